Context: an optimization exercise on an open-source flow, tuned for small area and a short achievable clock period. The choices shown serve that exercise and are no tape-out recipe. RTL that was checked went through simulation tests only; none was proved equivalent to the original. Runs are listed by start time; runs that overlapped did not see each other's results, and the first one shown may already differ from the original design. The series may have gaps, and a smaller design here may also do less where the tests do not look. For run 25, only the layout was checked, not whether the RTL still works. Power and IR drop assume default switching activity.

--- design/flow/config.mk ---
export PLATFORM = sky130hd
export DESIGN_NAME = maze_video_top
export DESIGN_NICKNAME = maze_video_top
export VERILOG_FILES = /design/flow/design.v
export SDC_FILE = /design/flow/constraint.sdc
export NUM_CORES = 4
export LEC_CHECK = 0
export CAP_MARGIN = 20
export CORE_MARGIN = 2
export CORE_UTILIZATION = 40
export SLEW_MARGIN = 20
--- design/flow/constraint.sdc ---
create_clock -name core_clock -period 5.0 [get_ports {clk}]
set_input_delay 1.0000 -clock core_clock [delete_from_list [all_inputs] [get_ports {clk}]]
set_output_delay 1.0000 -clock core_clock [all_outputs]
set_load 0.01 [all_outputs]
--- design/flow/design.v ---
module raster_timing (
  input  logic       clk,
  input  logic       reset,
  output logic [7:0] sx,
  output logic [8:0] sy,
  output logic       active,
  output logic       frame_start
);
  localparam logic [7:0] SX_LAST = 8'(256 - 1);
  localparam logic [8:0] SY_LAST = 9'(300 - 1);
  localparam logic [7:0] SX_ACT = 8'(224);
  localparam logic [8:0] SY_ACT = 9'(288);
  logic [7:0] sx_q;
  logic [8:0] sy_q;
  always_ff @(posedge clk) begin
    if (reset) begin
      sx_q <= '0;
      sy_q <= '0;
    end else if (sx_q == SX_LAST) begin
      sx_q <= '0;
      if (sy_q == SY_LAST) begin
        sy_q <= '0;
      end else begin
        sy_q <= sy_q + 1'b1;
      end
    end else begin
      sx_q <= sx_q + 1'b1;
    end
  end
  assign sx = sx_q;
  assign sy = sy_q;
  assign active = (sx_q < SX_ACT) && (sy_q < SY_ACT);
  assign frame_start = (sx_q == '0) && (sy_q == '0);
endmodule
module sprite_regs (
  input  logic                      clk,
  input  logic                      reset,
  input  logic [8-1:0]    awaddr,
  input  logic                      awvalid,
  output logic                      awready,
  input  logic [32-1:0]    wdata,
  input  logic [32/8-1:0]  wstrb,
  input  logic                      wvalid,
  output logic                      wready,
  output logic [1:0]                bresp,
  output logic                      bvalid,
  input  logic                      bready,
  input  logic [8-1:0]    araddr,
  input  logic                      arvalid,
  output logic                      arready,
  output logic [32-1:0]    rdata,
  output logic [1:0]                rresp,
  output logic                      rvalid,
  input  logic                      rready,
  input  logic                      frame_start,
  output logic [4-1:0]   scene_enable,
  output logic [4*9-1:0] scene_pos_x,
  output logic [4*9-1:0] scene_pos_y,
  output logic [4*12-1:0] scene_color,
  output logic [11:0]               scene_bg
);
  localparam logic [3:0] SEL_CTRL    = 4'd0;
  localparam logic [3:0] SEL_POS0    = 4'd1;
  localparam logic [3:0] SEL_POS1    = 4'd2;
  localparam logic [3:0] SEL_POS2    = 4'd3;
  localparam logic [3:0] SEL_POS3    = 4'd4;
  localparam logic [3:0] SEL_COLOR0  = 4'd5;
  localparam logic [3:0] SEL_COLOR1  = 4'd6;
  localparam logic [3:0] SEL_COLOR2  = 4'd7;
  localparam logic [3:0] SEL_COLOR3  = 4'd8;
  localparam logic [3:0] SEL_BG      = 4'd9;
  localparam logic [3:0] SEL_INVALID = 4'd10;
  localparam logic [1:0] RESP_OKAY   = 2'b00;
  localparam logic [1:0] RESP_SLVERR = 2'b10;
  logic [4-1:0]    ctrl_q;
  logic [4*9-1:0]  pos_x_q;
  logic [4*9-1:0]  pos_y_q;
  logic [4*12-1:0] color_q;
  logic [11:0]                bg_q;
  logic [3:0]             wr_sel;
  logic [3:0]             rd_sel;
  logic [32-1:0] wr_old;
  logic [32-1:0] rd_word;
  logic [32-1:0] wr_word;
  logic                   wr_fire;
  logic                   rd_fire;
  function automatic logic [3:0] decode(input logic [8-1:0] addr);
    case (addr)
      8'h00:              decode = SEL_CTRL;
      8'h04:          decode = SEL_POS0;
      8'h04 + 8'd4:   decode = SEL_POS1;
      8'h04 + 8'd8:   decode = SEL_POS2;
      8'h04 + 8'd12:  decode = SEL_POS3;
      8'h14:        decode = SEL_COLOR0;
      8'h14 + 8'd4: decode = SEL_COLOR1;
      8'h14 + 8'd8: decode = SEL_COLOR2;
      8'h14 + 8'd12: decode = SEL_COLOR3;
      8'h24:                decode = SEL_BG;
      default:                decode = SEL_INVALID;
    endcase
  endfunction
  function automatic logic [1:0] enemy_of(input logic [3:0] sel);
    case (sel)
      SEL_POS1, SEL_COLOR1: enemy_of = 2'd1;
      SEL_POS2, SEL_COLOR2: enemy_of = 2'd2;
      SEL_POS3, SEL_COLOR3: enemy_of = 2'd3;
      default:              enemy_of = 2'd0;
    endcase
  endfunction
  logic [1:0] wr_e;
  logic [1:0] rd_e;
  assign wr_sel = decode(awaddr);
  assign rd_sel = decode(araddr);
  assign wr_e = enemy_of(wr_sel);
  assign rd_e = enemy_of(rd_sel);
  always_comb begin
    wr_old = '0;
    case (wr_sel)
      SEL_CTRL: wr_old = 32'(ctrl_q);
      SEL_POS0, SEL_POS1, SEL_POS2, SEL_POS3:
        wr_old = {7'd0, pos_y_q[9*wr_e +: 9], 7'd0, pos_x_q[9*wr_e +: 9]};
      SEL_COLOR0, SEL_COLOR1, SEL_COLOR2, SEL_COLOR3:
        wr_old = 32'(color_q[12*wr_e +: 12]);
      SEL_BG: wr_old = 32'(bg_q);
      default: wr_old = '0;
    endcase
  end
  always_comb begin
    rd_word = '0;
    case (rd_sel)
      SEL_CTRL: rd_word = 32'(ctrl_q);
      SEL_POS0, SEL_POS1, SEL_POS2, SEL_POS3:
        rd_word = {7'd0, pos_y_q[9*rd_e +: 9], 7'd0, pos_x_q[9*rd_e +: 9]};
      SEL_COLOR0, SEL_COLOR1, SEL_COLOR2, SEL_COLOR3:
        rd_word = 32'(color_q[12*rd_e +: 12]);
      SEL_BG: rd_word = 32'(bg_q);
      default: rd_word = '0;
    endcase
  end
  always_comb begin
    wr_word = wr_old;
    for (int b = 0; b < 32 / 8; b++) begin
      if (wstrb[b]) begin
        wr_word[8*b +: 8] = wdata[8*b +: 8];
      end
    end
  end
  assign wr_fire = awvalid && awready && wvalid && wready;
  assign rd_fire = arvalid && arready;
  always_ff @(posedge clk) begin
    if (reset) begin
      awready <= 1'b0;
      wready <= 1'b0;
      bvalid <= 1'b0;
      bresp <= RESP_OKAY;
    end else begin
      awready <= awvalid && wvalid && !awready && !bvalid;
      wready <= awvalid && wvalid && !awready && !bvalid;
      if (wr_fire) begin
        bvalid <= 1'b1;
        bresp <= (wr_sel == SEL_INVALID) ? RESP_SLVERR : RESP_OKAY;
      end else if (bvalid && bready) begin
        bvalid <= 1'b0;
      end
    end
  end
  always_ff @(posedge clk) begin
    if (reset) begin
      ctrl_q <= '0;
      pos_x_q <= '0;
      pos_y_q <= '0;
      color_q <= '0;
      bg_q <= '0;
    end else if (wr_fire) begin
      case (wr_sel)
        SEL_CTRL: ctrl_q <= wr_word[4-1:0];
        SEL_POS0, SEL_POS1, SEL_POS2, SEL_POS3: begin
          pos_x_q[9*wr_e +: 9] <= wr_word[8:0];
          pos_y_q[9*wr_e +: 9] <= wr_word[24:16];
        end
        SEL_COLOR0, SEL_COLOR1, SEL_COLOR2, SEL_COLOR3:
          color_q[12*wr_e +: 12] <= wr_word[11:0];
        SEL_BG: bg_q <= wr_word[11:0];
        default: begin
        end
      endcase
    end
  end
  always_ff @(posedge clk) begin
    if (reset) begin
      arready <= 1'b0;
      rvalid <= 1'b0;
      rdata <= '0;
      rresp <= RESP_OKAY;
    end else begin
      arready <= arvalid && !arready && !rvalid;
      if (rd_fire) begin
        rvalid <= 1'b1;
        rdata <= rd_word;
        rresp <= (rd_sel == SEL_INVALID) ? RESP_SLVERR : RESP_OKAY;
      end else if (rvalid && rready) begin
        rvalid <= 1'b0;
      end
    end
  end
  always_ff @(posedge clk) begin
    if (reset) begin
      scene_enable <= '0;
      scene_pos_x <= '0;
      scene_pos_y <= '0;
      scene_color <= '0;
      scene_bg <= '0;
    end else if (frame_start) begin
      scene_enable <= ctrl_q;
      scene_pos_x <= pos_x_q;
      scene_pos_y <= pos_y_q;
      scene_color <= color_q;
      scene_bg <= bg_q;
    end
  end
endmodule
module enemy_sprite (
  input  logic                       clk,
  input  logic                       reset,
  input  logic [7:0]                 sx,
  input  logic [8:0]                 sy,
  input  logic                       active,
  input  logic [4-1:0]    scene_enable,
  input  logic [4*9-1:0]  scene_pos_x,
  input  logic [4*9-1:0]  scene_pos_y,
  input  logic [4*12-1:0] scene_color,
  input  logic [11:0]                scene_bg,
  output logic [11:0]                rgb,
  output logic [7:0]                 pixel_x,
  output logic [8:0]                 pixel_y,
  output logic                       de
);
  localparam int COL_W = $clog2(8);
  localparam int ROW_W = $clog2(8);
  localparam logic [COL_W-1:0] COL_LAST = COL_W'(8 - 1);
  logic [4-1:0] hit;
  logic [1:0]              win_id;
  logic                    win;
  logic [11:0]             pix_color;
  function automatic logic [8-1:0] ghost_row(input logic [ROW_W-1:0] r);
    case (r)
      3'd0: ghost_row = 8'b0011_1100;
      3'd1: ghost_row = 8'b0111_1110;
      3'd2: ghost_row = 8'b1101_1011;
      3'd3: ghost_row = 8'b1101_1011;
      3'd4: ghost_row = 8'b1111_1111;
      3'd5: ghost_row = 8'b1111_1111;
      3'd6: ghost_row = 8'b1111_1111;
      default: ghost_row = 8'b1101_1011;
    endcase
  endfunction
  always_comb begin
    logic [8:0] sx_ext;
    logic [8:0] px;
    logic [8:0] py;
    logic [8:0] dx;
    logic [8:0] dy;
    logic [8-1:0] row_bits;
    logic in_box;
    sx_ext = {1'b0, sx};
    for (int i = 0; i < 4; i++) begin
      px = scene_pos_x[9*i +: 9];
      py = scene_pos_y[9*i +: 9];
      dx = sx_ext - px;
      dy = sy - py;
      in_box = (sx_ext >= px) && (dx < 8) && (sy >= py) && (dy < 8);
      row_bits = ghost_row(dy[ROW_W-1:0]);
      hit[i] = scene_enable[i] && in_box && row_bits[COL_LAST - dx[COL_W-1:0]];
    end
  end
  always_comb begin
    win = 1'b0;
    win_id = 2'd0;
    for (int i = 4 - 1; i >= 0; i--) begin
      if (hit[i]) begin
        win = 1'b1;
        win_id = 2'(i);
      end
    end
  end
  assign pix_color = win ? scene_color[12*win_id +: 12] : scene_bg;
  always_ff @(posedge clk) begin
    if (reset) begin
      rgb <= '0;
      pixel_x <= '0;
      pixel_y <= '0;
      de <= 1'b0;
    end else begin
      de <= active;
      pixel_x <= sx;
      pixel_y <= sy;
      rgb <= active ? pix_color : '0;
    end
  end
endmodule
module maze_video_top (
  input  logic                     clk,
  input  logic                     reset,
  input  logic [8-1:0]   awaddr,
  input  logic                     awvalid,
  output logic                     awready,
  input  logic [32-1:0]   wdata,
  input  logic [32/8-1:0] wstrb,
  input  logic                     wvalid,
  output logic                     wready,
  output logic [1:0]               bresp,
  output logic                     bvalid,
  input  logic                     bready,
  input  logic [8-1:0]   araddr,
  input  logic                     arvalid,
  output logic                     arready,
  output logic [32-1:0]   rdata,
  output logic [1:0]               rresp,
  output logic                     rvalid,
  input  logic                     rready,
  output logic [11:0]              rgb,
  output logic [7:0]               pixel_x,
  output logic [8:0]               pixel_y,
  output logic                     de
);
  logic [7:0] sx;
  logic [8:0] sy;
  logic       active;
  logic       frame_start;
  logic [4-1:0]    scene_enable;
  logic [4*9-1:0]  scene_pos_x;
  logic [4*9-1:0]  scene_pos_y;
  logic [4*12-1:0] scene_color;
  logic [11:0]                scene_bg;
  raster_timing u_timing (
    .clk         (clk),
    .reset       (reset),
    .sx          (sx),
    .sy          (sy),
    .active      (active),
    .frame_start (frame_start)
  );
  sprite_regs u_regs (
    .clk          (clk),
    .reset        (reset),
    .awaddr       (awaddr),
    .awvalid      (awvalid),
    .awready      (awready),
    .wdata        (wdata),
    .wstrb        (wstrb),
    .wvalid       (wvalid),
    .wready       (wready),
    .bresp        (bresp),
    .bvalid       (bvalid),
    .bready       (bready),
    .araddr       (araddr),
    .arvalid      (arvalid),
    .arready      (arready),
    .rdata        (rdata),
    .rresp        (rresp),
    .rvalid       (rvalid),
    .rready       (rready),
    .frame_start  (frame_start),
    .scene_enable (scene_enable),
    .scene_pos_x  (scene_pos_x),
    .scene_pos_y  (scene_pos_y),
    .scene_color  (scene_color),
    .scene_bg     (scene_bg)
  );
  enemy_sprite u_sprite (
    .clk          (clk),
    .reset        (reset),
    .sx           (sx),
    .sy           (sy),
    .active       (active),
    .scene_enable (scene_enable),
    .scene_pos_x  (scene_pos_x),
    .scene_pos_y  (scene_pos_y),
    .scene_color  (scene_color),
    .scene_bg     (scene_bg),
    .rgb          (rgb),
    .pixel_x      (pixel_x),
    .pixel_y      (pixel_y),
    .de           (de)
  );
endmodule
--- design/flow/run.sh ---
#!/bin/bash
# synth_recipe.tcl (not shown) runs the flow's synth.tcl, then flattens the netlist and writes it again
# the make line also repeats each setting of config.mk as NAME=value (left out here)
make -C /OpenROAD-flow-scripts/flow DESIGN_CONFIG=/design/flow/config.mk WORK_HOME=/design/flow/orfs CLKGATE_MAP_FILE= SYNTH_SCRIPT=/design/flow/synth_recipe.tcl finish
==> notes.md, run 1 <==
* Async set-reset flop share out of synthesis at 0%
* Synth Register Bits at 346
* Clock buffer count from CTS at 40
* Worst clock skew on the final layout at 0.0108 ns
* Slew at the pin closest to its max-slew limit at 1.04 ns
* Number of hold violations in the final report at 0
* Via/cell ratio at 5.93
* Part of the Yosys area used for sequential elements at 36.0%
* Die extent in x at 223 um
* Number of maximum-capacitance constraint violations at 0
* Slowest Stage Delay on Critical Path at 0.82 ns
* TritonCTS sink count at 346
* Via count of the routed design at 18700
* Layout Nets at 2645
* Endpoint class of the critical path: flip-flop
* Number of global-route vias before repair at 17700
* Worst max-slew margin expressed relative to the limit at 30.6%
* Most used cells in the layout excluding fill and tap cells: nand2_1 (427), dfxtp_1 (346), nor2_1 (275)
* DRC Markers at 0
* Total congestion overflow at 0
* Max Fanout on Critical Path at 12
* RSZ-0062 raised after global routing: no
* Achievable Freq at 0.226 GHz
* Number of optimization iterations in the first detailed-route pass at 7
* Worst-skew pair later-pin latency at 0.58 ns
* Detailed router's first-iteration violation count at 2075
* Mean instance size in the synthesized netlist at 7.83 um^2
* Reported leakage power at 7.74 nW
* Total wirelength of the detailed-routed design at 67800 um
* Gate power share at 7.5%
* Count of flip-flops with a built-in enable after synthesis at 0
* Share of power burned in the clock network at 49.0%
* Number of nets with antenna violations after routing at 0
* Register area at 6930 um^2
* Count of warnings emitted by yosys at 3
* Ratio of cells with drive above 1 in the final layout at 7.27%
* Final weighted congestion in routability-driven placement at 0.925
* Outcome: complete, no violations
* Most frequent cell on the critical path: inv_1
* Post-CTS Resized at 0
* Layout Area Growth over Synthesis at 15.6%
* Starting density of the core at 40.4%
* Number of antenna violations at the first check in global routing at 1
* Most common library cell in the layout ignoring fill and taps: nand2_1
* Critical path data required time at 5.40 ns
* Slew Limit Fails at 0
* CTS Hold Bufs at 0
* Switching Power at 1.59 mW
* Synth unique cells at 87
* Switching fraction of total power at 25.0%
* Max H-tree Level at 2
* Crit path time final at 4.43 ns
* Dominant register cell in the synthesized netlist: dfxtp_1
* Wire length of the first global-routing pass at 105000 um
* Cell count after synthesis at 2458
* Post-synthesis cell area at 19300 um^2
* Worst Path Arrival at 4.84 ns
* R2r setup slk at 0.57 ns
* Dominant delay contributor by cell family on the critical path: compound AO/OA/AOI/OAI gates
* Startpoint types: flip-flop
* Overall die area at 49900 um^2
* IO buf count at 105
* Average routed wire per standard cell at 21.6 um
* Beginning of the critical path: u_timing.sx_q[0]
* Sequential power share at 43.5%
* Cell Chain, Critical Path: inv_1 > ha_1 > inv_1 > fa_1 > a211oi_1 > o21bai_1 > a2111oi_0 > nor3b_1 > nand4_1 > o22a_1 > or3_1 > buf_4 > mux2i_1 > o211ai_2
* Largest voltage drop on the vdd net at 0.226 mV
* Number of setup violations in the final report at 0
* Hold Crit Start: u_regs.scene_color[27]
* Clock tree from TritonCTS: built
* Clock Tree Root: clkbuf_16
* Number of buffers between clock root and the deepest sink at 3
* Layout fillers at 4787
* Multi-input logic area at 11300 um^2
* Setup Crit Path Kind: flip-flop to flip-flop
* Standard cell with the maximum stage delay on the critical path: a2111oi_0
* FP Rows at 80
* Power density over cell area at 286 nW/um^2
* Worst min-delay path category: flip-flop to flip-flop
* RR Startpoint: u_timing.sx_q[0]
* Placeable core area at 47600 um^2
* Buffers plus inverters on the worst setup path at 3
* Worst hold-check slack at 0.452 ns
* Post CTS Setup Buffer Count at 0
* Total GRT Usage at 26.9%
* Number of top-level design ports at 130
* Final-layout setup total negative slack at 0 ns
* Maximum number of pins on one net before global-route repair at 137
* Detailed-placement wirelength estimate at 47700 um
* Total inserted antenna cells at 0
* Clk pin slew, worst setup/hold paths at 0.06 ns
* Chip Height at 223 um
* Final period util at 88.7%
* Internal power consumption at 4.77 mW
## state kept, by name, indices dropped and copies added, names as in the netlist, 4 cells and up
register / count
u_regs.scene_color: 48
u_regs.scene_enable: 4
u_regs.rdata: 21
u_regs.bg_q: 12
u_regs.scene_pos_x: 36
u_regs.scene_bg: 12
u_timing.sx_q: 8
u_regs.pos_x_q: 36
u_regs.ctrl_q: 4
u_regs.pos_y_q: 36
u_regs.color_q: 48
u_sprite.rgb: 12
u_regs.scene_pos_y: 36
u_timing.sy_q: 9
u_sprite.pixel_x: 8
u_sprite.pixel_y: 9
## cell usage after synthesis, types with 32 or more instances
cell type  instances  area, um^2
a21oi_1          231        1160
a22oi_1          139        1040
clkbuf_1         118         443
dfxtp_1          346        6930
ha_1              76         951
inv_1            100         375
mux2i_1           71         711
nand2_1          427        1600
nand3_1           37         185
nor2_1           275        1030
nor2b_1           32         200
nor3_1            33         165
o21ai_0           59         295
## final timing paths
path	endpoint	depth (start not counted)
max	u_sprite.rgb[7]	14
min	u_regs.scene_color[27]	2
max reg2reg	u_sprite.rgb[7]	14
min reg2reg	u_regs.scene_color[27]	2
## metrics by stage
stage,util [%],area [um^2],instances,setup slack [ns],total power [mW]
2_1_floorplan,-,19300,2470,0.917,3.15
3_3_place_gp,43.8,20900,3075,0.558,3.30
3_5_place_dp,43.8,20900,3075,0.532,3.30
4_1_cts,46.7,22300,3145,0.642,6.42
5_1_grt,46.7,22300,3145,0.342,6.57
6_report,46.7,22300,3145,0.566,6.37
## cell type report
cell class                 instances  area share [%]
inverter                         103            1.74
sequential                       346            31.1
tap                              615            3.46
clock buffer                      55            5.29
timing repair buffer             159            6.71
multi-input combinational       1852            50.7
clock inverter                    15            1.04
## power by group through the flow
stage	Sequential (mW)	Combinational (mW)	Clock [mW]
6_report	2.77	0.475	3.12
5_1_grt	2.77	0.515	3.29
4_1_cts	2.77	0.472	3.18
3_5_place_dp	2.83	0.471	0
3_3_place_gp	2.83	0.464	0
2_1_floorplan	2.83	0.314	0
## worst register-to-register path, cell delays in order (launching register included)
cell	delay [ns]
dfxtp_1	0.34
inv_1	0.34
ha_1	0.24
inv_1	0.06
fa_1	0.42
a211oi_1	0.39
o21bai_1	0.13
a2111oi_0	0.82
nor3b_1	0.13
nand4_1	0.14
o22a_1	0.24
or3_1	0.14
buf_4	0.31
mux2i_1	0.37
o211ai_2	0.20
## per-layer routing
layer / GRT usage [%] / vias up / routed length (um) / share of wire, %
met4: 9.44 / 2 / 2230 / 3.3
met5: 0 / - / 13 / 0.019
met2: 41.3 / 796 / 29600 / 44
li1: - / 8840 / - / -
met3: 5.02 / 154 / 5600 / 8.3
met1: 37.5 / 8868 / 30400 / 45
## kinds of logic after synthesis
kind of cell	Yosys count	synth area share, %
AO/OA/AOI/OAI	666	23.5
other	1	0.0195
XOR/XNOR	26	1.18
multiplexers	75	4.04
flip-flops	346	36.0
buffers and inverters	272	5.90
AND/OR/NAND/NOR	988	23.6
adder cells (fa/ha/maj)	84	5.77
==> run 2: changes to the inputs <==
==> design/flow/design.v (replaced) <==
module raster_timing (
  input  logic       clk,
  input  logic       reset,
  output logic [7:0] sx,
  output logic [8:0] sy,
  output logic       active,
  output logic       frame_start,
  output logic       first,
  output logic [7:0] pixel_x,
  output logic [8:0] pixel_y
);
  localparam logic [8:0] SY_LAST = 9'(300 - 1);
  localparam logic [7:0] SX_ACT = 8'(224);
  localparam logic [8:0] SY_ACT = 9'(288);
  logic line_end;
  assign sx = pixel_x + {7'd0, !first};
  assign line_end = (&pixel_x) && !first;
  always_comb begin
    if (!line_end)             sy = pixel_y;
    else if (pixel_y == SY_LAST) sy = '0;
    else                       sy = pixel_y + 1'b1;
  end
  always_ff @(posedge clk) begin
    if (reset) begin
      pixel_x <= '0;
      pixel_y <= '0;
    end else begin
      pixel_x <= sx;
      pixel_y <= sy;
    end
  end
  always_ff @(posedge clk) begin
    first <= reset;
  end
  assign active = (sx < SX_ACT) && (sy < SY_ACT);
  assign frame_start = first || (line_end && (pixel_y == SY_LAST));
endmodule
module sprite_regs (
  input  logic                      clk,
  input  logic                      reset,
  input  logic [8-1:0]    awaddr,
  input  logic                      awvalid,
  output logic                      awready,
  input  logic [32-1:0]    wdata,
  input  logic [32/8-1:0]  wstrb,
  input  logic                      wvalid,
  output logic                      wready,
  output logic [1:0]                bresp,
  output logic                      bvalid,
  input  logic                      bready,
  input  logic [8-1:0]    araddr,
  input  logic                      arvalid,
  output logic                      arready,
  output logic [32-1:0]    rdata,
  output logic [1:0]                rresp,
  output logic                      rvalid,
  input  logic                      rready,
  input  logic                      frame_start,
  output logic [4*8-1:0] scene_pos_x,
  output logic [4*9-1:0] scene_pos_y,
  output logic [4*12-1:0] scene_color,
  output logic [11:0]               scene_bg
);
  localparam logic [1:0] RESP_OKAY   = 2'b00;
  localparam logic [1:0] RESP_SLVERR = 2'b10;
  logic [3:0]  ctrl_q;
  logic [3:0][8:0]  pos_x_q;
  logic [3:0][8:0]  pos_y_q;
  logic [3:0][11:0] color_q;
  logic [11:0] bg_q;
  logic       wr_ctrl, wr_bg, wr_valid;
  logic [3:0] wr_pos, wr_color;
  logic       rd_ctrl, rd_bg, rd_valid;
  logic [3:0] rd_pos, rd_color;
  always_comb begin
    wr_ctrl = (awaddr == 8'h00);
    wr_bg = (awaddr == 8'h24);
    rd_ctrl = (araddr == 8'h00);
    rd_bg = (araddr == 8'h24);
    for (int i = 0; i < 4; i++) begin
      wr_pos[i] = (awaddr == 8'h04 + 8'(4 * i));
      wr_color[i] = (awaddr == 8'h14 + 8'(4 * i));
      rd_pos[i] = (araddr == 8'h04 + 8'(4 * i));
      rd_color[i] = (araddr == 8'h14 + 8'(4 * i));
    end
    wr_valid = wr_ctrl || wr_bg || (|wr_pos) || (|wr_color);
    rd_valid = rd_ctrl || rd_bg || (|rd_pos) || (|rd_color);
  end
  logic wr_fire;
  assign wr_fire = awvalid && awready && wvalid;
  always_ff @(posedge clk) begin
    if (reset) begin
      awready <= 1'b0;
      bvalid <= 1'b0;
    end else begin
      awready <= awvalid && wvalid && !awready && !bvalid;
      bvalid <= wr_fire || (bvalid && !bready);
    end
  end
  assign wready = awready;
  always_ff @(posedge clk) begin
    if (!bvalid) bresp <= wr_valid ? RESP_OKAY : RESP_SLVERR;
  end
  always_ff @(posedge clk) begin
    if (reset) begin
      ctrl_q <= '0;
      bg_q <= '0;
      for (int i = 0; i < 4; i++) begin
        pos_x_q[i] <= '0;
        pos_y_q[i] <= '0;
        color_q[i] <= '0;
      end
    end else if (wr_fire) begin
      if (wr_ctrl && wstrb[0]) ctrl_q <= wdata[3:0];
      if (wr_bg && wstrb[0]) bg_q[7:0] <= wdata[7:0];
      if (wr_bg && wstrb[1]) bg_q[11:8] <= wdata[11:8];
      for (int i = 0; i < 4; i++) begin
        if (wr_pos[i] && wstrb[0]) pos_x_q[i][7:0] <= wdata[7:0];
        if (wr_pos[i] && wstrb[1]) pos_x_q[i][8] <= wdata[8];
        if (wr_pos[i] && wstrb[2]) pos_y_q[i][7:0] <= wdata[23:16];
        if (wr_pos[i] && wstrb[3]) pos_y_q[i][8] <= wdata[24];
        if (wr_color[i] && wstrb[0]) color_q[i][7:0] <= wdata[7:0];
        if (wr_color[i] && wstrb[1]) color_q[i][11:8] <= wdata[11:8];
      end
    end
  end
  logic [32-1:0] rd_word;
  always_comb begin
    rd_word = '0;
    if (rd_ctrl) rd_word[3:0] = ctrl_q;
    if (rd_bg) rd_word[11:0] = bg_q;
    for (int i = 0; i < 4; i++) begin
      if (rd_pos[i]) rd_word = {7'd0, pos_y_q[i], 7'd0, pos_x_q[i]};
      if (rd_color[i]) rd_word[11:0] = color_q[i];
    end
  end
  logic rd_fire;
  assign rd_fire = arvalid && arready;
  always_ff @(posedge clk) begin
    if (reset) begin
      arready <= 1'b0;
      rvalid <= 1'b0;
    end else begin
      arready <= arvalid && !arready && !rvalid;
      rvalid <= rd_fire || (rvalid && !rready);
    end
  end
  always_ff @(posedge clk) begin
    if (!rvalid) begin
      rdata <= rd_word;
      rresp <= rd_valid ? RESP_OKAY : RESP_SLVERR;
    end
  end
  always_ff @(posedge clk) begin
    if (frame_start) begin
      for (int i = 0; i < 4; i++) begin
        scene_pos_x[8*i +: 8] <= pos_x_q[i][7:0] |
                                 {{3{pos_x_q[i][8] || !ctrl_q[i]}}, 5'd0};
        scene_pos_y[9*i +: 9] <= pos_y_q[i];
        scene_color[12*i +: 12] <= color_q[i];
      end
      scene_bg <= bg_q;
    end
  end
endmodule
module enemy_sprite (
  input  logic                       clk,
  input  logic                       reset,
  input  logic [7:0]                 sx,
  input  logic [8:0]                 sy,
  input  logic                       active,
  input  logic                       first,
  input  logic [4*8-1:0]  scene_pos_x,
  input  logic [4*9-1:0]  scene_pos_y,
  input  logic [4*12-1:0] scene_color,
  input  logic [11:0]                scene_bg,
  output logic [11:0]                rgb,
  output logic                       de
);
  logic [4-1:0] hit;
  logic [11:0]             pix_color;
  function automatic logic [7:0] ghost_row(input logic [2:0] r);
    case (r)
      3'd0: ghost_row = 8'b0011_1100;
      3'd1: ghost_row = 8'b0111_1110;
      3'd2: ghost_row = 8'b1101_1011;
      3'd3: ghost_row = 8'b1101_1011;
      3'd4: ghost_row = 8'b1111_1111;
      3'd5: ghost_row = 8'b1111_1111;
      3'd6: ghost_row = 8'b1111_1111;
      default: ghost_row = 8'b1101_1011;
    endcase
  endfunction
  always_comb begin
    logic [8:0] dx;
    logic [9:0] dy;
    logic [7:0] row_bits;
    for (int i = 0; i < 4; i++) begin
      dx = {1'b0, sx} - {1'b0, scene_pos_x[8*i +: 8]};
      dy = {1'b0, sy} - {1'b0, scene_pos_y[9*i +: 9]};
      row_bits = ghost_row(dy[2:0]);
      hit[i] = (dx[8:3] == '0) && (dy[9:3] == '0) && row_bits[3'd7 - dx[2:0]];
    end
  end
  always_comb begin
    if (hit[0])      pix_color = scene_color[11:0];
    else if (hit[1]) pix_color = scene_color[23:12];
    else if (hit[2]) pix_color = scene_color[35:24];
    else if (hit[3]) pix_color = scene_color[47:36];
    else             pix_color = scene_bg;
  end
  always_ff @(posedge clk) begin
    if (reset || first || !active) rgb <= '0;
    else                           rgb <= pix_color;
  end
  always_ff @(posedge clk) begin
    if (reset) de <= 1'b0;
    else       de <= active;
  end
endmodule
module maze_video_top (
  input  logic                     clk,
  input  logic                     reset,
  input  logic [8-1:0]   awaddr,
  input  logic                     awvalid,
  output logic                     awready,
  input  logic [32-1:0]   wdata,
  input  logic [32/8-1:0] wstrb,
  input  logic                     wvalid,
  output logic                     wready,
  output logic [1:0]               bresp,
  output logic                     bvalid,
  input  logic                     bready,
  input  logic [8-1:0]   araddr,
  input  logic                     arvalid,
  output logic                     arready,
  output logic [32-1:0]   rdata,
  output logic [1:0]               rresp,
  output logic                     rvalid,
  input  logic                     rready,
  output logic [11:0]              rgb,
  output logic [7:0]               pixel_x,
  output logic [8:0]               pixel_y,
  output logic                     de
);
  logic [7:0] sx;
  logic [8:0] sy;
  logic       active;
  logic       frame_start;
  logic       first;
  logic [4*8-1:0]  scene_pos_x;
  logic [4*9-1:0]  scene_pos_y;
  logic [4*12-1:0] scene_color;
  logic [11:0]                scene_bg;
  raster_timing u_timing (
    .clk         (clk),
    .reset       (reset),
    .sx          (sx),
    .sy          (sy),
    .active      (active),
    .frame_start (frame_start),
    .first       (first),
    .pixel_x     (pixel_x),
    .pixel_y     (pixel_y)
  );
  sprite_regs u_regs (
    .clk          (clk),
    .reset        (reset),
    .awaddr       (awaddr),
    .awvalid      (awvalid),
    .awready      (awready),
    .wdata        (wdata),
    .wstrb        (wstrb),
    .wvalid       (wvalid),
    .wready       (wready),
    .bresp        (bresp),
    .bvalid       (bvalid),
    .bready       (bready),
    .araddr       (araddr),
    .arvalid      (arvalid),
    .arready      (arready),
    .rdata        (rdata),
    .rresp        (rresp),
    .rvalid       (rvalid),
    .rready       (rready),
    .frame_start  (frame_start),
    .scene_pos_x  (scene_pos_x),
    .scene_pos_y  (scene_pos_y),
    .scene_color  (scene_color),
    .scene_bg     (scene_bg)
  );
  enemy_sprite u_sprite (
    .clk          (clk),
    .reset        (reset),
    .sx           (sx),
    .sy           (sy),
    .active       (active),
    .first        (first),
    .scene_pos_x  (scene_pos_x),
    .scene_pos_y  (scene_pos_y),
    .scene_color  (scene_color),
    .scene_bg     (scene_bg),
    .rgb          (rgb),
    .de           (de)
  );
endmodule
==> notes.md, run 2 <==
* Synth unique cells at 76 (-13%)
* Cell Chain, Critical Path: and4_1 > and3_1 > nand4_1 > xnor2_1 > ha_1 > a21oi_1 > a2bb2oi_1 > nor3b_1 > o2111ai_1 > or4_4 > and3b_4 > nand2b_1 > buf_12 > o211ai_1
* Register area at 7960 um^2 (+15%)
* Number of buffers between clock root and the deepest sink at 3 (unchanged)
* Number of optimization iterations in the first detailed-route pass at 5 (-2)
* CTS Hold Bufs at 0 (unchanged)
* Reported leakage power at 7.89 nW (+2.0%)
* Largest registers: u_regs.color_q (48), u_regs.scene_color (48)
* Max H-tree Level at 2 (unchanged)
* Placeable core area at 38800 um^2 (-19%)
* Outcome: complete, no violations
* Post-synthesis cell area at 15800 um^2 (-18%)
* Slew Limit Fails at 0 (unchanged)
* Top cell type by total area after synthesis: edfxtp_1
* Number of nets with antenna violations after routing at 0 (unchanged)
* Max Fanout on Critical Path at 13 (+1)
* Worst min-delay path category: flip-flop to flip-flop
* Worst clock skew on the final layout at 0.0168 ns (+0.00593 ns)
* Most used cells in the layout excluding fill and tap cells: nor2_1 (186), dfxtp_1 (171), edfxtp_1 (151)
* Clk pin slew, worst setup/hold paths at 0.06 ns (about the same)
* Part of the Yosys area used for sequential elements at 50.4% (+14 points)
* Async set-reset flop share out of synthesis at 0% (unchanged)
* Worst Path Arrival at 5.03 ns (+0.19 ns)
* Slew at the pin closest to its max-slew limit at 1.02 ns (-0.0221 ns)
* Ranking of synthesized cells by area: edfxtp_1 (29%), dfxtp_1 (22%), mux2i_1 (8.6%), ha_1 (5.6%), nor2_1 (4.4%)
* DRC Markers at 0 (unchanged)
* Die extent in x at 203 um (-9.3%)
* Count of warnings emitted by yosys at 3 (unchanged)
* Standard cell with the maximum stage delay on the critical path: xnor2_1
* Starting density of the core at 40.7% (+0.24 points)
* Slowest Stage Delay on Critical Path at 0.71 ns (-0.11 ns)
* Number of top-level design ports at 130 (unchanged)
* Worst max-slew margin expressed relative to the limit at 31.9% (+1.3 points)
* Cell area after layout at 18700 um^2 (-16%)
* RSZ-0062 raised after global routing: no
* Util after Layout at 48.2% (+1.5 points)
* Number of antenna violations at the first check in global routing at 1 (unchanged)
* Final period util at 92.7% (+4.0 points)
* Detailed-placement wirelength estimate at 31100 um (-35%)
* Worst slack after detailed placement at 0.345 ns (-0.187 ns)
* Via count of the routed design at 12000 (-36%)
* Clock Tree Root: clkbuf_16
* Post CTS Setup Buffer Count at 0 (unchanged)
* Total wirelength of the detailed-routed design at 43800 um (-35%)
* Average routed wire per standard cell at 20.1 um (-6.9%)
* Final-layout setup total negative slack at 0 ns (unchanged)
* Number of global-route vias before repair at 11500 (-35%)
* Cell count after synthesis at 1518 (-38%)
* TritonCTS sink count at 322 (-6.9%)
* Post-CTS Resized at 0 (unchanged)
* Detailed router's first-iteration violation count at 831 (-60%)
* IO buf count at 105 (unchanged)
* Crit path time final at 4.63 ns (+0.201 ns)
* Clock tree from TritonCTS: built
* Synth Register Bits at 322 (-6.9%)
* Placed standard-cell area at 17500 um^2 (-16%)
* Worst-skew pair later-pin latency at 0.53 ns (-0.05 ns)
* Leading post-synthesis cells by instance count: nor2_1 (186), dfxtp_1 (171), edfxtp_1 (151)
* Final weighted congestion in routability-driven placement at 0.878 (-5.1%)
* Most frequent cell after synthesis: nor2_1
* Fraction of post-synthesis cell area in the top cell type by area at 28.7% (-7.2 points)
* Chip Height at 203 um (-9.3%)
* Most common library cell in the layout ignoring fill and taps: nor2_1
* Maximum number of pins on one net before global-route repair at 123 (-10%)
* Achievable Freq at 0.216 GHz (-4.3%)
* FP Rows at 72 (-10%)
* Endpoint class of the critical path: flip-flop
* Number of hold violations in the final report at 0 (unchanged)
* Total GRT Usage at 21.2% (-5.7 points)
* Layout Nets at 1772 (-33%)
* Overall die area at 41100 um^2 (-18%)
* Largest voltage drop on the vdd net at 0.193 mV (-15%)
* Count of flip-flops with a built-in enable after synthesis at 151 (+151)
* Total inserted antenna cells at 0 (unchanged)
* Layout Area Growth over Synthesis at 18.6%
* Power density over cell area at 320 nW/um^2 (+12%)
* Layout fillers at 3489 (-27%)
* Number of maximum-capacitance constraint violations at 0 (unchanged)
* Dominant register cell in the synthesized netlist: dfxtp_1
* Startpoint types: flip-flop
* Ratio of cells with drive above 1 in the final layout at 6.98% (-0.29 points)
* Mean instance size in the synthesized netlist at 10.4 um^2 (+33%)
* Total congestion overflow at 0 (unchanged)
* Via/cell ratio at 5.51 (-7.2%)
* Multi-input logic area at 7270 um^2 (-36%)
* Wire length of the first global-routing pass at 67100 um (-36%)
* Critical path data required time at 5.40 ns (about the same)
* Number of setup violations in the final report at 0 (unchanged)
* Setup Crit Path Kind: flip-flop to flip-flop
* Clock buffer count from CTS at 36 (-10%)
* Setup slack after layout at 0.366 ns (-0.201 ns)
==> run 2: changes by cell type in the layout (fill, tap and decap cells not counted), sizes merged, moves of 21 or more <==
cell    previous run  this run
nand3             37        72
edfxtp             0       151
o21ai             64        41
mux2i             71       135
buf               56        35
nand2            427        89
nor2             275       186
a21oi            235        69
dfxtp            346       171
a22oi            139        12
==> run 2: final timing paths <==
check,from,endpoint,slack (ns),cells past startpoint
max,u_timing.pixel_x[2],u_sprite.rgb[10],0.37,14
min,u_regs.pos_x_q[31],u_regs.scene_pos_x[28],0.45,0
max reg2reg,u_timing.pixel_x[2],u_sprite.rgb[10],0.37,14
min reg2reg,u_regs.pos_x_q[31],u_regs.scene_pos_x[28],0.45,0
==> run 2: cells by family (layout without fill, tap and decap cells) <==
kind of cell    count (synthesis)  after routing  share of synthesized area, %
xor+xnor                       33             33                          2.02
compound gates                254            254                          10.9
mux                           145            145                          9.27
fa+ha+maj                      79             79                          6.64
simple gates                  530            530                          16.6
flops                         322            322                          50.4
other cells                     1             13                        0.0238
buf+inv                       154            286                          4.07
==> run 2: metrics by stage <==
step | power (mW) | hold WS, ns | std cells
2_1_floorplan | 3.14 | 0.424 | 1530
3_3_place_gp | 3.28 | 0.438 | 2114
3_5_place_dp | 3.30 | 0.442 | 2114
4_1_cts | 6.04 | 0.455 | 2180
5_1_grt | 6.18 | 0.470 | 2180
6_report | 5.99 | 0.446 | 2180
==> run 2: layout make-up <==
type | instances | area share, %
Sequential cell | 322 | 42.5
Inverter | 82 | 1.64
Tap cell | 518 | 3.46
Clock buffer | 46 | 5.23
Clock inverter | 20 | 1.27
Timing Repair Buffer | 138 | 7.03
Multi-Input combinational cell | 1054 | 38.8
==> run 2: power by group <==
part / leakage (nW) / total [mW] / internal [mW] / switching (mW)
clock: 0.586 / 2.75 / 1.65 / 1.10
sequential: 2.93 / 2.81 / 2.80 / 0.0181
combinational: 4.38 / 0.428 / 0.180 / 0.247
total: 7.89 / 5.99 / 4.63 / 1.36
==> run 2: worst max-delay path, delay by kind of cell (launching register included) <==
| family | cells | cell delay [ns] |
|---|---|---|
| AND/OR/NAND/NOR | 7 | 2.12 |
| XOR/XNOR | 1 | 0.71 |
| buffers and inverters | 1 | 0.16 |
| AO/OA/AOI/OAI | 4 | 0.66 |
| flip-flops | 1 | 0.42 |
| adder cells (fa/ha/maj) | 1 | 0.43 |
==> run 2: layer usage <==
metal | global-route usage [%] | part of all wire, %
met5 | 0 | 0
met4 | 6.26 | 2.5
met3 | 3.18 | 5.4
met2 | 34.1 | 46
met1 | 29.5 | 46
==> run 3: changes to the inputs <==
==> design/flow/design.v (replaced) <==
module raster_timing (
  input  logic       clk,
  input  logic       reset,
  output logic [7:0] nx,
  output logic [8:0] ny,
  output logic       vis,
  output logic       frame_start,
  output logic [7:0] pixel_x,
  output logic [8:0] pixel_y,
  output logic       de
);
  localparam logic [8:0] SY_LAST = 9'(300 - 1);
  localparam logic [7:0] SX_ACT = 8'(224);
  localparam logic [8:0] SY_ACT = 9'(288);
  logic first;
  logic next_act;
  function automatic logic [8:0] next_y(input logic [7:0] x, input logic [8:0] y);
    if (x != 8'hFF)        next_y = y;
    else if (y == SY_LAST) next_y = '0;
    else                   next_y = y + 1'b1;
  endfunction
  always_ff @(posedge clk) begin
    if (reset) begin
      nx <= 8'd1;
      ny <= '0;
    end else begin
      nx <= nx + 1'b1;
      ny <= next_y(nx, ny);
    end
  end
  always_ff @(posedge clk) begin
    if (reset) begin
      pixel_x <= '0;
      pixel_y <= '0;
    end else if (!first) begin
      pixel_x <= pixel_x + 1'b1;
      pixel_y <= next_y(pixel_x, pixel_y);
    end
  end
  always_ff @(posedge clk) begin
    first <= reset;
  end
  assign next_act = (nx < SX_ACT) && (ny < SY_ACT);
  always_ff @(posedge clk) begin
    if (reset) begin
      vis <= 1'b0;
      de <= 1'b0;
    end else begin
      vis <= next_act;
      de <= vis || first;
    end
  end
  always_ff @(posedge clk) begin
    if (reset) frame_start <= 1'b1;
    else       frame_start <= (nx == '0) && (ny == '0);
  end
endmodule
module sprite_regs (
  input  logic                      clk,
  input  logic                      reset,
  input  logic [8-1:0]    awaddr,
  input  logic                      awvalid,
  output logic                      awready,
  input  logic [32-1:0]    wdata,
  input  logic [32/8-1:0]  wstrb,
  input  logic                      wvalid,
  output logic                      wready,
  output logic [1:0]                bresp,
  output logic                      bvalid,
  input  logic                      bready,
  input  logic [8-1:0]    araddr,
  input  logic                      arvalid,
  output logic                      arready,
  output logic [32-1:0]    rdata,
  output logic [1:0]                rresp,
  output logic                      rvalid,
  input  logic                      rready,
  input  logic                      frame_start,
  output logic [4*8-1:0] scene_x,
  output logic [4*9-1:0] scene_y,
  output logic [4*12-1:0] scene_color,
  output logic [11:0]               scene_bg
);
  localparam logic [1:0] RESP_OKAY   = 2'b00;
  localparam logic [1:0] RESP_SLVERR = 2'b10;
  logic [3:0]  ctrl_q;
  logic [3:0][8:0]  pos_x_q;
  logic [3:0][8:0]  pos_y_q;
  logic [3:0][11:0] color_q;
  logic [11:0] bg_q;
  logic       wr_ctrl, wr_bg, wr_valid;
  logic [3:0] wr_pos, wr_color;
  logic       rd_ctrl, rd_bg, rd_valid;
  logic [3:0] rd_pos, rd_color;
  always_comb begin
    wr_ctrl = (awaddr == 8'h00);
    wr_bg = (awaddr == 8'h24);
    rd_ctrl = (araddr == 8'h00);
    rd_bg = (araddr == 8'h24);
    for (int i = 0; i < 4; i++) begin
      wr_pos[i] = (awaddr == 8'h04 + 8'(4 * i));
      wr_color[i] = (awaddr == 8'h14 + 8'(4 * i));
      rd_pos[i] = (araddr == 8'h04 + 8'(4 * i));
      rd_color[i] = (araddr == 8'h14 + 8'(4 * i));
    end
    wr_valid = wr_ctrl || wr_bg || (|wr_pos) || (|wr_color);
    rd_valid = rd_ctrl || rd_bg || (|rd_pos) || (|rd_color);
  end
  logic wr_fire;
  assign wr_fire = awvalid && awready && wvalid;
  always_ff @(posedge clk) begin
    if (reset) begin
      awready <= 1'b0;
      bvalid <= 1'b0;
    end else begin
      awready <= awvalid && wvalid && !awready && !bvalid;
      bvalid <= wr_fire || (bvalid && !bready);
    end
  end
  assign wready = awready;
  always_ff @(posedge clk) begin
    if (!bvalid) bresp <= wr_valid ? RESP_OKAY : RESP_SLVERR;
  end
  logic [32-1:0] wdata_r;
  logic [3:0]             lane_we;
  assign wdata_r = reset ? '0 : wdata;
  assign lane_we = wr_fire ? wstrb : 4'd0;
  always_ff @(posedge clk) begin
    if (reset || (wr_ctrl && lane_we[0])) ctrl_q <= wdata_r[3:0];
    if (reset || (wr_bg && lane_we[0])) bg_q[7:0] <= wdata_r[7:0];
    if (reset || (wr_bg && lane_we[1])) bg_q[11:8] <= wdata_r[11:8];
    for (int i = 0; i < 4; i++) begin
      if (reset || (wr_pos[i] && lane_we[0])) pos_x_q[i][7:0] <= wdata_r[7:0];
      if (reset || (wr_pos[i] && lane_we[1])) pos_x_q[i][8] <= wdata_r[8];
      if (reset || (wr_pos[i] && lane_we[2])) pos_y_q[i][7:0] <= wdata_r[23:16];
      if (reset || (wr_pos[i] && lane_we[3])) pos_y_q[i][8] <= wdata_r[24];
      if (reset || (wr_color[i] && lane_we[0])) color_q[i][7:0] <= wdata_r[7:0];
      if (reset || (wr_color[i] && lane_we[1])) color_q[i][11:8] <= wdata_r[11:8];
    end
  end
  logic [32-1:0] rd_word;
  always_comb begin
    rd_word = '0;
    if (rd_ctrl) rd_word[3:0] = ctrl_q;
    if (rd_bg) rd_word[11:0] = bg_q;
    for (int i = 0; i < 4; i++) begin
      if (rd_pos[i]) rd_word = {7'd0, pos_y_q[i], 7'd0, pos_x_q[i]};
      if (rd_color[i]) rd_word[11:0] = color_q[i];
    end
  end
  logic rd_fire;
  assign rd_fire = arvalid && arready;
  always_ff @(posedge clk) begin
    if (reset) begin
      arready <= 1'b0;
      rvalid <= 1'b0;
    end else begin
      arready <= arvalid && !arready && !rvalid;
      rvalid <= rd_fire || (rvalid && !rready);
    end
  end
  always_ff @(posedge clk) begin
    if (!rvalid) begin
      rdata <= rd_word;
      rresp <= rd_valid ? RESP_OKAY : RESP_SLVERR;
    end
  end
  always_ff @(posedge clk) begin
    logic kill;
    if (frame_start) begin
      for (int i = 0; i < 4; i++) begin
        kill = !ctrl_q[i] || pos_x_q[i][8] || (&pos_x_q[i][7:5])
            || (pos_y_q[i][8] && (|pos_y_q[i][7:5]));
        scene_x[8*i +: 8] <= kill ? {4'b1110, pos_x_q[i][3:0]} : pos_x_q[i][7:0];
        scene_y[9*i +: 9] <= pos_y_q[i];
        scene_color[12*i +: 12] <= color_q[i];
      end
      scene_bg <= bg_q;
    end
  end
endmodule
module enemy_sprite (
  input  logic                       clk,
  input  logic                       reset,
  input  logic [7:0]                 nx,
  input  logic [8:0]                 ny,
  input  logic                       vis,
  input  logic [4*8-1:0]  scene_x,
  input  logic [4*9-1:0]  scene_y,
  input  logic [4*12-1:0] scene_color,
  input  logic [11:0]                scene_bg,
  output logic [11:0]                rgb
);
  function automatic logic [191:0] low_table(input logic rows);
    logic [2:0] b, a, d;
    logic [1:0] cls;
    low_table = '0;
    for (int k = 0; k < 64; k++) begin
      b = 3'(k >> 3);
      a = 3'(k);
      d = b - a;
      if (!rows)      cls = d[2] ? ~d[1:0] : d[1:0];
      else if (d == 3'd0) cls = 2'd0;
      else if (d == 3'd1) cls = 2'd1;
      else if (d == 3'd2 || d == 3'd3 || d == 3'd7) cls = 2'd2;
      else            cls = 2'd3;
      low_table[3*k +: 3] = {b >= a, cls};
    end
  endfunction
  localparam logic [191:0] COL_TAB = low_table(1'b0);
  localparam logic [191:0] ROW_TAB = low_table(1'b1);
  function automatic logic ghost(input logic [1:0] rc, input logic [1:0] cc);
    case (rc)
      2'd0:    ghost = cc[1];
      2'd1:    ghost = cc != 2'd0;
      2'd2:    ghost = cc != 2'd2;
      default: ghost = 1'b1;
    endcase
  endfunction
  function automatic logic sum_zero5(input logic [4:0] p, input logic [4:0] q,
                                     input logic cin);
    logic [4:0] z;
    z = p ^ q;
    sum_zero5 = (z[0] == cin) && (z[4:1] == (p[3:0] | q[3:0]));
  endfunction
  function automatic logic sum_zero6(input logic [5:0] p, input logic [5:0] q,
                                     input logic cin);
    logic [5:0] z;
    z = p ^ q;
    sum_zero6 = (z[0] == cin) && (z[5:1] == (p[4:0] | q[4:0]));
  endfunction
  logic [4-1:0] hit_next;
  logic [4-1:0] hit;
  always_comb begin
    logic [2:0] xd, yd;
    logic [1:0] cc, rc;
    for (int i = 0; i < 4; i++) begin
      xd = nx[2:0] - scene_x[8*i +: 3];
      yd = ny[2:0] - scene_y[9*i +: 3];
      cc = xd[2] ? ~xd[1:0] : xd[1:0];
      case (yd)
        3'd0: rc = 2'd0;
        3'd1: rc = 2'd1;
        3'd4, 3'd5, 3'd6: rc = 2'd3;
        default: rc = 2'd2;
      endcase
      hit_next[i] = sum_zero5(nx[7:3], ~scene_x[8*i+3 +: 5], nx[2:0] >= scene_x[8*i +: 3])
                 && sum_zero6(ny[8:3], ~scene_y[9*i+3 +: 6], ny[2:0] >= scene_y[9*i +: 3])
                 && ghost(rc, cc);
    end
  end
  always_ff @(posedge clk) begin
    hit <= hit_next;
  end
  logic [4:0] sel;
  assign sel[0] = hit[0];
  assign sel[1] = !hit[0] && hit[1];
  assign sel[2] = !hit[0] && !hit[1] && hit[2];
  assign sel[3] = !hit[0] && !hit[1] && !hit[2] && hit[3];
  assign sel[4] = !(|hit);
  always_ff @(posedge clk) begin
    if (reset || !vis) begin
      rgb <= '0;
    end else begin
      rgb <= ({12{sel[0]}} & scene_color[11:0])
           | ({12{sel[1]}} & scene_color[23:12])
           | ({12{sel[2]}} & scene_color[35:24])
           | ({12{sel[3]}} & scene_color[47:36])
           | ({12{sel[4]}} & scene_bg);
    end
  end
endmodule
module maze_video_top (
  input  logic                     clk,
  input  logic                     reset,
  input  logic [8-1:0]   awaddr,
  input  logic                     awvalid,
  output logic                     awready,
  input  logic [32-1:0]   wdata,
  input  logic [32/8-1:0] wstrb,
  input  logic                     wvalid,
  output logic                     wready,
  output logic [1:0]               bresp,
  output logic                     bvalid,
  input  logic                     bready,
  input  logic [8-1:0]   araddr,
  input  logic                     arvalid,
  output logic                     arready,
  output logic [32-1:0]   rdata,
  output logic [1:0]               rresp,
  output logic                     rvalid,
  input  logic                     rready,
  output logic [11:0]              rgb,
  output logic [7:0]               pixel_x,
  output logic [8:0]               pixel_y,
  output logic                     de
);
  logic [7:0] nx;
  logic [8:0] ny;
  logic       vis;
  logic       frame_start;
  logic [4*8-1:0]  scene_x;
  logic [4*9-1:0]  scene_y;
  logic [4*12-1:0] scene_color;
  logic [11:0]                scene_bg;
  raster_timing u_timing (
    .clk         (clk),
    .reset       (reset),
    .nx          (nx),
    .ny          (ny),
    .vis    (vis),
    .frame_start (frame_start),
    .pixel_x     (pixel_x),
    .pixel_y     (pixel_y),
    .de          (de)
  );
  sprite_regs u_regs (
    .clk          (clk),
    .reset        (reset),
    .awaddr       (awaddr),
    .awvalid      (awvalid),
    .awready      (awready),
    .wdata        (wdata),
    .wstrb        (wstrb),
    .wvalid       (wvalid),
    .wready       (wready),
    .bresp        (bresp),
    .bvalid       (bvalid),
    .bready       (bready),
    .araddr       (araddr),
    .arvalid      (arvalid),
    .arready      (arready),
    .rdata        (rdata),
    .rresp        (rresp),
    .rvalid       (rvalid),
    .rready       (rready),
    .frame_start  (frame_start),
    .scene_x     (scene_x),
    .scene_y     (scene_y),
    .scene_color  (scene_color),
    .scene_bg     (scene_bg)
  );
  enemy_sprite u_sprite (
    .clk          (clk),
    .reset        (reset),
    .nx           (nx),
    .ny           (ny),
    .vis     (vis),
    .scene_x     (scene_x),
    .scene_y     (scene_y),
    .scene_color  (scene_color),
    .scene_bg     (scene_bg),
    .rgb          (rgb)
  );
endmodule
==> design/flow/flow/run.sh (new file) <==
#!/bin/bash
set -euo pipefail
bash standard.sh MATCH_CELL_FOOTPRINT=0 \
  "BUFFER_PORTS_ARGS=-buffer_cell sky130_fd_sc_hd__buf_1" finish > standard.log 2>&1
==> design/flow/standard.sh (new file) <==
#!/bin/bash
# synth_recipe.tcl (not shown) runs the flow's synth.tcl, then flattens the netlist and writes it again
# the make line also repeats each setting of config.mk as NAME=value (left out here)
make -C /OpenROAD-flow-scripts/flow DESIGN_CONFIG=/design/flow/config.mk WORK_HOME=/design/flow/orfs CLKGATE_MAP_FILE= SYNTH_SCRIPT=/design/flow/synth_recipe.tcl "${@:-finish}"
--- a/design/flow/config.mk
+++ b/design/flow/config.mk
@@ -8,4 +8,8 @@
 export CAP_MARGIN = 20
 export CORE_MARGIN = 2
 export CORE_UTILIZATION = 40
+export CTS_BUF_LIST = sky130_fd_sc_hd__clkbuf_16
+export CTS_CLUSTER_DIAMETER = 80
+export CTS_CLUSTER_SIZE = 24
+export SETUP_SLACK_MARGIN = 2.8
 export SLEW_MARGIN = 20
removed: design/flow/run.sh
==> notes.md, run 3 <==
* Outcome: complete, no violations
* RSZ-0062 raised after global routing: yes
* Cell count after synthesis at 1168 (-23%)
* Count of flip-flops with a built-in enable after synthesis at 287 (+90%)
* Layout Area Growth over Synthesis at 15.9%
* Number of nets with antenna violations after routing at 0 (unchanged)
* Via count of the routed design at 9652 (-20%)
* Number of top-level design ports at 130 (unchanged)
* Critical path data required time at 5.41 ns (about the same)
* Placeable core area at 37700 um^2 (-3.0%)
* Number of optimization iterations in the first detailed-route pass at 5 (unchanged)
* Worst clock skew on the final layout at 0.0218 ns (+0.00504 ns)
* Leading post-synthesis cells by instance count: edfxtp_1 (287), nor2_1 (106), nand2_1 (68)
* Post-synthesis cell area at 15300 um^2 (-3.0%)
* DRC Markers at 0 (unchanged)
* Number of buffers between clock root and the deepest sink at 3 (unchanged)
* Ranking of synthesized cells by area: edfxtp_1 (56%), dfxtp_1 (7.6%), ha_1 (5.4%), xnor2_1 (2.7%), nor2_1 (2.6%)
* Number of global-route vias before repair at 9629 (-16%)
* Die extent in x at 200 um (-1.5%)
* Worst-skew pair later-pin latency at 0.53 ns (about the same)
* Mean instance size in the synthesized netlist at 13.1 um^2 (+26%)
* CTS Hold Bufs at 0 (unchanged)
* Average routed wire per standard cell at 20.8 um (+3.4%)
* Most frequent cell after synthesis: edfxtp_1
* Fraction of post-synthesis cell area in the top cell type by area at 56.3% (+28 points)
* Largest voltage drop on the vdd net at 0.258 mV (+34%)
* Slew at the pin closest to its max-slew limit at 0.956 ns (-0.0625 ns)
* Most common library cell in the layout ignoring fill and taps: edfxtp_1
* Starting density of the core at 40.6% (about the same)
* Via/cell ratio at 5.29 (-3.9%)
* Setup slack after layout at 2.67 ns (+2.31 ns)
* Top cell type by total area after synthesis: edfxtp_1
* Number of maximum-capacitance constraint violations at 0 (unchanged)
* Part of the Yosys area used for sequential elements at 63.9% (+13 points)
* Total wirelength of the detailed-routed design at 37900 um (-13%)
* Max H-tree Level at 1 (-1)
* R2r setup slk at 2.67 ns (+2.31 ns)
* Synth Register Bits at 345 (+7.1%)
* Maximum number of pins on one net before global-route repair at 54 (-56%)
* Clock Tree Root: clkbuf_16
* IO buf count at 105 (unchanged)
* Max Fanout on Critical Path at 4 (-9)
* Total inserted antenna cells at 0 (unchanged)
* Achievable Freq at 0.430 GHz (+99%)
* Chip Height at 200 um (-1.5%)
* Number of antenna violations at the first check in global routing at 0 (-1)
* Clk pin slew, worst setup/hold paths at 0.10 ns (+0.04 ns)
* Count of warnings emitted by yosys at 3 (unchanged)
* Final-layout setup total negative slack at 0 ns (unchanged)
* Post-layout total power at 5.79 mW (-3.4%)
* Clock buffer count from CTS at 18 (-50%)
* Number of hold violations in the final report at 0 (unchanged)
* Crit path time final at 2.33 ns (-2.31 ns)
* Setup Crit Path Kind: flip-flop to flip-flop
* Total congestion overflow at 0 (unchanged)
* Detailed router's first-iteration violation count at 856 (+3.0%)
* Slew Limit Fails at 0 (unchanged)
* Final period util at 46.5% (-46 points)
* Worst reg2reg path depth at 9 (-5)
* Wire length of the first global-routing pass at 56200 um (-16%)
* Layout Nets at 1435 (-19%)
* Largest registers: u_regs.color_q (48), u_regs.scene_color (48)
* Most used cells in the layout excluding fill and tap cells: edfxtp_1 (287), nor2_1 (100), buf_1 (96)
* FP Rows at 71 (-1.4%)
* Worst Path Arrival at 2.74 ns (-2.29 ns)
* TritonCTS sink count at 345 (+7.1%)
* Overall die area at 39900 um^2 (-3.0%)
* Power density over cell area at 326 nW/um^2 (+2.0%)
* Endpoint class of the critical path: flip-flop
* Ratio of cells with drive above 1 in the final layout at 14.1% (+7.1 points)
* Dominant register cell in the synthesized netlist: edfxtp_1
* Startpoint types: flip-flop
* Clock tree from TritonCTS: built
* Worst slack after detailed placement at 1.48 ns (+1.14 ns)
* Detailed-placement wirelength estimate at 26300 um (-15%)
* Reported leakage power at 6.15 nW (-22%)
* Worst max-slew margin expressed relative to the limit at 36.2% (+4.3 points)
* Final weighted congestion in routability-driven placement at 0.894 (+1.8%)
* Hold Path Cell Cnt at 0 (unchanged)
* Worst min-delay path category: flip-flop to flip-flop
* Synth unique cells at 65 (-14%)
* Async set-reset flop share out of synthesis at 0% (unchanged)
* Total GRT Usage at 18.9% (-2.3 points)
* Number of setup violations in the final report at 0 (unchanged)
==> run 3: cell count changes after synthesis, sizes merged, moves of 35 or more <==
cell    change
inv        -45
dfxtp     -113
nor2       -79
xnor2      +35
nand3      -49
mux2i     -128
edfxtp    +136
==> run 3: cells by family after synthesis <==
kind of cell	synth area share, %
AOI/OAI and AO/OA	9.59
xor gates and xnor gates	5.09
adders and majority gates	6.44
buffers and inverters	2.68
DFF	63.9
muxes	0.605
other	0.0245
and+or+nand+nor	11.7
==> run 3: final cells by class <==
| class | count | area, um^2 |
|---|---|---|
| Clock buffer | 19 | 475 |
| Clock inverter | 13 | 58.8 |
| Fill cell | 3396 | 19900 |
| Inverter | 37 | 144 |
| Multi-Input combinational cell | 746 | 5670 |
| Sequential cell | 345 | 9800 |
| Tap cell | 511 | 639 |
| Timing Repair Buffer | 154 | 956 |
==> run 3: path summary, 6_finish.rpt <==
kind | start | to
max | u_timing.nx[0] | u_sprite.hit[3]
max reg2reg | u_timing.nx[0] | u_sprite.hit[3]
min reg2reg | u_regs.color_q[45] | u_regs.scene_color[45]
min | u_regs.color_q[45] | u_regs.scene_color[45]
==> run 3: report_power, final <==
| group | switching [mW] | internal, mW |
|---|---|---|
| Sequential | 0.131 | 3.36 |
| Clock | 0.903 | 0.701 |
| Combinational | 0.394 | 0.297 |
==> run 3: repair_timing <==
action | in CTS | in global routing
cloned | 0 | 4
resized for setup | 79 | 55
setup buffers | 12 | 21
setup endpoints to repair | 86 | 98
pin swaps | 30 | 34
==> run 3: worst max-delay path: stages, from the launching register on <==
cell,delay [ns]
dfxtp_4,0.37
inv_6,0.08
ha_4,0.13
inv_2,0.04
fa_2,0.36
xnor2_2,0.18
and3_1,0.21
o21ai_2,0.23
nand4_1,0.29
a2111oi_4,0.32
==> run 3: metrics by stage <==
stage / instance area [um^2] / cells / hold WS, ns / utilization, %
floorplan: 15500 / 1180 / 0.408 / -
global placement: 16400 / 1755 / 0.422 / 43.5
detailed placement: 16400 / 1756 / 0.427 / 43.6
CTS: 17300 / 1800 / 0.452 / 46.0
global route: 17700 / 1825 / 0.466 / 47.1
finish: 17700 / 1825 / 0.455 / 47.1
==> run 3: per-layer routing <==
metal  GRT usage (%)  wire [um]  vias to the layer above
met2            32.7      18800                      301
met1            25.2      16200                     4734
met4            5.05        811                        0
li1                -          -                     4576
met5               0          0                        -
met3            1.99       2080                       41
==> run 4: changes to the inputs <==
--- a/design/flow/config.mk
+++ b/design/flow/config.mk
@@ -11,5 +11,5 @@
 export CTS_BUF_LIST = sky130_fd_sc_hd__clkbuf_16
 export CTS_CLUSTER_DIAMETER = 80
 export CTS_CLUSTER_SIZE = 24
-export SETUP_SLACK_MARGIN = 2.8
+export SETUP_SLACK_MARGIN = 3.0
 export SLEW_MARGIN = 20
==> notes.md, run 4 <==
* Worst max-slew margin expressed relative to the limit at 41.3% (+5.1 points)
* Most common library cell in the layout ignoring fill and taps: edfxtp_1
* Reported leakage power at 6.81 nW (+11%)
* Via/cell ratio at 5.33 (+0.80%)
* Startpoint types: input port
* Wire length of the first global-routing pass at 57700 um (+2.7%)
* Clock Tree Root: clkbuf_16
* Mean instance size in the synthesized netlist at 13.1 um^2 (unchanged)
* Setup Crit Path Kind: input port to flip-flop
* RSZ-0062 raised after global routing: yes
* Async set-reset flop share out of synthesis at 0% (unchanged)
* Count of warnings emitted by yosys at 3 (unchanged)
* CTS Hold Bufs at 0 (unchanged)
* RR Startpoint: u_timing.nx[0]
* Worst reg2reg path depth at 8 (-1)
* Clock tree from TritonCTS: built
* Number of global-route vias before repair at 10100 (+4.5%)
* IO buf count at 105 (unchanged)
* Final period util at 48.0% (+1.5 points)
* Chip Height at 200 um (unchanged)
* TritonCTS sink count at 345 (unchanged)
* Leading post-synthesis cells by instance count: edfxtp_1 (287), nor2_1 (106), nand2_1 (68)
* Worst-skew pair later-pin latency at 0.52 ns (about the same)
* Ratio of cells with drive above 1 in the final layout at 26.8% (+13 points)
* Most used cells in the layout excluding fill and tap cells: edfxtp_1 (287), nor2_1 (97), buf_4 (74)
* Capture instance of the worst register-to-register path: u_sprite.hit[3]
* Number of nets with antenna violations after routing at 0 (unchanged)
* Number of antenna violations at the first check in global routing at 0 (unchanged)
* Cell count after synthesis at 1168 (unchanged)
* R2r setup slk at 2.66 ns (about the same)
* Number of setup violations in the final report at 0 (unchanged)
* Fraction of post-synthesis cell area in the top cell type by area at 56.3% (unchanged)
* Clock buffer count from CTS at 19 (+1)
* Non-filler instance count after layout at 1886 (+3.3%)
* Worst Path Arrival at 2.66 ns (-0.08 ns)
* Number of hold violations in the final report at 0 (unchanged)
* Max Fanout on Critical Path at 5 (+1)
* Dominant register cell in the synthesized netlist: edfxtp_1
* Total congestion overflow at 0 (unchanged)
* Max H-tree Level at 1 (unchanged)
* Endpoint class of the critical path: flip-flop
* Detailed router's first-iteration violation count at 889 (+3.9%)
* Post-synthesis cell area at 15300 um^2 (unchanged)
* Final-layout setup total negative slack at 0 ns (unchanged)
* Slew Limit Fails at 0 (unchanged)
* Synth unique cells at 65 (unchanged)
* Critical path data required time at 5.26 ns (-0.15 ns)
* FP Rows at 71 (unchanged)
* Count of flip-flops with a built-in enable after synthesis at 287 (unchanged)
* Synth Register Bits at 345 (unchanged)
* Detailed-placement wirelength estimate at 26700 um (+1.2%)
* Layout Nets at 1497 (+4.3%)
* Total inserted antenna cells at 0 (unchanged)
* Post-layout total power at 5.88 mW (+1.6%)
* Number of buffers between clock root and the deepest sink at 3 (unchanged)
* Overall die area at 39900 um^2 (unchanged)
* Number of optimization iterations in the first detailed-route pass at 5 (unchanged)
* Beginning of the critical path: araddr[1]
* Cell Count Post-Placement at 1759 (+0.17%)
* Worst min-delay path category: flip-flop to flip-flop
* Most frequent cell after synthesis: edfxtp_1
* Number of maximum-capacitance constraint violations at 0 (unchanged)
* Number of top-level design ports at 130 (unchanged)
* Total wirelength of the detailed-routed design at 39500 um (+4.1%)
* CP endpoint: u_regs.rdata[2]
* Ranking of synthesized cells by area: edfxtp_1 (56%), dfxtp_1 (7.6%), ha_1 (5.4%), xnor2_1 (2.7%), nor2_1 (2.6%)
* Util after Layout at 50.1% (+3.0 points)
* DRC Markers at 0 (unchanged)
* Placeable core area at 37700 um^2 (unchanged)
* Via count of the routed design at 10100 (+4.2%)
* Largest voltage drop on the vdd net at 0.284 mV (+10%)
* Top cell type by total area after synthesis: edfxtp_1
* Power density over cell area at 311 nW/um^2 (-4.6%)
* Final weighted congestion in routability-driven placement at 0.876 (-2.0%)
* Layout Area Growth over Synthesis at 23.4%
* Maximum number of pins on one net before global-route repair at 67 (+24%)
* Die extent in x at 200 um (unchanged)
* Largest registers: u_regs.color_q (48), u_regs.scene_color (48)
* Crit path time final at 2.40 ns (+0.0749 ns)
* Clk pin slew, worst setup/hold paths at 0.09 ns (about the same)
* Achievable Freq at 0.416 GHz (-3.1%)
* Part of the Yosys area used for sequential elements at 63.9% (unchanged)
* Total GRT Usage at 19.3% (+0.43 points)
* Starting density of the core at 40.6% (unchanged)
* Worst clock skew on the final layout at 0.0112 ns (-0.0106 ns)
* Outcome: complete, no violations
* Slew at the pin closest to its max-slew limit at 0.879 ns (-0.0772 ns)
* Average routed wire per standard cell at 20.9 um (+0.75%)
## run 4: cell types whose count changed in the layout (fill, tap and decap cells not counted), sizes merged
cell and delta:
and2 +1, or2 -1, clkinv +3, clkinvlp +1, inv -4, clkbuf +31, buf +30
## run 4: metrics by stage
stage	instance area (um^2)	setup WS [ns]	hold WS (ns)
finish	18900	2.60	0.434
global route	18900	2.57	0.454
CTS	18100	2.60	0.420
detailed placement	16600	1.59	0.431
global placement	16600	1.63	0.426
floorplan	15700	2.22	0.417
## run 4: per-layer routing
| metal | GRT usage, % | vias up | wire length, um |
|---|---|---|---|
| li1 | - | 4696 | - |
| met1 | 25.3 | 5017 | 16500 |
| met2 | 34.3 | 278 | 19900 |
| met3 | 2.28 | 63 | 2010 |
| met4 | 4.33 | 0 | 1030 |
| met5 | 0 | - | 0 |
## run 4: timing repair
| item | in CTS | in global routing |
|---|---|---|
| endpoints found under the setup margin | 213 | 255 |
| cloned | 2 | 2 |
| setup buffers | 45 | 46 |
| pin swaps | 36 | 53 |
| gates resized for setup | 213 | 111 |
## run 4: worst min path at each step
stage,start,endpoint,slack [ns],depth (start not counted)
6_report,u_regs.arready,u_regs.arready,0.43,1
5_1_grt,u_regs.arready,u_regs.arready,0.45,1
4_1_cts,u_regs.arready,u_regs.arready,0.42,1
3_5_place_dp,u_regs.color_q[5],u_regs.scene_color[5],0.43,0
3_3_place_gp,u_regs.color_q[6],u_regs.scene_color[6],0.43,0
2_1_floorplan,u_regs.color_q[4],u_regs.scene_color[4],0.42,0
## run 4: worst max-delay path: stages
cell and delay [ns]:
buf_12 0.10, or4b_4 0.55, or3_1 0.33, a22o_1 0.20, a221oi_2 0.31, o221ai_2 0.16
## run 4: cell families after synthesis
group	Yosys count	share of synthesized area (%)
flops	345	63.9
simple gates	346	11.7
buf+inv	90	2.68
mux	8	0.605
fa+ha+maj	74	6.44
compound gates	215	9.59
other cells	1	0.0245
xor+xnor	89	5.09
## run 4: power by group
part           switching [mW]  internal [mW]
Sequential              0.134           3.36
Clock                   0.928          0.713
Combinational           0.410          0.337
Total                    1.47           4.41
## run 4: layout make-up
type | count | area (um^2)
tap | 511 | 639
clock inverter | 13 | 80.1
multi-input combinational | 746 | 5860
fill | 3323 | 18800
timing repair buffer | 215 | 1830
clock buffer | 19 | 475
sequential | 345 | 9860
inverter | 37 | 146
==> run 5: changes to the inputs <==
--- a/design/flow/config.mk
+++ b/design/flow/config.mk
@@ -11,5 +11,5 @@
 export CTS_BUF_LIST = sky130_fd_sc_hd__clkbuf_16
 export CTS_CLUSTER_DIAMETER = 80
 export CTS_CLUSTER_SIZE = 24
-export SETUP_SLACK_MARGIN = 3.0
+export SETUP_SLACK_MARGIN = 2.6
 export SLEW_MARGIN = 20
==> notes.md, run 5 <==
* Hold Crit Start: u_regs.color_q[45]
* Number of setup violations in the final report at 0 (unchanged)
* Clock buffer count from CTS at 20 (+1)
* Async set-reset flop share out of synthesis at 0% (unchanged)
* Clock Tree Root: clkbuf_16
* Chip Height at 200 um (unchanged)
* Cell Chain, Critical Path: inv_1 > ha_1 > fa_2 > xor2_2 > nor2_1 > a311oi_1 > a21oi_1 > a2111oi_4
* Multiplexer fraction of the synthesized cell area at 0.605% (unchanged)
* Number of hold violations in the final report at 0 (unchanged)
* Dominant delay contributor by cell family on the critical path: adder cells
* Number of top-level design ports at 130 (unchanged)
* Final weighted congestion in routability-driven placement at 0.926 (+5.8%)
* Count of warnings emitted by yosys at 3 (unchanged)
* Overall die area at 39900 um^2 (unchanged)
* Wire length of the first global-routing pass at 58500 um (+1.4%)
* Die extent in x at 200 um (unchanged)
* Worst-skew pair later-pin latency at 0.57 ns (+0.05 ns)
* Util after Layout at 45.9% (-4.2 points)
* Average routed wire per standard cell at 22.3 um (+6.7%)
* Slew Limit Fails at 0 (unchanged)
* Fraction of post-synthesis cell area in the top cell type by area at 56.3% (unchanged)
* Leading post-synthesis cells by instance count: edfxtp_1 (287), nor2_1 (106), nand2_1 (68)
* Starting density of the core at 40.6% (unchanged)
* Number of global-route vias before repair at 9384 (-6.8%)
* Xor/xnor cell area share of the yosys netlist at 5.09% (unchanged)
* Most frequent cell after synthesis: edfxtp_1
* Crit path time final at 2.44 ns (+0.0397 ns)
* Top cell type by total area after synthesis: edfxtp_1
* Number of nets with antenna violations after routing at 0 (unchanged)
* FP Rows at 71 (unchanged)
* Detailed router's first-iteration violation count at 997 (+12%)
* Via/cell ratio at 5.37 (+0.76%)
* Number of logic stages on the critical path including buffering at 8 (+2)
* Post-layout total power at 5.93 mW (+0.78%)
* Simple-gate share of the synthesized area at 11.7% (unchanged)
* Total inserted antenna cells at 0 (unchanged)
* Layout Area Growth over Synthesis at 13.0%
* Maximum number of pins on one net before global-route repair at 84 (+25%)
* Number of buffers between clock root and the deepest sink at 3 (unchanged)
* Layout Nets at 1405 (-6.1%)
* Clk pin slew, worst setup/hold paths at 0.09 ns (about the same)
* Total GRT Usage at 20.2% (+0.93 points)
* Standard cell with the maximum stage delay on the critical path: fa_2
* Critical path data required time at 5.44 ns (+0.18 ns)
* Worst slack after detailed placement at 1.52 ns (-0.0693 ns)
* Most used cells in the layout excluding fill and tap cells: edfxtp_1 (287), nor2_1 (103), buf_1 (99)
* Setup Crit Path Kind: flip-flop to flip-flop
* Ratio of cells with drive above 1 in the final layout at 9.88% (-17 points)
* Post-synthesis cell area at 15300 um^2 (unchanged)
* IO buf count at 105 (unchanged)
* Largest family of logic cells by synthesized area: simple AND/OR/NAND/NOR gates
* Most common library cell in the layout ignoring fill and taps: edfxtp_1
* Worst Path Arrival at 2.88 ns (+0.22 ns)
* Dominant register cell in the synthesized netlist: edfxtp_1
* Layout fillers at 3438 (+3.5%)
* Buffers plus inverters on the worst setup path at 1 (unchanged)
* Synthesized-area fraction occupied by adder cells at 6.44% (unchanged)
* Beginning of the critical path: u_timing.ny[0]
* Endpoint class of the critical path: flip-flop
* Outcome: complete, no violations
* Number of maximum-capacitance constraint violations at 0 (unchanged)
* Ranking of synthesized cells by area: edfxtp_1 (56%), dfxtp_1 (7.6%), ha_1 (5.4%), xnor2_1 (2.7%), nor2_1 (2.6%)
* Synth Register Bits at 345 (unchanged)
* Max H-tree Level at 1 (unchanged)
* Detailed-placement wirelength estimate at 29400 um (+10%)
* Placeable core area at 37700 um^2 (unchanged)
* Count of flip-flops with a built-in enable after synthesis at 287 (unchanged)
* Worst reg2reg path depth at 8 (unchanged)
* Synth unique cells at 65 (unchanged)
* Cell count after synthesis at 1168 (unchanged)
* Max Fanout on Critical Path at 5 (unchanged)
* Startpoint types: flip-flop
* Clock tree from TritonCTS: built
* RSZ-0062 raised after global routing: yes
* Largest registers: u_regs.color_q (48), u_regs.scene_color (48)
* Worst max-slew margin expressed relative to the limit at 23.8% (-18 points)
* Final-layout setup total negative slack at 0 ns (unchanged)
* Final period util at 48.8% (+0.79 points)
* Mean instance size in the synthesized netlist at 13.1 um^2 (unchanged)
* Via count of the routed design at 9652 (-4.0%)
* Slowest Stage Delay on Critical Path at 0.58 ns (+0.03 ns)
* Part of the Yosys area used for sequential elements at 63.9% (unchanged)
* RR Startpoint: u_timing.ny[0]
* Largest voltage drop on the vdd net at 0.229 mV (-19%)
* Setup slack after layout at 2.56 ns (-0.0397 ns)
* Reported leakage power at 5.94 nW (-13%)
* DRC Markers at 0 (unchanged)
* TritonCTS sink count at 345 (unchanged)
* Achievable Freq at 0.410 GHz (-1.6%)
* Post-synthesis compound-gate area fraction at 9.59% (unchanged)
* Worst clock skew on the final layout at 0.0305 ns (+0.0192 ns)
* Total wirelength of the detailed-routed design at 40100 um (+1.6%)
* Power density over cell area at 343 nW/um^2 (+10%)
* Worst min-delay path category: flip-flop to flip-flop
* Slew at the pin closest to its max-slew limit at 1.14 ns (+0.262 ns)
* Hold Path Cell Cnt at 0 (-1)
* Total congestion overflow at 0 (unchanged)
* Number of optimization iterations in the first detailed-route pass at 8 (+3)
* Number of antenna violations at the first check in global routing at 0 (unchanged)
-- run 5: cell counts after synthesis --
No cell type changed its count.
-- run 5: metal layers --
layer	part of all wire, %	vias up	global-route usage, %
met5	0	-	0
met4	2.6	0	6.04
met3	6.7	46	2.60
met2	48	347	33.1
met1	43	4750	28.2
li1	-	4509	-
-- run 5: final cells by class --
| type | instances | area [um^2] | share of cell area (%) |
|---|---|---|---|
| multi-input combinational | 745 | 5490 | 31.7 |
| timing repair buffer | 123 | 574 | 3.32 |
| clock inverter | 16 | 156 | 0.904 |
| clock buffer | 20 | 500 | 2.89 |
| inverter | 37 | 141 | 0.818 |
| sequential | 345 | 9790 | 56.6 |
| tap | 511 | 639 | 3.70 |
-- run 5: logic make-up (layout without fill, tap and decap cells) --
family / count (synthesis) / in the layout
simple gates: 346 / 346
flops: 345 / 345
compound gates: 215 / 215
buf+inv: 90 / 196
xor+xnor: 89 / 89
fa+ha+maj: 74 / 74
mux: 8 / 8
other cells: 1 / 13
-- run 5: worst paths after layout --
| kind | endpoint | slack [ns] |
|---|---|---|
| max | u_sprite.hit[3] | 2.56 |
| min | u_regs.scene_color[45] | 0.45 |
| max reg2reg | u_sprite.hit[3] | 2.56 |
| min reg2reg | u_regs.scene_color[45] | 0.45 |
-- run 5: report_power, final --
group	total, mW	internal [mW]	switching [mW]
sequential	3.51	3.36	0.148
combinational	0.627	0.250	0.377
clock	1.79	0.815	0.974
total	5.93	4.43	1.50
-- run 5: through the flow --
| step | instances | area, um^2 | hold WS, ns |
|---|---|---|---|
| floorplan | 1180 | 15400 | 0.412 |
| global placement | 1756 | 16300 | 0.425 |
| detailed placement | 1756 | 16300 | 0.432 |
| CTS | 1793 | 17100 | 0.447 |
| global route | 1797 | 17300 | 0.450 |
| finish | 1797 | 17300 | 0.447 |
-- run 5: timing repair --
action                     CTS  global route
setup buffers                1             3
pin swaps                    5            10
hold buffers                 0             0
resized for setup           39            36
hold endpoints to repair     0             0
setup endpoints to repair  107            84
==> run 6: changes to the inputs <==
--- a/design/flow/config.mk
+++ b/design/flow/config.mk
@@ -11,5 +11,5 @@
 export CTS_BUF_LIST = sky130_fd_sc_hd__clkbuf_16
 export CTS_CLUSTER_DIAMETER = 80
 export CTS_CLUSTER_SIZE = 24
-export SETUP_SLACK_MARGIN = 2.6
+export SETUP_SLACK_MARGIN = 1.8
 export SLEW_MARGIN = 20
==> notes.md, run 6 <==
* Final-layout setup total negative slack at 0 ns (unchanged)
* Placeable core area at 37700 um^2 (unchanged)
* Detailed router's first-iteration violation count at 916 (-8.1%)
* Standard cell with the maximum stage delay on the critical path: or4b_2
* Worst Path Arrival at 3.29 ns (+0.41 ns)
* Power density over cell area at 354 nW/um^2 (+3.2%)
* Slew Limit Fails at 0 (unchanged)
* Ratio of cells with drive above 1 in the final layout at 6.74% (-3.1 points)
* Count of flip-flops with a built-in enable after synthesis at 287 (unchanged)
* Crit path time final at 2.91 ns (+0.471 ns)
* Number of buffers between clock root and the deepest sink at 3 (unchanged)
* Worst min-delay path category: flip-flop to flip-flop
* TritonCTS sink count at 345 (unchanged)
* R2r setup slk at 2.28 ns (-0.28 ns)
* Mean instance size in the synthesized netlist at 13.1 um^2 (unchanged)
* Max H-tree Level at 1 (unchanged)
* Number of maximum-capacitance constraint violations at 0 (unchanged)
* Largest registers: u_regs.color_q (48), u_regs.scene_color (48)
* Endpoint class of the critical path: flip-flop
* Hold Crit Start: u_regs.bvalid
* RR Startpoint: u_timing.nx[0]
* Starting density of the core at 40.6% (unchanged)
* DRC Markers at 0 (unchanged)
* Total congestion overflow at 0 (unchanged)
* Via count of the routed design at 9676 (+0.25%)
* Hold-critical path endpoint: u_regs.awready
* Dominant delay contributor by cell family on the critical path: simple AND/OR/NAND/NOR gates
* Achievable Freq at 0.343 GHz (-16%)
* Async set-reset flop share out of synthesis at 0% (unchanged)
* Count of warnings emitted by yosys at 3 (unchanged)
* Clock tree from TritonCTS: built
* Final weighted congestion in routability-driven placement at 0.887 (-4.3%)
* Number of top-level design ports at 130 (unchanged)
* Cell Chain, Critical Path: buf_1 > buf_4 > or4b_2 > nor2_1 > a222oi_1 > o21ai_1
* Startpoint types: input port
* Worst clock skew on the final layout at 0.0402 ns (+0.00973 ns)
* Clock Tree Root: clkbuf_16
* Dominant register cell in the synthesized netlist: edfxtp_1
* Wire length of the first global-routing pass at 57600 um (-1.6%)
* Capture instance of the worst register-to-register path: u_sprite.hit[3]
* Number of nets with antenna violations after routing at 0 (unchanged)
* Part of the Yosys area used for sequential elements at 63.9% (unchanged)
* Slowest Stage Delay on Critical Path at 0.94 ns (+0.36 ns)
* Post-synthesis cell area at 15300 um^2 (unchanged)
* Fraction of post-synthesis cell area in the top cell type by area at 56.3% (unchanged)
* Total wirelength of the detailed-routed design at 39600 um (-1.2%)
* Chip Height at 200 um (unchanged)
* Via/cell ratio at 5.37 (about the same)
* Setup slack after layout at 2.09 ns (-0.471 ns)
* Largest voltage drop on the vdd net at 0.274 mV (+20%)
* RSZ-0062 raised after global routing: no
* Most frequent cell after synthesis: edfxtp_1
* Post-layout total power at 6.03 mW (+1.8%)
* Clk pin slew, worst setup/hold paths at 0.09 ns (about the same)
* Worst max-slew margin expressed relative to the limit at 23.7% (-0.070 points)
* Synth Register Bits at 345 (unchanged)
* Most used cells in the layout excluding fill and tap cells: edfxtp_1 (287), nor2_1 (106), buf_1 (104)
* Layout fillers at 3398 (-1.2%)
* FP Rows at 71 (unchanged)
* IO buf count at 105 (unchanged)
* Number of optimization iterations in the first detailed-route pass at 6 (-2)
* Number of antenna violations at the first check in global routing at 0 (unchanged)
* Synth unique cells at 65 (unchanged)
* Top cell type by total area after synthesis: edfxtp_1
* Worst reg2reg path depth at 9 (+1)
* Critical path data required time at 5.37 ns (-0.07 ns)
* Clock buffer count from CTS at 22 (+10%)
* Slew at the pin closest to its max-slew limit at 1.14 ns (+0.00104 ns)
* Overall die area at 39900 um^2 (unchanged)
* Buffers plus inverters on the worst setup path at 2 (+1)
* Total inserted antenna cells at 0 (unchanged)
* Most common library cell in the layout ignoring fill and taps: edfxtp_1
* Ranking of synthesized cells by area: edfxtp_1 (56%), dfxtp_1 (7.6%), ha_1 (5.4%), xnor2_1 (2.7%), nor2_1 (2.6%)
* Maximum number of pins on one net before global-route repair at 52 (-38%)
* Layout Nets at 1408 (+0.21%)
* Number of global-route vias before repair at 9160 (-2.4%)
* Leading post-synthesis cells by instance count: edfxtp_1 (287), nor2_1 (106), nand2_1 (68)
* Average routed wire per standard cell at 22.0 um (-1.4%)
* Die extent in x at 200 um (unchanged)
* Number of hold violations in the final report at 0 (unchanged)
* Hold Path Cell Cnt at 1 (+1)
* Beginning of the critical path: araddr[5]
* Number of setup violations in the final report at 0 (unchanged)
* Detailed-placement wirelength estimate at 28500 um (-3.1%)
* Outcome: complete, no violations
* Worst slack after detailed placement at 1.49 ns (-0.0290 ns)
* Reported leakage power at 5.88 nW (-1.0%)
* Final period util at 58.2% (+9.4 points)
* Cell count after synthesis at 1168 (unchanged)
* Worst-skew pair later-pin latency at 0.57 ns (about the same)
* Total GRT Usage at 19.9% (-0.32 points)
* Layout Area Growth over Synthesis at 11.4%
* Max Fanout on Critical Path at 18 (+13)
* Setup Crit Path Kind: input port to flip-flop
-- run 6: changes by cell type in the layout (fill, tap and decap cells not counted), moves of 3 or more --
cell	before	now
buf_1	99	104
clkbuf_16	20	23
dfxtp_1	53	57
dfxtp_2	3	0
nor2_1	103	106
nor4_1	9	12
o21bai_1	13	21
o21bai_4	7	0
o221ai_1	3	7
o221ai_2	4	0
-- run 6: logic make-up (layout without fill, tap and decap cells) --
| logic type | Yosys count | after routing | synth area share (%) |
|---|---|---|---|
| other cells | 1 | 13 | 0.0245 |
| fa+ha+maj | 74 | 74 | 6.44 |
| buf+inv | 90 | 200 | 2.68 |
| mux | 8 | 8 | 0.605 |
| compound gates | 215 | 215 | 9.59 |
| flops | 345 | 345 | 63.9 |
| simple gates | 346 | 346 | 11.7 |
| xor+xnor | 89 | 89 | 5.09 |
-- run 6: cell type report --
class                           instances  area (um^2)  area share, %
Clock buffer                           23          576           3.37
Inverter                               37          139          0.814
Timing Repair Buffer                  124          554           3.25
Sequential cell                       345         9780           57.3
Tap cell                              511          639           3.75
Multi-Input combinational cell        745         5210           30.5
Clock inverter                         16          163          0.953
-- run 6: where the power goes --
group	switching [mW]	internal, mW	leakage, nW
Combinational	0.361	0.229	2.21
Clock	1.05	0.890	0.369
Sequential	0.136	3.36	3.30
-- run 6: per-stage QoR --
| step | cells | instance area, um^2 | hold WS (ns) | util [%] |
|---|---|---|---|---|
| after global placement | 1761 | 16300 | 0.427 | 43.3 |
| after CTS | 1801 | 17100 | 0.445 | 45.3 |
| after floorplan | 1180 | 15400 | 0.412 | - |
| final | 1801 | 17100 | 0.446 | 45.3 |
| after detailed placement | 1762 | 16300 | 0.432 | 43.3 |
| after global routing | 1801 | 17100 | 0.455 | 45.3 |
-- run 6: worst max-delay path by stage --
stage                            to  slack, ns  cells after the start
floorplan           u_regs.rdata[0]       2.21                      6
global placement    u_regs.rdata[7]       1.47                      6
detailed placement  u_regs.rdata[7]       1.49                      6
CTS                 u_regs.rdata[7]       2.04                      6
global route        u_regs.rdata[7]       2.01                      6
finish              u_regs.rdata[6]       2.09                      6
-- run 6: timing repair --
item,in CTS,in global routing
hold buffers,0,0
gates resized for setup,0,1
setup endpoints to repair,0,1
setup buffers,0,0
-- run 6: per-layer routing --
layer	up-vias	part of all wire, %	GRT usage (%)
li1	4519	-	-
met1	4734	44	28.3
met3	49	6.9	2.82
met2	374	47	32.0
met4	0	2.6	5.29
met5	-	0	0
==> run 7: changes to the inputs <==
--- a/design/flow/config.mk
+++ b/design/flow/config.mk
@@ -11,5 +11,5 @@
 export CTS_BUF_LIST = sky130_fd_sc_hd__clkbuf_16
 export CTS_CLUSTER_DIAMETER = 80
 export CTS_CLUSTER_SIZE = 24
-export SETUP_SLACK_MARGIN = 1.8
+export SETUP_SLACK_MARGIN = 2.2
 export SLEW_MARGIN = 20
==> notes.md, run 7 <==
* Outcome: complete, no violations
* Hold Crit Start: u_regs.pos_y_q[30]
* Clock tree from TritonCTS: built
* Maximum number of pins on one net before global-route repair at 52 (unchanged)
* Worst slack after detailed placement at 1.49 ns (unchanged)
* Most used cells in the layout excluding fill and tap cells: edfxtp_1 (287), nor2_1 (105), buf_1 (104)
* Largest voltage drop on the vdd net at 0.273 mV (-0.26%)
* Number of buffers between clock root and the deepest sink at 3 (unchanged)
* Most common library cell in the layout ignoring fill and taps: edfxtp_1
* Top cell type by total area after synthesis: edfxtp_1
* Post-layout total power at 6.03 mW (about the same)
* Number of maximum-capacitance constraint violations at 0 (unchanged)
* Number of optimization iterations in the first detailed-route pass at 5 (-1)
* Most frequent cell after synthesis: edfxtp_1
* Worst max-slew margin expressed relative to the limit at 23.3% (-0.45 points)
* Worst hold-check slack at 0.447 ns (+0.00121 ns)
* Slew at the pin closest to its max-slew limit at 1.15 ns (+0.00677 ns)
* Setup slack after layout at 2.29 ns (+0.206 ns)
* Async set-reset flop share out of synthesis at 0% (unchanged)
* Cell count after synthesis at 1168 (unchanged)
* Fraction of post-synthesis cell area in the top cell type by area at 56.3% (unchanged)
* DRC Markers at 0 (unchanged)
* Number of nets with antenna violations after routing at 0 (unchanged)
* Util after Layout at 45.4% (+0.070 points)
* Worst-skew pair later-pin latency at 0.56 ns (about the same)
* Layout Nets at 1408 (unchanged)
* Hold Path Cell Cnt at 0 (-1)
* Clock Tree Root: clkbuf_16
* Total GRT Usage at 19.9% (about the same)
* Clk pin slew, worst setup/hold paths at 0.08 ns (about the same)
* Max H-tree Level at 1 (unchanged)
* Wire length of the first global-routing pass at 57600 um (about the same)
* Overall die area at 39900 um^2 (unchanged)
* Worst Path Arrival at 2.96 ns (-0.33 ns)
* Critical path data required time at 5.26 ns (-0.11 ns)
* RSZ-0062 raised after global routing: yes
* Part of the Yosys area used for sequential elements at 63.9% (unchanged)
* Dominant register cell in the synthesized netlist: edfxtp_1
* Ratio of cells with drive above 1 in the final layout at 7.29% (+0.54 points)
* Die extent in x at 200 um (unchanged)
* Power density over cell area at 353 nW/um^2 (-0.15%)
* Total inserted antenna cells at 0 (unchanged)
* Chip Height at 200 um (unchanged)
* Number of hold violations in the final report at 0 (unchanged)
* Setup Crit Path Kind: input port to flip-flop
* Final period util at 54.1% (-4.1 points)
* Worst clock skew on the final layout at 0.0384 ns (-0.00179 ns)
* CTS Hold Bufs at 0 (unchanged)
* Count of warnings emitted by yosys at 3 (unchanged)
* Via/cell ratio at 5.38 (+0.10%)
* Leading post-synthesis cells by instance count: edfxtp_1 (287), nor2_1 (106), nand2_1 (68)
* Number of top-level design ports at 130 (unchanged)
* Layout Area Growth over Synthesis at 11.6%
* Synth unique cells at 65 (unchanged)
* Capture instance of the worst register-to-register path: u_sprite.hit[3]
* TritonCTS sink count at 345 (unchanged)
* Startpoint types: input port
* Total congestion overflow at 0 (unchanged)
* FP Rows at 71 (unchanged)
* Mean instance size in the synthesized netlist at 13.1 um^2 (unchanged)
* Worst reg2reg path depth at 9 (unchanged)
* Count of flip-flops with a built-in enable after synthesis at 287 (unchanged)
* Placeable core area at 37700 um^2 (unchanged)
* Worst min-delay path category: flip-flop to flip-flop
* Number of setup violations in the final report at 0 (unchanged)
* Ranking of synthesized cells by area: edfxtp_1 (56%), dfxtp_1 (7.6%), ha_1 (5.4%), xnor2_1 (2.7%), nor2_1 (2.6%)
* Synth Register Bits at 345 (unchanged)
* Via count of the routed design at 9686 (+0.10%)
* R2r setup slk at 2.40 ns (+0.12 ns)
* Total wirelength of the detailed-routed design at 39700 um (+0.19%)
* Slew Limit Fails at 0 (unchanged)
* Hold-critical path endpoint: u_regs.scene_y[30]
* Max Fanout on Critical Path at 11 (-7)
* Starting density of the core at 40.6% (unchanged)
* Detailed-placement wirelength estimate at 28500 um (unchanged)
* Clock buffer count from CTS at 22 (unchanged)
* Final weighted congestion in routability-driven placement at 0.887 (unchanged)
* Average routed wire per standard cell at 22.0 um (+0.19%)
* Reported leakage power at 5.88 nW (+0.16%)
* Number of antenna violations at the first check in global routing at 0 (unchanged)
* Crit path time final at 2.71 ns (-0.206 ns)
* Final-layout setup total negative slack at 0 ns (unchanged)
* IO buf count at 105 (unchanged)
* Endpoint class of the critical path: flip-flop
* Post-synthesis cell area at 15300 um^2 (unchanged)
* Detailed router's first-iteration violation count at 915 (-0.11%)
* RR Startpoint: u_timing.nx[0]
* Number of global-route vias before repair at 9158 (-0.022%)
* Largest registers: u_regs.color_q (48), u_regs.scene_color (48)
* Achievable Freq at 0.370 GHz (+7.6%)
## run 7: cell counts after synthesis
No cell type changed its count.
## run 7: how the worst max path moves through the flow
stage                          from  slack, ns                 to  cells past startpoint
final                     araddr[2]       2.29    u_regs.rdata[1]                      6
after global routing      araddr[5]       2.19    u_regs.rdata[7]                      7
after CTS                 awaddr[1]       2.20  u_regs.pos_y_q[2]                      4
after detailed placement  araddr[3]       1.49    u_regs.rdata[7]                      6
after global placement    araddr[3]       1.47    u_regs.rdata[7]                      6
after floorplan           araddr[0]       2.21    u_regs.rdata[0]                      6
## run 7: kinds of logic after synthesis
family / share of synthesized area (%)
muxes: 0.605
AOI/OAI and AO/OA: 9.59
other: 0.0245
DFF: 63.9
adders and majority gates: 6.44
xor gates and xnor gates: 5.09
buffers and inverters: 2.68
and+or+nand+nor: 11.7
## run 7: layer usage
| metal | share of wire (%) | up-vias | global-route usage [%] |
|---|---|---|---|
| li1 | - | 4517 | - |
| met4 | 2.8 | 0 | 5.29 |
| met1 | 44 | 4754 | 28.3 |
| met3 | 6.5 | 55 | 2.84 |
| met5 | 0 | - | 0 |
| met2 | 47 | 360 | 32.0 |
## run 7: final cells by class
| class | instances | area, um^2 |
|---|---|---|
| multi-input combinational | 745 | 5230 |
| fill | 3395 | 20600 |
| clock inverter | 16 | 163 |
| inverter | 37 | 139 |
| tap | 511 | 639 |
| sequential | 345 | 9780 |
| timing repair buffer | 124 | 554 |
| clock buffer | 23 | 576 |
## run 7: critical path: stages
cell and delay (ns):
buf_1 0.39, or4b_4 0.58, or3_1 0.33, a22o_1 0.22, a221oi_2 0.24, o221ai_1 0.20
## run 7: timing repair
item / CTS / global route
setup endpoints to repair: 13 / 34
gates resized for setup: 3 / 7
cloned: 0 / 0
setup buffers: 0 / 0
## run 7: per-stage QoR
step / instances / instance area (um^2)
detailed placement: 1762 / 16300
CTS: 1801 / 17100
floorplan: 1180 / 15400
global placement: 1761 / 16300
global route: 1801 / 17100
finish: 1801 / 17100
## run 7: power breakdown
| group | internal [mW] | switching [mW] |
|---|---|---|
| combinational | 0.230 | 0.362 |
| clock | 0.890 | 1.05 |
| sequential | 3.36 | 0.136 |
==> run 8: changes to the inputs <==
==> design/flow/flow/run.sh (replaced) <==
#!/bin/bash
set -euo pipefail
bash standard.sh MATCH_CELL_FOOTPRINT=0 ADDER_MAP_FILE= \
  "BUFFER_PORTS_ARGS=-buffer_cell sky130_fd_sc_hd__buf_1" finish > standard.log 2>&1
--- a/design/flow/config.mk
+++ b/design/flow/config.mk
@@ -11,5 +11,5 @@
 export CTS_BUF_LIST = sky130_fd_sc_hd__clkbuf_16
 export CTS_CLUSTER_DIAMETER = 80
 export CTS_CLUSTER_SIZE = 24
-export SETUP_SLACK_MARGIN = 2.2
+export SETUP_SLACK_MARGIN = 2.8
 export SLEW_MARGIN = 20
==> notes.md, run 8 <==
* Overall die area at 40000 um^2 (+0.36%)
* Worst Path Arrival at 2.59 ns (-0.37 ns)
* Reported leakage power at 5.93 nW (+0.78%)
* Final period util at 43.5% (-11 points)
* Synth unique cells at 79 (+22%)
* Most common library cell in the layout ignoring fill and taps: edfxtp_1
* Hold-critical path endpoint: u_regs.scene_color[34]
* RR Startpoint: u_timing.nx[0]
* Hold Path Cell Cnt at 0 (unchanged)
* Fraction of post-synthesis cell area in the top cell type by area at 56.1% (-0.20 points)
* Final-layout setup total negative slack at 0 ns (unchanged)
* Leading post-synthesis cells by instance count: edfxtp_1 (287), nor2_1 (123), nand2_1 (101)
* Max Fanout on Critical Path at 6 (-5)
* Worst-skew pair later-pin latency at 0.53 ns (-0.03 ns)
* Total congestion overflow at 0 (unchanged)
* TritonCTS sink count at 345 (unchanged)
* Slew Limit Fails at 0 (unchanged)
* Worst min-delay path category: flip-flop to flip-flop
* Average routed wire per standard cell at 19.7 um (-11%)
* Post-synthesis cell area at 15400 um^2 (+0.36%)
* RSZ-0062 raised after global routing: yes
* Slew at the pin closest to its max-slew limit at 0.885 ns (-0.264 ns)
* Worst max-slew margin expressed relative to the limit at 40.9% (+18 points)
* Chip Height at 200 um (+0.18%)
* Mean instance size in the synthesized netlist at 12.1 um^2 (-8.0%)
* Async set-reset flop share out of synthesis at 0% (unchanged)
* Largest registers: u_regs.color_q (48), u_regs.scene_color (48)
* Achievable Freq at 0.460 GHz (+24%)
* Top cell type by total area after synthesis: edfxtp_1
* Most used cells in the layout excluding fill and tap cells: edfxtp_1 (287), nor2_1 (115), buf_1 (99)
* Ranking of synthesized cells by area: edfxtp_1 (56%), dfxtp_1 (7.6%), xnor2_1 (3.3%), nor2_1 (3.0%), nand2_1 (2.5%)
* Number of maximum-capacitance constraint violations at 0 (unchanged)
* Fraction of met2 tracks used by global routing at 32.4% (+0.45 points)
* Startpoint types: flip-flop
* Die extent in x at 200 um (+0.18%)
* Cell count after synthesis at 1274 (+9.1%)
* Post-layout total power at 5.75 mW (-4.6%)
* Number of global-route vias before repair at 10200 (+11%)
* Total GRT Usage at 19.0% (-0.86 points)
* Critical path data required time at 5.42 ns (+0.16 ns)
* Met1 GRT Util at 25.5% (-2.8 points)
* Number of buffers between clock root and the deepest sink at 3 (unchanged)
* Number of nets with antenna violations after routing at 0 (unchanged)
* Worst clock skew on the final layout at 0.0321 ns (-0.00631 ns)
* Starting density of the core at 40.7% (+0.050 points)
* Dominant register cell in the synthesized netlist: edfxtp_1
* Total wirelength of the detailed-routed design at 37700 um (-4.9%)
* Capture instance of the worst register-to-register path: u_sprite.hit[2]
* Layout Nets at 1450 (+3.0%)
* Via count of the routed design at 10400 (+7.3%)
* Detailed router's first-iteration violation count at 827 (-9.6%)
* Outcome: complete, no violations
* Number of hold violations in the final report at 0 (unchanged)
* Power density over cell area at 326 nW/um^2 (-7.7%)
* Worst reg2reg path depth at 7 (-2)
* FP Rows at 71 (unchanged)
* Wire length of the first global-routing pass at 57600 um (about the same)
* Hold Crit Start: u_regs.color_q[34]
* Part of the Yosys area used for sequential elements at 63.6% (-0.23 points)
* Ratio of cells with drive above 1 in the final layout at 13.9% (+6.6 points)
* IO buf count at 105 (unchanged)
* Via/cell ratio at 5.42 (+0.84%)
* Crit path time final at 2.17 ns (-0.532 ns)
* Synth Register Bits at 345 (unchanged)
* Number of top-level design ports at 130 (unchanged)
* Clock buffer count from CTS at 19 (-14%)
* Maximum number of pins on one net before global-route repair at 66 (+27%)
* Met3 routing resource usage after global routing at 2.79% (-0.046 points)
* Layout Area Growth over Synthesis at 15.0%
* Number of antenna violations at the first check in global routing at 0 (unchanged)
* Clock Tree Root: clkbuf_16
* Count of warnings emitted by yosys at 3 (unchanged)
* Busiest layer in global routing: met2
* Count of flip-flops with a built-in enable after synthesis at 287 (unchanged)
* Max H-tree Level at 1 (unchanged)
* Non-filler instance count after layout at 1916 (+6.4%)
* Clk pin slew, worst setup/hold paths at 0.10 ns (+0.02 ns)
* Number of optimization iterations in the first detailed-route pass at 6 (+1)
* Detailed-placement wirelength estimate at 26600 um (-6.5%)
* Most frequent cell after synthesis: edfxtp_1
* Number of setup violations in the final report at 0 (unchanged)
* R2r setup slk at 2.83 ns (+0.43 ns)
* Final weighted congestion in routability-driven placement at 0.860 (-3.0%)
* Largest voltage drop on the vdd net at 0.201 mV (-26%)
* DRC Markers at 0 (unchanged)
* Cell Count Post-Placement at 1842 (+4.5%)
* Endpoint class of the critical path: flip-flop
* Clock tree from TritonCTS: built
* Placeable core area at 37800 um^2 (+0.24%)
* Setup Crit Path Kind: flip-flop to flip-flop
[run 8: cell types whose count changed after synthesis, moves of 9 or more]
| cell | previous run | this run |
|---|---|---|
| a221oi_1 | 2 | 19 |
| a22oi_1 | 24 | 12 |
| a31oi_1 | 5 | 14 |
| clkbuf_1 | 29 | 40 |
| ha_1 | 66 | 0 |
| inv_1 | 37 | 23 |
| nand2_1 | 68 | 101 |
| nor2_1 | 106 | 123 |
| nor2b_1 | 26 | 59 |
| nor3_1 | 7 | 20 |
| o21ai_0 | 18 | 62 |
| xnor2_1 | 47 | 58 |
[run 8: cell families (layout without fill, tap and decap cells)]
kind of cell             after synthesis  count (layout)  synth area share [%]
AND/OR/NAND/NOR                      433             433                  14.2
flip-flops                           345             345                  63.6
AO/OA/AOI/OAI                        277             277                  11.9
XOR/XNOR                             100             100                  5.92
buffers and inverters                 97             215                  2.87
multiplexers                          13              13                 0.879
adder cells (fa/ha/maj)                8               8                 0.521
other                                  1              14                0.0244
[run 8: through the flow]
stage	hold slack [ns]	util (%)	worst slack, ns	instance area, um^2
floorplan	0.421	-	2.54	15600
global placement	0.432	43.4	1.48	16400
detailed placement	0.434	43.4	1.50	16400
CTS	0.450	45.9	2.79	17300
global route	0.468	46.8	2.72	17700
finish	0.452	46.8	2.83	17700
[run 8: critical path, stage by stage, from the launching register on]
cell and delay [ns]:
dfxtp_4 0.36, buf_8 0.10, and2b_2 0.23, o22ai_4 0.21
xnor2_4 0.15, a41o_1 0.26, o311a_1 0.38, a2111oi_4 0.37
[run 8: layout make-up]
| type | count | area (um^2) |
|---|---|---|
| Fill cell | 3417 | 20100 |
| Tap cell | 511 | 639 |
| Sequential cell | 345 | 9820 |
| Timing Repair Buffer | 157 | 933 |
| Multi-Input combinational cell | 844 | 5610 |
| Clock inverter | 15 | 91.3 |
| Inverter | 24 | 97.6 |
| Antenna cell | 1 | 2.50 |
| Clock buffer | 19 | 475 |
[run 8: worst max-delay path by stage]
stage               cells after the start               start  slack, ns                to
finish                                  7      u_timing.nx[0]       2.83   u_sprite.hit[2]
global route                            7  u_regs.scene_y[31]       2.72   u_sprite.hit[3]
CTS                                     5               reset       2.79    u_timing.ny[3]
detailed placement                      6           araddr[5]       1.50  u_regs.rdata[18]
global placement                        6           araddr[5]       1.48  u_regs.rdata[18]
floorplan                               8           araddr[3]       2.54   u_regs.rdata[1]
[run 8: routing by layer]
layer  up-vias  wire [um]
met3        55       2180
met5         -          0
met1      5132      16400
met2       301      18300
li1       4903          -
met4         0        866
[run 8: report_power, final]
group / internal, mW / switching [mW]
registers: 3.36 / 0.153
logic: 0.253 / 0.354
clock network: 0.715 / 0.915
[run 8: timing repair]
action	CTS	global route
pin swaps	10	15
setup endpoints to repair	60	112
gates cloned	1	0
gates resized for setup	62	43
setup buffers	19	19
hold buffers	0	0
==> run 9: changes to the inputs <==
--- a/design/flow/config.mk
+++ b/design/flow/config.mk
@@ -11,5 +11,5 @@
 export CTS_BUF_LIST = sky130_fd_sc_hd__clkbuf_16
 export CTS_CLUSTER_DIAMETER = 80
 export CTS_CLUSTER_SIZE = 24
-export SETUP_SLACK_MARGIN = 2.8
+export SETUP_SLACK_MARGIN = 2.6
 export SLEW_MARGIN = 20
==> notes.md, run 9 <==
* IO buf count at 105 (unchanged)
* Final-layout setup total negative slack at 0 ns (unchanged)
* Synth Register Bits at 345 (unchanged)
* Fraction of met2 tracks used by global routing at 32.6% (+0.18 points)
* Clock tree from TritonCTS: built
* Number of buffers between clock root and the deepest sink at 3 (unchanged)
* Sequential power share at 59.4% (-1.7 points)
* Total congestion overflow at 0 (unchanged)
* Met1 GRT Util at 25.6% (+0.059 points)
* Startpoint types: input port
* Gate power share at 9.4% (-1.2 points)
* Wire length of the first global-routing pass at 57600 um (about the same)
* Fraction of post-synthesis cell area in the top cell type by area at 56.1% (unchanged)
* Die extent in x at 200 um (unchanged)
* Reported leakage power at 5.75 nW (-3.1%)
* Busiest layer in global routing: met2
* Max Fanout on Critical Path at 8 (+2)
* Starting density of the core at 40.7% (unchanged)
* Mean instance size in the synthesized netlist at 12.1 um^2 (unchanged)
* Capture instance of the worst register-to-register path: u_sprite.hit[3]
* Maximum number of pins on one net before global-route repair at 70 (+6.1%)
* Switching fraction of total power at 25.0% (+0.26 points)
* Final period util at 47.5% (+4.0 points)
* Number of hold violations in the final report at 0 (unchanged)
* Dominant register cell in the synthesized netlist: edfxtp_1
* Setup Crit Path Kind: input port to flip-flop
* Count of flip-flops with a built-in enable after synthesis at 287 (unchanged)
* Register area at 9810 um^2 (-0.15%)
* Total wirelength of the detailed-routed design at 37800 um (+0.16%)
* Number of optimization iterations in the first detailed-route pass at 6 (unchanged)
* Buffers plus inverters on the worst setup path at 1 (unchanged)
* Power density over cell area at 344 nW/um^2 (+5.6%)
* Detailed-placement wirelength estimate at 26800 um (+0.54%)
* Worst clock skew on the final layout at 0.0361 ns (+0.00399 ns)
* Largest registers: u_regs.color_q (48), u_regs.scene_color (48)
* Number of antenna violations at the first check in global routing at 0 (unchanged)
* R2r setup slk at 2.69 ns (-0.14 ns)
* Clk pin slew, worst setup/hold paths at 0.09 ns (about the same)
* Leading post-synthesis cells by instance count: edfxtp_1 (287), nor2_1 (123), nand2_1 (101)
* Hold-critical path endpoint: u_regs.scene_y[13]
* Part of the Yosys area used for sequential elements at 63.6% (unchanged)
* FP Rows at 71 (unchanged)
* Post-layout total power at 5.94 mW (+3.3%)
* Clock Tree Root: clkbuf_16
* RSZ-0062 raised after global routing: yes
* Hold Path Cell Cnt at 0 (unchanged)
* Top cell type by total area after synthesis: edfxtp_1
* Via count of the routed design at 10300 (-0.91%)
* Layout Nets at 1426 (-1.7%)
* Internal power consumption at 4.46 mW (+3.0%)
* Slew Limit Fails at 0 (unchanged)
* Async set-reset flop share out of synthesis at 0% (unchanged)
* Achievable Freq at 0.421 GHz (-8.4%)
* Worst-skew pair later-pin latency at 0.54 ns (about the same)
* Cell count after synthesis at 1274 (unchanged)
* Largest voltage drop on the vdd net at 0.261 mV (+30%)
* Number of setup violations in the final report at 0 (unchanged)
* Layout Area Growth over Synthesis at 12.5%
* Layout fillers at 3457 (+1.2%)
* Worst reg2reg path depth at 6 (-1)
* Max H-tree Level at 1 (unchanged)
* Via/cell ratio at 5.44 (+0.34%)
* TritonCTS sink count at 345 (unchanged)
* Met3 routing resource usage after global routing at 2.44% (-0.35 points)
* Slew at the pin closest to its max-slew limit at 1.04 ns (+0.157 ns)
* Ranking of synthesized cells by area: edfxtp_1 (56%), dfxtp_1 (7.6%), xnor2_1 (3.3%), nor2_1 (3.0%), nand2_1 (2.5%)
* Number of top-level design ports at 130 (unchanged)
* Multi-input logic area at 5460 um^2 (-2.6%)
* Most used cells in the layout excluding fill and tap cells: edfxtp_1 (287), nor2_1 (119), nand2_1 (100)
* Number of global-route vias before repair at 10100 (-1.2%)
* Switching Power at 1.48 mW (+4.4%)
* Dominant delay contributor by cell family on the critical path: simple AND/OR/NAND/NOR gates
* Cell Chain, Critical Path: buf_1 > and3_1 > nand2_1 > nor2_1 > a21o_1
* Average routed wire per standard cell at 20.0 um (+1.4%)
* Detailed router's first-iteration violation count at 888 (+7.4%)
* Clock buffer count from CTS at 20 (+1)
* DRC Markers at 0 (unchanged)
* Worst max-slew margin expressed relative to the limit at 30.5% (-10 points)
* Crit path time final at 2.37 ns (+0.200 ns)
* Endpoint class of the critical path: flip-flop
* Placeable core area at 37800 um^2 (unchanged)
* Hold Crit Start: u_regs.pos_y_q[13]
* Number of maximum-capacitance constraint violations at 0 (unchanged)
* Ratio of cells with drive above 1 in the final layout at 10.1% (-3.8 points)
* Number of nets with antenna violations after routing at 0 (unchanged)
* Worst Path Arrival at 2.56 ns (-0.03 ns)
* Worst min-delay path category: flip-flop to flip-flop
* Final weighted congestion in routability-driven placement at 0.865 (+0.59%)
* Slowest Stage Delay on Critical Path at 0.51 ns (+0.13 ns)
* Outcome: complete, no violations
* Most common library cell in the layout ignoring fill and taps: edfxtp_1
* Overall die area at 40000 um^2 (unchanged)
* Critical path data required time at 5.19 ns (-0.23 ns)
* Chip Height at 200 um (unchanged)
* Most frequent cell after synthesis: edfxtp_1
* Share of power burned in the clock network at 31.2% (+2.9 points)
* RR Startpoint: u_timing.ny[1]
* Count of warnings emitted by yosys at 3 (unchanged)
* Total GRT Usage at 19.0% (-0.040 points)
* Post-synthesis cell area at 15400 um^2 (unchanged)
* Total inserted antenna cells at 0 (-1)
* Synth unique cells at 79 (unchanged)
* Standard cell with the maximum stage delay on the critical path: a21o_1
run 9: cell count changes in the layout (fill, tap and decap cells not counted), moves of 3 or more:
cell	change
buf_4	-14
dfxtp_1	+8
buf_12	-6
dfxtp_2	-6
buf_6	-5
nand2_1	+4
nor2_1	+4
nor2_2	-4
clkbuf_2	+3
nand2_2	-3
nor2b_1	+3
nor2b_2	-3
o21bai_1	+3
run 9: cell families after synthesis:
| family | Yosys count | share of synthesized area (%) |
|---|---|---|
| flops | 345 | 63.6 |
| mux | 13 | 0.879 |
| buf+inv | 97 | 2.87 |
| other cells | 1 | 0.0244 |
| compound gates | 277 | 11.9 |
| fa+ha+maj | 8 | 0.521 |
| simple gates | 433 | 14.2 |
| xor+xnor | 100 | 5.92 |
run 9: worst max path at each step:
stage,cells past startpoint,slack [ns],endpoint,start
after global placement,6,1.50,u_regs.rdata[18],araddr[5]
after global routing,5,2.53,u_regs.color_q[15],wvalid
final,5,2.63,u_regs.color_q[13],wvalid
after CTS,4,2.57,u_regs.pos_x_q[31],awaddr[3]
after floorplan,3,2.46,u_regs.pos_y_q[18],awaddr[5]
after detailed placement,6,1.45,u_regs.rdata[23],araddr[5]
run 9: through the flow:
stage                     util (%)  std cells  worst slack (ns)  cell area (um^2)  hold slack [ns]
after global placement        43.2       1842              1.50             16300            0.431
after global routing          45.8       1892              2.53             17300            0.464
after detailed placement      43.2       1842              1.45             16300            0.434
final                         45.8       1892              2.63             17300            0.449
after floorplan                  -       1286              2.46             15500            0.421
after CTS                     45.5       1887              2.57             17200            0.452
run 9: final cells by class:
| cell class | instances | area share (%) |
|---|---|---|
| sequential | 345 | 56.7 |
| multi-input combinational | 844 | 31.6 |
| tap | 511 | 3.70 |
| timing repair buffer | 132 | 3.57 |
| clock buffer | 20 | 2.89 |
| clock inverter | 16 | 1.01 |
| inverter | 24 | 0.521 |
run 9: worst reg2reg max path: stages (launching register included):
cell and delay [ns]:
dfxtp_1 0.49, nor2b_1 0.32, a21oi_1 0.08, maj3_1 0.41, xnor2_1 0.31, nand4_1 0.29
a211oi_2 0.34
run 9: repair_timing:
action	CTS	global route
resized for setup	32	26
setup buffers	9	5
endpoints found under the hold margin	0	0
pin swaps	3	3
endpoints found under the setup margin	71	72
hold buffers	0	0
run 9: layer usage:
metal | wire (um) | vias to the layer above | share of wire, %
met5 | 0 | - | 0
met4 | 762 | 0 | 2.0
met3 | 2260 | 57 | 6.0
met2 | 18300 | 333 | 48
met1 | 16500 | 5059 | 44
li1 | - | 4847 | -
run 9: power by group through the flow:
| stage | Sequential [mW] | Combinational, mW | Clock (mW) |
|---|---|---|---|
| global route | 3.56 | 0.619 | 1.99 |
| floorplan | 3.54 | 0.391 | 0 |
| detailed placement | 3.60 | 0.532 | 0 |
| CTS | 3.53 | 0.549 | 1.90 |
| finish | 3.53 | 0.558 | 1.86 |
| global placement | 3.59 | 0.521 | 0 |
==> run 10: changes to the inputs <==
--- a/design/flow/config.mk
+++ b/design/flow/config.mk
@@ -8,8 +8,8 @@
 export CAP_MARGIN = 20
 export CORE_MARGIN = 2
 export CORE_UTILIZATION = 40
-export CTS_BUF_LIST = sky130_fd_sc_hd__clkbuf_16
-export CTS_CLUSTER_DIAMETER = 80
-export CTS_CLUSTER_SIZE = 24
-export SETUP_SLACK_MARGIN = 2.6
+export CTS_BUF_LIST = sky130_fd_sc_hd__clkbuf_8
+export CTS_CLUSTER_DIAMETER = 60
+export CTS_CLUSTER_SIZE = 16
+export SETUP_SLACK_MARGIN = 2.8
 export SLEW_MARGIN = 20
==> notes.md, run 10 <==
* Outcome: complete, no violations
* Slew at the pin closest to its max-slew limit at 1.04 ns (-0.000612 ns)
* Layout Area Growth over Synthesis at 14.0%
* Worst Path Arrival at 1.19 ns (-1.37 ns)
* Clock tree from TritonCTS: built
* Average routed wire per standard cell at 19.7 um (-1.4%)
* Worst clock skew on the final layout at 0.0487 ns (+0.0126 ns)
* Largest registers: u_regs.color_q (48), u_regs.scene_color (48)
* Endpoint class of the critical path: primary output
* Final period util at 43.8% (-3.6 points)
* Total GRT Usage at 19.2% (+0.16 points)
* Number of setup violations in the final report at 0 (unchanged)
* Clock buffer count from CTS at 29 (+45%)
* Post-synthesis cell area at 15400 um^2 (unchanged)
* Sequential power share at 60.4% (+1.0 points)
* Die extent in x at 200 um (unchanged)
* Worst max-slew margin expressed relative to the limit at 30.5% (-0.054 points)
* Switching fraction of total power at 25.1% (+0.15 points)
* Async set-reset flop share out of synthesis at 0% (unchanged)
* Worst min-delay path category: flip-flop to flip-flop
* Dominant delay contributor by cell family on the critical path: flip-flops
* Overall die area at 40000 um^2 (unchanged)
* Achievable Freq at 0.456 GHz (+8.3%)
* Number of global-route vias before repair at 10300 (+2.7%)
* Detailed-placement wirelength estimate at 26600 um (-0.54%)
* CTS Hold Bufs at 0 (unchanged)
* Worst-skew pair later-pin latency at 0.63 ns (+0.09 ns)
* Worst hold-check slack at 0.432 ns (-0.0169 ns)
* Leading post-synthesis cells by instance count: edfxtp_1 (287), nor2_1 (123), nand2_1 (101)
* Synth Register Bits at 345 (unchanged)
* Mean instance size in the synthesized netlist at 12.1 um^2 (unchanged)
* Slowest Stage Delay on Critical Path at 0.42 ns (-0.09 ns)
* Number of optimization iterations in the first detailed-route pass at 5 (-1)
* Part of the Yosys area used for sequential elements at 63.6% (unchanged)
* Count of flip-flops with a built-in enable after synthesis at 287 (unchanged)
* Cell count after synthesis at 1274 (unchanged)
* Number of top-level design ports at 130 (unchanged)
* Number of buffers between clock root and the deepest sink at 3 (unchanged)
* Most common library cell in the layout ignoring fill and taps: edfxtp_1
* Via/cell ratio at 5.38 (-1.1%)
* TritonCTS sink count at 345 (unchanged)
* Layout fillers at 3455 (-0.058%)
* Startpoint types: flip-flop
* Dominant register cell in the synthesized netlist: edfxtp_1
* Slew Limit Fails at 0 (unchanged)
* Total wirelength of the detailed-routed design at 37800 um (-0.12%)
* Max H-tree Level at 1 (unchanged)
* Top cell type by total area after synthesis: edfxtp_1
* Most used cells in the layout excluding fill and tap cells: edfxtp_1 (287), nor2_1 (117), nand2_1 (97)
* Final weighted congestion in routability-driven placement at 0.860 (-0.59%)
* Largest voltage drop on the vdd net at 0.163 mV (-37%)
* Standard cell with the maximum stage delay on the critical path: edfxtp_1
* Count of warnings emitted by yosys at 3 (unchanged)
* FP Rows at 71 (unchanged)
* Number of maximum-capacitance constraint violations at 0 (unchanged)
* Wire length of the first global-routing pass at 57900 um (+0.48%)
* Critical path data required time at 4.00 ns (-1.19 ns)
* Post-layout total power at 5.82 mW (-2.2%)
* IO buf count at 105 (unchanged)
* Total inserted antenna cells at 0 (unchanged)
* Number of hold violations in the final report at 0 (unchanged)
* Most frequent cell after synthesis: edfxtp_1
* Detailed router's first-iteration violation count at 767 (-14%)
* Ratio of cells with drive above 1 in the final layout at 15.2% (+5.2 points)
* Clk pin slew, worst setup/hold paths at 0.09 ns (about the same)
* Max Fanout on Critical Path at 1 (-7)
* Synth unique cells at 79 (unchanged)
* Clock Tree Root: clkbuf_8
* Layout Nets at 1442 (+1.1%)
* Number of nets with antenna violations after routing at 0 (unchanged)
* Util after Layout at 46.4% (+0.59 points)
* Reported leakage power at 5.91 nW (+2.9%)
* Share of power burned in the clock network at 29.4% (-1.8 points)
* Setup Crit Path Kind: flip-flop to primary output
* Via count of the routed design at 10300 (+0.18%)
* Switching Power at 1.46 mW (-1.6%)
* Total congestion overflow at 0 (unchanged)
* Fraction of post-synthesis cell area in the top cell type by area at 56.1% (unchanged)
* Placeable core area at 37800 um^2 (unchanged)
* DRC Markers at 0 (unchanged)
* Buffers plus inverters on the worst setup path at 1 (unchanged)
* Chip Height at 200 um (unchanged)
* Number of antenna violations at the first check in global routing at 0 (unchanged)
* Maximum number of pins on one net before global-route repair at 66 (-5.7%)
* RSZ-0062 raised after global routing: yes
* Cell Chain, Critical Path: clkbuf_2
* Final-layout setup total negative slack at 0 ns (unchanged)
* Internal power consumption at 4.35 mW (-2.4%)
* Power density over cell area at 332 nW/um^2 (-3.4%)
* Ranking of synthesized cells by area: edfxtp_1 (56%), dfxtp_1 (7.6%), xnor2_1 (3.3%), nor2_1 (3.0%), nand2_1 (2.5%)
* Starting density of the core at 40.7% (unchanged)
* Gate power share at 10.1% (+0.7 points)
* Crit path time final at 2.19 ns (-0.182 ns)
## run 10: per-stage QoR
step / worst slack, ns / area, um^2 / instances
floorplan: 2.54 / 15600 / 1286
global route: 2.69 / 17500 / 1917
CTS: 2.77 / 17400 / 1916
detailed placement: 1.50 / 16400 / 1842
finish: 2.81 / 17500 / 1917
global placement: 1.48 / 16400 / 1842
## run 10: power groups by stage
stage               Combinational [mW]  Sequential [mW]  Clock, mW
floorplan                        0.396             3.54          0
global placement                 0.540             3.58          0
detailed placement               0.550             3.58          0
CTS                              0.586             3.52       1.76
global route                     0.651             3.54       1.86
finish                           0.590             3.51       1.71
## run 10: final cells by class
type,count,area [um^2],share of cell area [%]
sequential,345,9850,56.2
multi-input combinational,844,5550,31.7
timing repair buffer,139,747,4.26
tap,511,639,3.65
clock buffer,31,427,2.44
clock inverter,23,213,1.21
inverter,24,93.8,0.536
## run 10: per-layer routing
metal  up-vias  GRT usage (%)  wire length (um)  share of wire [%]
li1       4893              -                 -                  -
met1      5029           25.3             16300                 43
met2       321           32.1             18100                 48
met3        72           3.23              2250                5.9
met4         0           6.69              1080                2.9
met5         -              0                 0                  0
## run 10: logic make-up (layout without fill, tap and decap cells)
family / count (synthesis) / count (layout) / synth area share [%]
flip-flops: 345 / 345 / 63.6
AND/OR/NAND/NOR: 433 / 433 / 14.2
adder cells (fa/ha/maj): 8 / 8 / 0.521
AO/OA/AOI/OAI: 277 / 277 / 11.9
buffers and inverters: 97 / 217 / 2.87
multiplexers: 13 / 13 / 0.879
XOR/XNOR: 100 / 100 / 5.92
other: 1 / 13 / 0.0244
## run 10: path summary, 6_finish.rpt
| check | start | end | slack [ns] | cells after the start |
|---|---|---|---|---|
| worst max register to register | u_timing.ny[0] | u_sprite.hit[3] | 2.82 | 6 |
| worst max-delay path | u_regs.rdata[8] | rdata[8] | 2.81 | 1 |
| worst min-delay path | u_regs.awready | u_regs.awready | 0.43 | 1 |
| worst min register to register | u_regs.awready | u_regs.awready | 0.43 | 1 |
## run 10: timing repair
action,in CTS,in global routing
pin swaps,9,5
setup buffers,19,1
setup endpoints to repair,46,91
gates cloned,1,0
gates resized for setup,58,58
==> run 11: changes to the inputs <==
==> design/flow/config.mk (replaced) <==
export PLATFORM = sky130hd
export DESIGN_NAME = maze_video_top
export DESIGN_NICKNAME = maze_video_top
export VERILOG_FILES = /design/flow/design.v
export SDC_FILE = /design/flow/constraint.sdc
export NUM_CORES = 4
export LEC_CHECK = 0
export CAP_MARGIN = 5
export CORE_MARGIN = 2
export CORE_UTILIZATION = 40
export CTS_BUF_LIST = sky130_fd_sc_hd__clkbuf_16
export CTS_CLUSTER_DIAMETER = 80
export CTS_CLUSTER_SIZE = 24
export SETUP_SLACK_MARGIN = 2.8
export SLEW_MARGIN = 5
==> notes.md, run 11 <==
* Mean instance size in the synthesized netlist at 12.1 um^2 (unchanged)
* Final weighted congestion in routability-driven placement at 0.860 (unchanged)
* Post-layout total power at 5.75 mW (-1.1%)
* Gate power share at 10.6% (+0.5 points)
* Multi-input logic area at 5610 um^2 (+1.1%)
* Maximum number of pins on one net before global-route repair at 66 (unchanged)
* Hold Crit Start: u_regs.color_q[34]
* Register area at 9820 um^2 (-0.25%)
* Switching fraction of total power at 24.7% (-0.41 points)
* Most common library cell in the layout ignoring fill and taps: edfxtp_1
* Util after Layout at 46.8% (+0.41 points)
* Standard cell with the maximum stage delay on the critical path: o311a_1
* Dominant register cell in the synthesized netlist: edfxtp_1
* Final-layout setup total negative slack at 0 ns (unchanged)
* Largest voltage drop on the vdd net at 0.201 mV (+23%)
* Hold Path Cell Cnt at 0 (-1)
* Leading post-synthesis cells by instance count: edfxtp_1 (287), nor2_1 (123), nand2_1 (101)
* Die extent in x at 200 um (unchanged)
* Number of logic stages on the critical path including buffering at 7 (+6)
* Overall die area at 40000 um^2 (unchanged)
* Number of antenna violations at the first check in global routing at 0 (unchanged)
* Non-filler instance count after layout at 1916 (-0.052%)
* Clock tree from TritonCTS: built
* Cell Count Post-Placement at 1842 (unchanged)
* Number of global-route vias before repair at 10200 (-1.4%)
* Layout fillers at 3417 (-1.1%)
* Via/cell ratio at 5.42 (+0.79%)
* FP Rows at 71 (unchanged)
* Worst clock skew on the final layout at 0.0321 ns (-0.0165 ns)
* Max H-tree Level at 1 (unchanged)
* Detailed-placement wirelength estimate at 26600 um (unchanged)
* Power density over cell area at 326 nW/um^2 (-1.9%)
* Number of setup violations in the final report at 0 (unchanged)
* Worst-skew pair later-pin latency at 0.53 ns (-0.10 ns)
* Worst slack after detailed placement at 1.50 ns (unchanged)
* Capture instance of the worst register-to-register path: u_sprite.hit[2]
* Worst min-delay path category: flip-flop to flip-flop
* Async set-reset flop share out of synthesis at 0% (unchanged)
* Post-synthesis cell area at 15400 um^2 (unchanged)
* Clock Tree Root: clkbuf_16
* Setup slack after layout at 2.83 ns (+0.0172 ns)
* Placed standard-cell area at 16400 um^2 (unchanged)
* Count of warnings emitted by yosys at 3 (unchanged)
* Internal power consumption at 4.33 mW (-0.52%)
* Number of buffers between clock root and the deepest sink at 3 (unchanged)
* DRC Markers at 0 (unchanged)
* Top cell type by total area after synthesis: edfxtp_1
* Dominant delay contributor by cell family on the critical path: compound AO/OA/AOI/OAI gates
* Endpoint class of the critical path: flip-flop
* Layout Nets at 1450 (+0.55%)
* Number of optimization iterations in the first detailed-route pass at 6 (+1)
* Cell Chain, Critical Path: buf_8 > and2b_2 > o22ai_4 > xnor2_4 > a41o_1 > o311a_1 > a2111oi_4
* Average routed wire per standard cell at 19.7 um (about the same)
* Slew at the pin closest to its max-slew limit at 0.885 ns (-0.157 ns)
* Worst reg2reg path depth at 7 (+1)
* Ranking of synthesized cells by area: edfxtp_1 (56%), dfxtp_1 (7.6%), xnor2_1 (3.3%), nor2_1 (3.0%), nand2_1 (2.5%)
* Slowest Stage Delay on Critical Path at 0.38 ns (-0.04 ns)
* Synth Register Bits at 345 (unchanged)
* Buffers plus inverters on the worst setup path at 1 (unchanged)
* Starting density of the core at 40.7% (unchanged)
* Placeable core area at 37800 um^2 (unchanged)
* Number of top-level design ports at 130 (unchanged)
* Hold-critical path endpoint: u_regs.scene_color[34]
* R2r setup slk at 2.83 ns (about the same)
* Count of flip-flops with a built-in enable after synthesis at 287 (unchanged)
* Startpoint types: flip-flop
* Chip Height at 200 um (unchanged)
* Cell area after layout at 17700 um^2 (+0.88%)
* TritonCTS sink count at 345 (unchanged)
* Cell count after synthesis at 1274 (unchanged)
* Wire length of the first global-routing pass at 57600 um (-0.50%)
* Total congestion overflow at 0 (unchanged)
* Share of power burned in the clock network at 28.3% (-1.1 points)
* Clk pin slew, worst setup/hold paths at 0.10 ns (about the same)
* Largest registers: u_regs.color_q (48), u_regs.scene_color (48)
* Sequential power share at 61.1% (+0.7 points)
* Via count of the routed design at 10400 (+0.74%)
* Achievable Freq at 0.460 GHz (+0.79%)
* Slew Limit Fails at 0 (unchanged)
* IO buf count at 105 (unchanged)
* Detailed router's first-iteration violation count at 827 (+7.8%)
* Part of the Yosys area used for sequential elements at 63.6% (unchanged)
* Most used cells in the layout excluding fill and tap cells: edfxtp_1 (287), nor2_1 (115), buf_1 (99)
* Setup Crit Path Kind: flip-flop to flip-flop
* Max Fanout on Critical Path at 6 (+5)
* Fraction of post-synthesis cell area in the top cell type by area at 56.1% (unchanged)
* RR Startpoint: u_timing.nx[0]
* Most frequent cell after synthesis: edfxtp_1
* Worst Path Arrival at 2.59 ns (+1.40 ns)
* Ratio of cells with drive above 1 in the final layout at 13.9% (-1.3 points)
* Critical path data required time at 5.42 ns (+1.42 ns)
* Reported leakage power at 5.93 nW (+0.35%)
* Worst hold-check slack at 0.452 ns (+0.0195 ns)
* Crit path time final at 2.17 ns (-0.0172 ns)
* Clock buffer count from CTS at 19 (-34%)
* Number of maximum-capacitance constraint violations at 0 (unchanged)
* Switching Power at 1.42 mW (-2.7%)
* Total wirelength of the detailed-routed design at 37700 um (about the same)
* RSZ-0062 raised after global routing: yes
* Synth unique cells at 79 (unchanged)
* Number of hold violations in the final report at 0 (unchanged)
* Total GRT Usage at 19.0% (-0.12 points)
* Outcome: complete, no violations
* Layout Area Growth over Synthesis at 15.0%
* Worst max-slew margin expressed relative to the limit at 40.9% (+10 points)
* Number of nets with antenna violations after routing at 0 (unchanged)
* Final period util at 43.5% (-0.34 points)
## run 11: routing by layer
metal  part of all wire, %  global-route usage [%]  vias up
met2                    48                    32.4      301
met5                     0                       0        -
met4                   2.3                    5.24        0
met3                   5.8                    2.79       55
li1                      -                       -     4903
met1                    43                    25.5     5132
## run 11: cells by family after synthesis
logic type | after synthesis | share of synthesized area [%]
compound gates | 277 | 11.9
xor+xnor | 100 | 5.92
fa+ha+maj | 8 | 0.521
buf+inv | 97 | 2.87
flops | 345 | 63.6
mux | 13 | 0.879
other cells | 1 | 0.0244
simple gates | 433 | 14.2
## run 11: how the worst max path moves through the flow
stage                                   from                to  slack (ns)
after floorplan                    araddr[3]   u_regs.rdata[1]        2.54
after global placement             araddr[5]  u_regs.rdata[18]        1.48
after detailed placement           araddr[5]  u_regs.rdata[18]        1.50
after CTS                              reset    u_timing.ny[3]        2.79
after global routing      u_regs.scene_y[31]   u_sprite.hit[3]        2.72
final                         u_timing.nx[0]   u_sprite.hit[2]        2.83
## run 11: power by group through the flow
stage                     clock [mW]  sequential, mW  combinational, mW
after global placement             0            3.58              0.540
final                           1.63            3.52              0.607
after global routing            1.77            3.54              0.669
after CTS                       1.68            3.52              0.588
after floorplan                    0            3.54              0.396
after detailed placement           0            3.58              0.550
## run 11: final cells by class
cell class	count	share of cell area, %
Antenna cell	1	0.0142
Clock buffer	19	2.69
Clock inverter	15	0.517
Inverter	24	0.552
Multi-Input combinational cell	844	31.7
Sequential cell	345	55.6
Tap cell	511	3.62
Timing Repair Buffer	157	5.28
## run 11: repair_timing
| action | in CTS | in global routing |
|---|---|---|
| endpoints found under the setup margin | 60 | 115 |
| cloned | 1 | 0 |
| gates resized for setup | 62 | 44 |
| setup buffers | 19 | 19 |
| endpoints found under the hold margin | 0 | 0 |
| hold buffers | 0 | 0 |
| pin swaps | 10 | 15 |
==> run 12: changes to the inputs <==
==> design/flow/config.mk (replaced) <==
export PLATFORM = sky130hd
export DESIGN_NAME = maze_video_top
export DESIGN_NICKNAME = maze_video_top
export VERILOG_FILES = /design/flow/design.v
export SDC_FILE = /design/flow/constraint.sdc
export NUM_CORES = 4
export LEC_CHECK = 0
export CAP_MARGIN = 20
export CORE_MARGIN = 2
export CORE_UTILIZATION = 60
export CTS_BUF_LIST = sky130_fd_sc_hd__clkbuf_8
export CTS_CLUSTER_DIAMETER = 60
export CTS_CLUSTER_SIZE = 16
export SETUP_SLACK_MARGIN = 2.8
export SLEW_MARGIN = 20
==> notes.md, run 12 <==
* IO buf count at 105 (unchanged)
* Sequential power share at 62.2% (+1.1 points)
* Endpoint class of the critical path: primary output
* Leading post-synthesis cells by instance count: edfxtp_1 (287), nor2_1 (123), nand2_1 (101)
* Fraction of post-synthesis cell area in the top cell type by area at 56.1% (unchanged)
* Number of optimization iterations in the first detailed-route pass at 8 (+2)
* Number of global-route vias before repair at 9721 (-4.7%)
* Worst min-delay path category: flip-flop to flip-flop
* Wire length of the first global-routing pass at 54300 um (-5.8%)
* Detailed-placement wirelength estimate at 24900 um (-6.3%)
* Total inserted antenna cells at 0 (-1)
* Cell Chain, Critical Path: clkbuf_2
* Number of maximum-capacitance constraint violations at 0 (unchanged)
* Ranking of synthesized cells by area: edfxtp_1 (56%), dfxtp_1 (7.6%), xnor2_1 (3.3%), nor2_1 (3.0%), nand2_1 (2.5%)
* Total wirelength of the detailed-routed design at 36000 um (-4.6%)
* Overall die area at 26900 um^2 (-33%)
* Number of setup violations in the final report at 0 (unchanged)
* CTS Hold Bufs at 0 (unchanged)
* Largest voltage drop on the vdd net at 0.296 mV (+47%)
* Switching Power at 1.44 mW (+1.3%)
* Gate power share at 10.2% (-0.4 points)
* Via/cell ratio at 6.01 (+11%)
* Power density over cell area at 330 nW/um^2 (+1.5%)
* Slew Limit Fails at 0 (unchanged)
* Post-layout total power at 5.67 mW (-1.5%)
* Cell Count Post-Placement at 1660 (-9.9%)
* Dominant delay contributor by cell family on the critical path: flip-flops
* Max Fanout on Critical Path at 1 (-5)
* Layout Nets at 1440 (-0.69%)
* Die extent in x at 164 um (-18%)
* Ratio of cells with drive above 1 in the final layout at 13.3% (-0.56 points)
* Average routed wire per standard cell at 20.8 um (+5.5%)
* Detailed router's first-iteration violation count at 816 (-1.3%)
* Clock Tree Root: clkbuf_8
* Async set-reset flop share out of synthesis at 0% (unchanged)
* Internal power consumption at 4.23 mW (-2.5%)
* Final period util at 44.1% (+0.65 points)
* Most common library cell in the layout ignoring fill and taps: edfxtp_1
* Total GRT Usage at 26.9% (+7.9 points)
* Largest registers: u_regs.color_q (48), u_regs.scene_color (48)
* Chip Height at 164 um (-18%)
* Outcome: complete, no violations
* Clock buffer count from CTS at 28 (+9)
* Most frequent cell after synthesis: edfxtp_1
* Switching fraction of total power at 25.4% (+0.70 points)
* RSZ-0062 raised after global routing: yes
* Dominant register cell in the synthesized netlist: edfxtp_1
* Number of hold violations in the final report at 0 (unchanged)
* Synth Register Bits at 345 (unchanged)
* Slowest Stage Delay on Critical Path at 0.45 ns (+0.07 ns)
* TritonCTS sink count at 345 (unchanged)
* Startpoint types: flip-flop
* Number of antenna violations at the first check in global routing at 0 (unchanged)
* Standard cell with the maximum stage delay on the critical path: edfxtp_1
* Count of flip-flops with a built-in enable after synthesis at 287 (unchanged)
* Placeable core area at 25200 um^2 (-33%)
* Count of warnings emitted by yosys at 3 (unchanged)
* Synth unique cells at 79 (unchanged)
* Maximum number of pins on one net before global-route repair at 71 (+7.6%)
* Non-filler instance count after layout at 1733 (-9.6%)
* Layout Area Growth over Synthesis at 11.6%
* Max H-tree Level at 1 (unchanged)
* Layout fillers at 1904 (-44%)
* Worst max-slew margin expressed relative to the limit at 30.9% (-10 points)
* Part of the Yosys area used for sequential elements at 63.6% (unchanged)
* Worst Path Arrival at 1.21 ns (-1.38 ns)
* Util after Layout at 68.1% (+21 points)
* Critical path data required time at 4.00 ns (-1.42 ns)
* Buffers plus inverters on the worst setup path at 1 (unchanged)
* Most used cells in the layout excluding fill and tap cells: edfxtp_1 (287), nor2_1 (117), nand2_1 (97)
* Final-layout setup total negative slack at 0 ns (unchanged)
* Clk pin slew, worst setup/hold paths at 0.11 ns (about the same)
* Share of power burned in the clock network at 27.6% (-0.7 points)
* Worst clock skew on the final layout at 0.0169 ns (-0.0152 ns)
* DRC Markers at 0 (unchanged)
* Via count of the routed design at 10400 (+0.23%)
* Slew at the pin closest to its max-slew limit at 1.03 ns (+0.143 ns)
* Cell count after synthesis at 1274 (unchanged)
* Number of top-level design ports at 130 (unchanged)
* Reported leakage power at 5.83 nW (-1.7%)
* Setup Crit Path Kind: flip-flop to primary output
* Final weighted congestion in routability-driven placement at 0.892 (+3.7%)
* Number of nets with antenna violations after routing at 0 (unchanged)
* Top cell type by total area after synthesis: edfxtp_1
* Mean instance size in the synthesized netlist at 12.1 um^2 (unchanged)
* Worst-skew pair later-pin latency at 0.60 ns (+0.07 ns)
* FP Rows at 58 (-18%)
* Crit path time final at 2.21 ns (+0.0323 ns)
* Post-synthesis cell area at 15400 um^2 (unchanged)
* Total congestion overflow at 0 (unchanged)
* Clock tree from TritonCTS: built
* Achievable Freq at 0.453 GHz (-1.5%)
* Number of buffers between clock root and the deepest sink at 3 (unchanged)
* Starting density of the core at 61.0% (+20 points)
-- run 12: timing repair --
action                                  4_1_cts  5_1_grt
gates resized for setup                      53       38
setup buffers                                10       11
endpoints found under the setup margin       41      131
pin swaps                                     5       10
cloned                                        0        0
-- run 12: cell families (layout without fill, tap and decap cells) --
kind of cell | count (synthesis) | in the layout | share of synthesized area (%)
DFF | 345 | 345 | 63.6
xor gates and xnor gates | 100 | 100 | 5.92
AOI/OAI and AO/OA | 277 | 277 | 11.9
buffers and inverters | 97 | 214 | 2.87
adders and majority gates | 8 | 8 | 0.521
muxes | 13 | 13 | 0.879
other | 1 | 13 | 0.0244
and+or+nand+nor | 433 | 433 | 14.2
-- run 12: stage by stage --
stage	hold WS (ns)	area, um^2	setup WS, ns
after floorplan	0.421	15600	2.54
after global placement	0.431	16200	1.50
after detailed placement	0.435	16200	1.48
after CTS	0.459	16900	2.78
after global routing	0.463	17100	2.70
final	0.449	17100	2.79
-- run 12: metal layers --
layer	wire length [um]	track usage (%)
met4	1010	8.01
met5	0	0
met1	15800	38.7
met2	17000	43.1
met3	2280	3.74
-- run 12: area by class of cell --
type / count / area, um^2 / share of cell area [%]
Tap cell: 330 / 413 / 2.41
Sequential cell: 345 / 9830 / 57.3
Clock buffer: 33 / 454 / 2.65
Timing Repair Buffer: 138 / 692 / 4.04
Inverter: 24 / 93.8 / 0.547
Multi-Input combinational cell: 844 / 5550 / 32.4
Clock inverter: 19 / 113 / 0.657
-- run 12: worst paths after layout --
| kind | start | to | slack (ns) | depth (start not counted) |
|---|---|---|---|---|
| hold reg to reg | u_regs.color_q[10] | u_regs.scene_color[10] | 0.45 | 0 |
| hold / removal | u_regs.color_q[10] | u_regs.scene_color[10] | 0.45 | 0 |
| setup / recovery | u_regs.rdata[8] | rdata[8] | 2.79 | 1 |
| setup reg to reg | u_regs.scene_x[16] | u_sprite.hit[2] | 2.84 | 7 |
-- run 12: power by group through the flow --
stage               sequential, mW  clock (mW)  combinational [mW]
floorplan                     3.54           0               0.396
CTS                           3.52        1.59               0.552
finish                        3.52        1.56               0.579
global route                  3.55        1.70               0.634
detailed placement            3.59           0               0.531
global placement              3.59           0               0.523
==> run 13: changes to the inputs <==
--- a/design/flow/config.mk
+++ b/design/flow/config.mk
@@ -7,9 +7,9 @@
 export LEC_CHECK = 0
 export CAP_MARGIN = 20
 export CORE_MARGIN = 2
-export CORE_UTILIZATION = 60
+export CORE_UTILIZATION = 40
 export CTS_BUF_LIST = sky130_fd_sc_hd__clkbuf_8
 export CTS_CLUSTER_DIAMETER = 60
 export CTS_CLUSTER_SIZE = 16
-export SETUP_SLACK_MARGIN = 2.8
+export SETUP_SLACK_MARGIN = 3.0
 export SLEW_MARGIN = 20
==> notes.md, run 13 <==
* Outcome: complete, no violations
* Number of nets with antenna violations after routing at 0 (unchanged)
* Register area at 9880 um^2 (+0.53%)
* Number of hold violations in the final report at 0 (unchanged)
* Final-layout setup total negative slack at 0 ns (unchanged)
* Die extent in x at 200 um (+22%)
* Number of top-level design ports at 130 (unchanged)
* Largest registers: u_regs.color_q (48), u_regs.scene_color (48)
* FP Rows at 71 (+22%)
* Worst hold-check slack at 0.446 ns (-0.00327 ns)
* Most frequent cell after synthesis: edfxtp_1
* Chip Height at 200 um (+22%)
* Endpoint class of the critical path: flip-flop
* Synth unique cells at 79 (unchanged)
* Part of the Yosys area used for sequential elements at 63.6% (unchanged)
* Number of setup violations in the final report at 0 (unchanged)
* Ratio of cells with drive above 1 in the final layout at 28.9% (+16 points)
* Multi-input logic area at 6080 um^2 (+9.5%)
* Number of buffers between clock root and the deepest sink at 3 (unchanged)
* Via/cell ratio at 5.40 (-10%)
* Largest voltage drop on the vdd net at 0.215 mV (-27%)
* Top sig layer: met4
* Worst Path Arrival at 2.74 ns (+1.53 ns)
* RSZ-0062 raised after global routing: yes
* Final weighted congestion in routability-driven placement at 0.864 (-3.1%)
* RR Startpoint: u_timing.ny[5]
* IO buf count at 105 (unchanged)
* Layout fillers at 3282 (+72%)
* Total congestion overflow at 0 (unchanged)
* Hold Path Cell Cnt at 0 (unchanged)
* Detailed router's first-iteration violation count at 887 (+8.7%)
* DRC Markers at 0 (unchanged)
* Critical path data required time at 5.51 ns (+1.51 ns)
* Achievable Freq at 0.448 GHz (-1.2%)
* Fraction of post-synthesis cell area in the top cell type by area at 56.1% (unchanged)
* Clk pin slew, worst setup/hold paths at 0.10 ns (about the same)
* Total wirelength of the detailed-routed design at 40100 um (+11%)
* Cell count after synthesis at 1274 (unchanged)
* Most used cells in the layout excluding fill and tap cells: edfxtp_1 (287), nor2_1 (110), buf_4 (89)
* Worst clock skew on the final layout at 0.0287 ns (+0.0117 ns)
* Via count of the routed design at 10800 (+3.6%)
* Detailed-placement wirelength estimate at 26700 um (+7.1%)
* Non-filler instance count after layout at 1996 (+15%)
* Cell Count Post-Placement at 1841 (+11%)
* Max Fanout on Critical Path at 6 (+5)
* Clock Tree Root: clkbuf_8
* Startpoint types: flip-flop
* Overall die area at 40000 um^2 (+49%)
* Power density over cell area at 314 nW/um^2 (-5.0%)
* Met2 Wirelength at 19100 um (+13%)
* Hold Crit Start: u_regs.color_q[25]
* Final period util at 44.7% (+0.54 points)
* Clock buffer count from CTS at 30 (+7.1%)
* Maximum number of pins on one net before global-route repair at 64 (-9.9%)
* TritonCTS sink count at 345 (unchanged)
* Total inserted antenna cells at 0 (unchanged)
* Async set-reset flop share out of synthesis at 0% (unchanged)
* Slew Limit Fails at 0 (unchanged)
* Worst min-delay path category: flip-flop to flip-flop
* Crit path time final at 2.23 ns (+0.0270 ns)
* Slew at the pin closest to its max-slew limit at 0.911 ns (-0.117 ns)
* Max H-tree Level at 1 (unchanged)
* Mean instance size in the synthesized netlist at 12.1 um^2 (unchanged)
* Dominant register cell in the synthesized netlist: edfxtp_1
* Layout Area Growth over Synthesis at 23.9%
* Count of warnings emitted by yosys at 3 (unchanged)
* Number of global-route vias before repair at 10500 (+8.2%)
* Total GRT Usage at 19.8% (-7.1 points)
* Reported leakage power at 6.73 nW (+15%)
* Average routed wire per standard cell at 20.1 um (-3.3%)
* Clock tree from TritonCTS: built
* Wire length of the first global-routing pass at 60000 um (+10%)
* Top cell type by total area after synthesis: edfxtp_1
* Count of flip-flops with a built-in enable after synthesis at 287 (unchanged)
* Number of optimization iterations in the first detailed-route pass at 5 (-3)
* Ranking of synthesized cells by area: edfxtp_1 (56%), dfxtp_1 (7.6%), xnor2_1 (3.3%), nor2_1 (3.0%), nand2_1 (2.5%)
* Met3 WL at 2490 um (+8.9%)
* Worst-skew pair later-pin latency at 0.62 ns (+0.02 ns)
* Setup Crit Path Kind: flip-flop to flip-flop
* Number of antenna violations at the first check in global routing at 0 (unchanged)
* Starting density of the core at 40.7% (-20 points)
* Placeable core area at 37800 um^2 (+50%)
* Number of maximum-capacitance constraint violations at 0 (unchanged)
* Worst max-slew margin expressed relative to the limit at 39.1% (+8.2 points)
* Post-synthesis cell area at 15400 um^2 (unchanged)
* Most common library cell in the layout ignoring fill and taps: edfxtp_1
* Capture instance of the worst register-to-register path: u_sprite.hit[2]
* Layout Nets at 1520 (+5.6%)
* Synth Register Bits at 345 (unchanged)
* Hold-critical path endpoint: u_regs.scene_color[25]
* Leading post-synthesis cells by instance count: edfxtp_1 (287), nor2_1 (123), nand2_1 (101)
* Length of routed wiring on met1 at 17200 um (+9.1%)
* Worst reg2reg path depth at 7 (unchanged)
* R2r setup slk at 2.77 ns (-0.07 ns)
run 13: cell counts after synthesis:
No cell type changed its count.
run 13: cells by family after synthesis:
logic type / count (synthesis) / synth area share, %
compound gates: 277 / 11.9
xor+xnor: 100 / 5.92
fa+ha+maj: 8 / 0.521
buf+inv: 97 / 2.87
flops: 345 / 63.6
mux: 13 / 0.879
other cells: 1 / 0.0244
simple gates: 433 / 14.2
run 13: worst max-delay path by stage:
stage,end,slack [ns],from
after detailed placement,u_regs.rdata[18],1.49,araddr[5]
final,u_sprite.hit[2],2.77,u_timing.ny[5]
after global routing,u_sprite.hit[2],2.72,u_timing.ny[5]
after CTS,rdata[8],2.76,u_regs.rdata[8]
after floorplan,u_regs.rdata[1],2.54,araddr[3]
after global placement,u_regs.rdata[18],1.49,araddr[5]
run 13: where the power goes:
group | total, mW | internal, mW | switching (mW)
sequential | 3.51 | 3.36 | 0.153
clock | 1.75 | 0.751 | 1.00
combinational | 0.711 | 0.313 | 0.398
total | 5.97 | 4.42 | 1.55
run 13: critical path: stages, from the launching register on:
cell	delay, ns
dfxtp_4	0.41
clkinvlp_4	0.15
nand2_4	0.10
mux2_2	0.14
o21ai_0	0.06
a211o_1	0.28
or4_4	0.57
a2111oi_4	0.41
run 13: cell type report:
type	instances	share of cell area, %
sequential	345	51.9
multi-input combinational	844	31.9
timing repair buffer	215	8.78
tap	511	3.36
clock buffer	30	2.17
clock inverter	26	1.25
inverter	24	0.526
timing repair inverter	1	0.0263
run 13: routing by layer:
layer	vias to the layer above	global-route usage (%)
li1	5054	-
met1	5301	26.8
met2	357	33.1
met3	73	2.82
met4	0	6.53
met5	-	0
run 13: per-stage QoR:
| step | util (%) | power [mW] | cell area [um^2] | setup WS (ns) |
|---|---|---|---|---|
| after floorplan | - | 3.94 | 15800 | 2.54 |
| after global placement | 43.8 | 4.13 | 16500 | 1.49 |
| after detailed placement | 43.8 | 4.14 | 16500 | 1.49 |
| after CTS | 48.6 | 5.95 | 18400 | 2.76 |
| after global routing | 50.4 | 6.22 | 19000 | 2.72 |
| final | 50.4 | 5.97 | 19000 | 2.77 |
run 13: repair_timing:
| item | CTS | global route |
|---|---|---|
| setup buffers | 61 | 34 |
| hold buffers | 0 | 0 |
| setup endpoints to repair | 126 | 108 |
| cloned | 1 | 3 |
| resized for setup | 252 | 114 |
| hold endpoints to repair | 0 | 0 |
| pin swaps | 25 | 55 |
==> run 14: changes to the inputs <==
--- a/design/flow/design.v
+++ b/design/flow/design.v
@@ -31,10 +31,15 @@
   always_ff @(posedge clk) begin
     if (reset) begin
       pixel_x <= '0;
+    end else begin
+      pixel_x <= nx - 1'b1;
+    end
+  end
+  always_ff @(posedge clk) begin
+    if (reset) begin
       pixel_y <= '0;
-    end else if (!first) begin
-      pixel_x <= pixel_x + 1'b1;
-      pixel_y <= next_y(pixel_x, pixel_y);
+    end else if (nx == 8'd1) begin
+      pixel_y <= ny;
     end
   end
   always_ff @(posedge clk) begin
--- a/design/flow/config.mk
+++ b/design/flow/config.mk
@@ -7,9 +7,9 @@
 export LEC_CHECK = 0
 export CAP_MARGIN = 20
 export CORE_MARGIN = 2
-export CORE_UTILIZATION = 40
+export CORE_UTILIZATION = 60
 export CTS_BUF_LIST = sky130_fd_sc_hd__clkbuf_8
 export CTS_CLUSTER_DIAMETER = 60
 export CTS_CLUSTER_SIZE = 16
-export SETUP_SLACK_MARGIN = 3.0
+export SETUP_SLACK_MARGIN = 2.8
 export SLEW_MARGIN = 20
==> notes.md, run 14 <==
* Worst min-delay path category: flip-flop to flip-flop
* Register area at 9840 um^2 (-0.47%)
* Die extent in x at 164 um (-18%)
* Post-synthesis cell area at 15300 um^2 (-0.57%)
* DRC Markers at 0 (unchanged)
* Worst reg2reg path depth at 8 (+1)
* Internal power consumption at 4.28 mW (-3.2%)
* Top cell type by total area after synthesis: edfxtp_1
* Clock tree from TritonCTS: built
* Multi-input logic area at 5430 um^2 (-11%)
* Max H-tree Level at 1 (unchanged)
* Standard cell with the maximum stage delay on the critical path: edfxtp_1
* Endpoint class of the critical path: primary output
* IO buf count at 105 (unchanged)
* RSZ-0062 raised after global routing: yes
* Switching Power at 1.45 mW (-6.8%)
* Synth Register Bits at 345 (unchanged)
* Worst max-slew margin expressed relative to the limit at 26.7% (-12 points)
* Util after Layout at 67.6% (+17 points)
* Number of hold violations in the final report at 0 (unchanged)
* Async set-reset flop share out of synthesis at 0% (unchanged)
* Worst slack after detailed placement at 1.87 ns (+0.379 ns)
* Total congestion overflow at 0 (unchanged)
* Average routed wire per standard cell at 21.6 um (+7.6%)
* Detailed router's first-iteration violation count at 974 (+9.8%)
* Gate power share at 10.4% (-1.5 points)
* Worst clock skew on the final layout at 0.0528 ns (+0.0242 ns)
* Via/cell ratio at 5.96 (+10%)
* Clock Tree Root: clkbuf_8
* Outcome: complete, no violations
* Power density over cell area at 337 nW/um^2 (+7.5%)
* Slew at the pin closest to its max-slew limit at 1.09 ns (+0.183 ns)
* Total wirelength of the detailed-routed design at 36800 um (-8.2%)
* Hold Crit Start: u_regs.awready
* Final weighted congestion in routability-driven placement at 0.905 (+4.8%)
* Ratio of cells with drive above 1 in the final layout at 12.9% (-16 points)
* Part of the Yosys area used for sequential elements at 64.0% (+0.36 points)
* Worst hold-check slack at 0.428 ns (-0.0179 ns)
* Crit path time final at 2.22 ns (-0.00959 ns)
* Critical path data required time at 4.00 ns (-1.51 ns)
* Final period util at 44.5% (-0.19 points)
* Total GRT Usage at 27.4% (+7.6 points)
* Number of antenna violations at the first check in global routing at 0 (unchanged)
* Worst Path Arrival at 1.22 ns (-1.52 ns)
* Layout fillers at 1871 (-43%)
* Switching fraction of total power at 25.3% (-0.74 points)
* R2r setup slk at 2.85 ns (+0.08 ns)
* Most used cells in the layout excluding fill and tap cells: edfxtp_1 (287), nor2_1 (123), buf_1 (92)
* Number of maximum-capacitance constraint violations at 0 (unchanged)
* Reported leakage power at 5.88 nW (-13%)
* FP Rows at 58 (-18%)
* Largest voltage drop on the vdd net at 0.339 mV (+58%)
* Total inserted antenna cells at 0 (unchanged)
* Hold-critical path endpoint: u_regs.awready
* Synth unique cells at 71 (-10%)
* Placeable core area at 25100 um^2 (-33%)
* Startpoint types: flip-flop
* Chip Height at 164 um (-18%)
* Setup Crit Path Kind: flip-flop to primary output
* Worst-skew pair later-pin latency at 0.62 ns (about the same)
* Starting density of the core at 60.8% (+20 points)
* Setup slack after layout at 2.78 ns (+0.00959 ns)
* Detailed-placement wirelength estimate at 26000 um (-2.6%)
* Count of warnings emitted by yosys at 3 (unchanged)
* Mean instance size in the synthesized netlist at 12.2 um^2 (+1.1%)
* Number of optimization iterations in the first detailed-route pass at 5 (unchanged)
* Number of global-route vias before repair at 9462 (-10%)
* CTS Hold Bufs at 0 (unchanged)
* Number of setup violations in the final report at 0 (unchanged)
* Hold Path Cell Cnt at 1 (+1)
* Sequential power share at 61.4% (+2.6 points)
* Fraction of post-synthesis cell area in the top cell type by area at 56.4% (+0.32 points)
* Dominant register cell in the synthesized netlist: edfxtp_1
* Dominant delay contributor by cell family on the critical path: flip-flops
* Slew Limit Fails at 0 (unchanged)
* Via count of the routed design at 10100 (-6.0%)
* Leading post-synthesis cells by instance count: edfxtp_1 (287), nor2_1 (129), nand2_1 (91)
* Final-layout setup total negative slack at 0 ns (unchanged)
* Number of top-level design ports at 130 (unchanged)
* Clock buffer count from CTS at 28 (-6.7%)
* Number of buffers between clock root and the deepest sink at 3 (unchanged)
* Slowest Stage Delay on Critical Path at 0.44 ns (-0.13 ns)
* Overall die area at 26800 um^2 (-33%)
* Max Fanout on Critical Path at 1 (-5)
* Largest registers: u_regs.color_q (48), u_regs.scene_color (48)
* Share of power burned in the clock network at 28.2% (-1.1 points)
* Most frequent cell after synthesis: edfxtp_1
* Count of flip-flops with a built-in enable after synthesis at 287 (unchanged)
* Buffers plus inverters on the worst setup path at 1 (unchanged)
* Layout Area Growth over Synthesis at 11.1%
* Ranking of synthesized cells by area: edfxtp_1 (56%), dfxtp_1 (7.6%), nor2_1 (3.2%), nor2b_1 (2.3%), nand2_1 (2.2%)
* Cell count after synthesis at 1253 (-1.6%)
* Maximum number of pins on one net before global-route repair at 58 (-9.4%)
* Number of nets with antenna violations after routing at 0 (unchanged)
* Layout Nets at 1410 (-7.2%)
* Cell Chain, Critical Path: clkbuf_2
* RR Startpoint: u_timing.nx[1]
* Wire length of the first global-routing pass at 54300 um (-9.4%)
* Clk pin slew, worst setup/hold paths at 0.10 ns (about the same)
* Achievable Freq at 0.450 GHz (+0.43%)
* Most common library cell in the layout ignoring fill and taps: edfxtp_1
* Capture instance of the worst register-to-register path: u_sprite.hit[0]
* TritonCTS sink count at 345 (unchanged)
## run 14: cell count changes in the layout (fill, tap and decap cells not counted), moves of 16 or more
cell	delta
mux2i_1	+16
buf_1	+54
dfxtp_2	-19
dfxtp_1	+25
buf_4	-67
nand2b_1	+17
buf_6	-40
a22oi_1	+24
## run 14: layer usage
| metal | part of all wire [%] | track usage (%) | vias up |
|---|---|---|---|
| li1 | - | - | 4784 |
| met1 | 40 | 37.4 | 4837 |
| met2 | 48 | 46.2 | 449 |
| met3 | 8.1 | 3.28 | 67 |
| met4 | 3.6 | 8.89 | 0 |
| met5 | 0 | 0 | - |
## run 14: cell families after synthesis
group	share of synthesized area, %
AOI/OAI and AO/OA	11.3
xor gates and xnor gates	4.61
adders and majority gates	0.721
buffers and inverters	2.98
DFF	64.0
muxes	2.15
other	0.0245
and+or+nand+nor	14.2
## run 14: stage by stage
stage / std cells / power [mW] / area (um^2)
after floorplan: 1265 / 3.95 / 15600
after global placement: 1634 / 4.13 / 16000
after detailed placement: 1634 / 4.15 / 16000
after CTS: 1690 / 5.74 / 16700
after global routing: 1702 / 5.94 / 17000
final: 1702 / 5.73 / 17000
## run 14: power by group through the flow
stage / combinational (mW) / sequential (mW) / clock (mW)
detailed placement: 0.564 / 3.59 / 0
CTS: 0.574 / 3.52 / 1.64
finish: 0.595 / 3.52 / 1.61
floorplan: 0.410 / 3.54 / 0
global route: 0.652 / 3.54 / 1.74
global placement: 0.554 / 3.58 / 0
## run 14: what timing repair did
action	in CTS	in global routing
setup buffers	5	12
pin swaps	2	6
gates resized for setup	31	39
endpoints found under the setup margin	39	76
## run 14: cell type report
cell class	count	share of cell area [%]
well taps	330	2.43
flip-flops and latches	345	57.9
clock inverters	21	1.05
repair buffers	131	3.74
clock buffers	30	2.43
multi-input cells	824	32.0
inverters	21	0.464
## run 14: how the worst max path moves through the flow
stage / from / end / cells after the start
floorplan: araddr[2] / u_regs.rdata[0] / 7
global placement: araddr[2] / u_regs.rdata[3] / 7
detailed placement: araddr[2] / u_regs.rdata[3] / 7
CTS: u_regs.rdata[3] / rdata[3] / 1
global route: u_regs.rdata[0] / rdata[0] / 1
finish: u_regs.rdata[3] / rdata[3] / 1
## run 14: worst register-to-register path, stage by stage, from the launching register on
cell       delay [ns]
dfxtp_4          0.53
nor2b_1          0.21
mux2i_2          0.11
xnor2_2          0.32
buf_4            0.18
nand2_1          0.06
o22ai_1          0.19
a2111oi_2        0.10
o311a_1          0.40
==> run 15: changes to the inputs <==
--- a/design/flow/config.mk
+++ b/design/flow/config.mk
@@ -11,5 +11,5 @@
 export CTS_BUF_LIST = sky130_fd_sc_hd__clkbuf_8
 export CTS_CLUSTER_DIAMETER = 60
 export CTS_CLUSTER_SIZE = 16
-export SETUP_SLACK_MARGIN = 2.8
+export SETUP_SLACK_MARGIN = 2.7
 export SLEW_MARGIN = 20
==> notes.md, run 15 <==
* Multi-input logic area at 5300 um^2 (-2.2%)
* Die extent in x at 164 um (unchanged)
* Wire length of the first global-routing pass at 53300 um (-1.8%)
* Clk pin slew, worst setup/hold paths at 0.09 ns (about the same)
* Synth unique cells at 71 (unchanged)
* Power density over cell area at 347 nW/um^2 (+2.9%)
* Number of buffers between clock root and the deepest sink at 3 (unchanged)
* Max Fanout on Critical Path at 8 (+7)
* Clock buffer count from CTS at 28 (unchanged)
* Most common library cell in the layout ignoring fill and taps: edfxtp_1
* Crit path time final at 2.25 ns (+0.0275 ns)
* Average routed wire per standard cell at 21.4 um (-1.3%)
* Async set-reset flop share out of synthesis at 0% (unchanged)
* Maximum number of pins on one net before global-route repair at 73 (+26%)
* Slowest Stage Delay on Critical Path at 0.53 ns (+0.09 ns)
* Part of the Yosys area used for sequential elements at 64.0% (unchanged)
* Final period util at 45.0% (+0.55 points)
* Synth Register Bits at 345 (unchanged)
* Share of power burned in the clock network at 29.8% (+1.6 points)
* Detailed router's first-iteration violation count at 975 (+0.10%)
* Largest voltage drop on the vdd net at 0.264 mV (-22%)
* TritonCTS sink count at 345 (unchanged)
* Total inserted antenna cells at 0 (unchanged)
* Final-layout setup total negative slack at 0 ns (unchanged)
* Worst-skew pair later-pin latency at 0.61 ns (about the same)
* Cell Chain, Critical Path: buf_1 > nor4_1 > nand3_1 > o21bai_2
* Reported leakage power at 5.79 nW (-1.5%)
* Post-synthesis cell area at 15300 um^2 (unchanged)
* Standard cell with the maximum stage delay on the critical path: o21bai_2
* Detailed-placement wirelength estimate at 25800 um (-0.76%)
* Endpoint class of the critical path: flip-flop
* Worst min-delay path category: flip-flop to flip-flop
* Placeable core area at 25100 um^2 (unchanged)
* Number of top-level design ports at 130 (unchanged)
* Number of optimization iterations in the first detailed-route pass at 5 (unchanged)
* Via/cell ratio at 5.99 (+0.51%)
* Final weighted congestion in routability-driven placement at 0.897 (-0.88%)
* FP Rows at 58 (unchanged)
* Achievable Freq at 0.444 GHz (-1.2%)
* Layout fillers at 1892 (+1.1%)
* Layout Area Growth over Synthesis at 10.3%
* Most used cells in the layout excluding fill and tap cells: edfxtp_1 (287), nor2_1 (125), buf_1 (100)
* CTS Hold Bufs at 0 (unchanged)
* Overall die area at 26800 um^2 (unchanged)
* Worst clock skew on the final layout at 0.0157 ns (-0.0372 ns)
* Via count of the routed design at 10100 (-0.020%)
* Mean instance size in the synthesized netlist at 12.2 um^2 (unchanged)
* Setup Crit Path Kind: input port to flip-flop
* Post-layout total power at 5.85 mW (+2.1%)
* Clock Tree Root: clkbuf_8
* Register area at 9830 um^2 (about the same)
* Starting density of the core at 60.8% (unchanged)
* Internal power consumption at 4.41 mW (+3.0%)
* Switching fraction of total power at 24.6% (-0.66 points)
* Critical path data required time at 5.25 ns (+1.25 ns)
* Ratio of cells with drive above 1 in the final layout at 11.0% (-1.9 points)
* Top cell type by total area after synthesis: edfxtp_1
* Fraction of post-synthesis cell area in the top cell type by area at 56.4% (unchanged)
* Largest registers: u_regs.color_q (48), u_regs.scene_color (48)
* Total GRT Usage at 26.7% (-0.70 points)
* Number of hold violations in the final report at 0 (unchanged)
* Gate power share at 9.9% (-0.5 points)
* Outcome: complete, no violations
* Number of antenna violations at the first check in global routing at 0 (unchanged)
* Max H-tree Level at 1 (unchanged)
* Leading post-synthesis cells by instance count: edfxtp_1 (287), nor2_1 (129), nand2_1 (91)
* Number of nets with antenna violations after routing at 0 (unchanged)
* Ranking of synthesized cells by area: edfxtp_1 (56%), dfxtp_1 (7.6%), nor2_1 (3.2%), nor2b_1 (2.3%), nand2_1 (2.2%)
* Number of setup violations in the final report at 0 (unchanged)
* Chip Height at 164 um (unchanged)
* Total wirelength of the detailed-routed design at 36200 um (-1.8%)
* Slew at the pin closest to its max-slew limit at 1.13 ns (+0.0310 ns)
* Count of warnings emitted by yosys at 3 (unchanged)
* Dominant register cell in the synthesized netlist: edfxtp_1
* Total congestion overflow at 0 (unchanged)
* Sequential power share at 60.3% (-1.1 points)
* Switching Power at 1.44 mW (-0.54%)
* Startpoint types: input port
* Slew Limit Fails at 0 (unchanged)
* DRC Markers at 0 (unchanged)
* Number of maximum-capacitance constraint violations at 0 (unchanged)
* Worst max-slew margin expressed relative to the limit at 24.9% (-1.9 points)
* Layout Nets at 1403 (-0.50%)
* Cell count after synthesis at 1253 (unchanged)
* Clock tree from TritonCTS: built
* Count of flip-flops with a built-in enable after synthesis at 287 (unchanged)
* Number of global-route vias before repair at 9438 (-0.25%)
* Most frequent cell after synthesis: edfxtp_1
* RSZ-0062 raised after global routing: yes
* IO buf count at 105 (unchanged)
* Worst Path Arrival at 2.50 ns (+1.28 ns)
==> run 15: critical path, delay by kind of cell <==
| kind | cells | cell delay [ns] |
|---|---|---|
| buf+inv | 1 | 0.16 |
| compound gates | 1 | 0.53 |
| simple gates | 2 | 0.81 |
==> run 15: power groups by stage <==
stage          registers (mW)  logic [mW]  clock network, mW
6_report                 3.53       0.581               1.74
5_1_grt                  3.55       0.635               1.87
4_1_cts                  3.53       0.560               1.77
3_5_place_dp             3.59       0.551                  0
3_3_place_gp             3.59       0.543                  0
2_1_floorplan            3.55       0.406                  0
==> run 15: cell families after synthesis <==
| logic type | count (synthesis) | share of synthesized area [%] |
|---|---|---|
| AO/OA/AOI/OAI | 262 | 11.3 |
| XOR/XNOR | 77 | 4.61 |
| adder cells (fa/ha/maj) | 11 | 0.721 |
| buffers and inverters | 96 | 2.98 |
| flip-flops | 345 | 64.0 |
| multiplexers | 32 | 2.15 |
| other | 1 | 0.0245 |
| AND/OR/NAND/NOR | 429 | 14.2 |
==> run 15: routing by layer <==
layer | wire, um | track usage (%) | up-vias
met5 | 0 | 0 | -
met4 | 1120 | 7.85 | 0
met3 | 2530 | 2.87 | 68
met2 | 18000 | 46.5 | 397
met1 | 14500 | 35.6 | 4923
li1 | - | - | 4747
==> run 15: worst paths after layout <==
path,cells after the start,slack [ns],end,from
worst max-delay path,4,2.75,u_regs.pos_y_q[31],awaddr[3]
worst min-delay path,2,0.45,u_timing.de,u_timing.first
worst max register to register,7,2.80,u_sprite.hit[0],u_regs.scene_x[0]
worst min register to register,2,0.45,u_timing.de,u_timing.first
==> run 15: final cells by class <==
class                      instances  area share (%)
sequential                       345            58.3
multi-input combinational        824            31.5
timing repair buffer             124            3.57
tap                              330            2.45
clock buffer                      29            2.37
clock inverter                    20            1.38
inverter                          21           0.468
==> run 15: repair_timing <==
action,4_1_cts,5_1_grt
resized for setup,28,22
endpoints found under the setup margin,48,40
setup buffers,8,8
pin swaps,3,3
==> run 15: stage by stage <==
stage	instance area (um^2)	std cells	hold slack (ns)	utilization [%]	worst slack, ns
after global placement	15900	1628	0.416	63.4	1.30
after floorplan	15500	1265	0.411	-	2.53
after detailed placement	15900	1628	0.428	63.4	1.23
after CTS	16700	1685	0.450	66.5	2.70
after global routing	16900	1693	0.460	67.1	2.62
final	16900	1693	0.448	67.1	2.75
==> run 16: changes to the inputs <==
--- a/design/flow/config.mk
+++ b/design/flow/config.mk
@@ -11,5 +11,5 @@
 export CTS_BUF_LIST = sky130_fd_sc_hd__clkbuf_8
 export CTS_CLUSTER_DIAMETER = 60
 export CTS_CLUSTER_SIZE = 16
-export SETUP_SLACK_MARGIN = 2.7
+export SETUP_SLACK_MARGIN = 2.9
 export SLEW_MARGIN = 20
==> notes.md, run 16 <==
* Dominant register cell in the synthesized netlist: edfxtp_1
* Post-layout total power at 5.77 mW (-1.4%)
* Max H-tree Level at 1 (unchanged)
* Worst min-delay path category: flip-flop to flip-flop
* Starting density of the core at 60.8% (unchanged)
* Post-synthesis cell area at 15300 um^2 (unchanged)
* Worst-skew pair later-pin latency at 0.60 ns (about the same)
* R2r setup slk at 2.84 ns (+0.04 ns)
* Final weighted congestion in routability-driven placement at 0.936 (+4.3%)
* Detailed-placement wirelength estimate at 25800 um (about the same)
* Total congestion overflow at 0 (unchanged)
* Number of maximum-capacitance constraint violations at 0 (unchanged)
* Part of the Yosys area used for sequential elements at 64.0% (unchanged)
* Endpoint class of the critical path: primary output
* Max Fanout on Critical Path at 1 (-7)
* Largest voltage drop on the vdd net at 0.287 mV (+8.4%)
* TritonCTS sink count at 345 (unchanged)
* Worst max-slew margin expressed relative to the limit at 41.3% (+16 points)
* Most used cells in the layout excluding fill and tap cells: edfxtp_1 (287), nor2_1 (119), nand2_1 (85)
* Number of setup violations in the final report at 0 (unchanged)
* Achievable Freq at 0.442 GHz (-0.54%)
* Die extent in x at 164 um (unchanged)
* Clock buffer count from CTS at 26 (-7.1%)
* Layout Area Growth over Synthesis at 15.2%
* Clock Tree Root: clkbuf_8
* Synth unique cells at 71 (unchanged)
* Leading post-synthesis cells by instance count: edfxtp_1 (287), nor2_1 (129), nand2_1 (91)
* Clk pin slew, worst setup/hold paths at 0.11 ns (+0.02 ns)
* Count of flip-flops with a built-in enable after synthesis at 287 (unchanged)
* Top cell type by total area after synthesis: edfxtp_1
* Slowest Stage Delay on Critical Path at 0.49 ns (-0.04 ns)
* Overall die area at 26800 um^2 (unchanged)
* Final period util at 45.3% (+0.24 points)
* Placed standard-cell area at 16100 um^2 (+1.3%)
* RSZ-0062 raised after global routing: yes
* Outcome: complete, no violations
* Clock tree from TritonCTS: built
* FP Rows at 58 (unchanged)
* Worst Path Arrival at 1.26 ns (-1.24 ns)
* Dominant delay contributor by cell family on the critical path: flip-flops
* Number of buffers between clock root and the deepest sink at 3 (unchanged)
* DRC Markers at 0 (unchanged)
* Chip Height at 164 um (unchanged)
* Total GRT Usage at 27.2% (+0.56 points)
* Number of optimization iterations in the first detailed-route pass at 7 (+2)
* Standard cell with the maximum stage delay on the critical path: edfxtp_1
* Mean instance size in the synthesized netlist at 12.2 um^2 (unchanged)
* Final-layout setup total negative slack at 0 ns (unchanged)
* Number of hold violations in the final report at 0 (unchanged)
* RR Startpoint: u_timing.nx[5]
* Critical path data required time at 4.00 ns (-1.25 ns)
* Power density over cell area at 328 nW/um^2 (-5.5%)
* Number of antenna violations at the first check in global routing at 1 (+1)
* Via count of the routed design at 10300 (+1.9%)
* Most frequent cell after synthesis: edfxtp_1
* Count of warnings emitted by yosys at 3 (unchanged)
* Detailed router's first-iteration violation count at 897 (-8.0%)
* Startpoint types: flip-flop
* Cell Chain, Critical Path: clkbuf_2
* Via/cell ratio at 5.92 (-1.2%)
* IO buf count at 105 (unchanged)
* Total wirelength of the detailed-routed design at 37400 um (+3.4%)
* Slew at the pin closest to its max-slew limit at 0.878 ns (-0.247 ns)
* Wire length of the first global-routing pass at 54600 um (+2.3%)
* Reported leakage power at 6.31 nW (+8.9%)
* Maximum number of pins on one net before global-route repair at 52 (-29%)
* Synth Register Bits at 345 (unchanged)
* Hold Crit Start: u_regs.bg_q[4]
* Average routed wire per standard cell at 21.4 um (+0.32%)
* Total inserted antenna cells at 0 (unchanged)
* Beginning of the critical path: u_regs.rdata[3]
* Ratio of cells with drive above 1 in the final layout at 20.6% (+9.6 points)
* Cell area after layout at 17600 um^2 (+4.4%)
* Buffers plus inverters on the worst setup path at 1 (unchanged)
* Placeable core area at 25100 um^2 (unchanged)
* Cell count after synthesis at 1253 (unchanged)
* Setup Crit Path Kind: flip-flop to primary output
* Number of nets with antenna violations after routing at 0 (unchanged)
* Fraction of post-synthesis cell area in the top cell type by area at 56.4% (unchanged)
* Largest registers: u_regs.color_q (48), u_regs.scene_color (48)
* Async set-reset flop share out of synthesis at 0% (unchanged)
* Number of top-level design ports at 130 (unchanged)
* Slew Limit Fails at 0 (unchanged)
* Worst clock skew on the final layout at 0.0490 ns (+0.0334 ns)
* Layout Nets at 1454 (+3.6%)
* Ranking of synthesized cells by area: edfxtp_1 (56%), dfxtp_1 (7.6%), nor2_1 (3.2%), nor2b_1 (2.3%), nand2_1 (2.2%)
* Crit path time final at 2.26 ns (+0.0122 ns)
* Number of global-route vias before repair at 9406 (-0.34%)
* Most common library cell in the layout ignoring fill and taps: edfxtp_1
==> run 16: changes by cell type in the layout (fill, tap and decap cells not counted), sizes merged <==
| cell | previous run | this run |
|---|---|---|
| clkbuf | 34 | 78 |
| buf | 119 | 128 |
| bufinv | 5 | 4 |
| inv | 34 | 35 |
| clkinvlp | 1 | 0 |
==> run 16: area by class of cell <==
cell class                      count  area, um^2
Fill cell                        1898        7510
Clock inverter                     19         170
Clock buffer                       29         399
Inverter                           21        78.8
Multi-Input combinational cell    824        5580
Tap cell                          330         413
Sequential cell                   345        9860
Timing Repair Buffer              177        1090
==> run 16: report_power, final <==
group / switching, mW / total [mW] / internal, mW
clock: 0.870 / 1.59 / 0.719
combinational: 0.377 / 0.654 / 0.277
sequential: 0.162 / 3.52 / 3.36
==> run 16: through the flow <==
stage	util [%]	setup slack, ns	hold slack (ns)	std cells
6_report	70.1	2.74	0.452	1745
3_3_place_gp	64.3	1.70	0.426	1631
4_1_cts	67.7	2.73	0.425	1700
2_1_floorplan	-	2.72	0.411	1265
5_1_grt	70.1	2.72	0.470	1745
3_5_place_dp	64.3	1.63	0.434	1631
==> run 16: metal layers <==
layer	part of all wire (%)	vias to the layer above	track usage, %
li1	-	4864	-
met1	40	4951	36.8
met2	50	436	47.0
met3	6.8	72	3.40
met4	3.0	0	7.46
met5	0	-	0
==> run 16: what timing repair did <==
action | CTS | global route
endpoints found under the setup margin | 96 | 92
gates resized for setup | 58 | 88
hold buffers | 0 | 0
pin swaps | 7 | 17
setup buffers | 21 | 45
hold endpoints to repair | 0 | 0
==> run 16: kinds of logic after synthesis <==
group | synth area share (%)
DFF | 64.0
muxes | 2.15
xor gates and xnor gates | 4.61
AOI/OAI and AO/OA | 11.3
and+or+nand+nor | 14.2
other | 0.0245
buffers and inverters | 2.98
adders and majority gates | 0.721
==> run 16: worst paths after layout <==
path                                      endpoint  cells after the start
worst min-delay path            u_regs.scene_bg[4]                      0
worst max register to register     u_sprite.hit[0]                      6
worst max-delay path                      rdata[3]                      1
worst min register to register  u_regs.scene_bg[4]                      0
==> run 17: changes to the inputs <==
--- a/design/flow/config.mk
+++ b/design/flow/config.mk
@@ -7,9 +7,9 @@
 export LEC_CHECK = 0
 export CAP_MARGIN = 20
 export CORE_MARGIN = 2
-export CORE_UTILIZATION = 60
+export CORE_UTILIZATION = 70
 export CTS_BUF_LIST = sky130_fd_sc_hd__clkbuf_8
 export CTS_CLUSTER_DIAMETER = 60
 export CTS_CLUSTER_SIZE = 16
-export SETUP_SLACK_MARGIN = 2.9
+export SETUP_SLACK_MARGIN = 2.8
 export SLEW_MARGIN = 20
==> notes.md, run 17 <==
* FP Rows at 54 (-6.9%)
* Via count of the routed design at 10300 (+0.068%)
* Average routed wire per standard cell at 21.9 um (+2.1%)
* Outcome: complete, no violations
* Startpoint types: input port
* Cell count after synthesis at 1253 (unchanged)
* Final weighted congestion in routability-driven placement at 0.902 (-3.6%)
* Via/cell ratio at 6.23 (+5.3%)
* Largest voltage drop on the vdd net at 0.367 mV (+28%)
* Leading post-synthesis cells by instance count: edfxtp_1 (287), nor2_1 (129), nand2_1 (91)
* CTS Hold Bufs at 0 (unchanged)
* Overall die area at 23000 um^2 (-14%)
* Layout Nets at 1415 (-2.7%)
* TritonCTS sink count at 345 (unchanged)
* Layout fillers at 1377 (-27%)
* Worst max-slew margin expressed relative to the limit at 24.9% (-16 points)
* Count of warnings emitted by yosys at 3 (unchanged)
* Layout Area Growth over Synthesis at 10.5%
* Starting density of the core at 70.7% (+9.8 points)
* Number of global-route vias before repair at 9481 (+0.80%)
* Number of nets with antenna violations after routing at 0 (unchanged)
* Post-synthesis cell area at 15300 um^2 (unchanged)
* Standard cell with the maximum stage delay on the critical path: o21bai_2
* Clock buffer count from CTS at 28 (+7.7%)
* Total GRT Usage at 31.5% (+4.2 points)
* Detailed router's first-iteration violation count at 1117 (+25%)
* Placeable core area at 21600 um^2 (-14%)
* Clk pin slew, worst setup/hold paths at 0.10 ns (about the same)
* Largest registers: u_regs.color_q (48), u_regs.scene_color (48)
* Worst-skew pair later-pin latency at 0.58 ns (-0.02 ns)
* Async set-reset flop share out of synthesis at 0% (unchanged)
* Number of hold violations in the final report at 0 (unchanged)
* Synth Register Bits at 345 (unchanged)
* Number of setup violations in the final report at 0 (unchanged)
* R2r setup slk at 2.78 ns (-0.06 ns)
* IO buf count at 105 (unchanged)
* Total wirelength of the detailed-routed design at 36300 um (-3.0%)
* Final period util at 44.8% (-0.52 points)
* Number of buffers between clock root and the deepest sink at 3 (unchanged)
* Die extent in x at 152 um (-7.2%)
* Final-layout setup total negative slack at 0 ns (unchanged)
* Reported leakage power at 5.86 nW (-7.2%)
* Cell Chain, Critical Path: buf_1 > nor2_2 > nand2_1 > nor2_1 > nand2_1 > o21bai_2
* Chip Height at 152 um (-7.2%)
* RSZ-0062 raised after global routing: yes
* Dominant register cell in the synthesized netlist: edfxtp_1
* Most frequent cell after synthesis: edfxtp_1
* Slowest Stage Delay on Critical Path at 0.53 ns (+0.04 ns)
* Clock tree from TritonCTS: built
* Number of antenna violations at the first check in global routing at 1 (unchanged)
* Detailed-placement wirelength estimate at 25400 um (-1.6%)
* Number of optimization iterations in the first detailed-route pass at 6 (-1)
* Number of top-level design ports at 130 (unchanged)
* Max H-tree Level at 1 (unchanged)
* Slew at the pin closest to its max-slew limit at 1.12 ns (+0.243 ns)
* Total congestion overflow at 0 (unchanged)
* Most used cells in the layout excluding fill and tap cells: edfxtp_1 (287), nor2_1 (123), buf_1 (97)
* Fraction of post-synthesis cell area in the top cell type by area at 56.4% (unchanged)
* Max Fanout on Critical Path at 8 (+7)
* Most common library cell in the layout ignoring fill and taps: edfxtp_1
* DRC Markers at 0 (unchanged)
* Worst min-delay path category: flip-flop to flip-flop
* Slew Limit Fails at 0 (unchanged)
* Maximum number of pins on one net before global-route repair at 56 (+7.7%)
* Count of flip-flops with a built-in enable after synthesis at 287 (unchanged)
* Achievable Freq at 0.447 GHz (+1.2%)
* Most frequent cell on the critical path: nand2_1
* Worst clock skew on the final layout at 0.0245 ns (-0.0245 ns)
* Part of the Yosys area used for sequential elements at 64.0% (unchanged)
* Ratio of cells with drive above 1 in the final layout at 12.5% (-8.2 points)
* Synth unique cells at 71 (unchanged)
* Top cell type by total area after synthesis: edfxtp_1
* Ranking of synthesized cells by area: edfxtp_1 (56%), dfxtp_1 (7.6%), nor2_1 (3.2%), nor2b_1 (2.3%), nand2_1 (2.2%)
* Post-layout total power at 5.58 mW (-3.2%)
* Crit path time final at 2.24 ns (-0.0259 ns)
* Worst Path Arrival at 2.46 ns (+1.20 ns)
* Mean instance size in the synthesized netlist at 12.2 um^2 (unchanged)
* Wire length of the first global-routing pass at 53200 um (-2.5%)
* Number of maximum-capacitance constraint violations at 0 (unchanged)
* Clock Tree Root: clkbuf_8
* Power density over cell area at 331 nW/um^2 (+0.94%)
* Endpoint class of the critical path: flip-flop
* Critical path data required time at 5.22 ns (+1.22 ns)
* Setup Crit Path Kind: input port to flip-flop
[run 17: cell counts after synthesis]
No cell type changed its count.
[run 17: critical path: cells and delay by family]
kind / cells / cell delay (ns)
simple gates: 4 / 0.83
compound gates: 1 / 0.53
buf+inv: 1 / 0.10
[run 17: final timing paths]
path	start	end	depth (start not counted)
hold / removal	u_regs.color_q[18]	u_regs.scene_color[18]	0
setup reg to reg	u_sprite.hit[2]	u_sprite.rgb[2]	3
setup / recovery	awaddr[1]	u_regs.pos_x_q[6]	6
hold reg to reg	u_regs.color_q[18]	u_regs.scene_color[18]	0
[run 17: power breakdown]
group	internal [mW]	leakage, nW	switching, mW	total (mW)
registers	3.36	3.31	0.161	3.52
clock network	0.562	0.318	0.907	1.47
logic	0.236	2.23	0.355	0.591
[run 17: final cells by class]
type                            count  area, um^2  share of cell area, %
Multi-Input combinational cell    824        5410                   32.0
Sequential cell                   345        9830                   58.2
Antenna cell                        1        2.50                 0.0148
Tap cell                          280         350                   2.08
Timing Repair Buffer              136         688                   4.08
Clock buffer                       29         399                   2.36
Inverter                           21        78.8                  0.467
Clock inverter                     23         124                  0.734
[run 17: kinds of logic (layout without fill, tap and decap cells)]
group	after synthesis	after routing	share of synthesized area, %
AO/OA/AOI/OAI	262	262	11.3
XOR/XNOR	77	77	4.61
adder cells (fa/ha/maj)	11	11	0.721
buffers and inverters	96	209	2.98
flip-flops	345	345	64.0
multiplexers	32	32	2.15
other	1	14	0.0245
AND/OR/NAND/NOR	429	429	14.2
[run 17: layer usage]
metal	share of wire, %	track usage [%]	up-vias
li1	-	-	4790
met1	39	43.0	4872
met2	48	51.0	555
met3	8.4	4.22	113
met4	4.9	14.4	0
met5	0	0	-
[run 17: per-stage QoR]
step | util, % | cells | hold slack [ns] | instance area (um^2) | setup WS (ns)
after floorplan | - | 1265 | 0.411 | 15600 | 2.73
after global placement | 73.9 | 1584 | 0.421 | 16000 | 1.58
after detailed placement | 73.9 | 1584 | 0.434 | 16000 | 1.54
after CTS | 77.0 | 1643 | 0.429 | 16600 | 2.80
after global routing | 78.0 | 1658 | 0.440 | 16900 | 2.68
final | 78.1 | 1659 | 0.430 | 16900 | 2.76
[run 17: timing repair]
action / CTS / global route
endpoints found under the setup margin: 35 / 94
setup buffers: 7 / 15
pin swaps: 4 / 5
resized for setup: 31 / 32
==> run 18: changes to the inputs <==
--- a/design/flow/config.mk
+++ b/design/flow/config.mk
@@ -7,9 +7,10 @@
 export LEC_CHECK = 0
 export CAP_MARGIN = 20
 export CORE_MARGIN = 2
-export CORE_UTILIZATION = 70
+export CORE_UTILIZATION = 60
 export CTS_BUF_LIST = sky130_fd_sc_hd__clkbuf_8
 export CTS_CLUSTER_DIAMETER = 60
 export CTS_CLUSTER_SIZE = 16
+export PLACE_DENSITY = 0.72
 export SETUP_SLACK_MARGIN = 2.8
 export SLEW_MARGIN = 20
==> notes.md, run 18 <==
* Layout Area Growth over Synthesis at 11.6%
* Worst min-delay path category: flip-flop to flip-flop
* Number of buffers between clock root and the deepest sink at 3 (unchanged)
* Number of hold violations in the final report at 0 (unchanged)
* Standard cell with the maximum stage delay on the critical path: edfxtp_1
* R2r setup slk at 2.88 ns (+0.10 ns)
* Number of setup violations in the final report at 0 (unchanged)
* Mean instance size in the synthesized netlist at 12.2 um^2 (unchanged)
* Post-synthesis cell area at 15300 um^2 (unchanged)
* Dominant register cell in the synthesized netlist: edfxtp_1
* Worst clock skew on the final layout at 0.0238 ns (-0.000671 ns)
* Leading post-synthesis cells by instance count: edfxtp_1 (287), nor2_1 (129), nand2_1 (91)
* Most frequent cell after synthesis: edfxtp_1
* Part of the Yosys area used for sequential elements at 64.0% (unchanged)
* Total inserted antenna cells at 0 (-1)
* Async set-reset flop share out of synthesis at 0% (unchanged)
* Count of flip-flops with a built-in enable after synthesis at 287 (unchanged)
* Number of global-route vias before repair at 9497 (+0.17%)
* Number of top-level design ports at 130 (unchanged)
* Detailed router's first-iteration violation count at 1034 (-7.4%)
* Slew at the pin closest to its max-slew limit at 0.943 ns (-0.179 ns)
* Total congestion overflow at 0 (unchanged)
* Starting density of the core at 60.8% (-9.8 points)
* RR Startpoint: u_timing.nx[7]
* Total GRT Usage at 27.4% (-4.0 points)
* Largest registers: u_regs.color_q (48), u_regs.scene_color (48)
* Maximum number of pins on one net before global-route repair at 75 (+34%)
* Placeable core area at 25100 um^2 (+16%)
* FP Rows at 58 (+7.4%)
* Number of nets with antenna violations after routing at 0 (unchanged)
* Final-layout setup total negative slack at 0 ns (unchanged)
* Top cell type by total area after synthesis: edfxtp_1
* Slowest Stage Delay on Critical Path at 0.45 ns (-0.08 ns)
* Cell Chain, Critical Path: clkbuf_2
* Final weighted congestion in routability-driven placement at 0.925 (+2.5%)
* Dominant delay contributor by cell family on the critical path: flip-flops
* Non-filler instance count after layout at 1714 (+3.3%)
* Beginning of the critical path: u_regs.rdata[3]
* Slew Limit Fails at 0 (unchanged)
* Final period util at 43.8% (-0.93 points)
* Buffers plus inverters on the worst setup path at 1 (unchanged)
* Startpoint types: flip-flop
* Detailed-placement wirelength estimate at 25700 um (+1.2%)
* DRC Markers at 0 (unchanged)
* Most common library cell in the layout ignoring fill and taps: edfxtp_1
* Number of maximum-capacitance constraint violations at 0 (unchanged)
* Capture instance of the worst register-to-register path: u_sprite.hit[0]
* Crit path time final at 2.19 ns (-0.0464 ns)
* Overall die area at 26800 um^2 (+16%)
* Layout Nets at 1421 (+0.42%)
* Clock buffer count from CTS at 28 (unchanged)
* Worst-skew pair later-pin latency at 0.60 ns (+0.02 ns)
* Max H-tree Level at 1 (unchanged)
* RSZ-0062 raised after global routing: yes
* Synth unique cells at 71 (unchanged)
* Total wirelength of the detailed-routed design at 37200 um (+2.5%)
* Power density over cell area at 331 nW/um^2 (about the same)
* Die extent in x at 164 um (+7.8%)
* Count of warnings emitted by yosys at 3 (unchanged)
* Wire length of the first global-routing pass at 54500 um (+2.3%)
* Clock Tree Root: clkbuf_8
* CP endpoint: rdata[3]
* Reported leakage power at 5.92 nW (+1.0%)
* Fraction of post-synthesis cell area in the top cell type by area at 56.4% (unchanged)
* Via count of the routed design at 10300 (-0.45%)
* Critical path data required time at 4.00 ns (-1.22 ns)
* Worst max-slew margin expressed relative to the limit at 37.1% (+12 points)
* Number of antenna violations at the first check in global routing at 0 (-1)
* Via/cell ratio at 6.00 (-3.6%)
* Ranking of synthesized cells by area: edfxtp_1 (56%), dfxtp_1 (7.6%), nor2_1 (3.2%), nor2b_1 (2.3%), nand2_1 (2.2%)
* Most used cells in the layout excluding fill and tap cells: edfxtp_1 (287), nor2_1 (122), buf_1 (98)
* Outcome: complete, no violations
* Max Fanout on Critical Path at 1 (-7)
* Worst Path Arrival at 1.19 ns (-1.27 ns)
* Worst reg2reg path depth at 6 (+3)
* IO buf count at 105 (unchanged)
* Clock tree from TritonCTS: built
* Cell count after synthesis at 1253 (unchanged)
* CTS Hold Bufs at 0 (unchanged)
* Endpoint class of the critical path: primary output
* Ratio of cells with drive above 1 in the final layout at 12.7% (+0.23 points)
* Cell Count Post-Placement at 1634 (+3.2%)
* Achievable Freq at 0.456 GHz (+2.1%)
* Number of logic stages on the critical path including buffering at 1 (-5)
* Largest voltage drop on the vdd net at 0.286 mV (-22%)
* Number of optimization iterations in the first detailed-route pass at 5 (-1)
* Setup Crit Path Kind: flip-flop to primary output
* Average routed wire per standard cell at 21.7 um (-0.78%)
* Chip Height at 164 um (+7.8%)
* Synth Register Bits at 345 (unchanged)
* Clk pin slew, worst setup/hold paths at 0.10 ns (about the same)
* TritonCTS sink count at 345 (unchanged)
## run 18: cell types whose count changed in the layout (fill, tap and decap cells not counted), sizes merged
cell and delta:
buf +7, clkinv -5, inv +3, clkinvlp +2, clkbuf -1, diode -1
## run 18: worst min path at each step
stage	depth (start not counted)	startpoint	slack, ns	to
floorplan	2	u_timing.first	0.41	u_timing.de
global placement	2	u_timing.first	0.42	u_timing.de
detailed placement	2	u_timing.first	0.43	u_timing.de
CTS	0	u_regs.color_q[17]	0.43	u_regs.scene_color[17]
global route	0	u_regs.color_q[17]	0.44	u_regs.scene_color[17]
finish	0	u_regs.color_q[17]	0.44	u_regs.scene_color[17]
## run 18: area by class of cell
cell class | instances | area, um^2
sequential | 345 | 9830
timing repair buffer | 142 | 764
fill | 1896 | 8070
clock inverter | 23 | 126
multi-input combinational | 824 | 5430
tap | 330 | 413
inverter | 21 | 78.8
clock buffer | 29 | 399
## run 18: report_power, final
group	total [mW]	switching [mW]	leakage (nW)	internal, mW
logic	0.621	0.368	2.28	0.253
registers	3.52	0.155	3.31	3.36
clock network	1.51	0.942	0.320	0.564
total	5.64	1.46	5.92	4.18
## run 18: what timing repair did
item / 4_1_cts / 5_1_grt
endpoints found under the setup margin: 53 / 126
cloned: 0 / 1
pin swaps: 7 / 4
resized for setup: 39 / 28
setup buffers: 11 / 16
## run 18: per-stage QoR
stage | area, um^2 | util [%] | hold slack [ns] | power (mW) | worst slack, ns
floorplan | 15600 | - | 0.411 | 3.95 | 2.73
global placement | 16000 | 63.9 | 0.421 | 4.13 | 1.59
detailed placement | 16000 | 63.9 | 0.427 | 4.15 | 1.50
CTS | 16800 | 66.8 | 0.434 | 5.63 | 2.78
global route | 17000 | 67.9 | 0.436 | 5.85 | 2.75
finish | 17000 | 67.9 | 0.443 | 5.64 | 2.81
## run 18: cells by family after synthesis
| kind of cell | after synthesis | synth area share, % |
|---|---|---|
| multiplexers | 32 | 2.15 |
| XOR/XNOR | 77 | 4.61 |
| AO/OA/AOI/OAI | 262 | 11.3 |
| adder cells (fa/ha/maj) | 11 | 0.721 |
| other | 1 | 0.0245 |
| AND/OR/NAND/NOR | 429 | 14.2 |
| flip-flops | 345 | 64.0 |
| buffers and inverters | 96 | 2.98 |
## run 18: metal layers
metal / vias to the layer above / wire, um / track usage, % / share of wire [%]
li1: 4797 / - / - / -
met1: 4965 / 14700 / 36.0 / 40
met2: 452 / 18600 / 47.8 / 50
met3: 69 / 2840 / 3.83 / 7.6
met4: 0 / 1070 / 8.09 / 2.9
met5: - / 0 / 0 / 0
## run 18: worst register-to-register path, cell delays in order (launching register included)
cell,delay [ns]
dfxtp_4,0.48
xor2_1,0.24
mux2i_1,0.21
a21oi_1,0.16
or4_1,0.51
nor3_1,0.21
o311a_1,0.23
==> run 19: changes to the inputs <==
--- a/design/flow/config.mk
+++ b/design/flow/config.mk
@@ -9,8 +9,7 @@
 export CORE_MARGIN = 2
 export CORE_UTILIZATION = 60
 export CTS_BUF_LIST = sky130_fd_sc_hd__clkbuf_8
-export CTS_CLUSTER_DIAMETER = 60
-export CTS_CLUSTER_SIZE = 16
-export PLACE_DENSITY = 0.72
+export CTS_CLUSTER_DIAMETER = 50
+export CTS_CLUSTER_SIZE = 20
 export SETUP_SLACK_MARGIN = 2.8
 export SLEW_MARGIN = 20
==> notes.md, run 19 <==
* Outcome: complete, no violations
* Number of hold violations in the final report at 0 (unchanged)
* Setup Crit Path Kind: flip-flop to primary output
* Multi-input logic area at 5430 um^2 (about the same)
* Synth Register Bits at 345 (unchanged)
* Die extent in x at 164 um (unchanged)
* Share of power burned in the clock network at 30.1% (+3.4 points)
* Top cell type by total area after synthesis: edfxtp_1
* R2r setup slk at 2.88 ns (about the same)
* Clk pin slew, worst setup/hold paths at 0.10 ns (about the same)
* Layout fillers at 1871 (-1.3%)
* Cell Chain, Critical Path: clkbuf_2
* Number of buffers between clock root and the deepest sink at 3 (unchanged)
* Part of the Yosys area used for sequential elements at 64.0% (unchanged)
* Most common library cell in the layout ignoring fill and taps: edfxtp_1
* Mean instance size in the synthesized netlist at 12.2 um^2 (unchanged)
* Largest voltage drop on the vdd net at 0.270 mV (-5.5%)
* Worst hold-check slack at 0.430 ns (-0.0130 ns)
* Register area at 9840 um^2 (about the same)
* Slew Limit Fails at 0 (unchanged)
* Final-layout setup total negative slack at 0 ns (unchanged)
* Total GRT Usage at 27.5% (+0.062 points)
* Reported leakage power at 5.94 nW (+0.38%)
* Worst-skew pair later-pin latency at 0.64 ns (+0.04 ns)
* Number of global-route vias before repair at 9492 (-0.053%)
* Most frequent cell after synthesis: edfxtp_1
* Crit path time final at 2.22 ns (+0.0291 ns)
* IO buf count at 105 (unchanged)
* Leading post-synthesis cells by instance count: edfxtp_1 (287), nor2_1 (129), nand2_1 (91)
* Post-synthesis cell area at 15300 um^2 (unchanged)
* Async set-reset flop share out of synthesis at 0% (unchanged)
* Largest registers: u_regs.color_q (48), u_regs.scene_color (48)
* Worst Path Arrival at 1.22 ns (+0.03 ns)
* Switching Power at 1.59 mW (+8.7%)
* Via/cell ratio at 5.94 (-1.1%)
* Layout Nets at 1417 (-0.28%)
* Util after Layout at 68.3% (+0.39 points)
* Final weighted congestion in routability-driven placement at 0.905 (-2.2%)
* Number of nets with antenna violations after routing at 0 (unchanged)
* Critical path data required time at 4.00 ns (about the same)
* Achievable Freq at 0.450 GHz (-1.3%)
* Final period util at 44.4% (+0.58 points)
* Endpoint class of the critical path: primary output
* Wire length of the first global-routing pass at 54600 um (+0.28%)
* Detailed-placement wirelength estimate at 26000 um (+1.1%)
* Maximum number of pins on one net before global-route repair at 58 (-23%)
* Number of setup violations in the final report at 0 (unchanged)
* Slowest Stage Delay on Critical Path at 0.44 ns (about the same)
* Clock tree from TritonCTS: built
* Starting density of the core at 60.8% (unchanged)
* Count of flip-flops with a built-in enable after synthesis at 287 (unchanged)
* Clock buffer count from CTS at 30 (+7.1%)
* Max H-tree Level at 1 (unchanged)
* Chip Height at 164 um (unchanged)
* Total inserted antenna cells at 0 (unchanged)
* Average routed wire per standard cell at 21.7 um (+0.13%)
* Clock Tree Root: clkbuf_8
* Max Fanout on Critical Path at 1 (unchanged)
* Overall die area at 26800 um^2 (unchanged)
* Number of optimization iterations in the first detailed-route pass at 5 (unchanged)
* Fraction of post-synthesis cell area in the top cell type by area at 56.4% (unchanged)
* Buffers plus inverters on the worst setup path at 1 (unchanged)
* Ratio of cells with drive above 1 in the final layout at 14.7% (+2.0 points)
* Startpoint types: flip-flop
* Synth unique cells at 71 (unchanged)
* Cell count after synthesis at 1253 (unchanged)
* Via count of the routed design at 10200 (-1.2%)
* Dominant delay contributor by cell family on the critical path: flip-flops
* Number of maximum-capacitance constraint violations at 0 (unchanged)
* Dominant register cell in the synthesized netlist: edfxtp_1
* Worst max-slew margin expressed relative to the limit at 28.0% (-9.1 points)
* Gate power share at 10.2% (-0.8 points)
* Power density over cell area at 343 nW/um^2 (+3.7%)
* Ranking of synthesized cells by area: edfxtp_1 (56%), dfxtp_1 (7.6%), nor2_1 (3.2%), nor2b_1 (2.3%), nand2_1 (2.2%)
* FP Rows at 58 (unchanged)
* Standard cell with the maximum stage delay on the critical path: edfxtp_1
* Placeable core area at 25100 um^2 (unchanged)
* Layout Area Growth over Synthesis at 12.2%
* Count of warnings emitted by yosys at 3 (unchanged)
* Switching fraction of total power at 27.0% (+1.1 points)
* Slew at the pin closest to its max-slew limit at 1.07 ns (+0.129 ns)
* RSZ-0062 raised after global routing: yes
* Number of top-level design ports at 130 (unchanged)
* Detailed router's first-iteration violation count at 973 (-5.9%)
* Number of antenna violations at the first check in global routing at 0 (unchanged)
* Worst clock skew on the final layout at 0.0373 ns (+0.0134 ns)
* TritonCTS sink count at 345 (unchanged)
* Worst min-delay path category: flip-flop to flip-flop
* Most used cells in the layout excluding fill and tap cells: edfxtp_1 (287), nor2_1 (123), buf_1 (88)
* DRC Markers at 0 (unchanged)
* Internal power consumption at 4.30 mW (+2.8%)
* Sequential power share at 59.7% (-2.6 points)
* CTS Hold Bufs at 0 (unchanged)
* Total congestion overflow at 0 (unchanged)
* Total wirelength of the detailed-routed design at 37200 um (about the same)
==> run 19: cell count changes in the layout (fill, tap and decap cells not counted), moves of 4 or more <==
cell      delta
clkbuf_8     +4
clkbuf_2    +10
inv_8        +4
buf_1       -10
buf_4        -4
inv_1       -14
==> run 19: routing by layer <==
layer | GRT usage, % | wire (um) | vias up
li1 | - | - | 4806
met4 | 8.97 | 1230 | 0
met2 | 46.2 | 18100 | 407
met1 | 37.3 | 15300 | 4878
met5 | 0 | 0 | -
met3 | 3.76 | 2590 | 72
==> run 19: path summary, 6_finish.rpt <==
check                   from               to  depth (start not counted)
max          u_regs.rdata[3]         rdata[3]                          1
min           u_regs.awready   u_regs.awready                          1
max reg2reg   u_timing.nx[0]  u_sprite.hit[0]                          8
min reg2reg   u_regs.awready   u_regs.awready                          1
==> run 19: stage by stage <==
step | setup WS [ns] | total power [mW] | instance area [um^2] | instances
after floorplan | 2.73 | 3.95 | 15600 | 1265
after global placement | 1.86 | 4.13 | 16000 | 1634
after detailed placement | 1.87 | 4.15 | 16000 | 1634
after CTS | 2.75 | 5.90 | 16900 | 1697
after global routing | 2.73 | 6.09 | 17100 | 1712
final | 2.78 | 5.89 | 17100 | 1712
==> run 19: power by group through the flow <==
stage	clock network (mW)	logic, mW	registers [mW]
final	1.77	0.598	3.52
after global routing	1.90	0.657	3.54
after CTS	1.80	0.584	3.52
after detailed placement	0	0.564	3.59
after global placement	0	0.554	3.58
after floorplan	0	0.410	3.54
==> run 19: cells by family after synthesis <==
group                    Yosys count  share of synthesized area [%]
AND/OR/NAND/NOR                  429                           14.2
flip-flops                       345                           64.0
AO/OA/AOI/OAI                    262                           11.3
buffers and inverters             96                           2.98
XOR/XNOR                          77                           4.61
multiplexers                      32                           2.15
adder cells (fa/ha/maj)           11                          0.721
other                              1                         0.0245
==> run 19: layout make-up <==
cell class	count	share of cell area [%]
inverters	21	0.482
clock inverters	23	1.38
flip-flops and latches	345	57.4
clock buffers	33	2.65
well taps	330	2.41
multi-input cells	824	31.6
repair buffers	136	4.03
==> run 19: timing repair <==
action                     in CTS  in global routing
cloned                          0                  0
setup endpoints to repair      41                 80
gates resized for setup        32                 45
setup buffers                   7                 15
pin swaps                       3                  7
==> run 20: changes to the inputs <==
--- a/design/flow/config.mk
+++ b/design/flow/config.mk
@@ -8,8 +8,8 @@
 export CAP_MARGIN = 20
 export CORE_MARGIN = 2
 export CORE_UTILIZATION = 60
-export CTS_BUF_LIST = sky130_fd_sc_hd__clkbuf_8
-export CTS_CLUSTER_DIAMETER = 50
-export CTS_CLUSTER_SIZE = 20
+export CTS_BUF_LIST = sky130_fd_sc_hd__clkbuf_8 sky130_fd_sc_hd__clkbuf_16
+export CTS_CLUSTER_DIAMETER = 60
+export CTS_CLUSTER_SIZE = 16
 export SETUP_SLACK_MARGIN = 2.8
 export SLEW_MARGIN = 20
==> notes.md, run 20 <==
* Number of nets with antenna violations after routing at 0 (unchanged)
* Async set-reset flop share out of synthesis at 0% (unchanged)
* Slew Limit Fails at 0 (unchanged)
* Via/cell ratio at 5.95 (+0.15%)
* Multi-input logic area at 5470 um^2 (+0.76%)
* Mean instance size in the synthesized netlist at 12.2 um^2 (unchanged)
* Most frequent cell after synthesis: edfxtp_1
* Power density over cell area at 361 nW/um^2 (+5.2%)
* Synth unique cells at 71 (unchanged)
* Top sig layer: met4
* Switching Power at 1.53 mW (-3.8%)
* Detailed router's first-iteration violation count at 1020 (+4.8%)
* Overall die area at 26800 um^2 (unchanged)
* Worst max-slew margin expressed relative to the limit at 30.4% (+2.4 points)
* Switching fraction of total power at 24.3% (-2.8 points)
* Outcome: complete, no violations
* Number of setup violations in the final report at 0 (unchanged)
* Util after Layout at 69.5% (+1.2 points)
* Reported leakage power at 6.09 nW (+2.5%)
* Worst-skew pair later-pin latency at 0.58 ns (-0.06 ns)
* DRC Markers at 0 (unchanged)
* Maximum number of pins on one net before global-route repair at 58 (unchanged)
* Number of antenna violations at the first check in global routing at 0 (unchanged)
* Endpoint class of the critical path: flip-flop
* Starting density of the core at 60.8% (unchanged)
* Final period util at 43.9% (-0.50 points)
* Critical path data required time at 5.33 ns (+1.33 ns)
* Layout Area Growth over Synthesis at 14.2%
* Chip Height at 164 um (unchanged)
* IO buf count at 105 (unchanged)
* FP Rows at 58 (unchanged)
* Total wirelength of the detailed-routed design at 37400 um (+0.51%)
* Leading post-synthesis cells by instance count: edfxtp_1 (287), nor2_1 (129), nand2_1 (91)
* Register area at 9830 um^2 (about the same)
* Startpoint types: input port
* Length of routed wiring on met1 at 15100 um (-1.3%)
* Final-layout setup total negative slack at 0 ns (unchanged)
* RSZ-0062 raised after global routing: yes
* Most common library cell in the layout ignoring fill and taps: edfxtp_1
* Via count of the routed design at 10200 (+0.27%)
* Part of the Yosys area used for sequential elements at 64.0% (unchanged)
* Fraction of post-synthesis cell area in the top cell type by area at 56.4% (unchanged)
* Layout fillers at 1813 (-3.1%)
* Clock Tree Root: clkbuf_16
* Clock buffer count from CTS at 28 (-6.7%)
* Detailed-placement wirelength estimate at 26000 um (unchanged)
* TritonCTS sink count at 345 (unchanged)
* CTS Hold Bufs at 0 (unchanged)
* Number of optimization iterations in the first detailed-route pass at 5 (unchanged)
* Die extent in x at 164 um (unchanged)
* Setup slack after layout at 2.80 ns (+0.0250 ns)
* Count of flip-flops with a built-in enable after synthesis at 287 (unchanged)
* Slew at the pin closest to its max-slew limit at 1.04 ns (-0.0354 ns)
* Share of power burned in the clock network at 34.6% (+4.5 points)
* Cell count after synthesis at 1253 (unchanged)
* Number of top-level design ports at 130 (unchanged)
* Most used cells in the layout excluding fill and tap cells: edfxtp_1 (287), nor2_1 (121), buf_1 (100)
* Achievable Freq at 0.456 GHz (+1.1%)
* Total congestion overflow at 0 (unchanged)
* Sequential power share at 55.8% (-3.9 points)
* Number of global-route vias before repair at 9580 (+0.93%)
* Largest voltage drop on the vdd net at 0.347 mV (+28%)
* Max Fanout on Critical Path at 17 (+16)
* Met3 WL at 2740 um (+5.6%)
* Total GRT Usage at 27.8% (+0.30 points)
* Worst min-delay path category: flip-flop to flip-flop
* Total inserted antenna cells at 0 (unchanged)
* Non-filler instance count after layout at 1714 (+0.12%)
* Layout Nets at 1422 (+0.35%)
* Number of hold violations in the final report at 0 (unchanged)
* Number of buffers between clock root and the deepest sink at 3 (unchanged)
* Crit path time final at 2.20 ns (-0.0250 ns)
* Dominant register cell in the synthesized netlist: edfxtp_1
* Wire length of the first global-routing pass at 55000 um (+0.78%)
* Final weighted congestion in routability-driven placement at 0.905 (unchanged)
* Count of warnings emitted by yosys at 3 (unchanged)
* Top cell type by total area after synthesis: edfxtp_1
* Average routed wire per standard cell at 21.8 um (+0.39%)
* Number of maximum-capacitance constraint violations at 0 (unchanged)
* Clock tree from TritonCTS: built
* Setup Crit Path Kind: input port to flip-flop
* Worst Path Arrival at 2.52 ns (+1.30 ns)
* Clk pin slew, worst setup/hold paths at 0.07 ns (-0.03 ns)
* Post-layout total power at 6.31 mW (+7.1%)
* Ranking of synthesized cells by area: edfxtp_1 (56%), dfxtp_1 (7.6%), nor2_1 (3.2%), nor2b_1 (2.3%), nand2_1 (2.2%)
* Placeable core area at 25100 um^2 (unchanged)
* Met2 Wirelength at 18300 um (+1.5%)
* Largest registers: u_regs.color_q (48), u_regs.scene_color (48)
* Max H-tree Level at 1 (unchanged)
* Worst clock skew on the final layout at 0.0283 ns (-0.00894 ns)
* Synth Register Bits at 345 (unchanged)
* Internal power consumption at 4.78 mW (+11%)
* Gate power share at 9.6% (-0.6 points)
* Cell Count Post-Placement at 1634 (unchanged)
* Ratio of cells with drive above 1 in the final layout at 13.3% (-1.4 points)
* Post-synthesis cell area at 15300 um^2 (unchanged)
* Worst slack after detailed placement at 1.87 ns (unchanged)
==> run 20: kinds of logic (layout without fill, tap and decap cells) <==
group / count (synthesis) / count (layout) / share of synthesized area, %
mux: 32 / 32 / 2.15
flops: 345 / 345 / 64.0
other cells: 1 / 13 / 0.0245
compound gates: 262 / 262 / 11.3
simple gates: 429 / 429 / 14.2
fa+ha+maj: 11 / 11 / 0.721
buf+inv: 96 / 215 / 2.98
xor+xnor: 77 / 77 / 4.61
==> run 20: cell type report <==
cell class / instances / share of cell area, %
Clock buffer: 30 / 4.17
Multi-Input combinational cell: 824 / 31.3
Clock inverter: 21 / 1.10
Timing Repair Buffer: 143 / 4.24
Tap cell: 330 / 2.37
Inverter: 21 / 0.452
Sequential cell: 345 / 56.4
==> run 20: power groups by stage <==
stage          registers, mW  clock network (mW)  logic (mW)
2_1_floorplan           3.54                   0       0.410
3_3_place_gp            3.58                   0       0.554
3_5_place_dp            3.59                   0       0.564
4_1_cts                 3.52                2.21       0.582
5_1_grt                 3.54                2.33       0.661
6_report                3.52                2.18       0.604
==> run 20: worst max-delay path, stage by stage <==
cell and delay, ns:
clkbuf_2 0.16, nor3_4 0.32, and2_1 0.19, buf_6 0.21
nor2_4 0.07, o21ai_1 0.14, a221oi_2 0.12, o22ai_1 0.22
a21oi_1 0.09
==> run 20: routing by layer <==
layer / up-vias / track usage (%)
met5: - / 0
met4: 0 / 8.97
met3: 66 / 3.63
met2: 421 / 47.1
met1: 4894 / 37.6
li1: 4809 / -
==> run 20: timing repair <==
item	4_1_cts	5_1_grt
resized for setup	32	41
setup endpoints to repair	41	90
gates cloned	0	0
setup buffers	11	18
hold endpoints to repair	0	0
pin swaps	6	8
==> run 20: final timing paths <==
path,from,end,slack (ns),cells past startpoint
worst max-delay path,araddr[6],u_regs.rdata[1],2.80,9
worst min-delay path,u_timing.first,u_timing.de,0.44,2
worst max register to register,u_regs.scene_x[0],u_sprite.hit[0],2.89,8
worst min register to register,u_timing.first,u_timing.de,0.44,2
==> run 20: stage by stage <==
step	area (um^2)	hold slack, ns
2_1_floorplan	15600	0.411
3_3_place_gp	16000	0.420
3_5_place_dp	16000	0.425
4_1_cts	17100	0.441
5_1_grt	17500	0.444
6_report	17500	0.439
==> run 21: changes to the inputs <==
--- a/design/flow/config.mk
+++ b/design/flow/config.mk
@@ -7,8 +7,8 @@
 export LEC_CHECK = 0
 export CAP_MARGIN = 20
 export CORE_MARGIN = 2
-export CORE_UTILIZATION = 60
-export CTS_BUF_LIST = sky130_fd_sc_hd__clkbuf_8 sky130_fd_sc_hd__clkbuf_16
+export CORE_UTILIZATION = 50
+export CTS_BUF_LIST = sky130_fd_sc_hd__clkbuf_8
 export CTS_CLUSTER_DIAMETER = 60
 export CTS_CLUSTER_SIZE = 16
 export SETUP_SLACK_MARGIN = 2.8
==> notes.md, run 21 <==
* Outcome: complete, no violations
* Max H-tree Level at 1 (unchanged)
* Crit path time final at 2.21 ns (+0.0172 ns)
* Total congestion overflow at 0 (unchanged)
* Layout Nets at 1414 (-0.56%)
* Endpoint class of the critical path: primary output
* Worst Path Arrival at 1.21 ns (-1.31 ns)
* DRC Markers at 0 (unchanged)
* Worst max-slew margin expressed relative to the limit at 40.2% (+9.8 points)
* Number of top-level design ports at 130 (unchanged)
* Chip Height at 179 um (+9.3%)
* Async set-reset flop share out of synthesis at 0% (unchanged)
* Total GRT Usage at 24.2% (-3.6 points)
* Leading post-synthesis cells by instance count: edfxtp_1 (287), nor2_1 (129), nand2_1 (91)
* Setup slack after layout at 2.79 ns (-0.0172 ns)
* Max Fanout on Critical Path at 1 (-16)
* FP Rows at 63 (+8.6%)
* Placeable core area at 29900 um^2 (+19%)
* Number of hold violations in the final report at 0 (unchanged)
* Met1 GRT Util at 33.6% (-4.0 points)
* TritonCTS sink count at 345 (unchanged)
* Detailed-placement wirelength estimate at 27200 um (+4.5%)
* Slowest Stage Delay on Critical Path at 0.46 ns (+0.14 ns)
* Layout Area Growth over Synthesis at 11.9%
* Number of optimization iterations in the first detailed-route pass at 5 (unchanged)
* Synth Register Bits at 345 (unchanged)
* Via count of the routed design at 10100 (-0.41%)
* Starting density of the core at 51.1% (-9.7 points)
* Final-layout setup total negative slack at 0 ns (unchanged)
* Total inserted antenna cells at 0 (unchanged)
* Average routed wire per standard cell at 22.0 um (+0.69%)
* Number of setup violations in the final report at 0 (unchanged)
* Buffers plus inverters on the worst setup path at 1 (-1)
* Mean instance size in the synthesized netlist at 12.2 um^2 (unchanged)
* Count of flip-flops with a built-in enable after synthesis at 287 (unchanged)
* Part of the Yosys area used for sequential elements at 64.0% (unchanged)
* Fraction of post-synthesis cell area in the top cell type by area at 56.4% (unchanged)
* Largest registers: u_regs.color_q (48), u_regs.scene_color (48)
* Ratio of cells with drive above 1 in the final layout at 13.7% (+0.43 points)
* Most used cells in the layout excluding fill and tap cells: edfxtp_1 (287), nor2_1 (121), buf_1 (96)
* Power density over cell area at 332 nW/um^2 (-8.1%)
* Busiest layer in global routing: met2
* Clock tree from TritonCTS: built
* Critical path data required time at 4.00 ns (-1.33 ns)
* Clk pin slew, worst setup/hold paths at 0.10 ns (+0.03 ns)
* Synth unique cells at 71 (unchanged)
* Most common library cell in the layout ignoring fill and taps: edfxtp_1
* Number of maximum-capacitance constraint violations at 0 (unchanged)
* Reported leakage power at 5.88 nW (-3.4%)
* Slew at the pin closest to its max-slew limit at 0.896 ns (-0.141 ns)
* CTS Hold Bufs at 0 (unchanged)
* Met3 routing resource usage after global routing at 2.91% (-0.73 points)
* RSZ-0062 raised after global routing: yes
* Setup Crit Path Kind: flip-flop to primary output
* Ranking of synthesized cells by area: edfxtp_1 (56%), dfxtp_1 (7.6%), nor2_1 (3.2%), nor2b_1 (2.3%), nand2_1 (2.2%)
* Startpoint types: flip-flop
* Number of global-route vias before repair at 9500 (-0.84%)
* Slew Limit Fails at 0 (unchanged)
* Dominant delay contributor by cell family on the critical path: flip-flops
* Worst slack after detailed placement at 1.42 ns (-0.450 ns)
* Detailed router's first-iteration violation count at 924 (-9.4%)
* Most frequent cell after synthesis: edfxtp_1
* Clock buffer count from CTS at 28 (unchanged)
* Worst clock skew on the final layout at 0.0255 ns (-0.00281 ns)
* Clock Tree Root: clkbuf_8
* Cell Count Post-Placement at 1695 (+3.7%)
* Total wirelength of the detailed-routed design at 38800 um (+3.8%)
* Number of antenna violations at the first check in global routing at 0 (unchanged)
* Final period util at 44.2% (+0.34 points)
* Number of buffers between clock root and the deepest sink at 3 (unchanged)
* Number of nets with antenna violations after routing at 0 (unchanged)
* Top cell type by total area after synthesis: edfxtp_1
* Largest voltage drop on the vdd net at 0.233 mV (-33%)
* Achievable Freq at 0.452 GHz (-0.78%)
* Cell count after synthesis at 1253 (unchanged)
* Maximum number of pins on one net before global-route repair at 64 (+10%)
* Via/cell ratio at 5.74 (-3.4%)
* Wire length of the first global-routing pass at 56900 um (+3.4%)
* Final weighted congestion in routability-driven placement at 0.862 (-4.7%)
* Die extent in x at 179 um (+9.3%)
* IO buf count at 105 (unchanged)
* Worst min-delay path category: flip-flop to flip-flop
* Post-synthesis cell area at 15300 um^2 (unchanged)
* Worst-skew pair later-pin latency at 0.61 ns (+0.03 ns)
* Cell Chain, Critical Path: clkbuf_2
* Dominant register cell in the synthesized netlist: edfxtp_1
* Layout fillers at 2522 (+39%)
* Overall die area at 32000 um^2 (+19%)
* Non-filler instance count after layout at 1767 (+3.1%)
* Standard cell with the maximum stage delay on the critical path: edfxtp_1
* Count of warnings emitted by yosys at 3 (unchanged)
* Fraction of met2 tracks used by global routing at 40.6% (-6.5 points)
[run 21: cell count changes in the layout (fill, tap and decap cells not counted), sizes merged]
| cell | delta |
|---|---|
| buf | -15 |
| clkbuf | +7 |
| clkinv | +2 |
| bufinv | -1 |
[run 21: final timing paths]
| check | cells past startpoint | end | slack, ns | from |
|---|---|---|---|---|
| setup / recovery | 1 | rdata[0] | 2.79 | u_regs.rdata[0] |
| hold / removal | 1 | u_regs.awready | 0.43 | u_regs.awready |
| setup reg to reg | 9 | u_sprite.hit[0] | 2.87 | u_timing.nx[1] |
| hold reg to reg | 1 | u_regs.awready | 0.43 | u_regs.awready |
[run 21: per-stage QoR]
| stage | hold WS, ns | power [mW] | util [%] | cell area [um^2] |
|---|---|---|---|---|
| after floorplan | 0.411 | 3.95 | - | 15600 |
| after global placement | 0.424 | 4.15 | 53.9 | 16100 |
| after detailed placement | 0.429 | 4.16 | 54.0 | 16100 |
| after CTS | 0.442 | 5.69 | 56.4 | 16900 |
| after global routing | 0.448 | 5.90 | 57.2 | 17100 |
| final | 0.430 | 5.68 | 57.2 | 17100 |
[run 21: layout make-up]
type / count / area (um^2) / area share, %
clock buffer: 30 / 413 / 2.42
clock inverter: 22 / 136 / 0.798
inverter: 21 / 78.8 / 0.461
multi-input combinational: 824 / 5440 / 31.8
sequential: 345 / 9830 / 57.5
tap: 390 / 488 / 2.86
timing repair buffer: 135 / 703 / 4.11
[run 21: logic make-up after synthesis]
| logic type | share of synthesized area [%] |
|---|---|
| AO/OA/AOI/OAI | 11.3 |
| XOR/XNOR | 4.61 |
| adder cells (fa/ha/maj) | 0.721 |
| buffers and inverters | 2.98 |
| flip-flops | 64.0 |
| multiplexers | 2.15 |
| other | 0.0245 |
| AND/OR/NAND/NOR | 14.2 |
[run 21: metal layers]
layer | vias up | wire (um)
met2 | 349 | 18800
li1 | 4782 | -
met3 | 55 | 2610
met5 | - | 0
met1 | 4962 | 16500
met4 | 0 | 939
[run 21: report_power, final]
part,switching [mW],internal [mW]
sequential,0.163,3.36
clock,0.931,0.603
combinational,0.361,0.256
total,1.45,4.22
[run 21: what timing repair did]
action,4_1_cts,5_1_grt
endpoints found under the setup margin,64,107
pin swaps,5,6
gates cloned,0,1
resized for setup,37,38
setup buffers,7,12
[run 21: worst register-to-register path, cell delays in order, from the launching register on]
cell	delay (ns)
dfxtp_4	0.37
buf_12	0.15
nor2b_2	0.16
mux2i_2	0.19
xnor2_2	0.19
buf_4	0.17
mux2i_1	0.17
nor2_1	0.07
a2111oi_2	0.32
o311a_1	0.27
==> run 22: changes to the inputs <==
--- a/design/flow/config.mk
+++ b/design/flow/config.mk
@@ -7,9 +7,10 @@
 export LEC_CHECK = 0
 export CAP_MARGIN = 20
 export CORE_MARGIN = 2
-export CORE_UTILIZATION = 50
+export CORE_UTILIZATION = 60
 export CTS_BUF_LIST = sky130_fd_sc_hd__clkbuf_8
 export CTS_CLUSTER_DIAMETER = 60
 export CTS_CLUSTER_SIZE = 16
+export GPL_ROUTABILITY_DRIVEN = 0
 export SETUP_SLACK_MARGIN = 2.8
 export SLEW_MARGIN = 20
==> notes.md, run 22 <==
* Number of nets with antenna violations after routing at 0 (unchanged)
* FP Rows at 58 (-7.9%)
* Crit path time final at 2.22 ns (+0.00590 ns)
* Number of maximum-capacitance constraint violations at 0 (unchanged)
* IO buf count at 105 (unchanged)
* Detailed-placement wirelength estimate at 26000 um (-4.2%)
* Achievable Freq at 0.451 GHz (-0.27%)
* CTS Hold Bufs at 0 (unchanged)
* Maximum number of pins on one net before global-route repair at 58 (-9.4%)
* Number of hold violations in the final report at 0 (unchanged)
* Slew at the pin closest to its max-slew limit at 0.923 ns (+0.0272 ns)
* Total inserted antenna cells at 0 (unchanged)
* Final-layout setup total negative slack at 0 ns (unchanged)
* Count of warnings emitted by yosys at 3 (unchanged)
* Worst hold-check slack at 0.442 ns (+0.0123 ns)
* Endpoint class of the critical path: flip-flop
* Placeable core area at 25100 um^2 (-16%)
* Ranking of synthesized cells by area: edfxtp_1 (56%), dfxtp_1 (7.6%), nor2_1 (3.2%), nor2b_1 (2.3%), nand2_1 (2.2%)
* Ratio of cells with drive above 1 in the final layout at 13.7% (-0.047 points)
* Non-filler instance count after layout at 1719 (-2.7%)
* Number of top-level design ports at 130 (unchanged)
* Met3 WL at 2600 um (-0.31%)
* Number of buffers between clock root and the deepest sink at 3 (unchanged)
* Worst min-delay path category: flip-flop to flip-flop
* Max H-tree Level at 1 (unchanged)
* Top cell type by total area after synthesis: edfxtp_1
* Worst clock skew on the final layout at 0.0478 ns (+0.0223 ns)
* Clock buffer count from CTS at 28 (unchanged)
* Total wirelength of the detailed-routed design at 37200 um (-4.2%)
* Cell Count Post-Placement at 1635 (-3.5%)
* Met2 Wirelength at 17900 um (-4.7%)
* Clk pin slew, worst setup/hold paths at 0.10 ns (about the same)
* Part of the Yosys area used for sequential elements at 64.0% (unchanged)
* Worst-skew pair later-pin latency at 0.61 ns (about the same)
* Worst max-slew margin expressed relative to the limit at 38.3% (-1.9 points)
* Overall die area at 26800 um^2 (-16%)
* Number of global-route vias before repair at 9500 (unchanged)
* Slew Limit Fails at 0 (unchanged)
* Fraction of post-synthesis cell area in the top cell type by area at 56.4% (unchanged)
* TritonCTS sink count at 345 (unchanged)
* Startpoint types: input port
* Most frequent cell after synthesis: edfxtp_1
* Worst Path Arrival at 2.68 ns (+1.47 ns)
* Synth unique cells at 71 (unchanged)
* Number of setup violations in the final report at 0 (unchanged)
* Layout Area Growth over Synthesis at 12.3%
* Dominant register cell in the synthesized netlist: edfxtp_1
* Number of optimization iterations in the first detailed-route pass at 4 (-1)
* Cell count after synthesis at 1253 (unchanged)
* Length of routed wiring on met1 at 15100 um (-8.2%)
* Max Fanout on Critical Path at 10 (+9)
* Largest registers: u_regs.color_q (48), u_regs.scene_color (48)
* Die extent in x at 164 um (-8.5%)
* Async set-reset flop share out of synthesis at 0% (unchanged)
* DRC Markers at 0 (unchanged)
* Wire length of the first global-routing pass at 54400 um (-4.5%)
* Number of antenna violations at the first check in global routing at 0 (unchanged)
* Critical path data required time at 5.47 ns (+1.47 ns)
* Synth Register Bits at 345 (unchanged)
* Most common library cell in the layout ignoring fill and taps: edfxtp_1
* Post-synthesis cell area at 15300 um^2 (unchanged)
* Top sig layer: met4
* Mean instance size in the synthesized netlist at 12.2 um^2 (unchanged)
* Starting density of the core at 60.8% (+9.7 points)
* Via/cell ratio at 5.92 (+3.1%)
* Average routed wire per standard cell at 21.6 um (-1.5%)
* Layout Nets at 1426 (+0.85%)
* Final period util at 44.4% (+0.12 points)
* Total GRT Usage at 27.5% (+3.3 points)
* Via count of the routed design at 10200 (+0.27%)
* Outcome: complete, no violations
* Clock Tree Root: clkbuf_8
* Chip Height at 164 um (-8.5%)
* Reported leakage power at 5.99 nW (+1.8%)
* Layout fillers at 1933 (-23%)
* Detailed router's first-iteration violation count at 864 (-6.5%)
* RSZ-0062 raised after global routing: yes
* Util after Layout at 68.3% (+11 points)
* Count of flip-flops with a built-in enable after synthesis at 287 (unchanged)
* Leading post-synthesis cells by instance count: edfxtp_1 (287), nor2_1 (129), nand2_1 (91)
* Total congestion overflow at 0 (unchanged)
* Clock tree from TritonCTS: built
* Setup Crit Path Kind: input port to flip-flop
* Largest voltage drop on the vdd net at 0.330 mV (+41%)
* Power density over cell area at 334 nW/um^2 (+0.52%)
* Most used cells in the layout excluding fill and tap cells: edfxtp_1 (287), nor2_1 (122), buf_1 (93)
==> run 22: cell types whose count changed in the layout (fill, tap and decap cells not counted), moves of 3 or more <==
cell	change
buf_4	+11
nor2b_1	+5
nor2b_2	-5
buf_1	-3
buf_12	+3
clkbuf_2	+3
inv_1	+3
==> run 22: worst paths after layout <==
| kind | startpoint | endpoint | slack, ns | cells after the start |
|---|---|---|---|---|
| min reg2reg | u_regs.rvalid | u_regs.arready | 0.44 | 1 |
| min | u_regs.rvalid | u_regs.arready | 0.44 | 1 |
| max | araddr[2] | u_regs.rdata[4] | 2.78 | 6 |
| max reg2reg | u_timing.ny[8] | u_sprite.hit[3] | 2.90 | 6 |
==> run 22: routing by layer <==
metal / GRT usage (%) / vias to the layer above
met1: 37.3 / 4883
met2: 45.3 / 402
li1: - / 4812
met3: 3.83 / 78
met5: 0 / -
met4: 11.0 / 0
==> run 22: final cells by class <==
type | instances | area, um^2 | share of cell area (%)
Multi-Input combinational cell | 824 | 5460 | 31.8
Timing Repair Buffer | 147 | 803 | 4.68
Clock inverter | 23 | 179 | 1.04
Sequential cell | 345 | 9830 | 57.3
Inverter | 21 | 78.8 | 0.459
Clock buffer | 29 | 399 | 2.33
Tap cell | 330 | 413 | 2.41
==> run 22: stage by stage <==
| stage | setup slack (ns) | area (um^2) | power [mW] |
|---|---|---|---|
| 6_report | 2.78 | 17200 | 5.73 |
| 5_1_grt | 2.70 | 17200 | 5.95 |
| 4_1_cts | 2.75 | 16800 | 5.73 |
| 3_5_place_dp | 1.84 | 16000 | 4.15 |
| 3_3_place_gp | 1.82 | 16000 | 4.13 |
| 2_1_floorplan | 2.73 | 15600 | 3.95 |
==> run 22: report_power, final <==
part	internal, mW	switching (mW)	leakage (nW)
clock network	0.666	0.925	0.347
registers	3.36	0.150	3.31
logic	0.256	0.370	2.33
==> run 22: cells by family after synthesis <==
| family | Yosys count | share of synthesized area, % |
|---|---|---|
| AND/OR/NAND/NOR | 429 | 14.2 |
| flip-flops | 345 | 64.0 |
| AO/OA/AOI/OAI | 262 | 11.3 |
| buffers and inverters | 96 | 2.98 |
| XOR/XNOR | 77 | 4.61 |
| multiplexers | 32 | 2.15 |
| adder cells (fa/ha/maj) | 11 | 0.721 |
| other | 1 | 0.0245 |
==> run 22: worst max-delay path, cell delays in order <==
cell and delay, ns:
clkbuf_2 0.22, nor4_4 0.45, buf_4 0.23, and3_1 0.40, a22oi_1 0.21, nand3_1 0.17
==> run 22: timing repair <==
item / in CTS / in global routing
setup buffers: 9 / 23
resized for setup: 30 / 45
pin swaps: 4 / 7
setup endpoints to repair: 36 / 82
gates cloned: 0 / 0
hold endpoints to repair: 0 / 0
==> run 23: changes to the inputs <==
--- a/design/flow/config.mk
+++ b/design/flow/config.mk
@@ -11,6 +11,5 @@
 export CTS_BUF_LIST = sky130_fd_sc_hd__clkbuf_8
 export CTS_CLUSTER_DIAMETER = 60
 export CTS_CLUSTER_SIZE = 16
-export GPL_ROUTABILITY_DRIVEN = 0
-export SETUP_SLACK_MARGIN = 2.8
+export SETUP_SLACK_MARGIN = 2.85
 export SLEW_MARGIN = 20
==> notes.md, run 23 <==
* Hold Path Cell Cnt at 1 (unchanged)
* Post-synthesis cell area at 15300 um^2 (unchanged)
* Number of optimization iterations in the first detailed-route pass at 8 (+4)
* Hold-critical path endpoint: u_regs.awready
* Final weighted congestion in routability-driven placement at 0.831
* Gate power share at 10.3% (-0.6 points)
* Total congestion overflow at 0 (unchanged)
* Leading post-synthesis cells by instance count: edfxtp_1 (287), nor2_1 (129), nand2_1 (91)
* RSZ-0062 raised after global routing: yes
* Critical path data required time at 4.00 ns (-1.47 ns)
* Placeable core area at 25100 um^2 (unchanged)
* Number of maximum-capacitance constraint violations at 0 (unchanged)
* Synth Register Bits at 345 (unchanged)
* Max H-tree Level at 1 (unchanged)
* Startpoint types: flip-flop
* Standard cell with the maximum stage delay on the critical path: edfxtp_1
* Starting density of the core at 60.8% (unchanged)
* Number of nets with antenna violations after routing at 0 (unchanged)
* Capture instance of the worst register-to-register path: u_sprite.hit[0]
* Max Fanout on Critical Path at 1 (-9)
* Share of power burned in the clock network at 29.9% (+2.1 points)
* Count of warnings emitted by yosys at 3 (unchanged)
* Achievable Freq at 0.467 GHz (+3.5%)
* Clock buffer count from CTS at 31 (+11%)
* Detailed router's first-iteration violation count at 1089 (+26%)
* DRC Markers at 0 (unchanged)
* Cell count after synthesis at 1253 (unchanged)
* Part of the Yosys area used for sequential elements at 64.0% (unchanged)
* Worst min-delay path category: flip-flop to flip-flop
* Setup Crit Path Kind: flip-flop to primary output
* FP Rows at 58 (unchanged)
* Internal power consumption at 4.36 mW (+1.8%)
* Async set-reset flop share out of synthesis at 0% (unchanged)
* Worst hold-check slack at 0.427 ns (-0.0153 ns)
* Via/cell ratio at 5.96 (+0.76%)
* Total inserted antenna cells at 0 (unchanged)
* Count of flip-flops with a built-in enable after synthesis at 287 (unchanged)
* Top cell type by total area after synthesis: edfxtp_1
* Final-layout setup total negative slack at 0 ns (unchanged)
* Worst Path Arrival at 1.14 ns (-1.54 ns)
* Ranking of synthesized cells by area: edfxtp_1 (56%), dfxtp_1 (7.6%), nor2_1 (3.2%), nor2b_1 (2.3%), nand2_1 (2.2%)
* Number of hold violations in the final report at 0 (unchanged)
* Slowest Stage Delay on Critical Path at 0.40 ns (-0.05 ns)
* Power density over cell area at 340 nW/um^2 (+1.9%)
* Detailed-placement wirelength estimate at 25300 um (-2.5%)
* Reported leakage power at 6.10 nW (+2.0%)
* Endpoint class of the critical path: primary output
* Clock Tree Root: clkbuf_8
* Synth unique cells at 71 (unchanged)
* Sequential power share at 59.8% (-1.5 points)
* Fraction of post-synthesis cell area in the top cell type by area at 56.4% (unchanged)
* Clk pin slew, worst setup/hold paths at 0.10 ns (about the same)
* Maximum number of pins on one net before global-route repair at 57 (-1.7%)
* Worst-skew pair later-pin latency at 0.63 ns (+0.02 ns)
* Outcome: complete, no violations
* Crit path time final at 2.14 ns (-0.0752 ns)
* Most used cells in the layout excluding fill and tap cells: edfxtp_1 (287), nor2_1 (120), nand2_1 (86)
* Number of buffers between clock root and the deepest sink at 3 (unchanged)
* Largest registers: u_regs.color_q (48), u_regs.scene_color (48)
* Ratio of cells with drive above 1 in the final layout at 17.4% (+3.8 points)
* CTS Hold Bufs at 0 (unchanged)
* Average routed wire per standard cell at 21.0 um (-2.6%)
* Via count of the routed design at 10300 (+0.99%)
* Most frequent cell after synthesis: edfxtp_1
* RR Startpoint: u_timing.ny[0]
* Worst max-slew margin expressed relative to the limit at 30.9% (-7.4 points)
* Cell Chain, Critical Path: clkbuf_2
* Dominant register cell in the synthesized netlist: edfxtp_1
* Clock tree from TritonCTS: built
* Most common library cell in the layout ignoring fill and taps: edfxtp_1
* Final period util at 42.9% (-1.5 points)
* Hold Crit Start: u_regs.bvalid
* Layout Nets at 1428 (+0.14%)
* Worst clock skew on the final layout at 0.0359 ns (-0.0119 ns)
* Layout Area Growth over Synthesis at 13.4%
* Switching fraction of total power at 26.0% (+0.80 points)
* Overall die area at 26800 um^2 (unchanged)
* R2r setup slk at 2.89 ns (about the same)
* TritonCTS sink count at 345 (unchanged)
* Number of antenna violations at the first check in global routing at 0 (unchanged)
* Total wirelength of the detailed-routed design at 36300 um (-2.4%)
* Largest voltage drop on the vdd net at 0.322 mV (-2.5%)
* Worst reg2reg path depth at 7 (+1)
* Mean instance size in the synthesized netlist at 12.2 um^2 (unchanged)
* Slew at the pin closest to its max-slew limit at 1.03 ns (+0.112 ns)
* Die extent in x at 164 um (unchanged)
* Chip Height at 164 um (unchanged)
* Switching Power at 1.53 mW (+6.2%)
* Dominant delay contributor by cell family on the critical path: flip-flops
* Wire length of the first global-routing pass at 53400 um (-1.8%)
* Number of global-route vias before repair at 9548 (+0.51%)
* Total GRT Usage at 26.8% (-0.74 points)
* IO buf count at 105 (unchanged)
* Number of top-level design ports at 130 (unchanged)
* Slew Limit Fails at 0 (unchanged)
* Number of setup violations in the final report at 0 (unchanged)
* Buffers plus inverters on the worst setup path at 1 (-1)
-- run 23: cell count changes in the layout (fill, tap and decap cells not counted), sizes merged --
| cell | previous run | this run |
|---|---|---|
| clkinv | 4 | 6 |
| clkinvlp | 0 | 2 |
| clkbuf | 40 | 72 |
| inv | 38 | 35 |
| buf | 136 | 107 |
-- run 23: repair_timing --
action,4_1_cts,5_1_grt
pin swaps,5,9
resized for setup,57,61
endpoints found under the hold margin,0,0
setup buffers,12,24
setup endpoints to repair,59,110
-- run 23: worst reg2reg max path: stages (launching register included) --
cell      delay (ns)
dfxtp_4         0.40
nand2b_2        0.23
maj3_1          0.40
maj3_1          0.42
a21oi_1         0.15
nor2_1          0.07
o22ai_2         0.11
o311a_1         0.27
-- run 23: worst max path at each step --
stage | from | to | slack, ns | cells after the start
finish | u_regs.rdata[23] | rdata[23] | 2.86 | 1
global route | u_regs.rdata[11] | rdata[11] | 2.80 | 1
CTS | u_regs.rdata[11] | rdata[11] | 2.82 | 1
detailed placement | araddr[2] | u_regs.rdata[1] | 1.76 | 7
global placement | araddr[2] | u_regs.rdata[1] | 1.80 | 7
floorplan | araddr[1] | u_regs.rdata[2] | 2.72 | 6
-- run 23: cell type report --
cell class                 count  area, um^2
clock buffer                  33         454
multi-input combinational    824        5500
inverter                      21        78.8
timing repair buffer         146         810
fill                        1848        7780
clock inverter                24         220
sequential                   345        9850
tap                          330         413
-- run 23: power groups by stage --
| stage | clock [mW] | sequential (mW) | combinational [mW] |
|---|---|---|---|
| 2_1_floorplan | 0 | 3.54 | 0.412 |
| 5_1_grt | 1.89 | 3.55 | 0.665 |
| 4_1_cts | 1.79 | 3.53 | 0.578 |
| 3_5_place_dp | 0 | 3.60 | 0.556 |
| 6_report | 1.76 | 3.53 | 0.609 |
| 3_3_place_gp | 0 | 3.59 | 0.547 |
-- run 23: per-layer routing --
| metal | up-vias | global-route usage, % | wire (um) |
|---|---|---|---|
| met4 | 0 | 7.81 | 704 |
| met3 | 53 | 3.50 | 2750 |
| met5 | - | 0 | 0 |
| met1 | 4986 | 40.3 | 16100 |
| li1 | 4819 | - | - |
| met2 | 418 | 41.2 | 16700 |
-- run 23: logic make-up (layout without fill, tap and decap cells) --
kind of cell | count (synthesis) | in the layout | synth area share (%)
other cells | 1 | 13 | 0.0245
compound gates | 262 | 262 | 11.3
fa+ha+maj | 11 | 11 | 0.721
mux | 32 | 32 | 2.15
simple gates | 429 | 429 | 14.2
flops | 345 | 345 | 64.0
xor+xnor | 77 | 77 | 4.61
buf+inv | 96 | 224 | 2.98
-- run 23: metrics by stage --
stage	cells	utilization, %	area (um^2)	power (mW)	setup slack (ns)
global placement	1630	63.9	16000	4.14	1.80
detailed placement	1630	63.9	16000	4.16	1.76
floorplan	1265	-	15600	3.96	2.72
finish	1723	69.0	17300	5.90	2.86
global route	1723	69.0	17300	6.11	2.80
CTS	1699	67.5	16900	5.90	2.82
==> run 24: changes to the inputs <==
--- a/design/flow/design.v
+++ b/design/flow/design.v
@@ -196,24 +196,6 @@
   input  logic [11:0]                scene_bg,
   output logic [11:0]                rgb
 );
-  function automatic logic [191:0] low_table(input logic rows);
-    logic [2:0] b, a, d;
-    logic [1:0] cls;
-    low_table = '0;
-    for (int k = 0; k < 64; k++) begin
-      b = 3'(k >> 3);
-      a = 3'(k);
-      d = b - a;
-      if (!rows)      cls = d[2] ? ~d[1:0] : d[1:0];
-      else if (d == 3'd0) cls = 2'd0;
-      else if (d == 3'd1) cls = 2'd1;
-      else if (d == 3'd2 || d == 3'd3 || d == 3'd7) cls = 2'd2;
-      else            cls = 2'd3;
-      low_table[3*k +: 3] = {b >= a, cls};
-    end
-  endfunction
-  localparam logic [191:0] COL_TAB = low_table(1'b0);
-  localparam logic [191:0] ROW_TAB = low_table(1'b1);
   function automatic logic ghost(input logic [1:0] rc, input logic [1:0] cc);
     case (rc)
       2'd0:    ghost = cc[1];
==> notes.md, run 24 <==
* Outcome: complete, no violations
* Buffers plus inverters on the worst setup path at 1 (unchanged)
* Total inserted antenna cells at 0 (unchanged)
* Number of maximum-capacitance constraint violations at 0 (unchanged)
* Number of setup violations in the final report at 0 (unchanged)
* Dominant register cell in the synthesized netlist: edfxtp_1
* Placeable core area at 25100 um^2 (unchanged)
* Clk pin slew, worst setup/hold paths at 0.10 ns (about the same)
* Chip Height at 164 um (unchanged)
* Number of global-route vias before repair at 9548 (unchanged)
* Clock tree from TritonCTS: built
* Startpoint types: flip-flop
* Total GRT Usage at 26.8% (unchanged)
* Number of hold violations in the final report at 0 (unchanged)
* Slew at the pin closest to its max-slew limit at 1.03 ns (unchanged)
* Dominant delay contributor by cell family on the critical path: flip-flops
* Wire length of the first global-routing pass at 53400 um (unchanged)
* Crit path time final at 2.14 ns (unchanged)
* Layout Area Growth over Synthesis at 13.4% (unchanged)
* Largest registers: u_regs.color_q (48), u_regs.scene_color (48)
* IO buf count at 105 (unchanged)
* Total congestion overflow at 0 (unchanged)
* Worst slack after detailed placement at 1.76 ns (unchanged)
* Cell Chain, Critical Path: clkbuf_2
* Beginning of the critical path: u_regs.rdata[23]
* Most frequent cell after synthesis: edfxtp_1
* Post-synthesis cell area at 15300 um^2 (unchanged)
* Synth Register Bits at 345 (unchanged)
* Most common library cell in the layout ignoring fill and taps: edfxtp_1
* Largest voltage drop on the vdd net at 0.322 mV (unchanged)
* Switching Power at 1.53 mW (unchanged)
* Achievable Freq at 0.467 GHz (unchanged)
* Most used cells in the layout excluding fill and tap cells: edfxtp_1 (287), nor2_1 (120), nand2_1 (86)
* DRC Markers at 0 (unchanged)
* Max Fanout on Critical Path at 1 (unchanged)
* Overall die area at 26800 um^2 (unchanged)
* Ratio of cells with drive above 1 in the final layout at 17.4% (unchanged)
* Worst clock skew on the final layout at 0.0359 ns (unchanged)
* Layout fillers at 1848 (unchanged)
* Starting density of the core at 60.8% (unchanged)
* Detailed-placement wirelength estimate at 25300 um (unchanged)
* Slew Limit Fails at 0 (unchanged)
* Critical path data required time at 4.00 ns (about the same)
* Number of nets with antenna violations after routing at 0 (unchanged)
* Final-layout setup total negative slack at 0 ns (unchanged)
* Count of warnings emitted by yosys at 3 (unchanged)
* RR Startpoint: u_timing.ny[0]
* Met3 routing resource usage after global routing at 3.50% (unchanged)
* Layout Nets at 1428 (unchanged)
* Final period util at 42.9% (unchanged)
* Worst-skew pair later-pin latency at 0.63 ns (about the same)
* Async set-reset flop share out of synthesis at 0% (unchanged)
* Ranking of synthesized cells by area: edfxtp_1 (56%), dfxtp_1 (7.6%), nor2_1 (3.2%), nor2b_1 (2.3%), nand2_1 (2.2%)
* Endpoint class of the critical path: primary output
* Gate power share at 10.3% (about the same)
* Number of buffers between clock root and the deepest sink at 3 (unchanged)
* Clock buffer count from CTS at 31 (unchanged)
* Number of top-level design ports at 130 (unchanged)
* Share of power burned in the clock network at 29.9% (about the same)
* Part of the Yosys area used for sequential elements at 64.0% (unchanged)
* Number of antenna violations at the first check in global routing at 0 (unchanged)
* Worst max-slew margin expressed relative to the limit at 30.9% (unchanged)
* Via/cell ratio at 5.96 (unchanged)
* Cell area after layout at 17300 um^2 (unchanged)
* Worst Path Arrival at 1.14 ns (about the same)
* R2r setup slk at 2.89 ns (about the same)
* Power density over cell area at 340 nW/um^2 (unchanged)
* Average routed wire per standard cell at 21.0 um (unchanged)
* RSZ-0062 raised after global routing: yes
* Slowest Stage Delay on Critical Path at 0.40 ns (about the same)
* Fraction of met2 tracks used by global routing at 41.2% (unchanged)
* Total wirelength of the detailed-routed design at 36300 um (unchanged)
* Via count of the routed design at 10300 (unchanged)
* Worst min-delay path category: flip-flop to flip-flop
* Die extent in x at 164 um (unchanged)
* Final weighted congestion in routability-driven placement at 0.831 (unchanged)
* Mean instance size in the synthesized netlist at 12.2 um^2 (unchanged)
* Synth unique cells at 71 (unchanged)
* Setup slack after layout at 2.86 ns (unchanged)
* Met1 GRT Util at 40.3% (unchanged)
* Detailed router's first-iteration violation count at 1089 (unchanged)
* Cell count after synthesis at 1253 (unchanged)
* Fraction of post-synthesis cell area in the top cell type by area at 56.4% (unchanged)
* Maximum number of pins on one net before global-route repair at 57 (unchanged)
* Hold Crit Start: u_regs.bvalid
* Sequential power share at 59.8% (about the same)
* Top cell type by total area after synthesis: edfxtp_1
* Max H-tree Level at 1 (unchanged)
* Clock Tree Root: clkbuf_8
* Internal power consumption at 4.36 mW (unchanged)
* Leading post-synthesis cells by instance count: edfxtp_1 (287), nor2_1 (129), nand2_1 (91)
* Reported leakage power at 6.10 nW (unchanged)
* Placed standard-cell area at 16000 um^2 (unchanged)
* FP Rows at 58 (unchanged)
* Setup Crit Path Kind: flip-flop to primary output
* Count of flip-flops with a built-in enable after synthesis at 287 (unchanged)
* Switching fraction of total power at 26.0% (unchanged)
* Number of optimization iterations in the first detailed-route pass at 8 (unchanged)
* TritonCTS sink count at 345 (unchanged)
* CTS Hold Bufs at 0 (unchanged)
* Standard cell with the maximum stage delay on the critical path: edfxtp_1
* Busiest layer in global routing: met2
-- run 24: cell counts in the layout (fill, tap and decap cells not counted) --
No cell type changed its count.
-- run 24: metrics by stage --
step	power, mW	util (%)	cells	hold WS [ns]
finish	5.90	69.0	1723	0.427
global route	6.11	69.0	1723	0.445
CTS	5.90	67.5	1699	0.432
detailed placement	4.16	63.9	1630	0.431
global placement	4.14	63.9	1630	0.431
floorplan	3.96	-	1265	0.411
-- run 24: area by class of cell --
cell class              count  area [um^2]  area share [%]
clock buffers              33          454            2.62
clock inverters            24          220            1.27
inverters                  21         78.8           0.455
multi-input cells         824         5500            31.7
flip-flops and latches    345         9850            56.9
well taps                 330          413            2.38
repair buffers            146          810            4.67
-- run 24: per-layer routing --
| layer | share of wire, % | up-vias |
|---|---|---|
| met5 | 0 | - |
| li1 | - | 4819 |
| met4 | 1.9 | 0 |
| met1 | 44 | 4986 |
| met2 | 46 | 418 |
| met3 | 7.6 | 53 |
-- run 24: worst paths after layout --
path,cells after the start,end
worst min register to register,1,u_regs.awready
worst max register to register,7,u_sprite.hit[0]
worst max-delay path,1,rdata[23]
worst min-delay path,1,u_regs.awready
-- run 24: logic make-up (layout without fill, tap and decap cells) --
| group | count (synthesis) | in the layout | synth area share [%] |
|---|---|---|---|
| xor+xnor | 77 | 77 | 4.61 |
| compound gates | 262 | 262 | 11.3 |
| fa+ha+maj | 11 | 11 | 0.721 |
| flops | 345 | 345 | 64.0 |
| simple gates | 429 | 429 | 14.2 |
| mux | 32 | 32 | 2.15 |
| buf+inv | 96 | 224 | 2.98 |
| other cells | 1 | 13 | 0.0245 |
-- run 24: timing repair --
| item | in CTS | in global routing |
|---|---|---|
| resized for setup | 57 | 61 |
| pin swaps | 5 | 9 |
| setup endpoints to repair | 59 | 110 |
| setup buffers | 12 | 24 |
-- run 24: power by group through the flow --
stage               clock (mW)  sequential (mW)  combinational (mW)
finish                    1.76             3.53               0.609
global route              1.89             3.55               0.665
CTS                       1.79             3.53               0.578
detailed placement           0             3.60               0.556
global placement             0             3.59               0.547
floorplan                    0             3.54               0.412
==> run 25: changes to the inputs <==
--- a/design/flow/design.v
+++ b/design/flow/design.v
@@ -145,12 +145,10 @@
   end
   logic [32-1:0] rd_word;
   always_comb begin
-    rd_word = '0;
-    if (rd_ctrl) rd_word[3:0] = ctrl_q;
-    if (rd_bg) rd_word[11:0] = bg_q;
+    rd_word = {28'd0, ctrl_q & {4{rd_ctrl}}} | {20'd0, bg_q & {12{rd_bg}}};
     for (int i = 0; i < 4; i++) begin
-      if (rd_pos[i]) rd_word = {7'd0, pos_y_q[i], 7'd0, pos_x_q[i]};
-      if (rd_color[i]) rd_word[11:0] = color_q[i];
+      rd_word = rd_word | ({7'd0, pos_y_q[i], 7'd0, pos_x_q[i]} & {32{rd_pos[i]}})
+                        | {20'd0, color_q[i] & {12{rd_color[i]}}};
     end
   end
   logic rd_fire;
==> notes.md, run 25 <==
* Leading post-synthesis cells by instance count: edfxtp_1 (287), nor2_1 (105), nand2_1 (68)
* Part of the Yosys area used for sequential elements at 64.2% (+0.23 points)
* CTS Hold Bufs at 0 (unchanged)
* IO buf count at 105 (unchanged)
* Placeable core area at 25000 um^2 (-0.29%)
* Dominant register cell in the synthesized netlist: edfxtp_1
* Starting density of the core at 60.8% (about the same)
* Worst max-slew margin expressed relative to the limit at 29.8% (-1.1 points)
* Standard cell with the maximum stage delay on the critical path: edfxtp_1
* FP Rows at 58 (unchanged)
* Total inserted antenna cells at 0 (unchanged)
* Max Fanout on Critical Path at 1 (unchanged)
* Placed standard-cell area at 16000 um^2 (-0.23%)
* Count of warnings emitted by yosys at 3 (unchanged)
* Number of global-route vias before repair at 9210 (-3.5%)
* Die extent in x at 163 um (-0.17%)
* Power density over cell area at 341 nW/um^2 (+0.24%)
* Final-layout setup total negative slack at 0 ns (unchanged)
* Number of hold violations in the final report at 0 (unchanged)
* Final period util at 43.6% (+0.70 points)
* Crit path time final at 2.18 ns (+0.0351 ns)
* Worst clock skew on the final layout at 0.0175 ns (-0.0184 ns)
* Achievable Freq at 0.459 GHz (-1.6%)
* Critical path data required time at 4.00 ns (about the same)
* Layout Area Growth over Synthesis at 12.3%
* Post-synthesis cell area at 15200 um^2 (-0.36%)
* Layout Nets at 1360 (-4.8%)
* Number of top-level design ports at 130 (unchanged)
* Dominant delay contributor by cell family on the critical path: flip-flops
* Slew Limit Fails at 0 (unchanged)
* Clock buffer count from CTS at 29 (-6.5%)
* Mean instance size in the synthesized netlist at 12.6 um^2 (+3.7%)
* Buffers plus inverters on the worst setup path at 1 (unchanged)
* Max H-tree Level at 1 (unchanged)
* Number of nets with antenna violations after routing at 0 (unchanged)
* Async set-reset flop share out of synthesis at 0% (unchanged)
* Slew at the pin closest to its max-slew limit at 1.05 ns (+0.0106 ns)
* Cell Chain, Critical Path: clkbuf_2
* Largest voltage drop on the vdd net at 0.279 mV (-13%)
* Detailed-placement wirelength estimate at 25300 um (about the same)
* Number of setup violations in the final report at 0 (unchanged)
* Startpoint types: flip-flop
* Detailed router's first-iteration violation count at 1089 (unchanged)
* Most used cells in the layout excluding fill and tap cells: edfxtp_1 (287), nor2_1 (101), buf_1 (83)
* Worst min-delay path category: flip-flop to flip-flop
* Maximum number of pins on one net before global-route repair at 87 (+53%)
* Setup Crit Path Kind: flip-flop to primary output
* Most common library cell in the layout ignoring fill and taps: edfxtp_1
* Total wirelength of the detailed-routed design at 36400 um (+0.51%)
* Post-layout total power at 5.83 mW (-1.1%)
* Largest registers: u_regs.color_q (48), u_regs.scene_color (48)
* Average routed wire per standard cell at 22.0 um (+4.8%)
* Cell count after synthesis at 1204 (-3.9%)
* Number of buffers between clock root and the deepest sink at 3 (unchanged)
* Reported leakage power at 5.84 nW (-4.3%)
* Clock tree from TritonCTS: built
* Ranking of synthesized cells by area: edfxtp_1 (57%), dfxtp_1 (7.6%), nor2_1 (2.6%), xnor2_1 (2.5%), nor2b_1 (2.3%)
* Number of antenna violations at the first check in global routing at 0 (unchanged)
* Chip Height at 163 um (-0.17%)
* DRC Markers at 0 (unchanged)
* Slowest Stage Delay on Critical Path at 0.42 ns (+0.02 ns)
* Via/cell ratio at 6.07 (+1.8%)
* Cell area after layout at 17100 um^2 (-1.3%)
* Final weighted congestion in routability-driven placement at 0.838 (+0.83%)
* Most frequent cell after synthesis: edfxtp_1
* Outcome: complete, no violations
* Top cell type by total area after synthesis: edfxtp_1
* Worst Path Arrival at 1.18 ns (+0.04 ns)
* RSZ-0062 raised after global routing: yes
* Number of optimization iterations in the first detailed-route pass at 7 (-1)
* TritonCTS sink count at 345 (unchanged)
* Total GRT Usage at 27.0% (+0.23 points)
* Number of maximum-capacitance constraint violations at 0 (unchanged)
* Via count of the routed design at 10000 (-2.3%)
* Worst-skew pair later-pin latency at 0.61 ns (-0.02 ns)
* Clk pin slew, worst setup/hold paths at 0.10 ns (about the same)
* Total congestion overflow at 0 (unchanged)
* Endpoint class of the critical path: primary output
* Worst hold-check slack at 0.421 ns (-0.00609 ns)
* Count of flip-flops with a built-in enable after synthesis at 287 (unchanged)
* Ratio of cells with drive above 1 in the final layout at 16.1% (-1.3 points)
* Wire length of the first global-routing pass at 53700 um (+0.49%)
* Clock Tree Root: clkbuf_8
* Synth unique cells at 79 (+11%)
* Fraction of post-synthesis cell area in the top cell type by area at 56.6% (+0.20 points)
* Synth Register Bits at 345 (unchanged)
* Overall die area at 26700 um^2 (-0.35%)
[run 25: cell types whose count changed in the layout (fill, tap and decap cells not counted), moves of 8 or more]
cell,change
a21oi_1,-15
clkbuf_2,-18
buf_1,+19
nand3_1,-10
nor2_1,-19
maj3_2,+8
nand2_1,-23
buf_4,-15
[run 25: layer usage]
metal  GRT usage, %  vias to the layer above  share of wire (%)
li1               -                     4649                  -
met1           40.6                     4984                 45
met2           42.6                      357                 46
met3           3.35                       46                6.9
met4           6.11                        0                1.8
met5              0                        -                  0
[run 25: repair_timing]
item | in CTS | in global routing
setup buffers | 3 | 16
setup endpoints to repair | 118 | 42
pin swaps | 6 | 12
gates resized for setup | 59 | 38
[run 25: kinds of logic after synthesis]
kind of cell	share of synthesized area, %
adder cells (fa/ha/maj)	0.896
buffers and inverters	2.95
flip-flops	64.2
AO/OA/AOI/OAI	11.1
other	0.0246
XOR/XNOR	4.54
multiplexers	2.94
AND/OR/NAND/NOR	13.3
[run 25: worst paths after layout]
check	startpoint	cells past startpoint	to	slack, ns
max	u_regs.rdata[24]	1	rdata[24]	2.82
min	u_regs.arready	1	u_regs.arready	0.42
max reg2reg	u_timing.nx[1]	7	u_sprite.hit[0]	2.85
min reg2reg	u_regs.arready	1	u_regs.arready	0.42
[run 25: area by class of cell]
| type | instances | area [um^2] |
|---|---|---|
| clock inverter | 21 | 178 |
| timing repair buffer | 130 | 653 |
| multi-input combinational | 776 | 5510 |
| inverter | 19 | 75.1 |
| fill | 1844 | 7940 |
| clock buffer | 32 | 440 |
| tap | 330 | 413 |
| sequential | 345 | 9830 |
[run 25: through the flow]
stage                     utilization [%]  instances  worst slack (ns)
final                                68.3       1653              2.82
after global placement               63.9       1581              1.93
after floorplan                         -       1216              2.74
after detailed placement             63.9       1581              1.94
after CTS                            67.1       1637              2.73
after global routing                 68.3       1653              2.79
[run 25: power by group]
| part | switching [mW] | internal (mW) | leakage, nW |
|---|---|---|---|
| sequential | 0.171 | 3.37 | 3.31 |
| clock | 0.966 | 0.718 | 0.339 |
| combinational | 0.362 | 0.251 | 2.19 |

-- port drivers added, routing unchanged --
The results above use ideal ports. As a check the final layouts listed here were re-extracted and re-timed, cells and wires unchanged.
Step 1: set_driving_cell puts a clkbuf_16 on clk and a buf_2 on each other input, an assumption about the parent block.
Step 2 times the ports against the registers' clock, not the clock port: input delays grow and output delays shrink by t, the midpoint of the rising clock arrivals with the driver on.
a / b / c = ideal ports / drivers / drivers and shift; a / b = the first two.
run	t, ns	setup slack, ns	hold slack, ns	worst setup path at the end	worst slew at a driven data input, ns
run 1	0.625	0.566 / 0.566 / 0.486	0.452 / 0.452 / 0.452	input to register	0.05
run 2	0.579	0.366 / 0.366 / 0.366	0.446 / 0.446 / 0.446	register to register	0.06
run 3	0.570	2.673 / 2.673 / 2.105	0.455 / 0.455 / 0.455	input to register	0.09
run 4	0.567	2.598 / 2.584 / 2.017	0.434 / 0.434 / 0.434	input to register	0.09
run 5	0.599	2.559 / 2.559 / 2.002	0.447 / 0.447 / 0.447	input to register	0.08
run 6	0.600	2.088 / 2.123 / 1.523	0.446 / 0.446 / 0.446	input to register	0.05
run 7	0.599	2.294 / 2.295 / 1.696	0.447 / 0.447 / 0.447	input to register	0.05
run 8	0.569	2.826 / 2.826 / 2.311	0.452 / 0.452 / 0.452	input to register	0.05
run 9	0.580	2.626 / 2.652 / 2.073	0.449 / 0.449 / 0.449	input to register	0.04
run 10	0.653	2.809 / 2.762 / 2.249	0.432 / 0.432 / 0.432	input to register	0.04
run 11	0.569	2.826 / 2.826 / 2.311	0.452 / 0.452 / 0.452	input to register	0.05
run 12	0.637	2.793 / 2.747 / 2.217	0.449 / 0.449 / 0.449	input to register	0.05
run 13	0.659	2.767 / 2.749 / 2.331	0.446 / 0.446 / 0.446	input to register	0.07
run 14	0.643	2.776 / 2.729 / 2.251	0.428 / 0.428 / 0.428	input to register	0.05
run 15	0.650	2.749 / 2.752 / 2.123	0.448 / 0.448 / 0.448	input to register	0.04
run 16	0.623	2.736 / 2.692 / 2.330	0.452 / 0.452 / 0.452	input to register	0.04
run 17	0.612	2.762 / 2.775 / 2.172	0.430 / 0.430 / 0.430	input to register	0.06
run 18	0.631	2.809 / 2.764 / 2.215	0.443 / 0.443 / 0.443	input to register	0.04
run 19	0.663	2.780 / 2.733 / 2.187	0.430 / 0.430 / 0.430	input to register	0.05
run 20	0.613	2.805 / 2.775 / 2.222	0.439 / 0.439 / 0.439	input to register	0.05
run 21	0.640	2.788 / 2.739 / 2.213	0.430 / 0.430 / 0.430	input to register	0.04
run 22	0.635	2.782 / 2.735 / 2.172	0.442 / 0.442 / 0.442	input to register	0.05
run 23	0.647	2.857 / 2.812 / 2.329	0.427 / 0.427 / 0.427	input to register	0.05
run 24	0.647	2.857 / 2.812 / 2.329	0.427 / 0.427 / 0.427	input to register	0.05
run 25	0.642	2.822 / 2.775 / 2.272	0.421 / 0.421 / 0.421	input to register	0.04
After both steps every run listed still meets setup and hold. The setup slack of run 15, which loses most, moves by +0.003 ns with the drivers and by -0.626 ns with both steps.
